Context: an optimization exercise on an open-source flow, tuned for small area, a short achievable clock period and few clock cycles per item. The choices shown serve that exercise and are no tape-out recipe.
Function was checked by simulation only, so behaviour that the tests miss may differ from the original.
Order is by start time. A run may have started before the one above it ended, and the first run may already hold edits.
Some runs may be left out. An edit can pass the tests and still lose a function that they never use.
In runs 8 to 26 the design's own scripts or RTL, not TritonCTS, make the clock network.
The flow treats the clock pin as an ideal source. Dropping or thinning the clock tree relies on that and would not hold on a real chip.

$ cat design/flow/config.mk
export PLATFORM = sky130hd
export DESIGN_NAME = hilbert_curve_converter
export DESIGN_NICKNAME = hilbert_curve_converter
export VERILOG_FILES = /design/flow/design.v
export SDC_FILE = /design/flow/constraint.sdc
export NUM_CORES = 4
export LEC_CHECK = 0
export CAP_MARGIN = 20
export CORE_MARGIN = 2
export CORE_UTILIZATION = 40
export SLEW_MARGIN = 20
$ cat design/flow/constraint.sdc
create_clock -name core_clock -period 5.0 [get_ports {clock}]
set_input_delay 1.0000 -clock core_clock [delete_from_list [all_inputs] [get_ports {clock}]]
set_output_delay 1.0000 -clock core_clock [all_outputs]
set_load 0.01 [all_outputs]
$ cat design/flow/design.v
package hcc_pkg;
   localparam int MAX_ORDER = 16;
   localparam int COORD_W   = MAX_ORDER;
   localparam int INDEX_W   = 2 * MAX_ORDER;
   localparam int ORDER_W   = 5;
   localparam int LEVEL_W   = $clog2(MAX_ORDER + 1);
   localparam logic ACT_TO_INDEX  = 1'b0;
   localparam logic ACT_TO_COORDS = 1'b1;
   typedef struct packed {
      logic               action;
      logic [COORD_W-1:0] coord_x;
      logic [COORD_W-1:0] coord_y;
      logic [INDEX_W-1:0] curve_index;
   } hcc_req_type;
   typedef struct packed {
      logic [INDEX_W-1:0] index_out;
      logic [COORD_W-1:0] x_out;
      logic [COORD_W-1:0] y_out;
   } hcc_rsp_type;
   typedef struct packed {
      logic               action;
      logic [ORDER_W-1:0] order;
      logic [COORD_W-1:0] x;
      logic [COORD_W-1:0] y;
      logic [INDEX_W-1:0] index;
   } hcc_word_type;
   typedef struct packed {
      logic         valid;
      hcc_word_type word;
   } hcc_link_type;
endpackage
module hcc_cell (
   input  logic                        clock,
   input  logic                        reset,
   input  logic [hcc_pkg::LEVEL_W-1:0] cell_pos,
   input  hcc_pkg::hcc_link_type       in_link,
   output logic                        in_ready,
   output hcc_pkg::hcc_link_type       out_link,
   input  logic                        out_ready
);
   logic               valid_ff;
   hcc_pkg::hcc_word_type       word_ff;
   hcc_pkg::hcc_word_type       word_in;
   logic [hcc_pkg::LEVEL_W-1:0] lvl;
   logic               active;
   logic               rx;
   logic               ry;
   logic [1:0]         pair;
   logic [hcc_pkg::COORD_W-1:0] lmask;
   logic [hcc_pkg::COORD_W-1:0] xt;
   logic [hcc_pkg::COORD_W-1:0] yt;
   assign lvl    = (in_link.word.action == hcc_pkg::ACT_TO_COORDS) ? cell_pos
                   : hcc_pkg::LEVEL_W'(hcc_pkg::MAX_ORDER - 1) - cell_pos;
   assign active = hcc_pkg::ORDER_W'(lvl) < in_link.word.order;
   assign pair   = 2'(in_link.word.index >> {lvl, 1'b0});
   assign lmask  = (hcc_pkg::COORD_W'(1) << lvl) - hcc_pkg::COORD_W'(1);
   always_comb begin
      word_in = in_link.word;
      xt      = in_link.word.x;
      yt      = in_link.word.y;
      rx      = 1'b0;
      ry      = 1'b0;
      if (in_link.word.action == hcc_pkg::ACT_TO_INDEX) begin
         rx = 1'((in_link.word.x >> lvl) & hcc_pkg::COORD_W'(1));
         ry = 1'((in_link.word.y >> lvl) & hcc_pkg::COORD_W'(1));
         if (active) begin
            word_in.index = in_link.word.index | (hcc_pkg::INDEX_W'({rx, rx ^ ry}) << {lvl, 1'b0});
            if (!ry) begin
               if (rx) begin
                  xt = ~xt;
                  yt = ~yt;
               end
               word_in.x = yt;
               word_in.y = xt;
            end
         end
      end else begin
         rx = pair[1];
         ry = pair[0] ^ pair[1];
         if (active) begin
            if (!ry) begin
               if (rx) begin
                  xt = xt ^ lmask;
                  yt = yt ^ lmask;
               end
               word_in.x = yt;
               word_in.y = xt;
            end
            word_in.x = word_in.x | (hcc_pkg::COORD_W'(rx) << lvl);
            word_in.y = word_in.y | (hcc_pkg::COORD_W'(ry) << lvl);
         end
      end
   end
   assign in_ready = !valid_ff || out_ready;
   always_ff @(posedge clock) begin
      if (reset) begin
         valid_ff <= 1'b0;
      end else if (in_ready) begin
         valid_ff <= in_link.valid;
      end
   end
   always_ff @(posedge clock) begin
      if (in_ready && in_link.valid) begin
         word_ff <= word_in;
      end
   end
   assign out_link.valid = valid_ff;
   assign out_link.word  = word_ff;
endmodule
module hilbert_curve_converter (
   input  logic                        clock,
   input  logic                        reset,
   input  logic                        req_valid,
   output logic                        req_stall,
   input  logic [64:0]                 req_word,
   output logic                        rsp_valid,
   input  logic                        rsp_stall,
   output logic [63:0]                 rsp_word,
   input  logic                        csr_write_enable,
   input  logic [4:0]                  csr_write_data
);
   localparam int LINK_W = 2 + hcc_pkg::ORDER_W + 2 * hcc_pkg::COORD_W + hcc_pkg::INDEX_W;
   logic [hcc_pkg::ORDER_W-1:0] grid_order_ff;
   logic [hcc_pkg::ORDER_W-1:0] eff_order;
   hcc_pkg::hcc_req_type        req;
   hcc_pkg::hcc_link_type       head_link;
   hcc_pkg::hcc_link_type       tail_link;
   logic [hcc_pkg::MAX_ORDER:0][LINK_W-1:0] link;
   logic [hcc_pkg::MAX_ORDER:0] ready;
   logic                        rsp_valid_ff;
   hcc_pkg::hcc_rsp_type        rsp_word_ff;
   hcc_pkg::hcc_rsp_type        rsp_word_in;
   hcc_pkg::hcc_word_type       last_word;
   assign req = req_word;
   always_ff @(posedge clock) begin
      if (reset) begin
         grid_order_ff <= hcc_pkg::ORDER_W'(hcc_pkg::MAX_ORDER);
      end else if (csr_write_enable) begin
         grid_order_ff <= csr_write_data;
      end
   end
   assign eff_order = (grid_order_ff > hcc_pkg::ORDER_W'(hcc_pkg::MAX_ORDER)) ? hcc_pkg::ORDER_W'(hcc_pkg::MAX_ORDER)
                      : grid_order_ff;
   always_comb begin
      head_link.valid       = req_valid;
      head_link.word.action = req.action;
      head_link.word.order  = eff_order;
      head_link.word.index  = '0;
      head_link.word.x      = '0;
      head_link.word.y      = '0;
      if (req.action == hcc_pkg::ACT_TO_INDEX) begin
         head_link.word.x = req.coord_x;
         head_link.word.y = req.coord_y;
      end else begin
         head_link.word.index = req.curve_index;
      end
   end
   assign link[0]   = head_link;
   assign req_stall = !ready[0];
   for (genvar i = 0; i < hcc_pkg::MAX_ORDER; i++) begin : g_cell
      hcc_cell u_cell (
         .clock     (clock),
         .reset     (reset),
         .cell_pos  (hcc_pkg::LEVEL_W'(i)),
         .in_link   (link[i]),
         .in_ready  (ready[i]),
         .out_link  (link[i+1]),
         .out_ready (ready[i+1])
      );
   end
   assign tail_link = link[hcc_pkg::MAX_ORDER];
   assign last_word = tail_link.word;
   always_comb begin
      rsp_word_in = '0;
      if (last_word.action == hcc_pkg::ACT_TO_INDEX) begin
         rsp_word_in.index_out = last_word.index;
      end else begin
         rsp_word_in.x_out = last_word.x;
         rsp_word_in.y_out = last_word.y;
      end
   end
   assign ready[hcc_pkg::MAX_ORDER] = !rsp_valid_ff || !rsp_stall;
   always_ff @(posedge clock) begin
      if (reset) begin
         rsp_valid_ff <= 1'b0;
      end else if (ready[hcc_pkg::MAX_ORDER]) begin
         rsp_valid_ff <= tail_link.valid;
      end
   end
   always_ff @(posedge clock) begin
      if (ready[hcc_pkg::MAX_ORDER] && tail_link.valid) begin
         rsp_word_ff <= rsp_word_in;
      end
   end
   assign rsp_valid = rsp_valid_ff;
   assign rsp_word  = rsp_word_ff;
endmodule
$ cat design/flow/run.sh
#!/bin/bash
# synth_recipe.tcl (not shown) runs the flow's synth.tcl, then flattens the netlist and writes it again
# the make line also repeats each setting of config.mk as NAME=value (left out here)
make -C /OpenROAD-flow-scripts/flow DESIGN_CONFIG=/design/flow/config.mk WORK_HOME=/design/flow/orfs CLKGATE_MAP_FILE= SYNTH_SCRIPT=/design/flow/synth_recipe.tcl finish
==> impl_metrics.py, run 1 <==
metrics = {
    "hold_path": {
        "worstHoldStart": "g_cell[6].u_cell.word_ff[9]",
        "holdPathEnd": "g_cell[7].u_cell.word_ff[9]",
        "hp-class": "reg2reg",
        "hold_depth": 0,
    },
    "route": {
        "dr.pass1.iters": 7,
        "remaining_drc_errors": 0,
        "dr_total_vias": 39517,
        "via_per_inst": 5.37,
        "wl_per_cell_microns": 17.5,
        "antenna_left": 0,
        "wirelength_microns": 129000,
        "drtIter0Drc": 2549,
    },
    "global_routing": {
        "grt_pass1_vias": 37803,
        "top_usage_layer": "met2",
        "antenna_found_initial": 0,
        "grtUsageMet2_pct": 26.9,
        "gr-total-overflow": 0,
        "grt_usage_pct": 15.4,
        "met1_usage_pct": 19.6,
        "grt_max_degree": 87,
        "grt_pass1_wl_microns": 206000,
        "grt_use_met3_pct": 2.36,
    },
    "yosys": {
        "synthArstFlopShare_pct": 0,
        "netlist_area_sq_mm": 0.0646,
        "yosysUniqueCellTypes": 91,
        "ys_warn_count": 2,
        "seq_area_frac_synth_pct": 55.5,
        "syn_avg_cell_area_sq_um": 11.6,
        "synth_ff_type": "edfxtp_1",
        "syn_nets": 5710,
        "synth_edf_count": 1179,
        "ys_seq_elements": 1201,
        "synthCells": 5562,
    },
    "clock_network": {
        "post_cts_buffers": 0,
        "clkTransAtPathRegs_ps": 60,
        "cts.sink_count": 1201,
        "cts_root_buf": "clkbuf_16",
        "postCtsHoldBufs": 0,
        "cts_tree": "built",
        "h-tree-depth": 4,
        "clock_path_buffers": 3,
        "cts.repair.resized": 0,
        "clkLatencyLatePin_ps": 750,
        "numCtsBuffers": 131,
    },
    "critical_path": {
        "rrSetupSlack_ps": 1180,
        "r2r-start": "g_cell[3].u_cell.word_ff[69]",
        "end_kind": "primary output",
        "critPathKind": "in2out",
        "start_kind": "input pin",
        "rr_endpoint": "g_cell[4].u_cell.word_ff[43]",
        "cp_max_fo": 4,
        "cp.arrival_ps": 3270,
        "rr_worst_depth": 7,
        "required_ps": 4000,
    },
    "floorplan": {
        "io_pins": 141,
        "start_util_pct": 40.2,
        "fp.dieH_microns": 406,
        "rows": 147,
        "die-area_sq_mm": 0.165,
        "die_w_microns": 406,
        "design.core.area_sq_mm": 0.161,
    },
    "placement": {
        "place_hpwl_microns": 87400,
        "portBuffers": 140,
        "gp_congestion": 0.805,
        "pre_cts_slack_ps": 643,
    },
    "sta": {
        "slew_viol_final": 0,
        "fin_crit_ps": 4270,
        "skew_ps": 36.3,
        "fin_ws_ps": 726,
        "tns_ps": 0,
        "rsz0062_at_grt": "false",
        "setup_viol": 0,
        "worst_pin_slew_ps": 1140,
        "max-slew-margin-rel_pct": 24.2,
        "whs_ps": 395,
        "finalHoldViolations": 0,
        "fin_crit_sh_pct": 85.5,
        "max_freq_ghz": 0.234,
    },
    "finish": {
        "seqCellArea_sq_mm": 0.0358,
        "final.fill_count": 14479,
        "n_antenna_cell": 0,
        "multiInputGateArea_sq_mm": 0.0253,
        "area_growth_pct": 9.91,
        "layout-drive-gt1-share_pct": 8.92,
        "fin_nets": 5250,
    },
    "job": {
        "max-cap-violations": 0,
    },
    "run_status": {
        "run_status": "no timing/DRC/antenna violations",
    },
}
## registers in the layout, summed over array words and instances, names as in the netlist
register	cells
g_cell.u_cell.valid_ff	16
rsp_valid_ff	1
g_cell.u_cell.word_ff	1115
rsp_word_ff	64
grid_order_ff	5
## cells in the final DEF, fill, tap and decap left out, types with 21 or more instances in the layout
cell,instances
xnor2_1,194
mux2i_1,529
inv_1,108
o221a_2,21
nor2_1,185
a21oi_1,138
o32ai_1,31
ha_1,69
clkinv_1,23
clkdlybuf4s50_1,138
a311o_1,22
a221oi_1,49
clkbuf_16,135
dfxtp_1,22
a21o_1,32
clkbuf_1,22
clkinv_2,22
o221ai_1,223
mux2_2,35
nor3_1,29
edfxtp_1,1179
o22ai_1,45
xor2_1,442
nand3_1,285
nand2b_1,24
and3_1,38
buf_4,96
nand2_1,339
a211oi_1,34
and2_1,77
o21ai_0,186
nor2b_1,70
## how the worst max path moves through the flow
| stage | from | end | slack (ps) | depth (start not counted) |
|---|---|---|---|---|
| floorplan | rsp_stall | g_cell[2].u_cell.word_ff[0] | -420 | 5 |
| finish | rsp_stall | req_stall | 730 | 6 |
| global route | rsp_stall | req_stall | 530 | 6 |
| global placement | rsp_stall | req_stall | 640 | 6 |
| detailed placement | rsp_stall | req_stall | 640 | 6 |
| CTS | rsp_stall | req_stall | 620 | 6 |
## worst max-delay path, stage by stage
cell,delay (ps)
clkdlybuf4s50_1,570
and4_1,340
nand4_1,170
nor3_2,270
and4_1,350
clkdlybuf4s50_1,580
## metrics by stage
| stage | std cells | area, sq um | util [%] |
|---|---|---|---|
| 2_1_floorplan | 5562 | 64700 | - |
| 3_3_place_gp | 7128 | 66800 | 41.6 |
| 3_5_place_dp | 7128 | 66800 | 41.6 |
| 4_1_cts | 7358 | 71000 | 44.2 |
| 5_1_grt | 7359 | 71000 | 44.2 |
| 6_report | 7359 | 71000 | 44.2 |
## per-layer routing
metal	up-vias	routed length, microns
met3	199	4850
met5	-	0
li1	19260	-
met1	19296	55700
met4	0	2980
met2	762	65000
## synthesized netlist by cell type, types with 13 or more instances
library cell	number	share of area, %
a211oi_1	36	0.42
a21o_1	32	0.37
a21oi_1	144	1.1
a221oi_1	50	0.68
a2bb2oi_1	18	0.24
a311o_1	22	0.34
a31o_2	13	0.18
a31oi_1	20	0.19
and2_1	78	0.76
and3_1	39	0.38
buf_1	48	0.28
buf_2	65	0.50
buf_4	17	0.20
clkbuf_1	713	4.1
dfxtp_1	22	0.68
edfxtp_1	1179	55
ha_1	73	1.4
inv_1	108	0.63
mux2_2	35	0.61
mux2i_1	530	8.2
nand2_1	339	2.0
nand2b_1	24	0.23
nand3_1	286	2.2
nor2_1	187	1.1
nor2b_1	77	0.75
nor3_1	33	0.26
o21a_1	15	0.17
o21ai_0	186	1.4
o221a_2	21	0.37
o221ai_1	223	3.0
o22ai_1	47	0.45
o32ai_1	31	0.42
or2_2	14	0.14
or3_1	15	0.15
xnor2_1	194	2.6
xor2_1	442	6.0
## cell families (layout without fill, tap and decap cells)
group           count (synthesis)  after routing  share of synthesized area (%)
compound gates                996            996                           11.4
simple gates                 1127           1127                           8.37
mux                           566            566                           8.84
flops                        1201           1201                           55.5
xor+xnor                      636            636                           8.62
buf+inv                       963            600                           5.88
fa+ha+maj                      73             73                           1.41
## layout make-up
cell class,instances,area share (%)
inverter,116,0.613
clock buffer,159,4.91
clock inverter,71,1.06
timing repair buffer,254,3.48
tap,2160,3.80
multi-input combinational,3398,35.7
sequential,1201,50.5
Testbench counts, summed over its fixed seeds: cycles 2,688, items 2,560.
Power of run 1 is not shown: the default activity estimate is doubtful for this run.
==> run 2, diff against run 1 <==
==> design/flow/design.v (replaced) <==
package hcc_pkg;
   localparam int MAX_ORDER = 16;
   localparam int COORD_W   = MAX_ORDER;
   localparam int INDEX_W   = 2 * MAX_ORDER;
   localparam int ORDER_W   = 5;
   localparam logic ACT_TO_INDEX  = 1'b0;
   localparam logic ACT_TO_COORDS = 1'b1;
   localparam int MAP_W = 6;
endpackage
module hcc_cell (
   input  logic [hcc_pkg::MAP_W-1:0] hi_map,
   input  logic [hcc_pkg::MAP_W-1:0] lo_map,
   output logic [hcc_pkg::MAP_W-1:0] out_map
);
   logic a00, a01, a10, a11, au, ac;    
   logic b00, b01, b10, b11, bu, bc;    
   assign {a00, a01, a10, a11, au, ac} = hi_map;
   assign {b00, b01, b10, b11, bu, bc} = lo_map;
   assign out_map[5] = (b00 & a00) ^ (b01 & a10);
   assign out_map[4] = (b00 & a01) ^ (b01 & a11);
   assign out_map[3] = (b10 & a00) ^ (b11 & a10);
   assign out_map[2] = (b10 & a01) ^ (b11 & a11);
   assign out_map[1] = (b00 & au) ^ (b01 & ac) ^ bu;
   assign out_map[0] = (b10 & au) ^ (b11 & ac) ^ bc;
endmodule
module hilbert_curve_converter (
   input  logic                        clock,
   input  logic                        reset,
   input  logic                        req_valid,
   output logic                        req_stall,
   input  logic [64:0]                 req_word,
   output logic                        rsp_valid,
   input  logic                        rsp_stall,
   output logic [63:0]                 rsp_word,
   input  logic                        csr_write_enable,
   input  logic [4:0]                  csr_write_data
);
   localparam int N  = hcc_pkg::MAX_ORDER;
   localparam int MW = hcc_pkg::MAP_W;
   logic [hcc_pkg::ORDER_W-1:0] order_ff;       
   logic [N-1:0]                lvl_mask;       
   logic                        take;           
   logic                        s1_take;        
   logic [N-1:0]                a_in, b_in;
   logic                        s1_valid_ff;
   logic                        s1_action_ff;
   logic [N-1:0]                s1_a_ff, s1_b_ff;
   logic [N-1:0][MW-1:0]        elem;           
   logic [N-1:0][MW-1:0]        pre [0:4];      
   logic [N-1:0]                st_u, st_c;     
   logic [2*N-1:0]              res_in;         
   logic                        rsp_valid_ff;
   logic                        rsp_action_ff;
   logic [2*N-1:0]              rsp_res_ff;
   always_ff @(posedge clock) begin
      if (reset) begin
         order_ff <= hcc_pkg::ORDER_W'(N);
      end else if (csr_write_enable) begin
         order_ff <= (csr_write_data > hcc_pkg::ORDER_W'(N)) ? hcc_pkg::ORDER_W'(N) : csr_write_data;
      end
   end
   for (genvar s = 0; s < N; s++) begin : g_mask
      assign lvl_mask[s] = hcc_pkg::ORDER_W'(s) < order_ff;
   end
   for (genvar s = 0; s < N; s++) begin : g_in
      always_comb begin
         if (req_word[64] == hcc_pkg::ACT_TO_INDEX) begin
            a_in[s] = req_word[48+s];
            b_in[s] = req_word[48+s] ^ req_word[32+s];
         end else begin
            a_in[s] = req_word[2*s+1];
            b_in[s] = req_word[2*s] ^ req_word[2*s+1];
         end
      end
   end
   assign take      = !rsp_valid_ff || !rsp_stall;
   assign s1_take   = !s1_valid_ff || take;
   assign req_stall = !s1_take;
   always_ff @(posedge clock) begin
      if (reset) begin
         s1_valid_ff <= 1'b0;
      end else if (s1_take) begin
         s1_valid_ff <= req_valid;
      end
   end
   always_ff @(posedge clock) begin
      if (reset) begin
         rsp_valid_ff <= 1'b0;
      end else if (take) begin
         rsp_valid_ff <= s1_valid_ff;
      end
   end
   always_ff @(posedge clock) begin
      if (s1_take) begin
         s1_action_ff <= req_word[64];
         s1_a_ff      <= a_in & lvl_mask;
         s1_b_ff      <= b_in & lvl_mask;
      end
   end
   for (genvar s = 0; s < N; s++) begin : g_elem
      logic a, b;
      assign a = s1_a_ff[s];
      assign b = s1_b_ff[s];
      assign elem[s] = (s1_action_ff == hcc_pkg::ACT_TO_INDEX)
                       ? {1'b1, !b, b, 1'b1, !(a | b), a & b}
                       : {1'b1, 1'b0, 1'b0, 1'b1, !(a | b), a & !b};
   end
   for (genvar i = 0; i < N; i++) begin : g_pre0
      if (i == 0) begin : g_top
         logic u0;
         assign u0 = order_ff[0];
         assign pre[0][i] = {4'b0000,
                             (elem[N-1][5] & u0) ^ elem[N-1][1],
                             (elem[N-1][3] & u0) ^ elem[N-1][0]};
      end else begin : g_rest
         assign pre[0][i] = elem[N-1-i];
      end
   end
   for (genvar r = 0; r < 4; r++) begin : g_round
      for (genvar i = 0; i < N; i++) begin : g_node
         if (((i >> r) & 1) == 1) begin : g_comb
            hcc_cell u_cell (
               .hi_map  (pre[r][((i >> r) << r) - 1]),
               .lo_map  (pre[r][i]),
               .out_map (pre[r+1][i])
            );
         end else begin : g_pass
            assign pre[r+1][i] = pre[r][i];
         end
      end
   end
   for (genvar s = 0; s < N; s++) begin : g_state
      if (s == N-1) begin : g_top
         assign st_u[s] = order_ff[0];
         assign st_c[s] = 1'b0;
      end else begin : g_rest
         assign st_u[s] = pre[4][N-2-s][1];
         assign st_c[s] = pre[4][N-2-s][0];
      end
   end
   for (genvar s = 0; s < N; s++) begin : g_out
      logic a, b, u, c;
      assign a = s1_a_ff[s];
      assign b = s1_b_ff[s];
      assign u = st_u[s];
      assign c = st_c[s];
      always_comb begin
         if (s1_action_ff == hcc_pkg::ACT_TO_INDEX) begin
            res_in[2*s+1] = a ^ (b ? u : c);
            res_in[2*s]   = b;
         end else begin
            res_in[2*s+1] = ((u ^ c) ? b : a) ^ c;
            res_in[2*s]   = ((u ^ c) ? a : b) ^ c;
         end
      end
   end
   always_ff @(posedge clock) begin
      if (take) begin
         rsp_action_ff <= s1_action_ff;
         rsp_res_ff    <= res_in;
      end
   end
   for (genvar s = 0; s < N; s++) begin : g_rsp
      assign rsp_word[32+2*s+1] = rsp_res_ff[2*s+1] & (rsp_action_ff == hcc_pkg::ACT_TO_INDEX);
      assign rsp_word[32+2*s]   = rsp_res_ff[2*s]   & (rsp_action_ff == hcc_pkg::ACT_TO_INDEX);
      assign rsp_word[16+s]     = rsp_res_ff[2*s+1] & (rsp_action_ff == hcc_pkg::ACT_TO_COORDS);
      assign rsp_word[s]        = rsp_res_ff[2*s]   & (rsp_action_ff == hcc_pkg::ACT_TO_COORDS);
   end
   assign rsp_valid = rsp_valid_ff;
endmodule
==> impl_metrics.py, run 2 <==
metrics = {
    "run_status": {
        "run_status": "no timing/DRC/antenna violations",
    },
    "route": {
        "remaining_drc_errors": 0,
        "drtIter0Drc": 535,
        "via_per_inst": 5.35,
        "antenna_left": 0,
        "dr_total_vias": 7621,
        "wl_per_cell_microns": 15.8,
        "dr.pass1.iters": 5,
        "wirelength_microns": 22500,
    },
    "finish": {
        "reg_top3": "rsp_res_ff (32), s1_a_ff (16), s1_b_ff (16)",
        "largest_register_ffs": 32,
        "largest_register": "rsp_res_ff",
        "layout-drive-gt1-share_pct": 6.93,
        "fin_util_pct": 51.0,
        "final.fill_count": 1965,
        "stdcell_count": 1424,
        "n_antenna_cell": 0,
        "area_growth_pct": 24.0,
        "layout_commonest_cell": "clkdlybuf4s50_1",
        "fin_nets": 1253,
        "final_cell_mix": "139 x clkdlybuf4s50_1, 133 x nor2_1, 95 x xnor2_1",
    },
    "yosys": {
        "synth_common_cells": "133 x nor2_1, 97 x xnor2_1, 81 x a21oi_1, 81 x nand2_1, 66 x edfxtp_1",
        "netlist_area_sq_mm": 0.00837,
        "synthCells": 1042,
        "synth.top_cell.area_share_pct": 23.7,
        "yosys.area.top_type": "edfxtp_1",
        "yosys-top-cells-area": "edfxtp_1 24%, xnor2_1 10%, nor2_1 6.0%",
        "synthArstFlopShare_pct": 0,
        "syn_avg_cell_area_sq_um": 8.03,
        "seq_area_frac_synth_pct": 25.4,
        "ys_warn_count": 3,
        "ys_seq_elements": 73,
        "yosysMostFrequentCell": "nor2_1",
        "synth_edf_count": 66,
        "yosysUniqueCellTypes": 80,
        "synth_ff_type": "edfxtp_1",
        "syn_nets": 1146,
    },
    "clock_network": {
        "clock_path_buffers": 2,
        "h-tree-depth": 3,
        "post_cts_buffers": 0,
        "cts_tree": "built",
        "postCtsHoldBufs": 0,
        "clkTransAtPathRegs_ps": 70,
        "numCtsBuffers": 9,
        "cts.sink_count": 73,
        "cts_root_buf": "clkbuf_16",
        "clkLatencyLatePin_ps": 350,
    },
    "placement": {
        "portBuffers": 140,
        "pre_cts_slack_ps": 228,
        "post-place-cells": 1408,
        "gp_congestion": 0.886,
        "place_hpwl_microns": 17100,
    },
    "critical_path": {
        "worst_path_dominant_cell_family": "compound AO/OA/AOI/OAI gates",
        "worst-path-buf-inv": 2,
        "end_kind": "register",
        "cp.arrival_ps": 4760,
        "r2r-start": "s1_action_ff",
        "rr_endpoint": "rsp_res_ff[10]",
        "required_ps": 5110,
        "cp_max_fo": 12,
        "rrSetupSlack_ps": 350,
        "crit_chain": "clkinv_4 -> ha_1 -> and2b_4 -> xnor2_4 -> xnor3_2 -> a2111oi_4 -> o21ba_2 -> o31ai_1 -> a21oi_2 -> xnor3_2 -> buf_4 -> nor3_1 -> a211oi_1 -> a311oi_1 -> xor2_1 -> a21oi_1 -> o211a_1",
        "slowest_stage": "xnor3_2",
        "slowest_delay_ps": 500,
        "start_kind": "register",
        "critPathKind": "reg2reg",
        "rr_worst_depth": 17,
        "crit_top_cell": "xnor3_2",
    },
    "floorplan": {
        "start_util_pct": 41.1,
        "design.core.area_sq_mm": 0.0204,
        "fp.dieH_microns": 149,
        "die-area_sq_mm": 0.0221,
        "rows": 52,
        "die_w_microns": 149,
        "io_pins": 141,
    },
    "global_routing": {
        "gr-total-overflow": 0,
        "grt_pass1_wl_microns": 36700,
        "antenna_found_initial": 0,
        "grt_usage_pct": 20.6,
        "grt_use_met3_pct": 2.76,
        "top_usage_layer": "met2",
        "grtUsageMet2_pct": 34.9,
        "met1_usage_pct": 27.7,
        "grt_pass1_vias": 7112,
        "grt_max_degree": 50,
    },
    "sta": {
        "fin_crit_sh_pct": 93.0,
        "tns_ps": 0,
        "finalHoldViolations": 0,
        "max_freq_ghz": 0.215,
        "slew_viol_final": 0,
        "setup_viol": 0,
        "rsz0062_at_grt": "false",
        "worst_pin_slew_ps": 761,
        "skew_ps": 9.87,
        "fin_ws_ps": 351,
        "max-slew-margin-rel_pct": 49.0,
        "fin_crit_ps": 4650,
    },
    "job": {
        "max-cap-violations": 0,
    },
    "hold_path": {
        "hp-class": "reg2reg",
        "worstHoldStart": "s1_valid_ff",
        "holdPathEnd": "rsp_valid_ff",
        "hold_depth": 2,
    },
}
-- run 2: cell types whose count changed in the layout (fill, tap and decap cells not counted), moves of 99 or more --
cell | previous run | this run
o21ai_0 | 186 | 44
clkbuf_16 | 135 | 9
mux2i_1 | 529 | 43
xor2_1 | 442 | 38
xnor2_1 | 194 | 95
edfxtp_1 | 1179 | 66
nand3_1 | 285 | 12
o221ai_1 | 223 | 4
nand2_1 | 339 | 81
-- run 2: routing by layer --
metal / share of wire, % / vias to the layer above
met1: 47 / 3478
met4: 1.5 / 0
li1: - / 3895
met5: 0 / -
met3: 4.9 / 23
met2: 47 / 225
-- run 2: worst max path at each step --
stage / from / to / slack (ps) / depth (start not counted)
2_1_floorplan: s1_action_ff / rsp_res_ff[9] / 170 / 17
3_3_place_gp: s1_action_ff / rsp_res_ff[10] / 310 / 17
3_5_place_dp: s1_action_ff / rsp_res_ff[10] / 230 / 17
4_1_cts: s1_action_ff / rsp_res_ff[10] / 200 / 17
5_1_grt: s1_action_ff / rsp_res_ff[10] / 20 / 17
6_report: s1_action_ff / rsp_res_ff[10] / 350 / 17
-- run 2: final cells by class --
type                    count  area, sq um  share of cell area (%)
clock buffers               9          225                    2.17
clock inverters             7         83.8                   0.808
inverters                  40          155                    1.50
multi-input cells         859         5860                    56.5
flip-flops and latches     73         2120                    20.5
well taps                 270          338                    3.26
repair buffers            166         1590                    15.4
-- run 2: through the flow --
| step | hold WS, ps | instance area (sq um) |
|---|---|---|
| 2_1_floorplan | 425 | 8370 |
| 3_3_place_gp | 469 | 10000 |
| 3_5_place_dp | 494 | 10000 |
| 4_1_cts | 497 | 10300 |
| 5_1_grt | 546 | 10400 |
| 6_report | 493 | 10400 |
-- run 2: worst min-delay path, delay by kind of cell (launching register included) --
kind / cells / cell delay (ps)
compound gates: 1 / 50
simple gates: 1 / 70
flops: 1 / 340
-- run 2: what timing repair did --
item | CTS | global route
setup endpoints to repair | 0 | 8
hold endpoints to repair | 0 | 0
gates resized for setup | 0 | 7
-- run 2: logic make-up (layout without fill, tap and decap cells) --
| family | after synthesis | in the layout | synth area share (%) |
|---|---|---|---|
| mux | 46 | 46 | 5.55 |
| compound gates | 272 | 272 | 22.0 |
| flops | 73 | 73 | 25.4 |
| fa+ha+maj | 29 | 29 | 4.34 |
| buf+inv | 110 | 222 | 5.13 |
| simple gates | 366 | 366 | 20.8 |
| xor+xnor | 146 | 146 | 16.9 |
Testbench counts for the RTL of run 2, summed over its fixed seeds: cycles 2,568, items 2,560.
Power of run 2 is not shown: the default activity estimate is doubtful for this run.
==> run 3, diff against run 2 <==
--- a/design/flow/config.mk
+++ b/design/flow/config.mk
@@ -7,2 +7,3 @@
 export LEC_CHECK = 0
+export ABC_CLOCK_PERIOD_IN_PS = 3500
 export CAP_MARGIN = 20
@@ -10,2 +11,3 @@
 export CORE_UTILIZATION = 40
+export SETUP_SLACK_MARGIN = 1.5
 export SLEW_MARGIN = 20
==> impl_metrics.py, run 3 <==
metrics = {
    "finish": {
        "reg_top3": "rsp_res_ff (32), s1_a_ff (16), s1_b_ff (16)",
        "layout_commonest_cell": "clkdlybuf4s50_1",
        "multiInputGateArea_sq_mm": 0.00648,
        "fin_nets": 1304,
        "stdcell_count": 1475,
        "seqCellArea_sq_mm": 0.00212,
        "largest_register": "rsp_res_ff",
        "final.fill_count": 1878,
        "layout-drive-gt1-share_pct": 17.4,
        "fin_util_pct": 56.8,
        "area_growth_pct": 38.3,
        "n_antenna_cell": 0,
        "largest_register_ffs": 32,
        "final_cell_mix": "139 x clkdlybuf4s50_1, 122 x nor2_1, 80 x nand2_1",
    },
    "global_routing": {
        "antenna_found_initial": 0,
        "met1_usage_pct": 28.9,
        "grtUsageMet2_pct": 36.9,
        "gr-total-overflow": 0,
        "grt_max_degree": 41,
        "grt_use_met3_pct": 2.79,
        "grt_pass1_vias": 7319,
        "grt_usage_pct": 21.4,
        "top_usage_layer": "met2",
        "grt_pass1_wl_microns": 38000,
    },
    "placement": {
        "place_hpwl_microns": 16800,
        "portBuffers": 140,
        "post-place-cells": 1409,
        "gp_congestion": 0.859,
    },
    "route": {
        "dr_total_vias": 7957,
        "dr.pass1.iters": 5,
        "remaining_drc_errors": 0,
        "drtIter0Drc": 490,
        "via_per_inst": 5.39,
        "wirelength_microns": 23900,
        "antenna_left": 0,
        "wl_per_cell_microns": 16.2,
    },
    "clock_network": {
        "clock_path_buffers": 2,
        "cts.sink_count": 73,
        "clkLatencyLatePin_ps": 350,
        "h-tree-depth": 3,
        "cts_tree": "built",
        "cts_root_buf": "clkbuf_16",
        "numCtsBuffers": 9,
        "clkTransAtPathRegs_ps": 60,
    },
    "critical_path": {
        "start_kind": "register",
        "critPathKind": "reg2reg",
        "cp.arrival_ps": 4780,
        "end_kind": "register",
        "cp_max_fo": 6,
        "required_ps": 5190,
    },
    "sta": {
        "setup_viol": 0,
        "max-slew-margin-rel_pct": 43.0,
        "max_freq_ghz": 0.218,
        "finalHoldViolations": 0,
        "worst_pin_slew_ps": 847,
        "skew_ps": 6.99,
        "tns_ps": 0,
        "fin_crit_sh_pct": 91.6,
        "rsz0062_at_grt": "true",
        "fin_crit_ps": 4580,
        "slew_viol_final": 0,
    },
    "job": {
        "max-cap-violations": 0,
    },
    "yosys": {
        "yosysUniqueCellTypes": 80,
        "synth_edf_count": 66,
        "ys_warn_count": 3,
        "synth_common_cells": "133 x nor2_1, 97 x xnor2_1, 81 x a21oi_1, 81 x nand2_1, 66 x edfxtp_1",
        "synth.top_cell.area_share_pct": 23.7,
        "yosysMostFrequentCell": "nor2_1",
        "syn_avg_cell_area_sq_um": 8.03,
        "syn_nets": 1146,
        "yosys-top-cells-area": "edfxtp_1 24%, xnor2_1 10%, nor2_1 6.0%",
        "seq_area_frac_synth_pct": 25.4,
        "synth_ff_type": "edfxtp_1",
        "synthCells": 1042,
        "yosys.area.top_type": "edfxtp_1",
        "synthArstFlopShare_pct": 0,
        "ys_seq_elements": 73,
        "netlist_area_sq_mm": 0.00837,
    },
    "floorplan": {
        "design.core.area_sq_mm": 0.0204,
        "start_util_pct": 41.1,
        "io_pins": 141,
        "die-area_sq_mm": 0.0221,
        "rows": 52,
        "fp.dieH_microns": 149,
        "die_w_microns": 149,
    },
    "hold_path": {
        "hp-class": "reg2reg",
    },
    "run_status": {
        "run_status": "no timing/DRC/antenna violations",
    },
}
[run 3: layout make-up]
cell class | count | share of cell area [%]
flip-flops and latches | 73 | 18.3
clock buffers | 12 | 2.30
clock inverters | 4 | 0.843
well taps | 270 | 2.92
multi-input cells | 860 | 56.0
inverters | 40 | 1.52
repair buffers | 216 | 18.1
[run 3: stage by stage]
step                instance area [sq um]  setup WS, ps  hold WS (ps)
finish                              11600           418           490
global route                        11600           298           545
CTS                                 11100           645           497
detailed placement                  10200           125           477
global placement                    10200           223           469
floorplan                            8580           647           437
[run 3: path summary, 6_finish.rpt]
path                                   start              to  slack, ps  cells past startpoint
worst max register to register  s1_action_ff  rsp_res_ff[11]        420                     19
worst max-delay path            s1_action_ff  rsp_res_ff[11]        420                     19
worst min register to register   s1_valid_ff    rsp_valid_ff        490                      2
worst min-delay path             s1_valid_ff    rsp_valid_ff        490                      2
[run 3: logic make-up after synthesis]
group / Yosys count / synth area share, %
simple gates: 366 / 20.8
flops: 73 / 25.4
buf+inv: 110 / 5.13
fa+ha+maj: 29 / 4.34
compound gates: 272 / 22.0
mux: 46 / 5.55
xor+xnor: 146 / 16.9
[run 3: layer usage]
layer | vias up | wire, microns
met5 | - | 0
met1 | 3725 | 11000
li1 | 3985 | -
met3 | 25 | 1110
met2 | 222 | 11500
met4 | 0 | 343
[run 3: critical path, cell delays in order, from the launching register on]
cell	delay [ps]
edfxtp_1	420
buf_12	170
clkinv_16	50
ha_4	180
and2b_4	270
xnor2_4	100
buf_6	140
a21o_4	230
a2111oi_4	420
o31ai_4	110
and3_4	170
or3_4	360
xnor3_2	440
or2_4	290
o41ai_2	250
a311oi_2	80
xor2_1	200
buf_4	150
mux2_4	270
mux2i_1	120
[run 3: timing repair]
| action | in CTS | in global routing |
|---|---|---|
| endpoints found under the hold margin | 0 | 0 |
| setup buffers | 31 | 16 |
| hold buffers | 0 | 0 |
| pin swaps | 34 | 39 |
| gates cloned | 1 | 2 |
| resized for setup | 45 | 64 |
| endpoints found under the setup margin | 31 | 22 |
Power of run 3 is not shown: the default activity estimate is doubtful for this run.
==> run 4, diff against run 3 <==
--- a/design/flow/config.mk
+++ b/design/flow/config.mk
@@ -7,3 +7,2 @@
 export LEC_CHECK = 0
-export ABC_CLOCK_PERIOD_IN_PS = 3500
 export CAP_MARGIN = 20
==> impl_metrics.py, run 4 <==
metrics = {
    "yosys": {
        "synth_edf_count": 66,
        "seq_area_frac_synth_pct": 25.4,
        "netlist_area_sq_mm": 0.00837,
        "synthArstFlopShare_pct": 0,
        "synth_ff_type": "edfxtp_1",
        "synth_common_cells": "133 x nor2_1, 97 x xnor2_1, 81 x a21oi_1, 81 x nand2_1, 66 x edfxtp_1",
        "syn_avg_cell_area_sq_um": 8.03,
        "ys_seq_elements": 73,
        "yosys-top-cells-area": "edfxtp_1 24%, xnor2_1 10%, nor2_1 6.0%",
        "yosys.area.top_type": "edfxtp_1",
        "yosysUniqueCellTypes": 80,
        "ys_warn_count": 3,
        "yosysMostFrequentCell": "nor2_1",
        "synthCells": 1042,
        "syn_nets": 1146,
        "synth.top_cell.area_share_pct": 23.7,
    },
    "critical_path": {
        "critPathKind": "reg2reg",
        "rr_worst_depth": 19,
        "slowest_stage": "xnor3_2",
        "worst_path_dominant_cell_family": "simple AND/OR/NAND/NOR gates",
        "cp.arrival_ps": 4780,
        "start_kind": "register",
        "end_kind": "register",
        "r2r-start": "s1_action_ff",
        "worst-path-buf-inv": 4,
        "cp_max_fo": 6,
        "slowest_delay_ps": 440,
        "rrSetupSlack_ps": 420,
        "crit_chain": "buf_12 -> clkinv_16 -> ha_4 -> and2b_4 -> xnor2_4 -> buf_6 -> a21o_4 -> a2111oi_4 -> o31ai_4 -> and3_4 -> or3_4 -> xnor3_2 -> or2_4 -> o41ai_2 -> a311oi_2 -> xor2_1 -> buf_4 -> mux2_4 -> mux2i_1",
        "required_ps": 5190,
        "rr_endpoint": "rsp_res_ff[11]",
    },
    "finish": {
        "area_growth_pct": 38.3,
        "layout_commonest_cell": "clkdlybuf4s50_1",
        "largest_register": "rsp_res_ff",
        "layout-drive-gt1-share_pct": 17.4,
        "fin_nets": 1304,
        "final.fill_count": 1878,
        "fin_area_sq_mm": 0.0116,
        "reg_top3": "rsp_res_ff (32), s1_a_ff (16), s1_b_ff (16)",
        "n_antenna_cell": 0,
        "largest_register_ffs": 32,
        "final_cell_mix": "139 x clkdlybuf4s50_1, 122 x nor2_1, 80 x nand2_1",
    },
    "floorplan": {
        "die-area_sq_mm": 0.0221,
        "start_util_pct": 41.1,
        "die_w_microns": 149,
        "rows": 52,
        "io_pins": 141,
        "design.core.area_sq_mm": 0.0204,
        "fp.dieH_microns": 149,
    },
    "sta": {
        "slew_viol_final": 0,
        "skew_ps": 6.99,
        "max_freq_ghz": 0.218,
        "max-slew-margin-rel_pct": 43.0,
        "worst_pin_slew_ps": 847,
        "rsz0062_at_grt": "true",
        "setup_viol": 0,
        "fin_crit_sh_pct": 91.6,
        "fin_crit_ps": 4580,
        "finalHoldViolations": 0,
        "tns_ps": 0,
    },
    "hold_path": {
        "hp-class": "reg2reg",
        "worstHoldStart": "s1_valid_ff",
        "hold_depth": 2,
        "holdPathEnd": "rsp_valid_ff",
    },
    "route": {
        "antenna_left": 0,
        "via_per_inst": 5.39,
        "wl_per_cell_microns": 16.2,
        "drtIter0Drc": 490,
        "wirelength_microns": 23900,
        "dr.pass1.iters": 5,
        "remaining_drc_errors": 0,
        "dr_total_vias": 7957,
    },
    "clock_network": {
        "cts_root_buf": "clkbuf_16",
        "clkTransAtPathRegs_ps": 60,
        "h-tree-depth": 3,
        "cts.sink_count": 73,
        "clock_path_buffers": 2,
        "cts_tree": "built",
        "numCtsBuffers": 9,
        "clkLatencyLatePin_ps": 350,
        "postCtsHoldBufs": 0,
    },
    "global_routing": {
        "grt_pass1_wl_microns": 38000,
        "gr-total-overflow": 0,
        "grt_usage_pct": 21.4,
        "antenna_found_initial": 0,
        "grt_max_degree": 41,
        "grt_pass1_vias": 7319,
    },
    "job": {
        "max-cap-violations": 0,
    },
    "placement": {
        "place_hpwl_microns": 16800,
        "gp_congestion": 0.859,
        "portBuffers": 140,
        "dpl-instance-area_sq_mm": 0.0102,
    },
    "run_status": {
        "run_status": "no timing/DRC/antenna violations",
    },
}
run 4: cell counts in the layout (fill, tap and decap cells not counted):
No cell type changed its count.
run 4: cells by family (layout without fill, tap and decap cells):
group | count (synthesis) | in the layout | share of synthesized area [%]
muxes | 46 | 46 | 5.55
DFF | 73 | 73 | 25.4
and+or+nand+nor | 366 | 366 | 20.8
adders and majority gates | 29 | 29 | 4.34
AOI/OAI and AO/OA | 272 | 272 | 22.0
xor gates and xnor gates | 146 | 147 | 16.9
buffers and inverters | 110 | 272 | 5.13
run 4: repair_timing:
item,CTS,global route
endpoints found under the setup margin,31,22
cloned,1,2
setup buffers,31,16
pin swaps,34,39
gates resized for setup,45,64
hold endpoints to repair,0,0
run 4: metrics by stage:
step | cells | setup WS (ps) | hold slack (ps) | utilization (%)
final | 1475 | 418 | 490 | 56.8
after global routing | 1475 | 298 | 545 | 56.8
after CTS | 1457 | 645 | 497 | 54.4
after detailed placement | 1409 | 125 | 477 | 50.2
after global placement | 1409 | 223 | 469 | 50.2
after floorplan | 1042 | 647 | 437 | -
run 4: final cells by class:
| cell class | count | area (sq um) | share of cell area, % |
|---|---|---|---|
| Multi-Input combinational cell | 860 | 6480 | 56.0 |
| Inverter | 40 | 176 | 1.52 |
| Timing Repair Buffer | 216 | 2100 | 18.1 |
| Clock buffer | 12 | 267 | 2.30 |
| Sequential cell | 73 | 2120 | 18.3 |
| Clock inverter | 4 | 97.6 | 0.843 |
| Tap cell | 270 | 338 | 2.92 |
run 4: worst min-delay path: cells and delay by family (launching register included):
kind               cells  cell delay (ps)
AOI/OAI and AO/OA      1               40
and+or+nand+nor        1               70
DFF                    1              340
run 4: worst max path at each step:
stage,depth (start not counted),from,endpoint,slack (ps)
2_1_floorplan,18,s1_action_ff,rsp_res_ff[9],650
3_3_place_gp,17,s1_action_ff,rsp_res_ff[5],220
3_5_place_dp,17,s1_action_ff,rsp_res_ff[5],130
4_1_cts,18,s1_action_ff,rsp_res_ff[9],650
5_1_grt,19,s1_action_ff,rsp_res_ff[11],300
6_report,19,s1_action_ff,rsp_res_ff[11],420
run 4: metal layers:
metal / vias to the layer above / GRT usage [%] / part of all wire [%]
met5: - / 0 / 0
met4: 0 / 4.19 / 1.4
met3: 25 / 2.79 / 4.6
met2: 222 / 36.9 / 48
met1: 3725 / 28.9 / 46
li1: 3985 / - / -
Power of run 4 is not shown: the default activity estimate is doubtful for this run.
==> run 5, diff against run 4 <==
==> design/flow/design.v (replaced) <==
package hcc_pkg;
   localparam int MAX_ORDER = 16;
   localparam int COORD_W   = MAX_ORDER;
   localparam int INDEX_W   = 2 * MAX_ORDER;
   localparam int ORDER_W   = 5;
   localparam logic ACT_TO_INDEX  = 1'b0;
   localparam logic ACT_TO_COORDS = 1'b1;
   localparam int MAP_W = 4;
endpackage
module hcc_cell (
   input  logic [hcc_pkg::MAP_W-1:0] hi_map,
   input  logic [hcc_pkg::MAP_W-1:0] lo_map,
   output logic [hcc_pkg::MAP_W-1:0] out_map
);
   logic [1:0] hr, hk, lr, lk;
   assign {hr, hk} = hi_map;
   assign {lr, lk} = lo_map;
   assign out_map[2] = (lr[0] & hr[0]) ^ (lr[1] & hr[1]);
   assign out_map[3] = (lr[0] & hr[1]) ^ (lr[1] & (hr[0] ^ hr[1]));
   assign out_map[0] = (lr[0] & hk[0]) ^ (lr[1] & hk[1]) ^ lk[0];
   assign out_map[1] = (lr[0] & hk[1]) ^ (lr[1] & (hk[0] ^ hk[1])) ^ lk[1];
endmodule
module hcc_apply (
   input  logic [1:0]                state_in,
   input  logic [hcc_pkg::MAP_W-1:0] lo_map,
   output logic [1:0]                state_out
);
   logic [1:0] lr, lk;
   assign {lr, lk} = lo_map;
   assign state_out[0] = (lr[0] & state_in[0]) ^ (lr[1] & state_in[1]) ^ lk[0];
   assign state_out[1] = (lr[0] & state_in[1]) ^ (lr[1] & (state_in[0] ^ state_in[1])) ^ lk[1];
endmodule
module hilbert_curve_converter (
   input  logic                        clock,
   input  logic                        reset,
   input  logic                        req_valid,
   output logic                        req_stall,
   input  logic [64:0]                 req_word,
   output logic                        rsp_valid,
   input  logic                        rsp_stall,
   output logic [63:0]                 rsp_word,
   input  logic                        csr_write_enable,
   input  logic [4:0]                  csr_write_data
);
   localparam int N  = hcc_pkg::MAX_ORDER;
   localparam int NP = N / 2;
   localparam int MW = hcc_pkg::MAP_W;
   logic [hcc_pkg::ORDER_W-1:0] order_ff;       
   logic [N-1:0]                lvl_mask;       
   logic                        take;           
   logic                        s1_take;        
   logic [N-1:0]                a_in, e_in;
   logic                        s1_valid_ff;
   logic                        s1_action_ff;
   logic [N-1:0]                s1_a_ff, s1_e_ff;
   logic [NP-1:0][MW-1:0]       pmap;           
   logic [NP-1:0][MW-1:0]       pre_in;         
   logic [NP-1:0][MW-1:0]       pre_out;        
   logic [N-1:0]                st_u, st_c;     
   logic [2*N-1:0]              res_in;         
   logic                        rsp_valid_ff;
   logic                        rsp_action_ff;
   logic [2*N-1:0]              rsp_res_ff;
   function automatic logic [1:0] lvl_step(input logic act, input logic a, input logic e,
                                           input logic [1:0] z);
      logic u, c;
      u = z[1];
      c = z[0];
      if (act == hcc_pkg::ACT_TO_INDEX) begin
         if (!e) u = u ^ c;
         else    c = c ^ u;
      end
      lvl_step = {u ^ (!a & !e), c ^ (a & e)};
   endfunction
   always_ff @(posedge clock) begin
      if (reset) begin
         order_ff <= hcc_pkg::ORDER_W'(N);
      end else if (csr_write_enable) begin
         order_ff <= (csr_write_data[4] && csr_write_data[3:0] != 4'd0) ? hcc_pkg::ORDER_W'(N) : csr_write_data;
      end
   end
   always_comb begin
      lvl_mask = '0;
      for (int s = 0; s < N; s++) begin
         if (order_ff[4] || order_ff[3:0] > 4'(s)) lvl_mask[s] = 1'b1;
      end
   end
   for (genvar s = 0; s < N; s++) begin : g_in
      assign a_in[s] = req_word[64] ? req_word[2*s+1] : req_word[48+s];
      assign e_in[s] = req_word[64] ? req_word[2*s] : req_word[48+s] ^ req_word[32+s];
   end
   assign take      = !rsp_valid_ff || !rsp_stall;
   assign s1_take   = !s1_valid_ff || take;
   assign req_stall = !s1_take;
   always_ff @(posedge clock) begin
      if (reset) begin
         s1_valid_ff <= 1'b0;
      end else if (s1_take) begin
         s1_valid_ff <= req_valid;
      end
   end
   always_ff @(posedge clock) begin
      if (reset) begin
         rsp_valid_ff <= 1'b0;
      end else if (take) begin
         rsp_valid_ff <= s1_valid_ff;
      end
   end
   always_ff @(posedge clock) begin
      if (s1_take) begin
         s1_action_ff <= req_word[64];
         s1_a_ff      <= a_in & lvl_mask;
         s1_e_ff      <= e_in & lvl_mask;
      end
   end
   for (genvar j = 0; j < NP; j++) begin : g_pair
      logic ah, eh, al, el;
      logic [1:0] r, k;
      assign ah = s1_a_ff[2*j+1];
      assign eh = s1_e_ff[2*j+1];
      assign al = s1_a_ff[2*j];
      assign el = s1_e_ff[2*j];
      assign r = (s1_action_ff == hcc_pkg::ACT_TO_INDEX) ? {eh ^ el, !(eh && !el)} : 2'b01;
      assign k = lvl_step(s1_action_ff, al, el, lvl_step(s1_action_ff, ah, eh, 2'b00));
      assign pmap[j] = {r, k[0], k[1]};
   end
   for (genvar i = 0; i < NP; i++) begin : g_pre0
      if (i == 0) begin : g_top
         logic u0;
         assign u0 = order_ff[0];
         assign pre_in[i] = {2'b00, pmap[NP-1][1:0] ^ ({2{u0}} & pmap[NP-1][3:2])};
      end else begin : g_rest
         assign pre_in[i] = pmap[NP-1-i];
      end
   end
   logic [MW-1:0] p0_0;
   logic [MW-1:0] p1_0;
   logic [MW-1:0] p2_0;
   logic [MW-1:0] p3_0;
   logic [MW-1:0] p4_0;
   logic [MW-1:0] p5_0;
   logic [MW-1:0] p6_0;
   logic [MW-1:0] p7_0;
   logic [MW-1:0] p1_1;
   logic [MW-1:0] p3_1;
   logic [MW-1:0] p5_1;
   logic [MW-1:0] p7_1;
   logic [MW-1:0] p2_1;
   logic [MW-1:0] p3_2;
   logic [MW-1:0] p6_1;
   logic [MW-1:0] p7_2;
   logic [MW-1:0] p4_1;
   logic [MW-1:0] p5_2;
   logic [MW-1:0] p6_2;
   logic [MW-1:0] p7_3;
   assign p0_0 = pre_in[0];
   assign p1_0 = pre_in[1];
   assign p2_0 = pre_in[2];
   assign p3_0 = pre_in[3];
   assign p4_0 = pre_in[4];
   assign p5_0 = pre_in[5];
   assign p6_0 = pre_in[6];
   assign p7_0 = pre_in[7];
   assign p1_1[3:2] = 2'b00;
   hcc_apply u_n1_1 (.state_in(p0_0[1:0]), .lo_map(p1_0), .state_out(p1_1[1:0]));
   hcc_cell u_n3_1 (.hi_map(p2_0), .lo_map(p3_0), .out_map(p3_1));
   hcc_cell u_n5_1 (.hi_map(p4_0), .lo_map(p5_0), .out_map(p5_1));
   hcc_cell u_n7_1 (.hi_map(p6_0), .lo_map(p7_0), .out_map(p7_1));
   assign p2_1[3:2] = 2'b00;
   hcc_apply u_n2_1 (.state_in(p1_1[1:0]), .lo_map(p2_0), .state_out(p2_1[1:0]));
   assign p3_2[3:2] = 2'b00;
   hcc_apply u_n3_2 (.state_in(p1_1[1:0]), .lo_map(p3_1), .state_out(p3_2[1:0]));
   hcc_cell u_n6_1 (.hi_map(p5_1), .lo_map(p6_0), .out_map(p6_1));
   hcc_cell u_n7_2 (.hi_map(p5_1), .lo_map(p7_1), .out_map(p7_2));
   assign p4_1[3:2] = 2'b00;
   hcc_apply u_n4_1 (.state_in(p3_2[1:0]), .lo_map(p4_0), .state_out(p4_1[1:0]));
   assign p5_2[3:2] = 2'b00;
   hcc_apply u_n5_2 (.state_in(p3_2[1:0]), .lo_map(p5_1), .state_out(p5_2[1:0]));
   assign p6_2[3:2] = 2'b00;
   hcc_apply u_n6_2 (.state_in(p3_2[1:0]), .lo_map(p6_1), .state_out(p6_2[1:0]));
   assign p7_3[3:2] = 2'b00;
   hcc_apply u_n7_3 (.state_in(p3_2[1:0]), .lo_map(p7_2), .state_out(p7_3[1:0]));
   assign pre_out[0] = p0_0;
   assign pre_out[1] = p1_1;
   assign pre_out[2] = p2_1;
   assign pre_out[3] = p3_2;
   assign pre_out[4] = p4_1;
   assign pre_out[5] = p5_2;
   assign pre_out[6] = p6_2;
   assign pre_out[7] = p7_3;
   for (genvar j = 0; j < NP; j++) begin : g_state
      logic [1:0] zs;
      if (j == NP-1) begin : g_top
         assign zs = {order_ff[0], 1'b0};
      end else begin : g_rest
         assign zs = {pre_out[NP-2-j][0], pre_out[NP-2-j][1]};
      end
      assign {st_u[2*j+1], st_c[2*j+1]} = zs;
      assign {st_u[2*j], st_c[2*j]} = lvl_step(s1_action_ff, s1_a_ff[2*j+1], s1_e_ff[2*j+1], zs);
   end
   for (genvar s = 0; s < N; s++) begin : g_out
      logic a, e, u, c, hi;
      assign a  = s1_a_ff[s];
      assign e  = s1_e_ff[s];
      assign u  = st_u[s];
      assign c  = st_c[s];
      assign hi = a ^ c ^ ((u ^ c) & e);
      assign res_in[2*s+1] = hi;
      assign res_in[2*s]   = e ^ (hi & (s1_action_ff == hcc_pkg::ACT_TO_COORDS));
   end
   always_ff @(posedge clock) begin
      if (take) begin
         rsp_action_ff <= s1_action_ff;
         rsp_res_ff    <= res_in;
      end
   end
   for (genvar s = 0; s < N; s++) begin : g_rsp
      assign rsp_word[32+2*s+1] = rsp_res_ff[2*s+1] & (rsp_action_ff == hcc_pkg::ACT_TO_INDEX);
      assign rsp_word[32+2*s]   = rsp_res_ff[2*s]   & (rsp_action_ff == hcc_pkg::ACT_TO_INDEX);
      assign rsp_word[16+s]     = rsp_res_ff[2*s+1] & (rsp_action_ff == hcc_pkg::ACT_TO_COORDS);
      assign rsp_word[s]        = rsp_res_ff[2*s]   & (rsp_action_ff == hcc_pkg::ACT_TO_COORDS);
   end
   assign rsp_valid = rsp_valid_ff;
endmodule
--- a/design/flow/config.mk
+++ b/design/flow/config.mk
@@ -7,2 +7,3 @@
 export LEC_CHECK = 0
+export ABC_AREA = 1
 export CAP_MARGIN = 20
@@ -10,3 +11,2 @@
 export CORE_UTILIZATION = 40
-export SETUP_SLACK_MARGIN = 1.5
 export SLEW_MARGIN = 20
==> impl_metrics.py, run 5 <==
metrics = {
    "finish": {
        "area_growth_pct": 28.1,
        "final_cell_mix": "271 x nand2_1, 185 x inv_1, 140 x clkdlybuf4s50_1",
        "reg_top3": "rsp_res_ff (32), s1_a_ff (16), s1_e_ff (16)",
        "seqCellArea_sq_mm": 0.00212,
        "layout_commonest_cell": "nand2_1",
        "layout-drive-gt1-share_pct": 5.23,
        "fin_nets": 1220,
        "largest_register_ffs": 32,
        "largest_register": "rsp_res_ff",
        "multiInputGateArea_sq_mm": 0.00361,
        "final.fill_count": 1598,
        "fin_util_pct": 52.9,
        "n_antenna_cell": 0,
    },
    "critical_path": {
        "worst_path_dominant_cell_family": "simple AND/OR/NAND/NOR gates",
        "required_ps": 5100,
        "slowest_stage": "edfxtp_1",
        "rr_endpoint": "rsp_res_ff[0]",
        "r2r-start": "s1_e_ff[14]",
        "rrSetupSlack_ps": 1030,
        "critPathLaunch": "s1_e_ff[14]",
        "rr_worst_depth": 31,
        "cp_max_fo": 13,
        "crit_top_cell": "nand2_1",
        "start_kind": "register",
        "slowest_delay_ps": 490,
        "end_kind": "register",
        "worst-path-buf-inv": 2,
        "cp.arrival_ps": 4070,
        "critPathKind": "reg2reg",
    },
    "global_routing": {
        "antenna_found_initial": 0,
        "gr-total-overflow": 0,
        "grt_usage_pct": 19.3,
        "grt_max_degree": 59,
        "grt_pass1_wl_microns": 27300,
        "grt_pass1_vias": 5639,
    },
    "job": {
        "max-cap-violations": 0,
    },
    "route": {
        "drtIter0Drc": 417,
        "wl_per_cell_microns": 12.1,
        "dr_total_vias": 6167,
        "via_per_inst": 4.59,
        "wirelength_microns": 16300,
        "dr.pass1.iters": 5,
        "antenna_left": 0,
        "remaining_drc_errors": 0,
    },
    "yosys": {
        "ys_seq_elements": 73,
        "synth_edf_count": 66,
        "synth.top_cell.area_share_pct": 30.0,
        "yosysMostFrequentCell": "nand2_1",
        "synth_common_cells": "271 x nand2_1, 185 x inv_1, 100 x nor2_1, 93 x nand3_1, 66 x edfxtp_1",
        "yosysUniqueCellTypes": 36,
        "seq_area_frac_synth_pct": 32.1,
        "ys_warn_count": 1,
        "synth_ff_type": "edfxtp_1",
        "yosys.area.top_type": "edfxtp_1",
        "syn_nets": 1090,
        "yosys-top-cells-area": "edfxtp_1 30%, nand2_1 15%, inv_1 11%",
        "synthCells": 994,
        "syn_avg_cell_area_sq_um": 6.64,
        "netlist_area_sq_mm": 0.00661,
        "synthArstFlopShare_pct": 0,
    },
    "placement": {
        "portBuffers": 140,
        "gp_congestion": 0.852,
        "place_hpwl_microns": 13200,
        "pre_cts_slack_ps": 1050,
    },
    "floorplan": {
        "die_w_microns": 133,
        "design.core.area_sq_mm": 0.0160,
        "start_util_pct": 41.3,
        "rows": 46,
        "io_pins": 141,
        "fp.dieH_microns": 133,
        "die-area_sq_mm": 0.0176,
    },
    "sta": {
        "worst_pin_slew_ps": 825,
        "fin_ws_ps": 1030,
        "fin_crit_ps": 3970,
        "tns_ps": 0,
        "rsz0062_at_grt": "false",
        "max_freq_ghz": 0.252,
        "skew_ps": 8.00,
        "setup_viol": 0,
        "finalHoldViolations": 0,
        "max-slew-margin-rel_pct": 44.9,
        "fin_crit_sh_pct": 79.4,
        "slew_viol_final": 0,
    },
    "hold_path": {
        "hold_depth": 2,
        "holdPathEnd": "rsp_valid_ff",
        "worstHoldStart": "s1_valid_ff",
        "hp-class": "reg2reg",
    },
    "clock_network": {
        "h-tree-depth": 3,
        "cts_tree": "built",
        "clock_path_buffers": 2,
        "numCtsBuffers": 9,
        "clkTransAtPathRegs_ps": 60,
        "postCtsHoldBufs": 0,
        "post_cts_buffers": 0,
        "clkLatencyLatePin_ps": 350,
        "cts.repair.resized": 0,
        "cts.sink_count": 73,
        "cts_root_buf": "clkbuf_16",
    },
    "run_status": {
        "run_status": "no timing/DRC/antenna violations",
    },
}
==> run 5: worst max-delay path by stage <==
stage | slack, ps | depth (start not counted) | end
after floorplan | 1660 | 33 | rsp_res_ff[0]
after global placement | 1130 | 32 | rsp_res_ff[8]
after detailed placement | 1050 | 31 | rsp_res_ff[0]
after CTS | 1030 | 31 | rsp_res_ff[0]
after global routing | 520 | 32 | rsp_res_ff[8]
final | 1030 | 31 | rsp_res_ff[0]
==> run 5: cell families after synthesis <==
kind of cell             Yosys count  synth area share, %
adder cells (fa/ha/maj)           21                 3.98
flip-flops                        73                 32.1
AO/OA/AOI/OAI                     99                 8.22
AND/OR/NAND/NOR                  506                 32.8
buffers and inverters            222                 13.2
XOR/XNOR                          73                 9.68
==> run 5: final cells by class <==
cell class	instances	share of cell area (%)
sequential	73	25.1
tap	216	3.19
inverter	194	8.61
timing repair buffer	147	17.2
multi-input combinational	699	42.6
clock inverter	7	0.636
clock buffer	9	2.66
==> run 5: through the flow <==
stage | instances | instance area [sq um] | hold WS [ps]
CTS | 1345 | 8460 | 475
global placement | 1329 | 8180 | 445
finish | 1345 | 8460 | 476
global route | 1345 | 8460 | 506
floorplan | 994 | 6610 | 430
detailed placement | 1329 | 8180 | 460
==> run 5: metal layers <==
metal | GRT usage (%) | share of wire, % | vias to the layer above
met5 | 0 | 0 | -
met4 | 6.27 | 1.6 | 0
met3 | 4.75 | 7.4 | 15
met2 | 30.4 | 43 | 189
met1 | 26.2 | 48 | 2605
li1 | - | - | 3358
==> run 5: worst min-delay path, stage by stage, from the launching register on <==
cell and delay (ps):
dfxtp_1 300, inv_1 60, a21oi_1 70
Testbench counts for the RTL of run 5, summed over its fixed seeds: cycles 2,568, items 2,560.
Power of run 5 is not shown: the default activity estimate is doubtful for this run.
==> run 6, diff against run 5 <==
==> design/flow/flow/run.sh (new file) <==
#!/bin/bash
# The standard layout, with the ports buffered by the smallest buffer instead
# of the delay buffer buffer_ports picks by default. Every port still gets
# its own buffer.
set -euo pipefail
export BUFFER_PORTS_ARGS="-buffer_cell sky130_fd_sc_hd__buf_1"
bash standard.sh finish > standard_flow.log 2>&1
==> design/flow/standard.sh (new file) <==
#!/bin/bash
# synth_recipe.tcl (not shown) runs the flow's synth.tcl, then flattens the netlist and writes it again
# the make line also repeats each setting of config.mk as NAME=value (left out here)
make -C /OpenROAD-flow-scripts/flow DESIGN_CONFIG=/design/flow/config.mk WORK_HOME=/design/flow/orfs CLKGATE_MAP_FILE= SYNTH_SCRIPT=/design/flow/synth_recipe.tcl "${@:-finish}"
--- a/design/flow/config.mk
+++ b/design/flow/config.mk
@@ -10,3 +10,4 @@
 export CORE_MARGIN = 2
-export CORE_UTILIZATION = 40
+export CORE_UTILIZATION = 55
+export SETUP_SLACK_MARGIN = 1.5
 export SLEW_MARGIN = 20
removed: design/flow/run.sh
==> impl_metrics.py, run 6 <==
metrics = {
    "run_status": {
        "run_status": "no timing/DRC/antenna violations",
    },
    "clock_network": {
        "cts.sink_count": 73,
        "h-tree-depth": 3,
        "postCtsHoldBufs": 0,
        "numCtsBuffers": 9,
        "clock_path_buffers": 2,
        "clkLatencyLatePin_ps": 340,
        "cts_root_buf": "clkbuf_16",
        "clkTransAtPathRegs_ps": 60,
        "cts_tree": "built",
    },
    "sta": {
        "setup_viol": 0,
        "finalHoldViolations": 0,
        "max-slew-margin-rel_pct": 55.5,
        "slew_viol_final": 0,
        "max_freq_ghz": 0.272,
        "worst_pin_slew_ps": 667,
        "fin_crit_sh_pct": 73.7,
        "tns_ps": 0,
        "fin_crit_ps": 3680,
        "skew_ps": 7.91,
        "rsz0062_at_grt": "true",
    },
    "route": {
        "wl_per_cell_microns": 12.1,
        "remaining_drc_errors": 0,
        "dr.pass1.iters": 5,
        "dr_total_vias": 6478,
        "antenna_left": 0,
        "wirelength_microns": 15900,
        "drtIter0Drc": 365,
        "via_per_inst": 4.93,
    },
    "finish": {
        "final_cell_mix": "228 x nand2_1, 178 x inv_1, 140 x buf_1",
        "n_antenna_cell": 0,
        "fin_nets": 1258,
        "area_growth_pct": 25.9,
        "largest_register": "rsp_res_ff",
        "reg_top3": "rsp_res_ff (32), s1_a_ff (16), s1_e_ff (16)",
        "largest_register_ffs": 32,
        "layout_commonest_cell": "nand2_1",
        "layout-drive-gt1-share_pct": 16.7,
    },
    "yosys": {
        "synth_ff_type": "edfxtp_1",
        "syn_avg_cell_area_sq_um": 6.64,
        "yosys-top-cells-area": "edfxtp_1 30%, nand2_1 15%, inv_1 11%",
        "ys_warn_count": 1,
        "yosysUniqueCellTypes": 36,
        "synthArstFlopShare_pct": 0,
        "netlist_area_sq_mm": 0.00661,
        "synth.top_cell.area_share_pct": 30.0,
        "syn_nets": 1090,
        "yosys.area.top_type": "edfxtp_1",
        "yosysMostFrequentCell": "nand2_1",
        "synthCells": 994,
        "synth_edf_count": 66,
        "seq_area_frac_synth_pct": 32.1,
        "synth_common_cells": "271 x nand2_1, 185 x inv_1, 100 x nor2_1, 93 x nand3_1, 66 x edfxtp_1",
        "ys_seq_elements": 73,
    },
    "critical_path": {
        "critPathLaunch": "s1_e_ff[15]",
        "start_kind": "register",
        "required_ps": 5140,
        "cp-endpoint": "rsp_res_ff[16]",
        "cp.arrival_ps": 3820,
        "rr_endpoint": "rsp_res_ff[16]",
        "r2r-start": "s1_e_ff[15]",
        "end_kind": "register",
        "rrSetupSlack_ps": 1320,
        "rr_worst_depth": 24,
        "critPathKind": "reg2reg",
        "cp_max_fo": 8,
    },
    "floorplan": {
        "io_pins": 141,
        "design.core.area_sq_mm": 0.0119,
        "start_util_pct": 55.7,
        "die_w_microns": 114,
        "rows": 40,
        "fp.dieH_microns": 114,
        "die-area_sq_mm": 0.0129,
    },
    "hold_path": {
        "hp-class": "reg2reg",
    },
    "placement": {
        "place_hpwl_microns": 11800,
        "gp_congestion": 0.884,
        "portBuffers": 140,
    },
    "global_routing": {
        "grt_usage_pct": 23.8,
        "gr-total-overflow": 0,
        "grt_max_degree": 65,
        "grt_pass1_wl_microns": 24700,
        "antenna_found_initial": 0,
        "grt_pass1_vias": 5411,
    },
    "job": {
        "max-cap-violations": 0,
    },
}
-- run 6: routing by layer --
metal	part of all wire, %	vias to the layer above	track usage [%]
met5	0	-	0
met2	45	231	38.3
li1	-	3435	-
met3	6.2	18	2.92
met1	48	2794	33.6
met4	1.2	0	7.40
-- run 6: kinds of logic (layout without fill, tap and decap cells) --
group | after synthesis | count (layout) | share of synthesized area (%)
compound gates | 99 | 99 | 8.22
xor+xnor | 73 | 73 | 9.68
fa+ha+maj | 21 | 21 | 3.98
buf+inv | 222 | 395 | 13.2
flops | 73 | 73 | 32.1
simple gates | 506 | 506 | 32.8
-- run 6: final cells by class --
type / count / area (sq um)
fillers: 1024 / 3540
repair buffers: 185 / 907
flip-flops and latches: 73 / 2120
inverters: 194 / 736
clock inverters: 6 / 42.5
clock buffers: 10 / 239
multi-input cells: 699 / 4090
well taps: 147 / 184
-- run 6: how the worst min path moves through the flow --
stage,startpoint,end,depth (start not counted)
final,s1_valid_ff,rsp_valid_ff,2
after global routing,s1_valid_ff,rsp_valid_ff,2
after CTS,s1_valid_ff,rsp_valid_ff,2
after detailed placement,s1_valid_ff,rsp_valid_ff,2
after global placement,s1_valid_ff,rsp_valid_ff,2
after floorplan,s1_valid_ff,rsp_valid_ff,2
-- run 6: per-stage QoR --
step	setup slack (ps)	hold WS, ps	cells	area (sq um)	util (%)
after global placement	1160	446	1262	7240	61.0
after floorplan	1660	430	994	6610	-
after global routing	1010	487	1314	8320	70.1
after detailed placement	1080	452	1262	7240	61.0
final	1320	461	1314	8320	70.1
after CTS	1410	461	1291	7750	65.3
-- run 6: critical path: stages (launching register included) --
cell,delay (ps)
edfxtp_1,490
ha_4,290
nor2_4,120
nand2_2,60
nand2_2,110
nand2_2,50
nand2_2,80
nand2_4,90
nand2_4,90
inv_4,40
nor2_4,120
nand3_4,100
buf_4,160
nand3_2,80
nand2_4,70
buf_4,150
nand2_1,60
xor2_1,280
xor2_1,240
a21oi_1,120
o21ai_2,70
nand2_2,70
xor2_2,150
nor2_1,120
xor2_1,270
-- run 6: timing repair --
action / CTS / global route
gates resized for setup: 32 / 104
endpoints found under the setup margin: 15 / 18
setup buffers: 13 / 23
pin swaps: 10 / 54
Power of run 6 is not shown: the default activity estimate is doubtful for this run.
==> run 7, diff against run 6 <==
--- a/design/flow/design.v
+++ b/design/flow/design.v
@@ -53,3 +53,6 @@
    logic                        s1_valid_ff;
-   logic                        s1_action_ff;
+   logic                        s1_action_ff;   
+   logic                        s1_action_n_ff;
+   logic                        s1_act;         
+   logic                        s1_act_b;
    logic [N-1:0]                s1_a_ff, s1_e_ff;
@@ -58,7 +61,12 @@
    logic [NP-1:0][MW-1:0]       pre_out;        
+   logic [NP-2:0][1:0]          pz_in;          
+   logic                        rsp_valid_ff;
+   logic                        rsp_act_x_ff;   
+   logic                        rsp_act_y_ff;
+   logic                        rsp_ix_hi_ff;   
+   logic                        rsp_ix_lo_ff;
+   logic [N-1:0]                rsp_a_ff, rsp_e_ff;
+   logic [NP-2:0][1:0]          rsp_pz_ff;
    logic [N-1:0]                st_u, st_c;     
-   logic [2*N-1:0]              res_in;         
-   logic                        rsp_valid_ff;
-   logic                        rsp_action_ff;
-   logic [2*N-1:0]              rsp_res_ff;
+   logic [N-1:0]                st1_u, st1_c;   
    function automatic logic [1:0] lvl_step(input logic act, input logic a, input logic e,
@@ -110,3 +118,4 @@
       if (s1_take) begin
-         s1_action_ff <= req_word[64];
+         s1_action_ff   <= req_word[64];
+         s1_action_n_ff <= !req_word[64];
          s1_a_ff      <= a_in & lvl_mask;
@@ -115,2 +124,4 @@
    end
+   assign s1_act   = s1_action_ff;
+   assign s1_act_b = !s1_action_n_ff;
    for (genvar j = 0; j < NP; j++) begin : g_pair
@@ -122,4 +133,6 @@
       assign el = s1_e_ff[2*j];
-      assign r = (s1_action_ff == hcc_pkg::ACT_TO_INDEX) ? {eh ^ el, !(eh && !el)} : 2'b01;
-      assign k = lvl_step(s1_action_ff, al, el, lvl_step(s1_action_ff, ah, eh, 2'b00));
+      logic act;
+      assign act = (j < NP/2) ? s1_act : s1_act_b;
+      assign r = (act == hcc_pkg::ACT_TO_INDEX) ? {eh ^ el, !(eh && !el)} : 2'b01;
+      assign k = lvl_step(act, al, el, lvl_step(act, ah, eh, 2'b00));
       assign pmap[j] = {r, k[0], k[1]};
@@ -190,2 +203,16 @@
    assign pre_out[7] = p7_3;
+   for (genvar j = 0; j < NP-1; j++) begin : g_pz
+      assign pz_in[j] = {pre_out[NP-2-j][0], pre_out[NP-2-j][1]};
+   end
+   always_ff @(posedge clock) begin
+      if (take) begin
+         rsp_act_x_ff  <= s1_action_ff;
+         rsp_act_y_ff  <= !s1_action_n_ff;
+         rsp_ix_hi_ff  <= !s1_action_ff;
+         rsp_ix_lo_ff  <= s1_action_n_ff;
+         rsp_a_ff      <= s1_a_ff;
+         rsp_e_ff      <= s1_e_ff;
+         rsp_pz_ff     <= pz_in;
+      end
+   end
    for (genvar j = 0; j < NP; j++) begin : g_state
@@ -195,28 +222,21 @@
       end else begin : g_rest
-         assign zs = {pre_out[NP-2-j][0], pre_out[NP-2-j][1]};
+         assign zs = rsp_pz_ff[j];
       end
       assign {st_u[2*j+1], st_c[2*j+1]} = zs;
-      assign {st_u[2*j], st_c[2*j]} = lvl_step(s1_action_ff, s1_a_ff[2*j+1], s1_e_ff[2*j+1], zs);
-   end
-   for (genvar s = 0; s < N; s++) begin : g_out
-      logic a, e, u, c, hi;
-      assign a  = s1_a_ff[s];
-      assign e  = s1_e_ff[s];
-      assign u  = st_u[s];
-      assign c  = st_c[s];
-      assign hi = a ^ c ^ ((u ^ c) & e);
-      assign res_in[2*s+1] = hi;
-      assign res_in[2*s]   = e ^ (hi & (s1_action_ff == hcc_pkg::ACT_TO_COORDS));
-   end
-   always_ff @(posedge clock) begin
-      if (take) begin
-         rsp_action_ff <= s1_action_ff;
-         rsp_res_ff    <= res_in;
-      end
+      assign {st_u[2*j], st_c[2*j]} =
+         lvl_step(hcc_pkg::ACT_TO_INDEX, rsp_a_ff[2*j+1], rsp_e_ff[2*j+1], zs);
+      assign {st1_u[2*j+1], st1_c[2*j+1]} = zs;
+      assign {st1_u[2*j], st1_c[2*j]} =
+         lvl_step(hcc_pkg::ACT_TO_COORDS, rsp_a_ff[2*j+1], rsp_e_ff[2*j+1], zs);
    end
    for (genvar s = 0; s < N; s++) begin : g_rsp
-      assign rsp_word[32+2*s+1] = rsp_res_ff[2*s+1] & (rsp_action_ff == hcc_pkg::ACT_TO_INDEX);
-      assign rsp_word[32+2*s]   = rsp_res_ff[2*s]   & (rsp_action_ff == hcc_pkg::ACT_TO_INDEX);
-      assign rsp_word[16+s]     = rsp_res_ff[2*s+1] & (rsp_action_ff == hcc_pkg::ACT_TO_COORDS);
-      assign rsp_word[s]        = rsp_res_ff[2*s]   & (rsp_action_ff == hcc_pkg::ACT_TO_COORDS);
+      logic a, e, hi0, hi1;
+      assign a   = rsp_a_ff[s];
+      assign e   = rsp_e_ff[s];
+      assign hi0 = a ^ st_c[s] ^ ((st_u[s] ^ st_c[s]) & e);
+      assign hi1 = a ^ st1_c[s] ^ ((st1_u[s] ^ st1_c[s]) & e);
+      assign rsp_word[32+2*s+1] = hi0 & rsp_ix_hi_ff;
+      assign rsp_word[32+2*s]   = e & rsp_ix_lo_ff;
+      assign rsp_word[16+s]     = hi1 & (rsp_act_x_ff == hcc_pkg::ACT_TO_COORDS);
+      assign rsp_word[s]        = (hi1 ^ e) & (rsp_act_y_ff == hcc_pkg::ACT_TO_COORDS);
    end
--- a/design/flow/config.mk
+++ b/design/flow/config.mk
@@ -9,5 +9,5 @@
 export CAP_MARGIN = 20
-export CORE_MARGIN = 2
-export CORE_UTILIZATION = 55
-export SETUP_SLACK_MARGIN = 1.5
+export CORE_AREA = 2.3 2.72 121.9 122.4
+export DIE_AREA = 0 0 124 124.5
+export SETUP_SLACK_MARGIN = 2.0
 export SLEW_MARGIN = 20
==> impl_metrics.py, run 7 <==
metrics = {
    "run_status": {
        "run_status": "no timing/DRC/antenna violations",
    },
    "route": {
        "remaining_drc_errors": 0,
        "dr_total_vias": 6228,
        "dr.pass1.iters": 5,
        "wirelength_microns": 16100,
        "antenna_left": 0,
        "via_per_inst": 4.84,
        "wl_per_cell_microns": 12.5,
        "drtIter0Drc": 293,
    },
    "yosys": {
        "yosys.area_share.simple_pct": 24.6,
        "synthMuxAreaShare_pct": 0,
        "ys_seq_elements": 91,
        "syn_nets": 1009,
        "synth_fa_ha_area_share_pct": 3.83,
        "synthCells": 913,
        "yosysMostFrequentCell": "nand2_1",
        "yosys.area.top_type": "edfxtp_1",
        "yosys-top-cells-area": "edfxtp_1 37%, nand2_1 12%, inv_1 8.1%",
        "synth.top_cell.area_share_pct": 36.8,
        "synthArstFlopShare_pct": 0,
        "netlist_area_sq_mm": 0.00686,
        "ys_warn_count": 1,
        "synth_common_cells": "218 x nand2_1, 148 x inv_1, 84 x edfxtp_1, 81 x nor2_1, 77 x o21ai_0",
        "yosysUniqueCellTypes": 43,
        "synth-compound-area-share_pct": 12.6,
        "synth_comb_area_leader": "simple AND/OR/NAND/NOR gates",
        "seq_area_frac_synth_pct": 38.8,
        "synth-xor-area-share_pct": 10.7,
        "synth_edf_count": 84,
        "synth_ff_type": "edfxtp_1",
        "syn_avg_cell_area_sq_um": 7.52,
    },
    "sta": {
        "whs_ps": 418,
        "max-slew-margin-rel_pct": 29.1,
        "setup_viol": 0,
        "tns_ps": 0,
        "fin_crit_ps": 2950,
        "max_freq_ghz": 0.338,
        "worst_pin_slew_ps": 1060,
        "fin_crit_sh_pct": 59.1,
        "rsz0062_at_grt": "true",
        "finalHoldViolations": 0,
        "skew_ps": 2.85,
        "slew_viol_final": 0,
    },
    "global_routing": {
        "grt_pass1_vias": 5254,
        "antenna_found_initial": 0,
        "grt_pass1_wl_microns": 25400,
        "grt_max_degree": 52,
        "gr-total-overflow": 0,
        "grt_usage_pct": 20.8,
    },
    "finish": {
        "fin_area_sq_mm": 0.00836,
        "area_growth_pct": 21.8,
        "final_cell_mix": "205 x nand2_1, 142 x inv_1, 130 x buf_1",
        "fin_nets": 1195,
        "layout-drive-gt1-share_pct": 13.5,
        "n_antenna_cell": 0,
        "layout_commonest_cell": "nand2_1",
    },
    "clock_network": {
        "postCtsHoldBufs": 0,
        "clock_path_buffers": 2,
        "cts_root_buf": "clkbuf_16",
        "cts.sink_count": 91,
        "numCtsBuffers": 9,
        "clkTransAtPathRegs_ps": 60,
        "clkLatencyLatePin_ps": 340,
        "h-tree-depth": 3,
        "cts_tree": "built",
    },
    "floorplan": {
        "fp.dieH_microns": 125,
        "start_util_pct": 47.9,
        "die_w_microns": 124,
        "design.core.area_sq_mm": 0.0143,
        "die-area_sq_mm": 0.0154,
        "rows": 44,
        "io_pins": 141,
    },
    "critical_path": {
        "r2r-start": "s1_e_ff[15]",
        "required_ps": 4000,
        "cp_max_fo": 7,
        "critPathKind": "reg2out",
        "cp-endpoint": "rsp_word[0]",
        "start_kind": "register",
        "end_kind": "primary output",
        "cp.arrival_ps": 1950,
        "rr_worst_depth": 21,
        "rr_endpoint": "rsp_pz_ff[1]",
        "critPathLaunch": "rsp_e_ff[1]",
        "rrSetupSlack_ps": 2170,
    },
    "hold_path": {
        "hp-class": "reg2reg",
    },
    "job": {
        "max-cap-violations": 0,
    },
    "placement": {
        "dpl-instance-area_sq_mm": 0.00756,
        "portBuffers": 140,
        "place_hpwl_microns": 12200,
        "gp_congestion": 0.900,
    },
}
## run 7: worst min path at each step
stage	end	cells past startpoint	slack [ps]	startpoint
floorplan	rsp_a_ff[0]	0	400	s1_a_ff[0]
global placement	rsp_e_ff[0]	0	410	s1_e_ff[0]
detailed placement	rsp_e_ff[0]	0	400	s1_e_ff[0]
CTS	rsp_e_ff[0]	0	420	s1_e_ff[0]
global route	rsp_e_ff[0]	0	440	s1_e_ff[0]
finish	rsp_e_ff[0]	0	420	s1_e_ff[0]
## run 7: kinds of logic after synthesis
kind of cell,Yosys count
AOI/OAI and AO/OA,158
xor gates and xnor gates,81
adders and majority gates,21
buffers and inverters,168
DFF,91
and+or+nand+nor,394
## run 7: repair_timing
item / 4_1_cts / 5_1_grt
gates cloned: 0 / 0
setup buffers: 5 / 42
resized for setup: 7 / 72
pin swaps: 1 / 24
setup endpoints to repair: 42 / 36
## run 7: area by class of cell
type | instances | area, sq um
Clock inverter | 4 | 18.8
Sequential cell | 91 | 2670
Tap cell | 184 | 230
Multi-Input combinational cell | 654 | 3720
Fill cell | 1389 | 5960
Inverter | 154 | 583
Clock buffer | 11 | 233
Timing Repair Buffer | 189 | 906
## run 7: metal layers
layer | GRT usage, % | part of all wire (%) | vias to the layer above
li1 | - | - | 3319
met1 | 31.8 | 50 | 2699
met2 | 30.8 | 42 | 198
met5 | 0 | 0 | -
met4 | 6.08 | 1.2 | 0
met3 | 2.52 | 6.1 | 12
## run 7: stage by stage
stage | std cells | util (%) | worst slack, ps
floorplan | 913 | - | 2010
global placement | 1225 | 52.8 | 1270
detailed placement | 1225 | 52.8 | 1230
CTS | 1245 | 54.9 | 2010
global route | 1287 | 58.4 | 1900
finish | 1287 | 58.4 | 2050
## run 7: critical path: stages (launching register included)
cell	delay, ps
edfxtp_1	480
nor2_1	160
xor2_1	230
o21ai_2	80
xor2_1	240
o21ai_0	110
a21oi_1	160
buf_2	150
Testbench counts for the RTL of run 7, summed over its fixed seeds: cycles 2,568, items 2,560.
Power of run 7 is not shown: the default activity estimate is doubtful for this run.
==> run 8, diff against run 7 <==
==> design/flow/flow/run.sh (replaced) <==
#!/bin/bash
# The standard layout, with two changes:
#  - the ports are buffered by the smallest buffer instead of the delay buffer
#    buffer_ports picks by default; every port still gets its own buffer;
#  - the clock tree is one level of four clkbuf_16 (flow/one_level_cts.tcl)
#    instead of TritonCTS's two-level H-tree.
set -euo pipefail
export BUFFER_PORTS_ARGS="-buffer_cell sky130_fd_sc_hd__buf_1"
export PRE_CTS_TCL="$(pwd)/flow/one_level_cts.tcl"
bash standard.sh finish > standard_flow.log 2>&1
==> design/flow/flow/one_level_cts.tcl (new file) <==
# PRE_CTS hook: build a one-level clock tree in place of TritonCTS's H-tree.
# The clock port drives four clkbuf_16, each of which drives the register
# clock pins of one quarter of the placed registers (split by y, then by x),
# placed at the middle of its quarter. All registers see the same one buffer
# stage, so the tree adds no skew on purpose; it only has less insertion delay.
proc one_level_clock {nb} {
  set block [ord::get_db_block]
  set clk_net [[$block findBTerm clock] getNet]
  set master [[ord::get_db] findMaster sky130_fd_sc_hd__clkbuf_16]
  set pts {}
  foreach it [$clk_net getITerms] {
    set loc [[$it getInst] getLocation]
    lappend pts [list [lindex $loc 0] [lindex $loc 1] $it]
  }
  set pts [lsort -integer -index 1 $pts]
  set n [llength $pts]
  set halves [list [lrange $pts 0 [expr {$n / 2 - 1}]] [lrange $pts [expr {$n / 2}] end]]
  set groups {}
  foreach h $halves {
    set h [lsort -integer -index 0 $h]
    set m [llength $h]
    set k [expr {$nb / 2}]
    for {set g 0} {$g < $k} {incr g} {
      lappend groups [lrange $h [expr {$g * $m / $k}] [expr {($g + 1) * $m / $k - 1}]]
    }
  }
  for {set g 0} {$g < [llength $groups]} {incr g} {
    set grp [lindex $groups $g]
    set sx 0
    set sy 0
    foreach p $grp {
      incr sx [lindex $p 0]
      incr sy [lindex $p 1]
    }
    set cx [expr {$sx / [llength $grp]}]
    set cy [expr {$sy / [llength $grp]}]
    set buf [odb::dbInst_create $block $master "clkbuf_leaf_$g"]
    $buf setLocation $cx $cy
    $buf setPlacementStatus PLACED
    set net [odb::dbNet_create $block "clknet_leaf_$g"]
    $net setSigType CLOCK
    foreach p $grp {
      set it [lindex $p 2]
      $it disconnect
      $it connect $net
    }
    [$buf findITerm X] connect $net
    [$buf findITerm A] connect $clk_net
  }
  puts "one-level clock tree: [llength $groups] clkbuf_16 for $n clock pins"
}

one_level_clock 4
set_propagated_clock [all_clocks]
# the tree is built; TritonCTS is not run on top of it
proc clock_tree_synthesis {args} {
  puts "clock_tree_synthesis skipped: one-level clock tree built in the PRE_CTS hook"
}
--- a/design/flow/config.mk
+++ b/design/flow/config.mk
@@ -11,3 +11,3 @@
 export DIE_AREA = 0 0 124 124.5
-export SETUP_SLACK_MARGIN = 2.0
+export SETUP_SLACK_MARGIN = 2.2
 export SLEW_MARGIN = 20
==> impl_metrics.py, run 8 <==
metrics = {
    "yosys": {
        "synth_edf_count": 84,
        "synthArstFlopShare_pct": 0,
        "yosys.area.top_type": "edfxtp_1",
        "ys_warn_count": 1,
        "synthCells": 913,
        "synth_common_cells": "218 x nand2_1, 148 x inv_1, 84 x edfxtp_1, 81 x nor2_1, 77 x o21ai_0",
        "yosys-top-cells-area": "edfxtp_1 37%, nand2_1 12%, inv_1 8.1%",
        "syn_avg_cell_area_sq_um": 7.52,
        "netlist_area_sq_mm": 0.00686,
        "yosysMostFrequentCell": "nand2_1",
        "yosysUniqueCellTypes": 43,
        "syn_nets": 1009,
        "ys_seq_elements": 91,
        "synth.top_cell.area_share_pct": 36.8,
        "seq_area_frac_synth_pct": 38.8,
        "synth_ff_type": "edfxtp_1",
    },
    "placement": {
        "gp_congestion": 0.880,
        "place_hpwl_microns": 12300,
        "portBuffers": 140,
    },
    "sta": {
        "finalHoldViolations": 0,
        "skew_ps": 5.67,
        "worst_pin_slew_ps": 675,
        "rsz0062_at_grt": "true",
        "fin_crit_ps": 2760,
        "setup_viol": 0,
        "tns_ps": 0,
        "fin_crit_sh_pct": 55.1,
        "max_freq_ghz": 0.363,
        "slew_viol_final": 0,
        "max-slew-margin-rel_pct": 54.9,
    },
    "route": {
        "wirelength_microns": 17000,
        "remaining_drc_errors": 0,
        "drtIter0Drc": 292,
        "wl_per_cell_microns": 13.2,
        "antenna_left": 0,
        "dr_total_vias": 6303,
        "via_per_inst": 4.89,
        "dr.pass1.iters": 4,
    },
    "finish": {
        "n_antenna_cell": 0,
        "fin_util_pct": 60.0,
        "final_cell_mix": "179 x nand2_1, 139 x inv_1, 129 x buf_1",
        "seqCellArea_sq_mm": 0.00267,
        "layout-drive-gt1-share_pct": 18.2,
        "final.fill_count": 1304,
        "fin_nets": 1202,
        "area_growth_pct": 25.1,
        "multiInputGateArea_sq_mm": 0.00400,
        "layout_commonest_cell": "nand2_1",
    },
    "critical_path": {
        "cp-endpoint": "rsp_word[14]",
        "critPathLaunch": "rsp_e_ff[15]",
        "rrSetupSlack_ps": 2280,
        "required_ps": 4000,
        "slowest_delay_ps": 470,
        "cp.arrival_ps": 1760,
        "rr_endpoint": "rsp_pz_ff[3]",
        "cp_max_fo": 5,
        "slowest_stage": "edfxtp_1",
        "start_kind": "register",
        "r2r-start": "s1_e_ff[15]",
        "crit_chain": "a21o_1 -> nand2_2 -> inv_2 -> nand2_2 -> inv_2 -> o211ai_1 -> xnor2_1 -> o21ai_1 -> a21oi_1 -> buf_2",
        "rr_worst_depth": 19,
        "end_kind": "primary output",
        "critPathKind": "reg2out",
    },
    "floorplan": {
        "die-area_sq_mm": 0.0154,
        "design.core.area_sq_mm": 0.0143,
        "start_util_pct": 47.9,
        "fp.dieH_microns": 125,
        "die_w_microns": 124,
        "rows": 44,
        "io_pins": 141,
    },
    "hold_path": {
        "hp-class": "reg2reg",
    },
    "global_routing": {
        "grt_pass1_vias": 5302,
        "grt_pass1_wl_microns": 25500,
        "grt_usage_pct": 20.1,
        "antenna_found_initial": 0,
        "gr-total-overflow": 0,
        "grt_max_degree": 44,
    },
    "clock_network": {
        "clkTransAtPathRegs_ps": 90,
        "postCtsHoldBufs": 0,
        "clkLatencyLatePin_ps": 150,
    },
    "job": {
        "max-cap-violations": 0,
    },
    "run_status": {
        "run_status": "no timing/DRC/antenna violations",
    },
}
-- run 8: cell counts after synthesis --
Identical to the previous run, type by type.
-- run 8: cell type report --
class / instances / area share [%]
plain buffers: 4 / 1.17
inverters: 154 / 6.82
multi-input cells: 657 / 46.6
flip-flops and latches: 91 / 31.1
well taps: 184 / 2.68
repair buffers: 198 / 11.7
-- run 8: logic make-up (layout without fill, tap and decap cells) --
logic type      after synthesis  in the layout  synth area share [%]
xor+xnor                     81             81                  10.7
compound gates              158            158                  12.6
buf+inv                     168            356                  9.52
flops                        91             91                  38.8
simple gates                394            397                  24.6
fa+ha+maj                    21             21                  3.83
-- run 8: critical path, delay by kind of cell, from the launching register on --
| family | cells | cell delay [ps] |
|---|---|---|
| AOI/OAI and AO/OA | 4 | 620 |
| DFF | 1 | 470 |
| buffers and inverters | 3 | 220 |
| xor gates and xnor gates | 1 | 160 |
| and+or+nand+nor | 2 | 150 |
-- run 8: how the worst min path moves through the flow --
stage,depth (start not counted),end,start,slack (ps)
after floorplan,0,rsp_a_ff[0],s1_a_ff[0],400
after global placement,0,rsp_e_ff[0],s1_e_ff[0],400
after detailed placement,0,rsp_a_ff[1],s1_a_ff[1],400
after CTS,0,rsp_a_ff[1],s1_a_ff[1],420
after global routing,0,rsp_a_ff[1],s1_a_ff[1],430
final,0,rsp_a_ff[1],s1_a_ff[1],420
-- run 8: repair_timing --
item | CTS | global route
pin swaps | 3 | 54
setup endpoints to repair | 46 | 26
setup buffers | 8 | 49
gates resized for setup | 9 | 131
cloned | 1 | 2
-- run 8: per-stage QoR --
step / area [sq um] / setup WS [ps] / hold WS, ps / cells
after floorplan: 6880 / 2410 / 400 / 913
after global placement: 7570 / 1950 / 403 / 1224
after detailed placement: 7570 / 1940 / 405 / 1224
after CTS: 7760 / 2200 / 423 / 1237
after global routing: 8580 / 2100 / 429 / 1288
final: 8580 / 2240 / 423 / 1288
-- run 8: layer usage --
layer,share of wire [%],track usage [%],up-vias
met5,0,0,-
met4,1.8,2.58,0
met3,6.0,1.05,16
met2,43,30.8,206
met1,49,32.0,2746
li1,-,-,3335
Power of run 8 is not shown: the default activity estimate is doubtful for this run.
==> run 9, diff against run 8 <==
--- a/design/flow/design.v
+++ b/design/flow/design.v
@@ -47,2 +47,3 @@
    localparam int MW = hcc_pkg::MAP_W;
+   localparam int NL = 5;                       
    logic [hcc_pkg::ORDER_W-1:0] order_ff;       
@@ -62,2 +63,3 @@
    logic [NP-2:0][1:0]          pz_in;          
+   logic [N-1:0]                ah_in;          
    logic                        rsp_valid_ff;
@@ -68,5 +70,5 @@
    logic [N-1:0]                rsp_a_ff, rsp_e_ff;
-   logic [NP-2:0][1:0]          rsp_pz_ff;
-   logic [N-1:0]                st_u, st_c;     
-   logic [N-1:0]                st1_u, st1_c;   
+   logic [NL-1:0][1:0]          rsp_pz_ff;
+   logic [2*NL-1:0]             st_u, st_c;     
+   logic [2*NL-1:0]             st1_u, st1_c;   
    function automatic logic [1:0] lvl_step(input logic act, input logic a, input logic e,
@@ -206,2 +208,18 @@
    end
+   for (genvar j = 0; j < NP; j++) begin : g_upper
+      if (j < NL) begin : g_lower
+         assign ah_in[2*j+1] = s1_a_ff[2*j+1];
+         assign ah_in[2*j]   = s1_a_ff[2*j];
+      end else begin : g_upper
+         logic [1:0] zs, zl;
+         if (j == NP-1) begin : g_top
+            assign zs = {order_ff[0], 1'b0};
+         end else begin : g_rest
+            assign zs = pz_in[j];
+         end
+         assign zl = lvl_step(s1_act_b, s1_a_ff[2*j+1], s1_e_ff[2*j+1], zs);
+         assign ah_in[2*j+1] = s1_a_ff[2*j+1] ^ zs[0] ^ ((zs[1] ^ zs[0]) & s1_e_ff[2*j+1]);
+         assign ah_in[2*j]   = s1_a_ff[2*j] ^ zl[0] ^ ((zl[1] ^ zl[0]) & s1_e_ff[2*j]);
+      end
+   end
    always_ff @(posedge clock) begin
@@ -212,14 +230,10 @@
          rsp_ix_lo_ff  <= s1_action_n_ff;
-         rsp_a_ff      <= s1_a_ff;
+         rsp_a_ff      <= ah_in;
          rsp_e_ff      <= s1_e_ff;
-         rsp_pz_ff     <= pz_in;
-      end
-   end
-   for (genvar j = 0; j < NP; j++) begin : g_state
+         rsp_pz_ff     <= pz_in[NL-1:0];
+      end
+   end
+   for (genvar j = 0; j < NL; j++) begin : g_state
       logic [1:0] zs;
-      if (j == NP-1) begin : g_top
-         assign zs = {order_ff[0], 1'b0};
-      end else begin : g_rest
-         assign zs = rsp_pz_ff[j];
-      end
+      assign zs = rsp_pz_ff[j];
       assign {st_u[2*j+1], st_c[2*j+1]} = zs;
@@ -232,7 +246,11 @@
    for (genvar s = 0; s < N; s++) begin : g_rsp
-      logic a, e, hi0, hi1;
-      assign a   = rsp_a_ff[s];
-      assign e   = rsp_e_ff[s];
-      assign hi0 = a ^ st_c[s] ^ ((st_u[s] ^ st_c[s]) & e);
-      assign hi1 = a ^ st1_c[s] ^ ((st1_u[s] ^ st1_c[s]) & e);
+      logic e, hi0, hi1;
+      assign e = rsp_e_ff[s];
+      if (s < 2*NL) begin : g_lower
+         assign hi0 = rsp_a_ff[s] ^ st_c[s] ^ ((st_u[s] ^ st_c[s]) & e);
+         assign hi1 = rsp_a_ff[s] ^ st1_c[s] ^ ((st1_u[s] ^ st1_c[s]) & e);
+      end else begin : g_upper
+         assign hi0 = rsp_a_ff[s];
+         assign hi1 = rsp_a_ff[s];
+      end
       assign rsp_word[32+2*s+1] = hi0 & rsp_ix_hi_ff;
==> impl_metrics.py, run 9 <==
metrics = {
    "sta": {
        "slew_viol_final": 0,
        "rsz0062_at_grt": "true",
        "finalHoldViolations": 0,
        "tns_ps": 0,
        "fin_crit_sh_pct": 55.9,
        "skew_ps": 16.3,
        "max-slew-margin-rel_pct": 45.8,
        "fin_ws_ps": 2210,
        "worst_pin_slew_ps": 813,
        "fin_crit_ps": 2790,
        "setup_viol": 0,
        "max_freq_ghz": 0.358,
    },
    "yosys": {
        "synth_common_cells": "213 x nand2_1, 146 x inv_1, 80 x edfxtp_1, 77 x o21ai_0, 66 x nor2_1",
        "synth_fa_ha_area_share_pct": 3.97,
        "netlist_area_sq_mm": 0.00661,
        "ys_warn_count": 1,
        "synthMuxAreaShare_pct": 0,
        "yosys-top-cells-area": "edfxtp_1 36%, nand2_1 12%, inv_1 8.3%",
        "seq_area_frac_synth_pct": 38.4,
        "yosys.area.top_type": "edfxtp_1",
        "synthCells": 879,
        "synth-xor-area-share_pct": 10.9,
        "syn_avg_cell_area_sq_um": 7.52,
        "synth.top_cell.area_share_pct": 36.3,
        "synthArstFlopShare_pct": 0,
        "ys_seq_elements": 87,
        "yosysUniqueCellTypes": 40,
        "synth_ff_type": "edfxtp_1",
        "synth_edf_count": 80,
        "yosysMostFrequentCell": "nand2_1",
        "synth_comb_area_leader": "simple AND/OR/NAND/NOR gates",
        "syn_nets": 975,
        "synth-compound-area-share_pct": 12.7,
        "yosys.area_share.simple_pct": 23.9,
    },
    "critical_path": {
        "end_kind": "register",
        "crit_chain": "ha_4 -> nor2_2 -> nand2_1 -> nand2_2 -> nand2_2 -> nand2_4 -> nand2_4 -> inv_4 -> nor2_4 -> nand3_2 -> nand2_4 -> nand2_2 -> nand2_2 -> nand2_4 -> inv_2 -> nand2_4 -> nand2_8 -> nand2_4 -> nand2_4 -> nand2_2 -> nand2_2 -> nand2_1 -> nand2_1 -> nand2_1",
        "cp_max_fo": 8,
        "slowest_delay_ps": 510,
        "start_kind": "register",
        "slowest_stage": "edfxtp_1",
        "required_ps": 4910,
        "crit_top_cell": "nand2_4",
        "critPathKind": "reg2reg",
        "cp.arrival_ps": 2700,
    },
    "route": {
        "via_per_inst": 4.82,
        "dr.pass1.iters": 6,
        "wl_per_cell_microns": 13.4,
        "drtIter0Drc": 227,
        "wirelength_microns": 16700,
        "remaining_drc_errors": 0,
        "antenna_left": 0,
        "dr_total_vias": 6023,
    },
    "finish": {
        "final_cell_mix": "189 x nand2_1, 134 x buf_1, 132 x inv_1",
        "fin_nets": 1164,
        "area_growth_pct": 24.1,
        "layout-drive-gt1-share_pct": 17.4,
        "fin_util_pct": 57.4,
        "final.fill_count": 1385,
        "seqCellArea_sq_mm": 0.00254,
        "multiInputGateArea_sq_mm": 0.00378,
        "layout_commonest_cell": "nand2_1",
        "n_antenna_cell": 0,
    },
    "floorplan": {
        "design.core.area_sq_mm": 0.0143,
        "start_util_pct": 46.2,
        "fp.dieH_microns": 125,
        "die_w_microns": 124,
        "io_pins": 141,
        "die-area_sq_mm": 0.0154,
        "rows": 44,
    },
    "global_routing": {
        "gr-total-overflow": 0,
        "grt_max_degree": 44,
        "grt_pass1_wl_microns": 25400,
        "grt_usage_pct": 20.4,
        "antenna_found_initial": 0,
        "grt_pass1_vias": 5180,
    },
    "clock_network": {
        "clkTransAtPathRegs_ps": 100,
        "postCtsHoldBufs": 0,
        "clkLatencyLatePin_ps": 160,
    },
    "placement": {
        "place_hpwl_microns": 12100,
        "gp_congestion": 0.885,
        "portBuffers": 140,
        "pre_cts_slack_ps": 1820,
    },
    "run_status": {
        "run_status": "no timing/DRC/antenna violations",
    },
    "job": {
        "max-cap-violations": 0,
    },
    "hold_path": {
        "hp-class": "reg2reg",
    },
}
==> run 9: cell count changes after synthesis, moves of 3 or more <==
cell	delta
edfxtp_1	-4
inv_2	+3
nand2_1	-5
nand2_2	+5
nand3_1	-12
nor2_1	-15
==> run 9: logic make-up (layout without fill, tap and decap cells) <==
logic type,count (synthesis),count (layout)
and+or+nand+nor,366,367
adders and majority gates,21,21
xor gates and xnor gates,80,80
AOI/OAI and AO/OA,155,155
DFF,87,87
buffers and inverters,170,356
==> run 9: metrics by stage <==
stage	cells	area, sq um	hold slack, ps
global placement	1189	7310	432
finish	1250	8210	469
CTS	1210	7560	461
floorplan	879	6630	400
detailed placement	1189	7310	427
global route	1250	8210	472
==> run 9: layout make-up <==
cell class,instances,area share [%]
Buffer,4,1.22
Inverter,155,7.18
Multi-Input combinational cell,623,46.0
Sequential cell,87,31.0
Tap cell,184,2.80
Timing Repair Buffer,197,11.8
==> run 9: final timing paths <==
check | start | endpoint | slack [ps] | depth (start not counted)
worst min register to register | s1_a_ff[1] | rsp_a_ff[1] | 470 | 0
worst max register to register | s1_e_ff[15] | rsp_pz_ff[4] | 2210 | 24
worst min-delay path | s1_a_ff[1] | rsp_a_ff[1] | 470 | 0
worst max-delay path | s1_e_ff[15] | rsp_pz_ff[4] | 2210 | 24
==> run 9: critical path: cells and delay by family, from the launching register on <==
kind | cells | cell delay, ps
flip-flops | 1 | 510
buffers and inverters | 2 | 90
AND/OR/NAND/NOR | 21 | 1630
adder cells (fa/ha/maj) | 1 | 330
==> run 9: repair_timing <==
action                                 4_1_cts  5_1_grt
pin swaps                                    5       50
endpoints found under the hold margin        0        0
gates resized for setup                      6      116
setup buffers                               16       40
gates cloned                                 1        0
setup endpoints to repair                   61       21
==> run 9: metal layers <==
layer	GRT usage (%)	wire length, microns	vias to the layer above
met3	1.24	765	11
met2	33.0	7520	164
met1	30.8	8210	2657
met4	2.38	222	0
met5	0	0	-
li1	-	-	3191
Testbench counts for the RTL of run 9, summed over its fixed seeds: cycles 2,568, items 2,560.
Power of run 9 is not shown: the default activity estimate is doubtful for this run.
==> run 10, diff against run 9 <==
--- a/design/flow/config.mk
+++ b/design/flow/config.mk
@@ -9,5 +9,5 @@
 export CAP_MARGIN = 20
-export CORE_AREA = 2.3 2.72 121.9 122.4
-export DIE_AREA = 0 0 124 124.5
-export SETUP_SLACK_MARGIN = 2.2
+export CORE_AREA = 2.3 2.72 112.7 112.88
+export DIE_AREA = 0 0 115 115.2
+export SETUP_SLACK_MARGIN = 2.1
 export SLEW_MARGIN = 20
==> impl_metrics.py, run 10 <==
metrics = {
    "run_status": {
        "run_status": "no timing/DRC/antenna violations",
    },
    "route": {
        "wirelength_microns": 17200,
        "antenna_left": 0,
        "wl_met3_microns": 1020,
        "via_per_inst": 5.11,
        "wl_met2_microns": 8160,
        "wl_per_cell_microns": 14.3,
        "dr_total_vias": 6156,
        "wl_met1_microns": 7710,
        "dr.pass1.iters": 5,
        "top_layer": "met4",
        "drtIter0Drc": 387,
        "remaining_drc_errors": 0,
    },
    "finish": {
        "area_growth_pct": 21.8,
        "layout-drive-gt1-share_pct": 15.4,
        "multiInputGateArea_sq_mm": 0.00371,
        "seqCellArea_sq_mm": 0.00254,
        "fin_nets": 1156,
        "final.fill_count": 1045,
        "layout_commonest_cell": "nand2_1",
        "final_cell_mix": "191 x nand2_1, 134 x inv_1, 134 x buf_1",
        "n_antenna_cell": 0,
    },
    "yosys": {
        "yosysMostFrequentCell": "nand2_1",
        "synth_common_cells": "213 x nand2_1, 146 x inv_1, 80 x edfxtp_1, 77 x o21ai_0, 66 x nor2_1",
        "synth.top_cell.area_share_pct": 36.3,
        "syn_nets": 975,
        "seq_area_frac_synth_pct": 38.4,
        "yosysUniqueCellTypes": 40,
        "synthArstFlopShare_pct": 0,
        "syn_avg_cell_area_sq_um": 7.52,
        "yosys-top-cells-area": "edfxtp_1 36%, nand2_1 12%, inv_1 8.3%",
        "ys_warn_count": 1,
        "ys_seq_elements": 87,
        "netlist_area_sq_mm": 0.00661,
        "yosys.area.top_type": "edfxtp_1",
        "synthCells": 879,
        "synth_ff_type": "edfxtp_1",
        "synth_edf_count": 80,
    },
    "sta": {
        "setup_viol": 0,
        "tns_ps": 0,
        "worst_pin_slew_ps": 848,
        "max-slew-margin-rel_pct": 43.5,
        "fin_crit_sh_pct": 57.2,
        "finalHoldViolations": 0,
        "fin_ws_ps": 2140,
        "slew_viol_final": 0,
        "skew_ps": 16.1,
        "max_freq_ghz": 0.349,
        "rsz0062_at_grt": "true",
        "fin_crit_ps": 2860,
    },
    "floorplan": {
        "fp.dieH_microns": 115,
        "rows": 40,
        "io_pins": 141,
        "start_util_pct": 55.1,
        "design.core.area_sq_mm": 0.0120,
        "die-area_sq_mm": 0.0132,
        "die_w_microns": 115,
    },
    "critical_path": {
        "crit_top_cell": "nand2_4",
        "rrSetupSlack_ps": 2140,
        "slowest_delay_ps": 510,
        "cp.arrival_ps": 2770,
        "slowest_stage": "edfxtp_1",
        "crit_chain": "ha_4 -> inv_2 -> nand3_2 -> nand2_4 -> nand2_4 -> nand2_4 -> nand2_8 -> nand2_4 -> nand2_2 -> nand2_2 -> nand3_2 -> nand2_4 -> nand2_2 -> nand2_2 -> nand2_4 -> inv_2 -> nand2_4 -> nand2_4 -> buf_6 -> nand2_4 -> xnor2_2 -> xor2_1",
        "worst_path_dominant_cell_family": "simple AND/OR/NAND/NOR gates",
        "worst-path-buf-inv": 3,
        "critPathKind": "reg2reg",
        "end_kind": "register",
        "required_ps": 4900,
        "start_kind": "register",
        "cp_max_fo": 8,
    },
    "global_routing": {
        "grt_pass1_vias": 5451,
        "gr-total-overflow": 0,
        "grt_max_degree": 48,
        "grt_pass1_wl_microns": 25600,
        "grt_usage_pct": 23.8,
        "antenna_found_initial": 0,
    },
    "placement": {
        "portBuffers": 140,
        "place_hpwl_microns": 12700,
        "gp_congestion": 0.904,
        "pre_cts_slack_ps": 1390,
    },
    "clock_network": {
        "postCtsHoldBufs": 0,
        "clkTransAtPathRegs_ps": 100,
        "clkLatencyLatePin_ps": 160,
    },
    "hold_path": {
        "hp-class": "reg2reg",
    },
    "job": {
        "max-cap-violations": 0,
    },
}
run 10: cell counts after synthesis:
Identical to the previous run, type by type.
run 10: cells by family (layout without fill, tap and decap cells):
group,after synthesis,after routing,share of synthesized area [%]
buf+inv,170,349,10.1
simple gates,366,366,23.9
fa+ha+maj,21,21,3.97
xor+xnor,80,80,10.9
compound gates,155,155,12.7
flops,87,87,38.4
run 10: cell type report:
type / count / area share, %
repair buffers: 190 / 11.5
flip-flops and latches: 87 / 31.6
inverters: 155 / 7.36
plain buffers: 4 / 1.24
well taps: 147 / 2.28
multi-input cells: 622 / 46.0
run 10: worst paths after layout:
path	endpoint	cells past startpoint	startpoint
worst max-delay path	rsp_pz_ff[2]	22	s1_e_ff[15]
worst min-delay path	rsp_a_ff[1]	0	s1_a_ff[1]
worst max register to register	rsp_pz_ff[2]	22	s1_e_ff[15]
worst min register to register	rsp_a_ff[1]	0	s1_a_ff[1]
run 10: per-layer routing:
metal,vias to the layer above,GRT usage (%)
met1,2726,32.9
met5,-,0
li1,3175,-
met3,24,1.53
met2,231,42.2
met4,0,3.61
run 10: what timing repair did:
item / CTS / global route
resized for setup: 8 / 93
setup endpoints to repair: 41 / 18
pin swaps: 3 / 39
gates cloned: 0 / 0
setup buffers: 10 / 39
run 10: worst register-to-register path, cell delays in order, from the launching register on:
cell      delay (ps)
edfxtp_1         510
ha_4             290
inv_2             50
nand3_2           70
nand2_4          110
nand2_4           60
nand2_4           90
nand2_8           90
nand2_4           70
nand2_2           60
nand2_2           70
nand3_2          100
nand2_4          150
nand2_2           70
nand2_2           90
nand2_4           60
inv_2             60
nand2_4           50
nand2_4          120
buf_6            120
nand2_4           40
xnor2_2          120
xor2_1           160
run 10: metrics by stage:
stage	hold slack, ps	instances	util [%]	instance area (sq um)
2_1_floorplan	400	879	-	6620
3_3_place_gp	410	1152	60.4	7260
3_5_place_dp	413	1152	60.4	7260
4_1_cts	424	1166	62.1	7460
5_1_grt	446	1205	67.1	8060
6_report	416	1205	67.1	8060
Power of run 10 is not shown: the default activity estimate is doubtful for this run.
==> run 11, diff against run 10 <==
--- a/design/flow/design.v
+++ b/design/flow/design.v
@@ -220,4 +220,4 @@
          assign zl = lvl_step(s1_act_b, s1_a_ff[2*j+1], s1_e_ff[2*j+1], zs);
-         assign ah_in[2*j+1] = s1_a_ff[2*j+1] ^ zs[0] ^ ((zs[1] ^ zs[0]) & s1_e_ff[2*j+1]);
-         assign ah_in[2*j]   = s1_a_ff[2*j] ^ zl[0] ^ ((zl[1] ^ zl[0]) & s1_e_ff[2*j]);
+         assign ah_in[2*j+1] = s1_a_ff[2*j+1] ^ (s1_e_ff[2*j+1] ? zs[1] : zs[0]);
+         assign ah_in[2*j]   = s1_a_ff[2*j] ^ (s1_e_ff[2*j] ? zl[1] : zl[0]);
       end
@@ -249,4 +249,4 @@
       if (s < 2*NL) begin : g_lower
-         assign hi0 = rsp_a_ff[s] ^ st_c[s] ^ ((st_u[s] ^ st_c[s]) & e);
-         assign hi1 = rsp_a_ff[s] ^ st1_c[s] ^ ((st1_u[s] ^ st1_c[s]) & e);
+         assign hi0 = rsp_a_ff[s] ^ (e ? st_u[s] : st_c[s]);
+         assign hi1 = rsp_a_ff[s] ^ (e ? st1_u[s] : st1_c[s]);
       end else begin : g_upper
--- a/design/flow/config.mk
+++ b/design/flow/config.mk
@@ -9,5 +9,5 @@
 export CAP_MARGIN = 20
-export CORE_AREA = 2.3 2.72 112.7 112.88
-export DIE_AREA = 0 0 115 115.2
-export SETUP_SLACK_MARGIN = 2.1
+export CORE_AREA = 2.3 2.72 121.9 122.4
+export DIE_AREA = 0 0 124 124.5
+export SETUP_SLACK_MARGIN = 2.2
 export SLEW_MARGIN = 20
==> impl_metrics.py, run 11 <==
metrics = {
    "global_routing": {
        "grt_pass1_wl_microns": 24600,
        "gr-total-overflow": 0,
        "antenna_found_initial": 0,
        "grt_usage_pct": 19.6,
        "grt_max_degree": 46,
        "grt_pass1_vias": 5023,
    },
    "floorplan": {
        "start_util_pct": 46.1,
        "design.core.area_sq_mm": 0.0143,
        "die-area_sq_mm": 0.0154,
        "rows": 44,
        "io_pins": 141,
        "die_w_microns": 124,
        "fp.dieH_microns": 125,
    },
    "critical_path": {
        "r2r-start": "s1_e_ff[14]",
        "required_ps": 4920,
        "critPathLaunch": "s1_e_ff[14]",
        "start_kind": "register",
        "critPathKind": "reg2reg",
        "cp_max_fo": 6,
        "cp.arrival_ps": 2710,
        "end_kind": "register",
    },
    "placement": {
        "gp_congestion": 0.895,
        "portBuffers": 140,
        "place_hpwl_microns": 11700,
    },
    "route": {
        "wl_met3_microns": 1240,
        "via_per_inst": 4.86,
        "antenna_left": 0,
        "wl_per_cell_microns": 13.0,
        "dr_total_vias": 6133,
        "top_layer": "met4",
        "remaining_drc_errors": 0,
        "drtIter0Drc": 324,
        "wl_met1_microns": 8190,
        "dr.pass1.iters": 5,
        "wirelength_microns": 16500,
        "wl_met2_microns": 6620,
    },
    "yosys": {
        "yosysUniqueCellTypes": 38,
        "netlist_area_sq_mm": 0.00660,
        "yosysMostFrequentCell": "nand2_1",
        "yosys-top-cells-area": "edfxtp_1 36%, nand2_1 15%, inv_1 7.5%",
        "synth_ff_type": "edfxtp_1",
        "seq_area_frac_synth_pct": 38.5,
        "yosys.area.top_type": "edfxtp_1",
        "synth.top_cell.area_share_pct": 36.4,
        "synth_common_cells": "268 x nand2_1, 131 x inv_1, 80 x edfxtp_1, 75 x nor2_1, 63 x nand3_1",
        "synthCells": 900,
        "syn_nets": 996,
        "ys_warn_count": 1,
        "ys_seq_elements": 87,
        "synth_edf_count": 80,
        "syn_avg_cell_area_sq_um": 7.33,
        "synthArstFlopShare_pct": 0,
    },
    "sta": {
        "worst_pin_slew_ps": 700,
        "rsz0062_at_grt": "true",
        "setup_viol": 0,
        "slew_viol_final": 0,
        "skew_ps": 11.8,
        "tns_ps": 0,
        "finalHoldViolations": 0,
        "fin_crit_sh_pct": 55.8,
        "fin_crit_ps": 2790,
        "max-slew-margin-rel_pct": 53.3,
        "max_freq_ghz": 0.359,
    },
    "clock_network": {
        "clkLatencyLatePin_ps": 160,
        "clkTransAtPathRegs_ps": 90,
    },
    "run_status": {
        "run_status": "no timing/DRC/antenna violations",
    },
    "hold_path": {
        "hp-class": "reg2reg",
        "worstHoldStart": "s1_e_ff[0]",
    },
    "finish": {
        "n_antenna_cell": 0,
        "layout-drive-gt1-share_pct": 16.0,
        "area_growth_pct": 24.8,
        "fin_nets": 1175,
        "fin_util_pct": 57.5,
        "layout_commonest_cell": "nand2_1",
        "final_cell_mix": "233 x nand2_1, 132 x buf_1, 119 x inv_1",
    },
    "job": {
        "max-cap-violations": 0,
    },
}
## run 11: cells by family (layout without fill, tap and decap cells)
kind of cell | count (synthesis) | in the layout | synth area share, %
adder cells (fa/ha/maj) | 21 | 21 | 3.98
buffers and inverters | 157 | 329 | 9.25
flip-flops | 87 | 87 | 38.5
AO/OA/AOI/OAI | 119 | 119 | 10.2
XOR/XNOR | 80 | 80 | 10.6
AND/OR/NAND/NOR | 436 | 441 | 27.5
## run 11: layer usage
metal / vias up / track usage, %
li1: 3229 / -
met1: 2631 / 32.0
met2: 242 / 28.1
met3: 31 / 1.65
met4: 0 / 3.64
met5: - / 0
## run 11: per-stage QoR
step           worst slack [ps]  area [sq um]  hold slack (ps)  cells
5_1_grt                    2060          8240              448   1261
3_3_place_gp               1980          7300              412   1209
2_1_floorplan              2400          6610              400    900
3_5_place_dp               1960          7300              406   1209
4_1_cts                    2190          7490              423   1222
6_report                   2210          8240              422   1261
## run 11: path summary, 6_finish.rpt
path / endpoint / slack [ps] / cells after the start
max: rsp_pz_ff[4] / 2210 / 24
min: rsp_e_ff[0] / 420 / 0
max reg2reg: rsp_pz_ff[4] / 2210 / 24
min reg2reg: rsp_e_ff[0] / 420 / 0
## run 11: what timing repair did
action | CTS | global route
setup buffers | 7 | 36
cloned | 2 | 3
hold buffers | 0 | 0
endpoints found under the setup margin | 23 | 16
pin swaps | 2 | 52
hold endpoints to repair | 0 | 0
gates resized for setup | 6 | 124
## run 11: area by class of cell
class                           instances  area (sq um)
Fill cell                            1411          6080
Multi-Input combinational cell        661          3940
Sequential cell                        87          2540
Timing Repair Buffer                  184           888
Inverter                              141           536
Tap cell                              184           230
Buffer                                  4           100
## run 11: worst max-delay path: stages, from the launching register on
cell	delay, ps
edfxtp_1	440
inv_2	140
ha_4	230
inv_2	50
nand3_2	50
nand2_2	130
nand2_2	70
nand2_4	100
nand2_4	80
nand2_2	70
nand2_2	60
nand2_2	110
nand3_4	100
nand2_4	130
nand2_2	60
nand2_2	70
nand2_2	80
inv_2	70
nand2_4	100
nand2_8	140
nand2_8	70
nand2_4	70
nor2_1	40
nand2_1	60
nand2_1	50
Testbench counts for the RTL of run 11, summed over its fixed seeds: cycles 2,568, items 2,560.
Power of run 11 is not shown: the default activity estimate is doubtful for this run.
==> run 12, diff against run 11 <==
==> design/flow/flow/run.sh (replaced) <==
#!/bin/bash
# The standard layout, with three changes:
#  - after the standard synthesis, its combinational logic is mapped again by
#    ABC (flow/remap.tcl, script below); every register instance is kept as
#    the standard synthesis made it, with its name and cell;
#  - the ports are buffered by the smallest buffer instead of the delay buffer
#    buffer_ports picks by default; every port still gets its own buffer;
#  - the clock tree is one level of four clkbuf_16 (flow/one_level_cts.tcl)
#    instead of TritonCTS's two-level H-tree.
# Each tool's output goes to a log file of its own in this folder.
set -euo pipefail
work=$(pwd)
results=$work/orfs/results/sky130hd/hilbert_curve_converter/base
export BUFFER_PORTS_ARGS="-buffer_cell sky130_fd_sc_hd__buf_1"
export PRE_CTS_TCL="$work/flow/one_level_cts.tcl"

# standard synthesis
bash standard.sh "$results/1_2_yosys.v" > standard_synth.log 2>&1

# re-map the combinational logic
cp "$results/1_2_yosys.v" "$work/standard_netlist.v"
YOSYS=$(command -v yosys || echo "$FLOW_HOME/../tools/install/yosys/bin/yosys")
REMAP_IN=$work/standard_netlist.v REMAP_OUT=$work/remapped_netlist.v \
REMAP_TOP=${FLOW_TOP:-hilbert_curve_converter} REMAP_STAT=$work/remap_stat.txt \
REMAP_LIB=$FLOW_HOME/platforms/sky130hd/lib/sky130_fd_sc_hd__tt_025C_1v80.lib \
REMAP_SCRIPT="strash; &get -n; &dch -f; &nf -R 1000; &put" \
  "$YOSYS" -c "$work/flow/remap.tcl" > remap.log 2>&1
cp "$work/remapped_netlist.v" "$results/1_2_yosys.v"
touch "$results/1_2_yosys.v"

# the rest of the standard layout on the re-mapped netlist
bash standard.sh finish > standard_layout.log 2>&1
==> design/flow/flow/remap.tcl (new file) <==
# Re-map the combinational logic of the standard synthesis netlist for area,
# keeping every register instance (and so its name and cell) as it is.
# Reads $::env(REMAP_IN), writes $::env(REMAP_OUT).
set lib $::env(REMAP_LIB)
yosys read_liberty -ignore_miss_func $lib
# registers and tie cells stay as they are
yosys blackbox {sky130_fd_sc_hd__*df*} {sky130_fd_sc_hd__conb_*}
yosys read_verilog $::env(REMAP_IN)
yosys hierarchy -top $::env(REMAP_TOP)
yosys flatten
yosys opt_clean -purge
yosys abc -liberty $lib -dont_use sky130_fd_sc_hd__probe_p_8 -dont_use sky130_fd_sc_hd__probec_p_8 -dont_use {sky130_fd_sc_hd__lpflow_*} -script "+$::env(REMAP_SCRIPT)"
yosys opt_clean -purge
yosys hilomap -singleton -hicell sky130_fd_sc_hd__conb_1 HI -locell sky130_fd_sc_hd__conb_1 LO
yosys splitnets
yosys opt_clean -purge
yosys write_verilog -noattr -nohex -nodec $::env(REMAP_OUT)
# check the result against the cells as the layout reads them
yosys design -reset
yosys read_liberty -lib $lib
yosys read_verilog $::env(REMAP_OUT)
yosys hierarchy -check -top $::env(REMAP_TOP)
yosys check -assert
yosys tee -o $::env(REMAP_STAT) stat -liberty $lib
==> impl_metrics.py, run 12 <==
metrics = {
    "run_status": {
        "run_status": "no timing/DRC/antenna violations",
    },
    "floorplan": {
        "die-area_sq_mm": 0.0154,
        "io_pins": 141,
        "start_util_pct": 39.2,
        "fp.dieH_microns": 125,
        "die_w_microns": 124,
        "rows": 44,
        "design.core.area_sq_mm": 0.0143,
    },
    "critical_path": {
        "rr_worst_depth": 12,
        "cp.arrival_ps": 3110,
        "required_ps": 4910,
        "end_kind": "register",
        "start_kind": "register",
        "critPathKind": "reg2reg",
        "critPathLaunch": "s1_a_ff[11]",
        "cp_max_fo": 4,
        "r2r-start": "s1_a_ff[11]",
    },
    "global_routing": {
        "grtUsageMet2_pct": 28.2,
        "grt_max_degree": 47,
        "gr-total-overflow": 0,
        "grt_usage_pct": 16.9,
        "grt_pass1_vias": 4510,
        "top_usage_layer": "met2",
        "antenna_found_initial": 0,
        "met1_usage_pct": 24.5,
        "grt_pass1_wl_microns": 21400,
        "grt_use_met3_pct": 1.05,
    },
    "yosys": {
        "netlist_area_sq_mm": 0.00561,
        "ys_warn_count": 1,
        "syn_nets": 671,
        "syn_avg_cell_area_sq_um": 9.41,
        "synthCells": 596,
    },
    "finish": {
        "final_cell_mix": "127 x buf_1, 80 x edfxtp_1, 69 x nand2_1",
        "area_growth_pct": 29.3,
        "layout-drive-gt1-share_pct": 16.7,
        "layout_commonest_cell": "buf_1",
        "fin_nets": 868,
        "n_antenna_cell": 0,
        "final.fill_count": 1363,
    },
    "clock_network": {
        "clkLatencyLatePin_ps": 150,
        "clkTransAtPathRegs_ps": 90,
    },
    "hold_path": {
        "worstHoldStart": "s1_a_ff[1]",
        "hold_depth": 0,
        "hp-class": "reg2reg",
    },
    "route": {
        "dr_total_vias": 4811,
        "drtIter0Drc": 247,
        "via_per_inst": 4.93,
        "wirelength_microns": 13700,
        "wl_per_cell_microns": 14.1,
        "antenna_left": 0,
        "remaining_drc_errors": 0,
        "dr.pass1.iters": 5,
    },
    "sta": {
        "finalHoldViolations": 0,
        "fin_crit_ps": 3200,
        "rsz0062_at_grt": "true",
        "worst_pin_slew_ps": 761,
        "skew_ps": 9.34,
        "tns_ps": 0,
        "max-slew-margin-rel_pct": 49.2,
        "fin_crit_sh_pct": 64.0,
        "max_freq_ghz": 0.313,
        "slew_viol_final": 0,
        "setup_viol": 0,
    },
    "placement": {
        "gp_congestion": 0.905,
        "portBuffers": 140,
        "place_hpwl_microns": 10100,
    },
    "job": {
        "max-cap-violations": 0,
    },
}
-- run 12: area by class of cell --
| class | instances | area, sq um | area share, % |
|---|---|---|---|
| Buffer | 4 | 100 | 1.38 |
| Inverter | 18 | 70.1 | 0.966 |
| Multi-Input combinational cell | 491 | 3390 | 46.7 |
| Sequential cell | 87 | 2540 | 35.0 |
| Tap cell | 184 | 230 | 3.17 |
| Timing Repair Buffer | 191 | 928 | 12.8 |
-- run 12: timing repair --
| item | in CTS | in global routing |
|---|---|---|
| resized for setup | 29 | 68 |
| hold buffers | 0 | 0 |
| pin swaps | 16 | 20 |
| setup buffers | 32 | 18 |
| endpoints found under the setup margin | 24 | 27 |
| cloned | 0 | 0 |
-- run 12: final timing paths --
| path | end | slack [ps] |
|---|---|---|
| min reg2reg | rsp_a_ff[1] | 430 |
| max | rsp_pz_ff[2] | 1800 |
| max reg2reg | rsp_pz_ff[2] | 1800 |
| min | rsp_a_ff[1] | 430 |
-- run 12: per-layer routing --
metal | up-vias | routed length, microns
met2 | 179 | 6400
met4 | 0 | 256
met1 | 2171 | 6300
met5 | - | 0
li1 | 2438 | -
met3 | 23 | 764
-- run 12: worst max-delay path, stage by stage, from the launching register on --
cell,delay (ps)
edfxtp_1,500
nor2_2,270
a31oi_4,120
xnor2_2,300
mux2_1,400
mux2i_2,230
xnor2_2,180
xnor2_2,160
xor2_2,230
buf_4,170
xor2_2,180
nand2_1,90
xnor2_1,150
-- run 12: metrics by stage --
step | setup slack, ps | instances | hold WS, ps | cell area [sq um] | util [%]
after floorplan | 1830 | 596 | 400 | 5660 | -
after global placement | 1440 | 921 | 408 | 6420 | 44.9
after detailed placement | 1290 | 921 | 415 | 6420 | 44.9
after CTS | 1880 | 957 | 435 | 6910 | 48.3
after global routing | 1620 | 975 | 446 | 7260 | 50.7
final | 1800 | 975 | 430 | 7260 | 50.7
Power of run 12 is not shown: the default activity estimate is doubtful for this run.
==> run 13, diff against run 12 <==
==> design/flow/flow/run.sh (replaced) <==
#!/bin/bash
# The standard layout, with two changes:
#  - the ports are buffered by the smallest buffer instead of the delay buffer
#    buffer_ports picks by default; every port still gets its own buffer;
#  - the clock tree is one level of four clkbuf_16 (flow/one_level_cts.tcl)
#    instead of TritonCTS's two-level H-tree.
set -euo pipefail
export BUFFER_PORTS_ARGS="-buffer_cell sky130_fd_sc_hd__buf_1"
export PRE_CTS_TCL="$(pwd)/flow/one_level_cts.tcl"
bash standard.sh finish > standard_flow.log 2>&1
--- a/design/flow/config.mk
+++ b/design/flow/config.mk
@@ -13 +13,2 @@
 export SLEW_MARGIN = 20
+export TNS_END_PERCENT = 5
removed: design/flow/flow/remap.tcl
==> impl_metrics.py, run 13 <==
metrics = {
    "route": {
        "antenna_left": 0,
        "dr_total_vias": 6103,
        "drtIter0Drc": 308,
        "wl_per_cell_microns": 12.8,
        "remaining_drc_errors": 0,
        "dr.pass1.iters": 5,
        "via_per_inst": 4.85,
        "wirelength_microns": 16100,
    },
    "critical_path": {
        "crit_chain": "buf_2 -> nand2_8 -> nor2_4 -> buf_1",
        "required_ps": 4000,
        "rrSetupSlack_ps": 2240,
        "slowest_stage": "buf_2",
        "end_kind": "primary output",
        "cp_max_fo": 24,
        "critPathKind": "in2out",
        "slowest_delay_ps": 210,
        "rr_endpoint": "rsp_a_ff[10]",
        "r2r-start": "s1_e_ff[15]",
        "rr_worst_depth": 18,
        "cp.arrival_ps": 1760,
        "start_kind": "input pin",
    },
    "yosys": {
        "syn_nets": 996,
        "synthArstFlopShare_pct": 0,
        "synth_edf_count": 80,
        "yosys-top-cells-area": "edfxtp_1 36%, nand2_1 15%, inv_1 7.5%",
        "synth-xor-area-share_pct": 10.6,
        "syn_avg_cell_area_sq_um": 7.33,
        "synth_fa_ha_area_share_pct": 3.98,
        "yosys.area_share.simple_pct": 27.5,
        "yosys.area.top_type": "edfxtp_1",
        "synth_common_cells": "268 x nand2_1, 131 x inv_1, 80 x edfxtp_1, 75 x nor2_1, 63 x nand3_1",
        "synth_comb_area_leader": "simple AND/OR/NAND/NOR gates",
        "ys_seq_elements": 87,
        "ys_warn_count": 1,
        "synth.top_cell.area_share_pct": 36.4,
        "synthCells": 900,
        "netlist_area_sq_mm": 0.00660,
        "synth_ff_type": "edfxtp_1",
        "synthMuxAreaShare_pct": 0,
        "synth-compound-area-share_pct": 10.2,
        "seq_area_frac_synth_pct": 38.5,
        "yosysUniqueCellTypes": 38,
        "yosysMostFrequentCell": "nand2_1",
    },
    "floorplan": {
        "die_w_microns": 124,
        "fp.dieH_microns": 125,
        "io_pins": 141,
        "design.core.area_sq_mm": 0.0143,
        "start_util_pct": 46.1,
        "die-area_sq_mm": 0.0154,
        "rows": 44,
    },
    "clock_network": {
        "clkLatencyLatePin_ps": 160,
        "postCtsHoldBufs": 0,
        "clkTransAtPathRegs_ps": 90,
    },
    "global_routing": {
        "grt_pass1_vias": 5023,
        "grt_pass1_wl_microns": 24600,
        "grt_max_degree": 46,
        "antenna_found_initial": 0,
        "gr-total-overflow": 0,
        "grt_usage_pct": 19.6,
    },
    "placement": {
        "place_hpwl_microns": 11700,
        "portBuffers": 140,
        "gp_congestion": 0.895,
    },
    "finish": {
        "fin_util_pct": 56.5,
        "layout_commonest_cell": "nand2_1",
        "layout-drive-gt1-share_pct": 12.8,
        "n_antenna_cell": 0,
        "final.fill_count": 1425,
        "area_growth_pct": 22.6,
        "final_cell_mix": "251 x nand2_1, 136 x buf_1, 121 x inv_1",
        "fin_nets": 1172,
    },
    "sta": {
        "skew_ps": 12.5,
        "finalHoldViolations": 0,
        "worst_pin_slew_ps": 694,
        "fin_crit_sh_pct": 55.2,
        "max-slew-margin-rel_pct": 53.8,
        "max_freq_ghz": 0.362,
        "setup_viol": 0,
        "tns_ps": 0,
        "slew_viol_final": 0,
        "whs_ps": 422,
        "fin_crit_ps": 2760,
        "rsz0062_at_grt": "true",
    },
    "job": {
        "max-cap-violations": 0,
    },
    "hold_path": {
        "holdPathEnd": "rsp_e_ff[0]",
        "worstHoldStart": "s1_e_ff[0]",
        "hold_depth": 0,
        "hp-class": "reg2reg",
    },
    "run_status": {
        "run_status": "no timing/DRC/antenna violations",
    },
}
[run 13: critical path: cells and delay by family]
kind | cells | cell delay [ps]
buffers and inverters | 2 | 380
and+or+nand+nor | 2 | 370
[run 13: repair_timing]
action	CTS	global route
gates resized for setup	6	82
endpoints found under the setup margin	23	16
setup buffers	7	34
cloned	2	2
pin swaps	2	41
[run 13: logic make-up after synthesis]
kind of cell | after synthesis
AOI/OAI and AO/OA | 119
xor gates and xnor gates | 80
adders and majority gates | 21
buffers and inverters | 157
DFF | 87
and+or+nand+nor | 436
[run 13: layer usage]
layer / up-vias / global-route usage (%) / wire length, microns
met5: - / 0 / 0
met4: 0 / 3.64 / 361
met3: 22 / 1.65 / 1070
met2: 230 / 28.1 / 6500
met1: 2630 / 32.0 / 8190
li1: 3221 / - / -
[run 13: through the flow]
stage	instances	setup slack, ps	area (sq um)
2_1_floorplan	900	2400	6610
3_3_place_gp	1209	1980	7300
3_5_place_dp	1209	1960	7300
4_1_cts	1222	2190	7490
5_1_grt	1258	2080	8090
6_report	1258	2240	8090
[run 13: worst max-delay path by stage]
stage               cells after the start      endpoint  slack, ps   startpoint
floorplan                              23  rsp_pz_ff[2]       2400  s1_e_ff[14]
global placement                        4     req_stall       1980    rsp_stall
detailed placement                      4     req_stall       1960    rsp_stall
CTS                                     4     req_stall       2190    rsp_stall
global route                           24  rsp_pz_ff[1]       2080  s1_e_ff[14]
finish                                  4     req_stall       2240    rsp_stall
[run 13: cell type report]
class                   count  area, sq um  share of cell area [%]
inverters                 141          536                    6.62
flip-flops and latches     87         2540                    31.4
repair buffers            182          866                    10.7
plain buffers               4          100                    1.24
well taps                 184          230                    2.85
multi-input cells         660         3820                    47.2
Power of run 13 is not shown: the default activity estimate is doubtful for this run.
==> run 14, diff against run 13 <==
==> design/flow/flow/run.sh (replaced) <==
#!/bin/bash
# The standard layout, with three changes:
#  - after the standard synthesis, its combinational logic is mapped again by
#    ABC (flow/remap.tcl, script below); every register instance is kept as
#    the standard synthesis made it, with its name and cell;
#  - the ports are buffered by the smallest buffer instead of the delay buffer
#    buffer_ports picks by default; every port still gets its own buffer;
#  - the clock tree is one level of four clkbuf_16 (flow/one_level_cts.tcl)
#    instead of TritonCTS's two-level H-tree.
# Each tool's output goes to a log file of its own in this folder.
set -euo pipefail
work=$(pwd)
results=$work/orfs/results/sky130hd/hilbert_curve_converter/base
export BUFFER_PORTS_ARGS="-buffer_cell sky130_fd_sc_hd__buf_1"
export PRE_CTS_TCL="$work/flow/one_level_cts.tcl"

# standard synthesis
bash standard.sh "$results/1_2_yosys.v" > standard_synth.log 2>&1

# re-map the combinational logic
cp "$results/1_2_yosys.v" "$work/standard_netlist.v"
YOSYS=$(command -v yosys || echo "$FLOW_HOME/../tools/install/yosys/bin/yosys")
REMAP_IN=$work/standard_netlist.v REMAP_OUT=$work/remapped_netlist.v \
REMAP_TOP=${FLOW_TOP:-hilbert_curve_converter} REMAP_STAT=$work/remap_stat.txt \
REMAP_LIB=$FLOW_HOME/platforms/sky130hd/lib/sky130_fd_sc_hd__tt_025C_1v80.lib \
REMAP_SCRIPT="strash; &get -n; &dch -f; &nf -R 1000; &put" \
  "$YOSYS" -c "$work/flow/remap.tcl" > remap.log 2>&1
cp "$work/remapped_netlist.v" "$results/1_2_yosys.v"
touch "$results/1_2_yosys.v"

# the rest of the standard layout on the re-mapped netlist
bash standard.sh finish > standard_layout.log 2>&1
==> design/flow/flow/remap.tcl (new file) <==
# Re-map the combinational logic of the standard synthesis netlist for area,
# keeping every register instance (and so its name and cell) as it is.
# Reads $::env(REMAP_IN), writes $::env(REMAP_OUT).
set lib $::env(REMAP_LIB)
yosys read_liberty -ignore_miss_func $lib
# registers and tie cells stay as they are
yosys blackbox {sky130_fd_sc_hd__*df*} {sky130_fd_sc_hd__conb_*}
yosys read_verilog $::env(REMAP_IN)
yosys hierarchy -top $::env(REMAP_TOP)
yosys flatten
yosys opt_clean -purge
yosys abc -liberty $lib -dont_use sky130_fd_sc_hd__probe_p_8 -dont_use sky130_fd_sc_hd__probec_p_8 -dont_use {sky130_fd_sc_hd__lpflow_*} -script "+$::env(REMAP_SCRIPT)"
yosys opt_clean -purge
yosys hilomap -singleton -hicell sky130_fd_sc_hd__conb_1 HI -locell sky130_fd_sc_hd__conb_1 LO
yosys splitnets
yosys opt_clean -purge
yosys write_verilog -noattr -nohex -nodec $::env(REMAP_OUT)
# check the result against the cells as the layout reads them
yosys design -reset
yosys read_liberty -lib $lib
yosys read_verilog $::env(REMAP_OUT)
yosys hierarchy -check -top $::env(REMAP_TOP)
yosys check -assert
yosys tee -o $::env(REMAP_STAT) stat -liberty $lib
--- a/design/flow/config.mk
+++ b/design/flow/config.mk
@@ -11,3 +11,3 @@
 export DIE_AREA = 0 0 124 124.5
-export SETUP_SLACK_MARGIN = 2.2
+export SETUP_SLACK_MARGIN = 2.6
 export SLEW_MARGIN = 20
==> impl_metrics.py, run 14 <==
metrics = {
    "floorplan": {
        "start_util_pct": 39.2,
        "rows": 44,
        "die_w_microns": 124,
        "die-area_sq_mm": 0.0154,
        "io_pins": 141,
        "design.core.area_sq_mm": 0.0143,
        "fp.dieH_microns": 125,
    },
    "route": {
        "dr_total_vias": 4645,
        "via_per_inst": 4.89,
        "wirelength_microns": 13000,
        "drtIter0Drc": 209,
        "wl_per_cell_microns": 13.7,
        "antenna_left": 0,
        "dr.pass1.iters": 5,
        "remaining_drc_errors": 0,
    },
    "critical_path": {
        "start_kind": "register",
        "r2r-start": "s1_e_ff[11]",
        "cp.arrival_ps": 3050,
        "worst_path_dominant_cell_family": "XOR/XNOR gates",
        "required_ps": 4920,
        "rrSetupSlack_ps": 1870,
        "critPathKind": "reg2reg",
        "crit_top_cell": "xnor2_2",
        "end_kind": "register",
        "crit_chain": "and2_0 -> a31oi_2 -> xnor2_2 -> mux2_1 -> mux2i_1 -> xnor2_2 -> xnor2_4 -> xor2_4 -> buf_6 -> nor2_1 -> xor2_1 -> xnor2_1",
        "slowest_stage": "edfxtp_1",
        "slowest_delay_ps": 480,
        "worst-path-buf-inv": 1,
        "rr_worst_depth": 12,
        "cp_max_fo": 5,
        "rr_endpoint": "rsp_pz_ff[4]",
    },
    "sta": {
        "tns_ps": 0,
        "max-slew-margin-rel_pct": 49.4,
        "skew_ps": 13.0,
        "whs_ps": 430,
        "setup_viol": 0,
        "fin_crit_ps": 3130,
        "slew_viol_final": 0,
        "fin_crit_sh_pct": 62.6,
        "worst_pin_slew_ps": 759,
        "max_freq_ghz": 0.319,
        "finalHoldViolations": 0,
        "rsz0062_at_grt": "true",
    },
    "clock_network": {
        "clkLatencyLatePin_ps": 160,
        "clkTransAtPathRegs_ps": 90,
        "postCtsHoldBufs": 0,
    },
    "finish": {
        "final.fill_count": 1359,
        "layout-drive-gt1-share_pct": 7.84,
        "area_growth_pct": 22.7,
        "final_cell_mix": "139 x buf_1, 80 x edfxtp_1, 73 x nand2_1",
        "layout_commonest_cell": "buf_1",
        "fin_nets": 842,
        "n_antenna_cell": 0,
    },
    "hold_path": {
        "hold_depth": 0,
        "holdPathEnd": "rsp_e_ff[1]",
        "worstHoldStart": "s1_e_ff[1]",
        "hp-class": "reg2reg",
    },
    "global_routing": {
        "grt_max_degree": 47,
        "gr-total-overflow": 0,
        "grt_usage_pct": 15.8,
        "grt_pass1_wl_microns": 19900,
        "grt_pass1_vias": 4116,
        "antenna_found_initial": 0,
    },
    "placement": {
        "gp_congestion": 0.881,
        "portBuffers": 140,
        "place_hpwl_microns": 9880,
    },
    "yosys": {
        "synthCells": 596,
        "ys_warn_count": 1,
        "netlist_area_sq_mm": 0.00561,
        "syn_nets": 671,
        "syn_avg_cell_area_sq_um": 9.41,
    },
    "job": {
        "max-cap-violations": 0,
    },
    "run_status": {
        "run_status": "no timing/DRC/antenna violations",
    },
}
run 14: cell types whose count changed in the layout (fill, tap and decap cells not counted), sizes merged, moves of 13 or more:
cell / change
a21oi: +17
and2: +44
buf: -16
clkinv: +16
ha: -21
inv: -138
mux2i: +26
nand2: -209
nand3: -62
nor2: -13
nor2b: +14
xnor2: +49
run 14: area by class of cell:
type	count	area (sq um)	area share [%]
multi-input cells	491	3220	46.8
flip-flops and latches	87	2540	36.9
repair buffers	165	718	10.4
well taps	184	230	3.34
plain buffers	4	100	1.45
inverters	18	68.8	1.00
run 14: per-stage QoR:
| step | cell area, sq um | utilization, % | worst slack (ps) | std cells |
|---|---|---|---|---|
| 6_report | 6880 | 48.1 | 1870 | 949 |
| 3_3_place_gp | 6420 | 44.8 | 1440 | 921 |
| 2_1_floorplan | 5650 | - | 1830 | 596 |
| 3_5_place_dp | 6420 | 44.8 | 1290 | 921 |
| 5_1_grt | 6880 | 48.1 | 1690 | 949 |
| 4_1_cts | 6720 | 46.9 | 1890 | 941 |
run 14: how the worst max path moves through the flow:
stage | start | slack [ps] | cells past startpoint | to
after detailed placement | s1_action_n_ff | 1290 | 14 | rsp_pz_ff[4]
after global routing | s1_e_ff[14] | 1690 | 13 | rsp_pz_ff[4]
after CTS | s1_e_ff[14] | 1890 | 13 | rsp_pz_ff[4]
final | s1_e_ff[11] | 1870 | 12 | rsp_pz_ff[4]
after global placement | s1_action_n_ff | 1440 | 14 | rsp_pz_ff[4]
after floorplan | s1_action_n_ff | 1830 | 14 | rsp_pz_ff[4]
run 14: layer usage:
| layer | vias to the layer above | track usage [%] | part of all wire (%) | routed length (microns) |
|---|---|---|---|---|
| met3 | 9 | 0.412 | 5.0 | 647 |
| li1 | 2390 | - | - | - |
| met5 | - | 0 | 0 | 0 |
| met1 | 2088 | 24.6 | 49 | 6430 |
| met4 | 0 | 2.12 | 1.1 | 149 |
| met2 | 158 | 25.0 | 44 | 5770 |
run 14: repair_timing:
action / CTS / global route
gates resized for setup: 14 / 17
setup buffers: 16 / 8
endpoints found under the setup margin: 61 / 67
pin swaps: 12 / 8
Power of run 14 is not shown: the default activity estimate is doubtful for this run.
==> run 15, diff against run 14 <==
--- a/design/flow/design.v
+++ b/design/flow/design.v
@@ -59,2 +59,4 @@
    logic [N-1:0]                s1_a_ff, s1_e_ff;
+   logic [1:0]                  z7_in;          
+   logic [1:0]                  s1_z7_ff;
    logic [NP-1:0][MW-1:0]       pmap;           
@@ -101,2 +103,13 @@
    end
+   always_comb begin
+      logic ah, eh, al, el, act;
+      logic [1:0] z;
+      act = req_word[64];
+      ah  = a_in[N-1] & lvl_mask[N-1];
+      eh  = e_in[N-1] & lvl_mask[N-1];
+      al  = a_in[N-2] & lvl_mask[N-2];
+      el  = e_in[N-2] & lvl_mask[N-2];
+      z   = lvl_step(act, al, el, lvl_step(act, ah, eh, {order_ff[0], 1'b0}));
+      z7_in = {z[0], z[1]};
+   end
    assign take      = !rsp_valid_ff || !rsp_stall;
@@ -124,2 +137,3 @@
          s1_e_ff      <= e_in & lvl_mask;
+         s1_z7_ff     <= z7_in;
       end
@@ -143,5 +157,3 @@
       if (i == 0) begin : g_top
-         logic u0;
-         assign u0 = order_ff[0];
-         assign pre_in[i] = {2'b00, pmap[NP-1][1:0] ^ ({2{u0}} & pmap[NP-1][3:2])};
+         assign pre_in[i] = {2'b00, s1_z7_ff};
       end else begin : g_rest
==> impl_metrics.py, run 15 <==
metrics = {
    "sta": {
        "fin_crit_ps": 2940,
        "finalHoldViolations": 0,
        "skew_ps": 4.51,
        "tns_ps": 0,
        "rsz0062_at_grt": "true",
        "slew_viol_final": 0,
        "fin_crit_sh_pct": 58.7,
        "setup_viol": 0,
        "worst_pin_slew_ps": 745,
        "max-slew-margin-rel_pct": 50.3,
        "max_freq_ghz": 0.341,
    },
    "route": {
        "remaining_drc_errors": 0,
        "drtIter0Drc": 190,
        "dr.pass1.iters": 5,
        "via_per_inst": 5.02,
        "wl_per_cell_microns": 14.7,
        "dr_total_vias": 4876,
        "wirelength_microns": 14300,
        "antenna_left": 0,
    },
    "finish": {
        "layout-drive-gt1-share_pct": 8.38,
        "final.fill_count": 1378,
        "seqCellArea_sq_mm": 0.00260,
        "area_growth_pct": 22.8,
        "n_antenna_cell": 0,
        "multiInputGateArea_sq_mm": 0.00323,
        "fin_area_sq_mm": 0.00702,
        "fin_nets": 865,
        "final_cell_mix": "139 x buf_1, 82 x edfxtp_1, 78 x nor2_1",
        "layout_commonest_cell": "buf_1",
    },
    "floorplan": {
        "io_pins": 141,
        "die-area_sq_mm": 0.0154,
        "design.core.area_sq_mm": 0.0143,
        "die_w_microns": 124,
        "start_util_pct": 39.9,
        "rows": 44,
        "fp.dieH_microns": 125,
    },
    "run_status": {
        "run_status": "no timing/DRC/antenna violations",
    },
    "hold_path": {
        "hp-class": "reg2reg",
    },
    "global_routing": {
        "grt_pass1_vias": 4526,
        "gr-total-overflow": 0,
        "grt_pass1_wl_microns": 22200,
        "antenna_found_initial": 0,
        "grt_max_degree": 47,
        "grt_usage_pct": 17.8,
    },
    "yosys": {
        "ys_warn_count": 1,
        "synthCells": 611,
        "netlist_area_sq_mm": 0.00571,
        "syn_avg_cell_area_sq_um": 9.35,
        "syn_nets": 686,
    },
    "critical_path": {
        "cp.arrival_ps": 2840,
        "end_kind": "register",
        "slowest_stage": "edfxtp_1",
        "start_kind": "register",
        "crit_chain": "clkinv_2 -> nor2_4 -> nand2_2 -> nand2_2 -> nand2_1 -> xnor2_2 -> xnor2_2 -> xor2_1 -> nor2b_1 -> mux2i_1 -> xnor2_2 -> buf_6 -> xnor2_4 -> a21oi_1 -> a31oi_1 -> xnor2_1",
        "crit_top_cell": "xnor2_2",
        "required_ps": 4910,
        "slowest_delay_ps": 440,
        "cp_max_fo": 6,
        "critPathKind": "reg2reg",
    },
    "placement": {
        "dpl-instance-area_sq_mm": 0.00654,
        "place_hpwl_microns": 10000,
        "gp_congestion": 0.851,
        "portBuffers": 140,
    },
    "clock_network": {
        "clkTransAtPathRegs_ps": 90,
        "clkLatencyLatePin_ps": 150,
    },
    "job": {
        "max-cap-violations": 0,
    },
}
==> run 15: stage by stage <==
step	instances	worst slack, ps	hold WS [ps]	util [%]
floorplan	611	2120	400	-
global placement	937	1740	405	45.7
detailed placement	937	1600	412	45.7
CTS	965	2160	433	48.1
global route	972	1880	448	49.0
finish	972	2060	431	49.0
==> run 15: per-layer routing <==
layer	vias to the layer above	GRT usage, %	wire (microns)
li1	2464	-	-
met2	151	31.0	7050
met1	2245	25.2	6260
met3	16	0.595	744
met4	0	2.58	231
met5	-	0	0
==> run 15: final timing paths <==
| kind | start | endpoint | slack (ps) | cells after the start |
|---|---|---|---|---|
| worst min-delay path | s1_e_ff[1] | rsp_e_ff[1] | 430 | 0 |
| worst min register to register | s1_e_ff[1] | rsp_e_ff[1] | 430 | 0 |
| worst max register to register | s1_action_n_ff | rsp_pz_ff[0] | 2060 | 16 |
| worst max-delay path | s1_action_n_ff | rsp_pz_ff[0] | 2060 | 16 |
==> run 15: worst max-delay path: cells and delay by family (launching register included) <==
kind | cells | cell delay (ps)
simple gates | 5 | 470
mux | 1 | 250
compound gates | 2 | 290
flops | 1 | 440
buf+inv | 2 | 300
xor+xnor | 6 | 940
==> run 15: what timing repair did <==
action                     4_1_cts  5_1_grt
hold buffers                     0        0
gates resized for setup         15       15
setup endpoints to repair       63       74
setup buffers                   24        7
pin swaps                       11       11
==> run 15: cell type report <==
type	instances	area share (%)
timing repair buffer	173	11.3
buffer	4	1.43
inverter	15	0.838
sequential	89	37.1
multi-input combinational	507	46.0
tap	184	3.28
Testbench counts for the RTL of run 15, summed over its fixed seeds: cycles 2,568, items 2,560.
Power of run 15 is not shown: the default activity estimate is doubtful for this run.
==> run 16, diff against run 15 <==
--- a/design/flow/design.v
+++ b/design/flow/design.v
@@ -59,4 +59,2 @@
    logic [N-1:0]                s1_a_ff, s1_e_ff;
-   logic [1:0]                  z7_in;          
-   logic [1:0]                  s1_z7_ff;
    logic [NP-1:0][MW-1:0]       pmap;           
@@ -103,13 +101,2 @@
    end
-   always_comb begin
-      logic ah, eh, al, el, act;
-      logic [1:0] z;
-      act = req_word[64];
-      ah  = a_in[N-1] & lvl_mask[N-1];
-      eh  = e_in[N-1] & lvl_mask[N-1];
-      al  = a_in[N-2] & lvl_mask[N-2];
-      el  = e_in[N-2] & lvl_mask[N-2];
-      z   = lvl_step(act, al, el, lvl_step(act, ah, eh, {order_ff[0], 1'b0}));
-      z7_in = {z[0], z[1]};
-   end
    assign take      = !rsp_valid_ff || !rsp_stall;
@@ -137,3 +124,2 @@
          s1_e_ff      <= e_in & lvl_mask;
-         s1_z7_ff     <= z7_in;
       end
@@ -157,3 +143,5 @@
       if (i == 0) begin : g_top
-         assign pre_in[i] = {2'b00, s1_z7_ff};
+         logic u0;
+         assign u0 = order_ff[0];
+         assign pre_in[i] = {2'b00, pmap[NP-1][1:0] ^ ({2{u0}} & pmap[NP-1][3:2])};
       end else begin : g_rest
--- a/design/flow/config.mk
+++ b/design/flow/config.mk
@@ -11,3 +11,3 @@
 export DIE_AREA = 0 0 124 124.5
-export SETUP_SLACK_MARGIN = 2.6
+export SETUP_SLACK_MARGIN = 3.0
 export SLEW_MARGIN = 20
==> impl_metrics.py, run 16 <==
metrics = {
    "run_status": {
        "run_status": "no timing/DRC/antenna violations",
    },
    "critical_path": {
        "rr_worst_depth": 15,
        "start_kind": "register",
        "cp_max_fo": 5,
        "rrSetupSlack_ps": 1840,
        "cp.arrival_ps": 3070,
        "rr_endpoint": "rsp_pz_ff[0]",
        "required_ps": 4910,
        "critPathKind": "reg2reg",
        "end_kind": "register",
        "r2r-start": "s1_e_ff[15]",
    },
    "global_routing": {
        "antenna_found_initial": 0,
        "grt_usage_pct": 15.9,
        "grt_pass1_vias": 4242,
        "grt_pass1_wl_microns": 20200,
        "grt_max_degree": 47,
        "gr-total-overflow": 0,
    },
    "route": {
        "wl_per_cell_microns": 13.7,
        "remaining_drc_errors": 0,
        "via_per_inst": 4.88,
        "antenna_left": 0,
        "drtIter0Drc": 195,
        "dr.pass1.iters": 7,
        "wirelength_microns": 13100,
        "dr_total_vias": 4666,
    },
    "sta": {
        "fin_crit_ps": 3160,
        "fin_crit_sh_pct": 63.3,
        "tns_ps": 0,
        "whs_ps": 438,
        "max-slew-margin-rel_pct": 59.1,
        "rsz0062_at_grt": "true",
        "worst_pin_slew_ps": 609,
        "skew_ps": 7.43,
        "finalHoldViolations": 0,
        "setup_viol": 0,
        "slew_viol_final": 0,
        "max_freq_ghz": 0.316,
    },
    "finish": {
        "seqCellArea_sq_mm": 0.00254,
        "fin_nets": 849,
        "area_growth_pct": 25.2,
        "layout_commonest_cell": "buf_1",
        "final_cell_mix": "139 x buf_1, 80 x edfxtp_1, 71 x nand2_1",
        "layout-drive-gt1-share_pct": 9.59,
        "n_antenna_cell": 0,
        "fin_area_sq_mm": 0.00703,
        "stdcell_count": 956,
        "final.fill_count": 1371,
        "multiInputGateArea_sq_mm": 0.00330,
    },
    "floorplan": {
        "fp.dieH_microns": 125,
        "die-area_sq_mm": 0.0154,
        "io_pins": 141,
        "design.core.area_sq_mm": 0.0143,
        "rows": 44,
        "start_util_pct": 39.2,
        "die_w_microns": 124,
    },
    "placement": {
        "dpl-instance-area_sq_mm": 0.00643,
        "portBuffers": 140,
        "post-place-cells": 922,
        "gp_congestion": 0.878,
        "place_hpwl_microns": 9870,
    },
    "yosys": {
        "synthCells": 596,
        "syn_nets": 671,
        "syn_avg_cell_area_sq_um": 9.41,
        "ys_warn_count": 1,
        "netlist_area_sq_mm": 0.00561,
    },
    "clock_network": {
        "clkLatencyLatePin_ps": 150,
        "clkTransAtPathRegs_ps": 90,
    },
    "hold_path": {
        "hold_depth": 0,
        "worstHoldStart": "s1_e_ff[1]",
        "holdPathEnd": "rsp_e_ff[1]",
        "hp-class": "reg2reg",
    },
    "job": {
        "max-cap-violations": 0,
    },
}
## run 16: cell count changes in the layout (fill, tap and decap cells not counted), sizes merged, moves of 3 or more
cell	previous run	this run
a22oi	0	4
a31oi	7	4
clkinv	15	18
nand2	61	77
nand2b	13	4
nand3	9	3
nor2	81	65
nor3	5	2
o21ai	46	50
or2	5	2
or3	5	1
xnor2	76	81
## run 16: cell type report
cell class | instances | area share [%]
multi-input combinational | 491 | 47.0
sequential | 87 | 36.2
timing repair buffer | 172 | 11.1
tap | 184 | 3.28
buffer | 4 | 1.42
inverter | 18 | 0.980
## run 16: metrics by stage
step	setup slack [ps]	utilization [%]
final	1840	49.1
after CTS	1850	47.0
after global placement	1440	44.9
after global routing	1650	49.1
after floorplan	1830	-
after detailed placement	1240	44.9
## run 16: critical path, cell delays in order (launching register included)
cell      delay [ps]
edfxtp_1         480
xnor2_1          170
nor2_1           200
xnor2_2          170
xnor2_2          140
buf_6            140
xor2_2           170
nand2_2          110
xnor2_4          220
buf_6            140
nand2_4           60
xnor2_4          240
xor2_4           230
xor2_2           210
nand2_1          120
xnor2_1          140
## run 16: worst max path at each step
stage               slack [ps]  depth (start not counted)           end           start
finish                    1840                         15  rsp_pz_ff[0]     s1_e_ff[15]
global placement          1440                         14  rsp_pz_ff[4]  s1_action_n_ff
floorplan                 1830                         14  rsp_pz_ff[4]  s1_action_n_ff
CTS                       1850                         11  rsp_pz_ff[4]     s1_e_ff[11]
global route              1650                         12  rsp_pz_ff[4]     s1_e_ff[13]
detailed placement        1240                         14  rsp_pz_ff[4]  s1_action_n_ff
## run 16: timing repair
action                     4_1_cts  5_1_grt
hold endpoints to repair         0        0
setup endpoints to repair      133       96
setup buffers                   17       13
hold buffers                     0        0
pin swaps                        8       16
gates cloned                     0        0
resized for setup               13       31
## run 16: metal layers
layer / part of all wire [%] / track usage [%]
met5: 0 / 0
met4: 1.5 / 2.64
met3: 4.8 / 0.549
met2: 46 / 25.8
met1: 48 / 24.1
Testbench counts for the RTL of run 16, summed over its fixed seeds: cycles 2,568, items 2,560.
Power of run 16 is not shown: the default activity estimate is doubtful for this run.
==> run 17, diff against run 16 <==
--- a/design/flow/design.v
+++ b/design/flow/design.v
@@ -59,2 +59,4 @@
    logic [N-1:0]                s1_a_ff, s1_e_ff;
+   logic [1:0]                  z7_in;          
+   logic [1:0]                  s1_z7_ff;
    logic [NP-1:0][MW-1:0]       pmap;           
@@ -101,2 +103,13 @@
    end
+   always_comb begin
+      logic ah, eh, al, el, act;
+      logic [1:0] z;
+      act = req_word[64];
+      ah  = a_in[N-1] & lvl_mask[N-1];
+      eh  = e_in[N-1] & lvl_mask[N-1];
+      al  = a_in[N-2] & lvl_mask[N-2];
+      el  = e_in[N-2] & lvl_mask[N-2];
+      z   = lvl_step(act, al, el, lvl_step(act, ah, eh, {order_ff[0], 1'b0}));
+      z7_in = {z[0], z[1]};
+   end
    assign take      = !rsp_valid_ff || !rsp_stall;
@@ -124,2 +137,3 @@
          s1_e_ff      <= e_in & lvl_mask;
+         s1_z7_ff     <= z7_in;
       end
@@ -143,5 +157,3 @@
       if (i == 0) begin : g_top
-         logic u0;
-         assign u0 = order_ff[0];
-         assign pre_in[i] = {2'b00, pmap[NP-1][1:0] ^ ({2{u0}} & pmap[NP-1][3:2])};
+         assign pre_in[i] = {2'b00, s1_z7_ff};
       end else begin : g_rest
--- a/design/flow/config.mk
+++ b/design/flow/config.mk
@@ -11,3 +11,3 @@
 export DIE_AREA = 0 0 124 124.5
-export SETUP_SLACK_MARGIN = 3.0
+export SETUP_SLACK_MARGIN = 2.8
 export SLEW_MARGIN = 20
==> impl_metrics.py, run 17 <==
metrics = {
    "floorplan": {
        "die-area_sq_mm": 0.0154,
        "io_pins": 141,
        "rows": 44,
        "start_util_pct": 39.9,
        "die_w_microns": 124,
        "fp.dieH_microns": 125,
        "design.core.area_sq_mm": 0.0143,
    },
    "critical_path": {
        "crit_chain": "buf_4 -> nand2_1 -> or2_0 -> o21ai_1 -> xor2_1 -> buf_4 -> a21oi_1 -> o21ai_2 -> xnor2_2 -> xnor2_2 -> buf_6 -> xnor2_4 -> a21oi_2 -> a31oi_1 -> xnor2_1",
        "critPathKind": "reg2reg",
        "slowest_stage": "edfxtp_1",
        "worst-path-buf-inv": 3,
        "worst_path_dominant_cell_family": "XOR/XNOR gates",
        "end_kind": "register",
        "rrSetupSlack_ps": 2010,
        "start_kind": "register",
        "slowest_delay_ps": 430,
        "cp.arrival_ps": 2900,
        "required_ps": 4910,
        "cp_max_fo": 5,
    },
    "finish": {
        "fin_util_pct": 51.1,
        "n_antenna_cell": 0,
        "area_growth_pct": 28.1,
        "layout-drive-gt1-share_pct": 12.9,
        "final.fill_count": 1295,
        "layout_commonest_cell": "buf_1",
        "fin_nets": 881,
        "final_cell_mix": "138 x buf_1, 82 x edfxtp_1, 74 x nor2_1",
    },
    "route": {
        "drtIter0Drc": 317,
        "dr_total_vias": 5018,
        "antenna_left": 0,
        "wl_per_cell_microns": 15.1,
        "wirelength_microns": 14900,
        "dr.pass1.iters": 5,
        "via_per_inst": 5.08,
        "remaining_drc_errors": 0,
    },
    "job": {
        "max-cap-violations": 0,
    },
    "clock_network": {
        "clkTransAtPathRegs_ps": 90,
        "postCtsHoldBufs": 0,
        "clkLatencyLatePin_ps": 150,
    },
    "global_routing": {
        "antenna_found_initial": 0,
        "gr-total-overflow": 0,
        "grt_max_degree": 47,
        "grt_pass1_vias": 4740,
        "grt_usage_pct": 18.8,
        "grt_pass1_wl_microns": 23200,
    },
    "sta": {
        "slew_viol_final": 0,
        "setup_viol": 0,
        "tns_ps": 0,
        "fin_crit_ps": 2990,
        "fin_crit_sh_pct": 59.9,
        "rsz0062_at_grt": "true",
        "max-slew-margin-rel_pct": 47.5,
        "worst_pin_slew_ps": 788,
        "skew_ps": 9.33,
        "max_freq_ghz": 0.334,
        "finalHoldViolations": 0,
    },
    "placement": {
        "gp_congestion": 0.848,
        "portBuffers": 140,
        "place_hpwl_microns": 10100,
    },
    "yosys": {
        "syn_avg_cell_area_sq_um": 9.35,
        "netlist_area_sq_mm": 0.00571,
        "synthCells": 611,
        "ys_warn_count": 1,
        "syn_nets": 686,
    },
    "run_status": {
        "run_status": "no timing/DRC/antenna violations",
    },
    "hold_path": {
        "hp-class": "reg2reg",
    },
}
-- run 17: area by class of cell --
cell class	count	area, sq um	share of cell area (%)
Buffer	4	100	1.37
Multi-Input combinational cell	508	3340	45.6
Timing Repair Buffer	188	977	13.4
Inverter	15	70.1	0.957
Sequential cell	89	2600	35.6
Tap cell	184	230	3.15
-- run 17: path summary, 6_finish.rpt --
path | endpoint | from | cells after the start
setup / recovery | rsp_pz_ff[4] | s1_action_n_ff | 15
hold / removal | rsp_e_ff[1] | s1_e_ff[1] | 0
setup reg to reg | rsp_pz_ff[4] | s1_action_n_ff | 15
hold reg to reg | rsp_e_ff[1] | s1_e_ff[1] | 0
-- run 17: timing repair --
item                       4_1_cts  5_1_grt
setup buffers                   32       13
setup endpoints to repair      143       78
pin swaps                       23       21
gates resized for setup         46       22
cloned                           3        0
-- run 17: stage by stage --
step | cells | area (sq um) | setup slack (ps) | hold WS [ps]
global placement | 936 | 6550 | 1670 | 406
global route | 988 | 7320 | 1810 | 445
detailed placement | 936 | 6550 | 1590 | 406
CTS | 975 | 7120 | 2130 | 426
floorplan | 611 | 5780 | 2120 | 400
finish | 988 | 7320 | 2010 | 423
-- run 17: per-layer routing --
metal,wire length [microns],vias up,GRT usage (%),share of wire [%]
li1,-,2510,-,-
met1,6610,2334,26.2,44
met2,7220,155,32.4,48
met3,793,19,1.24,5.3
met4,305,0,3.37,2.0
met5,0,-,0,0
Testbench counts for the RTL of run 17, summed over its fixed seeds: cycles 2,568, items 2,560.
Power of run 17 is not shown: the default activity estimate is doubtful for this run.
==> run 18, diff against run 17 <==
--- a/design/flow/config.mk
+++ b/design/flow/config.mk
@@ -9,5 +9,5 @@
 export CAP_MARGIN = 20
-export CORE_AREA = 2.3 2.72 121.9 122.4
-export DIE_AREA = 0 0 124 124.5
-export SETUP_SLACK_MARGIN = 2.8
+export CORE_AREA = 2.3 2.72 112.7 112.88
+export DIE_AREA = 0 0 115 115.2
+export SETUP_SLACK_MARGIN = 2.6
 export SLEW_MARGIN = 20
==> impl_metrics.py, run 18 <==
metrics = {
    "critical_path": {
        "end_kind": "register",
        "slowest_stage": "edfxtp_1",
        "worst_path_dominant_cell_family": "XOR/XNOR gates",
        "cp_max_fo": 5,
        "r2r-start": "s1_action_n_ff",
        "crit_top_cell": "xnor2_2",
        "critPathKind": "reg2reg",
        "required_ps": 4910,
        "rrSetupSlack_ps": 2110,
        "slowest_delay_ps": 460,
        "worst-path-buf-inv": 1,
        "crit_chain": "buf_6 -> nand3b_1 -> nand2_1 -> xnor2_2 -> xnor2_2 -> xor2_1 -> nor2b_1 -> mux2i_1 -> xnor2_2 -> xnor2_2 -> a21oi_1 -> a31oi_1 -> xnor2_1",
        "cp.arrival_ps": 2800,
        "start_kind": "register",
        "rr_worst_depth": 13,
        "rr_endpoint": "rsp_pz_ff[0]",
    },
    "finish": {
        "fin_util_pct": 57.6,
        "fin_nets": 862,
        "n_antenna_cell": 0,
        "stdcell_count": 932,
        "area_growth_pct": 21.2,
        "layout_commonest_cell": "buf_1",
        "final.fill_count": 1066,
        "layout-drive-gt1-share_pct": 8.03,
        "final_cell_mix": "139 x buf_1, 82 x edfxtp_1, 79 x nor2_1",
    },
    "sta": {
        "max-slew-margin-rel_pct": 48.0,
        "fin_crit_ps": 2890,
        "whs_ps": 428,
        "tns_ps": 0,
        "worst_pin_slew_ps": 780,
        "fin_crit_sh_pct": 57.9,
        "max_freq_ghz": 0.346,
        "rsz0062_at_grt": "true",
        "setup_viol": 0,
        "slew_viol_final": 0,
        "skew_ps": 9.40,
        "finalHoldViolations": 0,
    },
    "route": {
        "wl_per_cell_microns": 15.1,
        "via_per_inst": 5.23,
        "wirelength_microns": 14000,
        "dr.pass1.iters": 4,
        "antenna_left": 0,
        "dr_total_vias": 4878,
        "remaining_drc_errors": 0,
        "drtIter0Drc": 222,
    },
    "floorplan": {
        "rows": 40,
        "die_w_microns": 115,
        "io_pins": 141,
        "design.core.area_sq_mm": 0.0120,
        "fp.dieH_microns": 115,
        "start_util_pct": 47.6,
        "die-area_sq_mm": 0.0132,
    },
    "placement": {
        "portBuffers": 140,
        "post-place-cells": 900,
        "place_hpwl_microns": 10100,
        "gp_congestion": 0.905,
    },
    "clock_network": {
        "clkLatencyLatePin_ps": 160,
        "clkTransAtPathRegs_ps": 90,
    },
    "global_routing": {
        "grt_pass1_wl_microns": 22000,
        "gr-total-overflow": 0,
        "antenna_found_initial": 0,
        "grt_pass1_vias": 4538,
        "grt_max_degree": 47,
        "grt_usage_pct": 20.5,
    },
    "run_status": {
        "run_status": "no timing/DRC/antenna violations",
    },
    "yosys": {
        "syn_avg_cell_area_sq_um": 9.35,
        "netlist_area_sq_mm": 0.00571,
        "synthCells": 611,
        "syn_nets": 686,
        "ys_warn_count": 1,
    },
    "hold_path": {
        "hold_depth": 0,
        "holdPathEnd": "rsp_e_ff[1]",
        "worstHoldStart": "s1_e_ff[1]",
        "hp-class": "reg2reg",
    },
    "job": {
        "max-cap-violations": 0,
    },
}
run 18: routing by layer:
metal  share of wire [%]  wire length [microns]  track usage [%]  up-vias
met2                  47                   6570             35.9      164
met5                   0                      0                0        -
li1                    -                      -                -     2468
met3                 5.3                    744            0.791       17
met1                  46                   6470             29.2     2229
met4                 1.7                    245             3.21        0
run 18: repair_timing:
action,4_1_cts,5_1_grt
endpoints found under the setup margin,68,78
resized for setup,17,12
setup buffers,25,3
hold buffers,0,0
endpoints found under the hold margin,0,0
pin swaps,14,12
run 18: worst max path at each step:
stage	startpoint	end	slack (ps)	cells past startpoint
after floorplan	s1_action_n_ff	rsp_pz_ff[4]	2120	15
after global placement	s1_action_n_ff	rsp_pz_ff[0]	1700	15
after detailed placement	s1_action_n_ff	rsp_pz_ff[0]	1550	15
after CTS	s1_e_ff[13]	rsp_pz_ff[0]	2150	12
after global routing	s1_action_n_ff	rsp_pz_ff[4]	1930	15
final	s1_action_n_ff	rsp_pz_ff[0]	2110	13
run 18: worst reg2reg max path, stage by stage, from the launching register on:
cell	delay, ps
edfxtp_1	460
buf_6	160
nand3b_1	150
nand2_1	120
xnor2_2	170
xnor2_2	270
xor2_1	230
nor2b_1	70
mux2i_1	230
xnor2_2	210
xnor2_2	180
a21oi_1	90
a31oi_1	230
xnor2_1	100
run 18: cell type report:
class | instances | area (sq um) | share of cell area [%]
Multi-Input combinational cell | 507 | 3210 | 46.4
Sequential cell | 89 | 2600 | 37.6
Timing Repair Buffer | 170 | 762 | 11.0
Tap cell | 147 | 184 | 2.66
Buffer | 4 | 100 | 1.45
Inverter | 15 | 60.1 | 0.868
run 18: metrics by stage:
step	setup WS [ps]	cell area, sq um
3_3_place_gp	1700	6500
2_1_floorplan	2120	5770
6_report	2110	6920
3_5_place_dp	1550	6500
4_1_cts	2150	6840
5_1_grt	1930	6920
Power of run 18 is not shown: the default activity estimate is doubtful for this run.
==> run 19, diff against run 18 <==
--- a/design/flow/config.mk
+++ b/design/flow/config.mk
@@ -9,4 +9,4 @@
 export CAP_MARGIN = 20
-export CORE_AREA = 2.3 2.72 112.7 112.88
-export DIE_AREA = 0 0 115 115.2
+export CORE_AREA = 2.3 2.72 105.8 106.08
+export DIE_AREA = 0 0 108 108.5
 export SETUP_SLACK_MARGIN = 2.6
==> impl_metrics.py, run 19 <==
metrics = {
    "global_routing": {
        "grtUsageMet2_pct": 39.2,
        "grt_pass1_wl_microns": 20800,
        "top_usage_layer": "met2",
        "grt_use_met3_pct": 1.21,
        "grt_pass1_vias": 4349,
        "gr-total-overflow": 0,
        "grt_usage_pct": 22.2,
        "antenna_found_initial": 0,
        "met1_usage_pct": 31.0,
        "grt_max_degree": 47,
    },
    "sta": {
        "tns_ps": 0,
        "worst_pin_slew_ps": 705,
        "setup_viol": 0,
        "slew_viol_final": 0,
        "rsz0062_at_grt": "true",
        "max_freq_ghz": 0.343,
        "whs_ps": 423,
        "skew_ps": 6.82,
        "max-slew-margin-rel_pct": 53.0,
        "fin_crit_ps": 2920,
        "fin_crit_sh_pct": 58.3,
        "finalHoldViolations": 0,
    },
    "route": {
        "dr.pass1.iters": 5,
        "dr_total_vias": 4945,
        "remaining_drc_errors": 0,
        "wirelength_microns": 13600,
        "wl_per_cell_microns": 14.5,
        "antenna_left": 0,
        "via_per_inst": 5.27,
        "drtIter0Drc": 272,
    },
    "critical_path": {
        "required_ps": 4900,
        "cp.arrival_ps": 2820,
        "end_kind": "register",
        "critPathKind": "reg2reg",
        "rr_endpoint": "rsp_pz_ff[0]",
        "rr_worst_depth": 15,
        "rrSetupSlack_ps": 2080,
        "r2r-start": "s1_action_n_ff",
        "cp_max_fo": 4,
        "start_kind": "register",
    },
    "finish": {
        "fin_util_pct": 65.7,
        "fin_nets": 876,
        "area_growth_pct": 23.0,
        "layout_commonest_cell": "buf_1",
        "n_antenna_cell": 0,
        "layout-drive-gt1-share_pct": 9.76,
        "final_cell_mix": "139 x buf_1, 82 x edfxtp_1, 78 x nor2_1",
    },
    "hold_path": {
        "hold_depth": 0,
        "hp-class": "reg2reg",
        "holdPathEnd": "rsp_e_ff[1]",
        "worstHoldStart": "s1_e_ff[1]",
    },
    "floorplan": {
        "rows": 38,
        "design.core.area_sq_mm": 0.0107,
        "start_util_pct": 53.4,
        "io_pins": 141,
        "die-area_sq_mm": 0.0117,
        "fp.dieH_microns": 109,
        "die_w_microns": 108,
    },
    "yosys": {
        "netlist_area_sq_mm": 0.00571,
        "syn_avg_cell_area_sq_um": 9.35,
        "synthCells": 611,
        "ys_warn_count": 1,
        "syn_nets": 686,
    },
    "clock_network": {
        "clkTransAtPathRegs_ps": 90,
        "clkLatencyLatePin_ps": 150,
        "postCtsHoldBufs": 0,
    },
    "placement": {
        "portBuffers": 140,
        "place_hpwl_microns": 9700,
        "gp_congestion": 0.891,
    },
    "run_status": {
        "run_status": "no timing/DRC/antenna violations",
    },
    "job": {
        "max-cap-violations": 0,
    },
}
-- run 19: critical path, cell delays in order, from the launching register on --
cell	delay [ps]
edfxtp_1	440
buf_6	130
nand2_2	50
or2_1	270
o21ai_2	160
xor2_2	220
nor2_1	110
o21ai_1	130
o21ai_1	110
xnor2_1	250
xnor2_2	150
buf_6	150
xnor2_4	130
a21oi_1	90
a31oi_1	200
xnor2_1	90
-- run 19: final cells by class --
class / instances / area, sq um
inverter: 15 / 58.8
buffer: 4 / 100
fill: 915 / 3670
timing repair buffer: 184 / 872
sequential: 89 / 2600
tap: 140 / 175
multi-input combinational: 507 / 3220
-- run 19: per-layer routing --
metal	vias up	share of wire [%]	routed length [microns]
met5	-	0	0
met4	0	1.7	235
met3	17	6.5	882
met2	189	47	6470
met1	2245	44	6060
li1	2494	-	-
-- run 19: how the worst max path moves through the flow --
stage	start	to	slack, ps	depth (start not counted)
final	s1_action_n_ff	rsp_pz_ff[0]	2080	15
after global routing	s1_action_n_ff	rsp_pz_ff[0]	1900	16
after detailed placement	s1_action_n_ff	rsp_pz_ff[0]	1660	15
after floorplan	s1_action_n_ff	rsp_pz_ff[4]	2120	15
after global placement	s1_action_n_ff	rsp_pz_ff[4]	1820	15
after CTS	s1_e_ff[11]	rsp_pz_ff[0]	2160	13
-- run 19: repair_timing --
action,CTS,global route
resized for setup,11,20
pin swaps,14,16
endpoints found under the setup margin,50,55
setup buffers,29,12
cloned,0,0
-- run 19: metrics by stage --
step / std cells / setup WS (ps) / cell area (sq um)
finish: 939 / 2080 / 7030
global route: 939 / 1900 / 7030
CTS: 927 / 2160 / 6860
detailed placement: 894 / 1660 / 6500
global placement: 894 / 1820 / 6500
floorplan: 611 / 2120 / 5770
Power of run 19 is not shown: the default activity estimate is doubtful for this run.
==> run 20, diff against run 19 <==
--- a/design/flow/config.mk
+++ b/design/flow/config.mk
@@ -9,5 +9,5 @@
 export CAP_MARGIN = 20
-export CORE_AREA = 2.3 2.72 105.8 106.08
-export DIE_AREA = 0 0 108 108.5
-export SETUP_SLACK_MARGIN = 2.6
+export CORE_AREA = 2.3 2.72 112.7 112.88
+export DIE_AREA = 0 0 115 115.2
+export SETUP_SLACK_MARGIN = 2.4
 export SLEW_MARGIN = 20
==> impl_metrics.py, run 20 <==
metrics = {
    "hold_path": {
        "hp-class": "reg2reg",
    },
    "sta": {
        "fin_crit_sh_pct": 57.7,
        "setup_viol": 0,
        "rsz0062_at_grt": "true",
        "whs_ps": 428,
        "skew_ps": 9.77,
        "slew_viol_final": 0,
        "max_freq_ghz": 0.346,
        "max-slew-margin-rel_pct": 52.1,
        "tns_ps": 0,
        "fin_crit_ps": 2890,
        "finalHoldViolations": 0,
        "worst_pin_slew_ps": 719,
    },
    "placement": {
        "place_hpwl_microns": 10100,
        "dpl-instance-area_sq_mm": 0.00650,
        "portBuffers": 140,
        "gp_congestion": 0.905,
    },
    "finish": {
        "final.fill_count": 1062,
        "area_growth_pct": 22.1,
        "n_antenna_cell": 0,
        "fin_area_sq_mm": 0.00698,
        "fin_nets": 865,
        "fin_util_pct": 58.1,
        "layout_commonest_cell": "buf_1",
        "final_cell_mix": "139 x buf_1, 82 x edfxtp_1, 77 x nor2_1",
        "layout-drive-gt1-share_pct": 9.39,
    },
    "floorplan": {
        "die_w_microns": 115,
        "fp.dieH_microns": 115,
        "io_pins": 141,
        "design.core.area_sq_mm": 0.0120,
        "die-area_sq_mm": 0.0132,
        "rows": 40,
        "start_util_pct": 47.6,
    },
    "yosys": {
        "syn_nets": 686,
        "syn_avg_cell_area_sq_um": 9.35,
        "netlist_area_sq_mm": 0.00571,
        "ys_warn_count": 1,
        "synthCells": 611,
    },
    "critical_path": {
        "slowest_stage": "edfxtp_1",
        "cp.arrival_ps": 2800,
        "cp_max_fo": 4,
        "slowest_delay_ps": 410,
        "crit_chain": "buf_6 -> nand2_1 -> or2_1 -> o21ai_2 -> xor2_2 -> buf_4 -> nor2_1 -> xnor2_1 -> xnor2_2 -> clkinv_2 -> xnor2_2 -> a21oi_1 -> a31oi_1 -> xnor2_1",
        "critPathKind": "reg2reg",
        "required_ps": 4910,
        "start_kind": "register",
        "end_kind": "register",
    },
    "route": {
        "remaining_drc_errors": 0,
        "wirelength_microns": 14000,
        "antenna_left": 0,
        "drtIter0Drc": 220,
        "dr_total_vias": 4884,
        "wl_per_cell_microns": 15.0,
        "via_per_inst": 5.22,
        "dr.pass1.iters": 4,
    },
    "global_routing": {
        "gr-total-overflow": 0,
        "grt_usage_pct": 20.5,
        "grt_pass1_wl_microns": 22000,
        "grt_pass1_vias": 4533,
        "grt_max_degree": 47,
        "antenna_found_initial": 0,
    },
    "clock_network": {
        "clkLatencyLatePin_ps": 160,
        "postCtsHoldBufs": 0,
        "clkTransAtPathRegs_ps": 90,
    },
    "run_status": {
        "run_status": "no timing/DRC/antenna violations",
    },
    "job": {
        "max-cap-violations": 0,
    },
}
run 20: what timing repair did:
| item | CTS | global route |
|---|---|---|
| setup buffers | 25 | 6 |
| resized for setup | 11 | 27 |
| setup endpoints to repair | 29 | 41 |
| pin swaps | 12 | 17 |
| hold endpoints to repair | 0 | 0 |
run 20: worst max-delay path, delay by kind of cell (launching register included):
kind	cells	cell delay [ps]
AOI/OAI and AO/OA	3	480
xor gates and xnor gates	5	970
buffers and inverters	3	400
DFF	1	410
and+or+nand+nor	3	380
run 20: worst paths after layout:
kind	start	depth (start not counted)	end	slack [ps]
max	s1_action_n_ff	14	rsp_pz_ff[0]	2110
min	s1_a_ff[1]	0	rsp_a_ff[1]	430
min reg2reg	s1_a_ff[1]	0	rsp_a_ff[1]	430
max reg2reg	s1_action_n_ff	14	rsp_pz_ff[0]	2110
run 20: metal layers:
metal | vias up | track usage [%] | share of wire (%)
li1 | 2473 | - | -
met1 | 2257 | 29.2 | 47
met2 | 145 | 35.8 | 47
met3 | 9 | 0.791 | 5.0
met4 | 0 | 3.21 | 0.96
met5 | - | 0 | 0
run 20: metrics by stage:
stage	cells	setup slack [ps]
6_report	935	2110
5_1_grt	935	1930
4_1_cts	929	2140
3_5_place_dp	900	1550
3_3_place_gp	900	1700
2_1_floorplan	611	2120
run 20: cell type report:
type                       instances  area, sq um  area share, %
tap                              147          184           2.64
sequential                        89         2600           37.3
multi-input combinational        507         3250           46.5
buffer                             4          100           1.43
timing repair buffer             173          785           11.2
inverter                          15         58.8          0.843
Power of run 20 is not shown: the default activity estimate is doubtful for this run.
==> run 21, diff against run 20 <==
--- a/design/flow/flow/run.sh
+++ b/design/flow/flow/run.sh
@@ -25,3 +25,3 @@
 REMAP_LIB=$FLOW_HOME/platforms/sky130hd/lib/sky130_fd_sc_hd__tt_025C_1v80.lib \
-REMAP_SCRIPT="strash; &get -n; &dch -f; &nf -R 1000; &put" \
+REMAP_SCRIPT="strash; &get -n; &fraig -x; &dch -f; &nf -R 1000; &put" \
   "$YOSYS" -c "$work/flow/remap.tcl" > remap.log 2>&1
--- a/design/flow/config.mk
+++ b/design/flow/config.mk
@@ -11,3 +11,3 @@
 export DIE_AREA = 0 0 115 115.2
-export SETUP_SLACK_MARGIN = 2.4
+export SETUP_SLACK_MARGIN = 2.6
 export SLEW_MARGIN = 20
==> impl_metrics.py, run 21 <==
metrics = {
    "sta": {
        "max-slew-margin-rel_pct": 45.8,
        "finalHoldViolations": 0,
        "worst_pin_slew_ps": 814,
        "rsz0062_at_grt": "true",
        "slew_viol_final": 0,
        "fin_crit_sh_pct": 58.0,
        "skew_ps": 6.35,
        "setup_viol": 0,
        "max_freq_ghz": 0.345,
        "fin_crit_ps": 2900,
        "tns_ps": 0,
    },
    "finish": {
        "n_antenna_cell": 0,
        "fin_nets": 879,
        "final_cell_mix": "139 x buf_1, 82 x edfxtp_1, 75 x nor2_1",
        "stdcell_count": 949,
        "layout_commonest_cell": "buf_1",
        "area_growth_pct": 25.5,
        "layout-drive-gt1-share_pct": 11.1,
    },
    "placement": {
        "gp_congestion": 0.874,
        "portBuffers": 140,
        "post-place-cells": 904,
        "place_hpwl_microns": 9830,
    },
    "yosys": {
        "netlist_area_sq_mm": 0.00572,
        "synthCells": 616,
        "syn_nets": 691,
        "syn_avg_cell_area_sq_um": 9.28,
        "ys_warn_count": 1,
    },
    "global_routing": {
        "antenna_found_initial": 0,
        "gr-total-overflow": 0,
        "grt_pass1_wl_microns": 23000,
        "grt_pass1_vias": 4671,
        "grt_usage_pct": 21.5,
        "grt_max_degree": 47,
    },
    "hold_path": {
        "hp-class": "reg2reg",
    },
    "floorplan": {
        "rows": 40,
        "design.core.area_sq_mm": 0.0120,
        "start_util_pct": 47.6,
        "die-area_sq_mm": 0.0132,
        "die_w_microns": 115,
        "fp.dieH_microns": 115,
        "io_pins": 141,
    },
    "critical_path": {
        "slowest_stage": "edfxtp_1",
        "crit_chain": "buf_4 -> buf_4 -> o21ai_2 -> xor2_2 -> nand2_1 -> xnor2_2 -> xnor2_2 -> xnor2_2 -> clkinv_2 -> xnor2_2 -> clkinv_2 -> a22oi_2 -> o21bai_1 -> xnor2_1",
        "cp.arrival_ps": 2810,
        "slowest_delay_ps": 460,
        "start_kind": "register",
        "worst-path-buf-inv": 4,
        "cp_max_fo": 4,
        "required_ps": 4910,
        "end_kind": "register",
        "worst_path_dominant_cell_family": "XOR/XNOR gates",
        "critPathKind": "reg2reg",
        "crit_top_cell": "xnor2_2",
        "rrSetupSlack_ps": 2100,
    },
    "route": {
        "wirelength_microns": 14700,
        "dr_total_vias": 5003,
        "wl_per_cell_microns": 15.4,
        "via_per_inst": 5.27,
        "drtIter0Drc": 266,
        "dr.pass1.iters": 5,
        "antenna_left": 0,
        "remaining_drc_errors": 0,
    },
    "job": {
        "max-cap-violations": 0,
    },
    "clock_network": {
        "clkTransAtPathRegs_ps": 90,
        "clkLatencyLatePin_ps": 150,
        "postCtsHoldBufs": 0,
    },
    "run_status": {
        "run_status": "no timing/DRC/antenna violations",
    },
}
-- run 21: final timing paths --
kind / cells after the start / end / from
max: 14 / rsp_pz_ff[0] / s1_e_ff[11]
min: 0 / rsp_e_ff[1] / s1_e_ff[1]
max reg2reg: 14 / rsp_pz_ff[0] / s1_e_ff[11]
min reg2reg: 0 / rsp_e_ff[1] / s1_e_ff[1]
-- run 21: metal layers --
metal  global-route usage (%)  wire [microns]
met1                     30.3            6490
met4                     3.61             322
met3                     1.90             791
met5                        0               0
met2                     37.0            7050
-- run 21: cell type report --
cell class,instances,area (sq um)
Sequential cell,89,2600
Multi-Input combinational cell,512,3340
Buffer,4,100
Inverter,16,76.3
Timing Repair Buffer,181,876
Tap cell,147,184
Fill cell,1039,4840
-- run 21: metrics by stage --
stage	area, sq um	hold WS (ps)	setup slack, ps	util [%]
after floorplan	5770	400	1870	-
after global placement	6490	402	1380	54.0
after detailed placement	6490	408	1240	54.0
after CTS	6960	428	2140	58.0
after global routing	7170	432	1920	59.7
final	7170	426	2100	59.7
-- run 21: what timing repair did --
item / in CTS / in global routing
pin swaps: 15 / 17
gates resized for setup: 33 / 22
setup buffers: 26 / 13
endpoints found under the setup margin: 70 / 76
gates cloned: 2 / 0
Power of run 21 is not shown: the default activity estimate is doubtful for this run.
==> run 22, diff against run 21 <==
--- a/design/flow/flow/run.sh
+++ b/design/flow/flow/run.sh
@@ -25,3 +25,3 @@
 REMAP_LIB=$FLOW_HOME/platforms/sky130hd/lib/sky130_fd_sc_hd__tt_025C_1v80.lib \
-REMAP_SCRIPT="strash; &get -n; &fraig -x; &dch -f; &nf -R 1000; &put" \
+REMAP_SCRIPT="strash; &get -n; &dch; &nf -R 1000; &put" \
   "$YOSYS" -c "$work/flow/remap.tcl" > remap.log 2>&1
==> impl_metrics.py, run 22 <==
metrics = {
    "run_status": {
        "run_status": "no timing/DRC/antenna violations",
    },
    "critical_path": {
        "crit_top_cell": "nand2_2",
        "cp.arrival_ps": 2810,
        "required_ps": 4910,
        "slowest_stage": "edfxtp_1",
        "worst_path_dominant_cell_family": "XOR/XNOR gates",
        "end_kind": "register",
        "worst-path-buf-inv": 3,
        "critPathKind": "reg2reg",
        "cp_max_fo": 6,
        "crit_chain": "inv_4 -> nor2_4 -> nand2_2 -> nand2_2 -> nand2_2 -> xor2_2 -> xnor2_2 -> buf_6 -> xnor2_4 -> a31oi_4 -> xor2_2 -> buf_6 -> xnor2_4 -> a21oi_2 -> a31oi_1 -> xnor2_1",
        "slowest_delay_ps": 450,
        "start_kind": "register",
    },
    "sta": {
        "rsz0062_at_grt": "true",
        "tns_ps": 0,
        "slew_viol_final": 0,
        "fin_crit_ps": 2900,
        "worst_pin_slew_ps": 770,
        "max-slew-margin-rel_pct": 48.7,
        "skew_ps": 5.47,
        "max_freq_ghz": 0.345,
        "finalHoldViolations": 0,
        "fin_crit_sh_pct": 58.0,
        "setup_viol": 0,
    },
    "clock_network": {
        "clkLatencyLatePin_ps": 150,
        "clkTransAtPathRegs_ps": 90,
    },
    "yosys": {
        "syn_avg_cell_area_sq_um": 9.45,
        "ys_warn_count": 1,
        "syn_nets": 675,
        "synthCells": 600,
        "netlist_area_sq_mm": 0.00567,
    },
    "finish": {
        "final_cell_mix": "138 x buf_1, 82 x edfxtp_1, 75 x nor2_1",
        "n_antenna_cell": 0,
        "layout_commonest_cell": "buf_1",
        "stdcell_count": 935,
        "layout-drive-gt1-share_pct": 11.9,
        "area_growth_pct": 26.3,
        "final.fill_count": 1048,
        "fin_nets": 865,
    },
    "global_routing": {
        "grt_pass1_wl_microns": 21600,
        "gr-total-overflow": 0,
        "grt_pass1_vias": 4379,
        "grt_max_degree": 47,
        "antenna_found_initial": 0,
        "grt_usage_pct": 20.3,
    },
    "route": {
        "wl_per_cell_microns": 15.6,
        "wirelength_microns": 14600,
        "via_per_inst": 5.29,
        "dr_total_vias": 4948,
        "remaining_drc_errors": 0,
        "antenna_left": 0,
        "dr.pass1.iters": 5,
        "drtIter0Drc": 225,
    },
    "floorplan": {
        "io_pins": 141,
        "die_w_microns": 115,
        "start_util_pct": 47.2,
        "design.core.area_sq_mm": 0.0120,
        "rows": 40,
        "fp.dieH_microns": 115,
        "die-area_sq_mm": 0.0132,
    },
    "hold_path": {
        "hp-class": "reg2reg",
    },
    "placement": {
        "gp_congestion": 0.813,
        "post-place-cells": 889,
        "portBuffers": 140,
        "place_hpwl_microns": 9770,
    },
    "job": {
        "max-cap-violations": 0,
    },
}
-- run 22: final cells by class --
type / instances / area [sq um] / share of cell area [%]
Sequential cell: 89 / 2600 / 36.4
Buffer: 4 / 100 / 1.40
Tap cell: 147 / 184 / 2.57
Timing Repair Buffer: 183 / 908 / 12.7
Multi-Input combinational cell: 501 / 3310 / 46.3
Inverter: 11 / 48.8 / 0.682
-- run 22: path summary, 6_finish.rpt --
| path | startpoint | end | slack, ps | cells after the start |
|---|---|---|---|---|
| min | s1_a_ff[1] | rsp_a_ff[1] | 430 | 0 |
| max reg2reg | s1_action_n_ff | rsp_pz_ff[0] | 2100 | 16 |
| min reg2reg | s1_a_ff[1] | rsp_a_ff[1] | 430 | 0 |
| max | s1_action_n_ff | rsp_pz_ff[0] | 2100 | 16 |
-- run 22: stage by stage --
stage	setup slack, ps	hold slack (ps)	utilization, %	instance area, sq um
2_1_floorplan	2090	400	-	5720
4_1_cts	2100	432	56.7	6810
3_3_place_gp	1430	403	53.7	6440
3_5_place_dp	1340	411	53.7	6440
6_report	2100	428	59.6	7160
5_1_grt	1940	436	59.6	7160
-- run 22: timing repair --
item / in CTS / in global routing
endpoints found under the hold margin: 0 / 0
pin swaps: 14 / 19
gates cloned: 2 / 0
setup buffers: 18 / 22
endpoints found under the setup margin: 75 / 78
hold buffers: 0 / 0
gates resized for setup: 19 / 46
-- run 22: layer usage --
layer | GRT usage, % | vias to the layer above | share of wire [%]
met5 | 0 | - | 0
met4 | 1.93 | 0 | 1.2
met3 | 1.32 | 9 | 4.3
met2 | 37.8 | 136 | 52
met1 | 27.1 | 2320 | 43
li1 | - | 2483 | -
Power of run 22 is not shown: the default activity estimate is doubtful for this run.
==> run 23, diff against run 22 <==
--- a/design/flow/design.v
+++ b/design/flow/design.v
@@ -68,5 +68,3 @@
    logic                        rsp_act_x_ff;   
-   logic                        rsp_act_y_ff;
    logic                        rsp_ix_hi_ff;   
-   logic                        rsp_ix_lo_ff;
    logic [N-1:0]                rsp_a_ff, rsp_e_ff;
@@ -239,5 +237,3 @@
          rsp_act_x_ff  <= s1_action_ff;
-         rsp_act_y_ff  <= !s1_action_n_ff;
          rsp_ix_hi_ff  <= !s1_action_ff;
-         rsp_ix_lo_ff  <= s1_action_n_ff;
          rsp_a_ff      <= ah_in;
@@ -268,5 +264,5 @@
       assign rsp_word[32+2*s+1] = hi0 & rsp_ix_hi_ff;
-      assign rsp_word[32+2*s]   = e & rsp_ix_lo_ff;
+      assign rsp_word[32+2*s]   = e & rsp_ix_hi_ff;
       assign rsp_word[16+s]     = hi1 & (rsp_act_x_ff == hcc_pkg::ACT_TO_COORDS);
-      assign rsp_word[s]        = (hi1 ^ e) & (rsp_act_y_ff == hcc_pkg::ACT_TO_COORDS);
+      assign rsp_word[s]        = (hi1 ^ e) & (rsp_act_x_ff == hcc_pkg::ACT_TO_COORDS);
    end
--- a/design/flow/flow/run.sh
+++ b/design/flow/flow/run.sh
@@ -25,3 +25,3 @@
 REMAP_LIB=$FLOW_HOME/platforms/sky130hd/lib/sky130_fd_sc_hd__tt_025C_1v80.lib \
-REMAP_SCRIPT="strash; &get -n; &dch; &nf -R 1000; &put" \
+REMAP_SCRIPT="strash; &get -n; &dch -f; &nf -R 1000; &put" \
   "$YOSYS" -c "$work/flow/remap.tcl" > remap.log 2>&1
==> impl_metrics.py, run 23 <==
metrics = {
    "run_status": {
        "run_status": "no timing/DRC/antenna violations",
    },
    "floorplan": {
        "io_pins": 141,
        "die-area_sq_mm": 0.0132,
        "design.core.area_sq_mm": 0.0120,
        "die_w_microns": 115,
        "rows": 40,
        "start_util_pct": 46.9,
        "fp.dieH_microns": 115,
    },
    "placement": {
        "place_hpwl_microns": 9500,
        "portBuffers": 140,
        "gp_congestion": 0.900,
    },
    "critical_path": {
        "critPathKind": "reg2reg",
        "rrSetupSlack_ps": 1810,
        "slowest_stage": "edfxtp_1",
        "required_ps": 4900,
        "crit_top_cell": "buf_4",
        "end_kind": "register",
        "start_kind": "register",
        "cp_max_fo": 4,
        "cp.arrival_ps": 3090,
        "slowest_delay_ps": 480,
        "crit_chain": "nor2b_4 -> nand2_2 -> o21ai_2 -> o21ai_1 -> a21oi_1 -> xor2_1 -> xor2_2 -> buf_4 -> buf_4 -> o41ai_4 -> xnor2_2 -> buf_4 -> o211ai_1 -> nand2_1 -> xnor2_1",
    },
    "yosys": {
        "ys_warn_count": 1,
        "syn_nets": 678,
        "synthCells": 603,
        "netlist_area_sq_mm": 0.00563,
        "syn_avg_cell_area_sq_um": 9.34,
    },
    "finish": {
        "n_antenna_cell": 0,
        "layout-drive-gt1-share_pct": 8.23,
        "layout_commonest_cell": "buf_1",
        "area_growth_pct": 23.6,
        "final_cell_mix": "139 x buf_1, 80 x edfxtp_1, 70 x nor2_1",
        "fin_nets": 855,
        "fin_util_pct": 57.9,
    },
    "route": {
        "via_per_inst": 5.27,
        "wirelength_microns": 13400,
        "wl_per_cell_microns": 14.5,
        "wl_met2_microns": 6590,
        "top_layer": "met4",
        "drtIter0Drc": 224,
        "wl_met3_microns": 684,
        "remaining_drc_errors": 0,
        "wl_met1_microns": 6090,
        "dr_total_vias": 4876,
        "antenna_left": 0,
        "dr.pass1.iters": 4,
    },
    "global_routing": {
        "gr-total-overflow": 0,
        "grt_max_degree": 45,
        "antenna_found_initial": 0,
        "grt_usage_pct": 19.0,
        "grt_pass1_wl_microns": 20800,
        "grt_pass1_vias": 4503,
    },
    "sta": {
        "tns_ps": 0,
        "skew_ps": 8.01,
        "max-slew-margin-rel_pct": 34.8,
        "fin_crit_ps": 3190,
        "worst_pin_slew_ps": 978,
        "max_freq_ghz": 0.314,
        "rsz0062_at_grt": "true",
        "setup_viol": 0,
        "fin_crit_sh_pct": 63.8,
        "finalHoldViolations": 0,
        "slew_viol_final": 0,
    },
    "clock_network": {
        "clkTransAtPathRegs_ps": 80,
        "postCtsHoldBufs": 0,
        "clkLatencyLatePin_ps": 150,
    },
    "hold_path": {
        "hp-class": "reg2reg",
    },
    "job": {
        "max-cap-violations": 0,
    },
}
## run 23: worst paths after layout
path,from,endpoint,cells past startpoint
hold reg to reg,s1_e_ff[0],rsp_e_ff[0],0
setup / recovery,s1_e_ff[12],rsp_pz_ff[0],15
setup reg to reg,s1_e_ff[12],rsp_pz_ff[0],15
hold / removal,s1_e_ff[0],rsp_e_ff[0],0
## run 23: final cells by class
cell class	count	area (sq um)
multi-input cells	499	3200
flip-flops and latches	87	2540
well taps	147	184
repair buffers	171	853
inverters	17	72.6
plain buffers	4	100
fillers	1072	5050
## run 23: worst max-delay path: cells and delay by family (launching register included)
family	cells	cell delay (ps)
AO/OA/AOI/OAI	5	930
XOR/XNOR	4	710
buffers and inverters	3	480
flip-flops	1	480
AND/OR/NAND/NOR	3	330
## run 23: per-layer routing
| layer | GRT usage (%) | up-vias |
|---|---|---|
| li1 | - | 2449 |
| met1 | 26.8 | 2299 |
| met2 | 33.1 | 119 |
| met3 | 1.21 | 9 |
| met4 | 3.05 | 0 |
| met5 | 0 | - |
## run 23: what timing repair did
| action | 4_1_cts | 5_1_grt |
|---|---|---|
| gates cloned | 0 | 2 |
| resized for setup | 10 | 33 |
| endpoints found under the setup margin | 79 | 68 |
| pin swaps | 11 | 12 |
| setup buffers | 18 | 7 |
| hold endpoints to repair | 0 | 0 |
## run 23: through the flow
step	worst slack, ps	area (sq um)	hold slack [ps]	instances
after global routing	1670	6960	439	925
after floorplan	1800	5680	400	603
after detailed placement	1270	6410	405	893
after CTS	1930	6700	425	915
final	1810	6960	423	925
after global placement	1540	6410	402	893
Testbench counts for the RTL of run 23, summed over its fixed seeds: cycles 2,568, items 2,560.
Power of run 23 is not shown: the default activity estimate is doubtful for this run.
==> run 24, diff against run 23 <==
--- a/design/flow/design.v
+++ b/design/flow/design.v
@@ -47,3 +47,3 @@
    localparam int MW = hcc_pkg::MAP_W;
-   localparam int NL = 5;                       
+   localparam int NL = 4;                       
    logic [hcc_pkg::ORDER_W-1:0] order_ff;       
@@ -68,3 +68,5 @@
    logic                        rsp_act_x_ff;   
+   logic                        rsp_act_y_ff;
    logic                        rsp_ix_hi_ff;   
+   logic                        rsp_ix_lo_ff;
    logic [N-1:0]                rsp_a_ff, rsp_e_ff;
@@ -237,3 +239,5 @@
          rsp_act_x_ff  <= s1_action_ff;
+         rsp_act_y_ff  <= !s1_action_n_ff;
          rsp_ix_hi_ff  <= !s1_action_ff;
+         rsp_ix_lo_ff  <= s1_action_n_ff;
          rsp_a_ff      <= ah_in;
@@ -264,5 +268,5 @@
       assign rsp_word[32+2*s+1] = hi0 & rsp_ix_hi_ff;
-      assign rsp_word[32+2*s]   = e & rsp_ix_hi_ff;
+      assign rsp_word[32+2*s]   = e & rsp_ix_lo_ff;
       assign rsp_word[16+s]     = hi1 & (rsp_act_x_ff == hcc_pkg::ACT_TO_COORDS);
-      assign rsp_word[s]        = (hi1 ^ e) & (rsp_act_x_ff == hcc_pkg::ACT_TO_COORDS);
+      assign rsp_word[s]        = (hi1 ^ e) & (rsp_act_y_ff == hcc_pkg::ACT_TO_COORDS);
    end
==> impl_metrics.py, run 24 <==
metrics = {
    "run_status": {
        "run_status": "no timing/DRC/antenna violations",
    },
    "critical_path": {
        "end_kind": "register",
        "rr_worst_depth": 15,
        "rrSetupSlack_ps": 1960,
        "cp_max_fo": 4,
        "cp.arrival_ps": 2950,
        "start_kind": "register",
        "rr_endpoint": "rsp_a_ff[8]",
        "required_ps": 4910,
        "r2r-start": "s1_e_ff[12]",
        "critPathKind": "reg2reg",
    },
    "route": {
        "wl_met2_microns": 6720,
        "wl_met1_microns": 6430,
        "remaining_drc_errors": 0,
        "antenna_left": 0,
        "wirelength_microns": 14400,
        "wl_met3_microns": 852,
        "dr_total_vias": 4905,
        "drtIter0Drc": 224,
        "top_layer": "met4",
        "wl_per_cell_microns": 15.7,
        "via_per_inst": 5.34,
        "dr.pass1.iters": 6,
    },
    "hold_path": {
        "hp-class": "reg2reg",
        "hold_depth": 0,
        "holdPathEnd": "rsp_a_ff[1]",
        "worstHoldStart": "s1_a_ff[1]",
    },
    "finish": {
        "final_cell_mix": "139 x buf_1, 80 x edfxtp_1, 69 x nand2_1",
        "layout-drive-gt1-share_pct": 7.77,
        "fin_area_sq_mm": 0.00679,
        "layout_commonest_cell": "buf_1",
        "n_antenna_cell": 0,
        "area_growth_pct": 21.1,
        "fin_nets": 849,
    },
    "floorplan": {
        "design.core.area_sq_mm": 0.0120,
        "die_w_microns": 115,
        "start_util_pct": 46.7,
        "rows": 40,
        "io_pins": 141,
        "die-area_sq_mm": 0.0132,
        "fp.dieH_microns": 115,
    },
    "clock_network": {
        "clkTransAtPathRegs_ps": 90,
        "postCtsHoldBufs": 0,
        "clkLatencyLatePin_ps": 150,
    },
    "global_routing": {
        "grt_pass1_wl_microns": 22000,
        "gr-total-overflow": 0,
        "grt_usage_pct": 20.7,
        "grt_pass1_vias": 4480,
        "antenna_found_initial": 0,
        "grt_max_degree": 45,
    },
    "sta": {
        "slew_viol_final": 0,
        "rsz0062_at_grt": "true",
        "setup_viol": 0,
        "worst_pin_slew_ps": 773,
        "finalHoldViolations": 0,
        "tns_ps": 0,
        "skew_ps": 5.73,
        "max-slew-margin-rel_pct": 48.5,
        "max_freq_ghz": 0.329,
        "fin_crit_sh_pct": 60.8,
        "fin_crit_ps": 3040,
    },
    "placement": {
        "portBuffers": 140,
        "gp_congestion": 0.858,
        "dpl-instance-area_sq_mm": 0.00638,
        "place_hpwl_microns": 10200,
    },
    "yosys": {
        "ys_warn_count": 1,
        "netlist_area_sq_mm": 0.00561,
        "syn_nets": 677,
        "synthCells": 602,
        "syn_avg_cell_area_sq_um": 9.32,
    },
    "job": {
        "max-cap-violations": 0,
    },
}
==> run 24: worst max path at each step <==
stage,startpoint,to,slack [ps]
2_1_floorplan,s1_action_n_ff,rsp_pz_ff[0],1730
3_3_place_gp,s1_action_n_ff,rsp_pz_ff[4],1350
3_5_place_dp,s1_action_n_ff,rsp_pz_ff[4],1170
4_1_cts,s1_action_n_ff,rsp_a_ff[8],1900
5_1_grt,s1_e_ff[12],rsp_a_ff[8],1750
6_report,s1_e_ff[12],rsp_a_ff[8],1960
==> run 24: what timing repair did <==
action | in CTS | in global routing
setup buffers | 19 | 5
pin swaps | 14 | 5
resized for setup | 16 | 8
endpoints found under the setup margin | 54 | 67
==> run 24: layout make-up <==
cell class	count	area (sq um)
Buffer	4	100
Fill cell	1114	5220
Inverter	20	80.1
Multi-Input combinational cell	495	3160
Sequential cell	87	2540
Tap cell	147	184
Timing Repair Buffer	166	726
==> run 24: worst max-delay path: stages (launching register included) <==
cell and delay [ps]:
edfxtp_1 500, nor2_4 130, nand2_1 100, o21ai_2 90, o21ai_1 80, a21oi_1 150, xor2_1 240, xnor2_2 190
buf_4 190, nand3_1 120, xnor2_2 280, xnor2_2 160, nand3b_1 140, a21oi_2 200, o22ai_2 110, xnor2_1 140
==> run 24: metal layers <==
layer | global-route usage (%) | up-vias
met1 | 29.0 | 2269
met5 | 0 | -
met4 | 5.14 | 0
met3 | 1.58 | 21
met2 | 34.9 | 190
li1 | - | 2425
==> run 24: per-stage QoR <==
step	hold slack (ps)	worst slack, ps	utilization, %	instances
finish	426	1960	56.6	919
global route	439	1750	56.6	919
detailed placement	407	1170	53.1	891
floorplan	400	1730	-	602
CTS	429	1900	55.9	914
global placement	402	1350	53.1	891
Testbench counts for the RTL of run 24, summed over its fixed seeds: cycles 2,568, items 2,560.
Power of run 24 is not shown: the default activity estimate is doubtful for this run.
==> run 25, diff against run 24 <==
--- a/design/flow/design.v
+++ b/design/flow/design.v
@@ -47,3 +47,3 @@
    localparam int MW = hcc_pkg::MAP_W;
-   localparam int NL = 4;                       
+   localparam int NL = 5;                       
    logic [hcc_pkg::ORDER_W-1:0] order_ff;       
--- a/design/flow/config.mk
+++ b/design/flow/config.mk
@@ -11,2 +11,3 @@
 export DIE_AREA = 0 0 115 115.2
+export GPL_TIMING_DRIVEN = 1
 export SETUP_SLACK_MARGIN = 2.6
==> impl_metrics.py, run 25 <==
metrics = {
    "yosys": {
        "synthCells": 611,
        "netlist_area_sq_mm": 0.00571,
        "syn_avg_cell_area_sq_um": 9.35,
        "ys_warn_count": 1,
        "syn_nets": 686,
    },
    "finish": {
        "layout_commonest_cell": "buf_1",
        "stdcell_count": 932,
        "seqCellArea_sq_mm": 0.00260,
        "multiInputGateArea_sq_mm": 0.00321,
        "final_cell_mix": "139 x buf_1, 82 x edfxtp_1, 79 x nor2_1",
        "area_growth_pct": 21.2,
        "final.fill_count": 1066,
        "layout-drive-gt1-share_pct": 8.03,
        "fin_nets": 862,
        "n_antenna_cell": 0,
    },
    "global_routing": {
        "met1_usage_pct": 29.2,
        "grt_usage_pct": 20.5,
        "grt_max_degree": 47,
        "grt_pass1_wl_microns": 22000,
        "grt_use_met3_pct": 0.791,
        "gr-total-overflow": 0,
        "antenna_found_initial": 0,
        "top_usage_layer": "met2",
        "grt_pass1_vias": 4538,
        "grtUsageMet2_pct": 35.9,
    },
    "sta": {
        "finalHoldViolations": 0,
        "rsz0062_at_grt": "true",
        "worst_pin_slew_ps": 780,
        "max-slew-margin-rel_pct": 48.0,
        "setup_viol": 0,
        "fin_crit_sh_pct": 57.9,
        "max_freq_ghz": 0.346,
        "slew_viol_final": 0,
        "skew_ps": 9.40,
        "tns_ps": 0,
        "fin_crit_ps": 2890,
    },
    "critical_path": {
        "rr_endpoint": "rsp_pz_ff[0]",
        "required_ps": 4910,
        "end_kind": "register",
        "rrSetupSlack_ps": 2110,
        "cp_max_fo": 5,
        "start_kind": "register",
        "r2r-start": "s1_action_n_ff",
        "rr_worst_depth": 13,
        "critPathKind": "reg2reg",
        "cp.arrival_ps": 2800,
    },
    "floorplan": {
        "io_pins": 141,
        "design.core.area_sq_mm": 0.0120,
        "fp.dieH_microns": 115,
        "start_util_pct": 47.6,
        "die-area_sq_mm": 0.0132,
        "rows": 40,
        "die_w_microns": 115,
    },
    "run_status": {
        "run_status": "no timing/DRC/antenna violations",
    },
    "hold_path": {
        "hold_depth": 0,
        "hp-class": "reg2reg",
        "worstHoldStart": "s1_e_ff[1]",
        "holdPathEnd": "rsp_e_ff[1]",
    },
    "placement": {
        "portBuffers": 140,
        "gp_congestion": 0.905,
        "post-place-cells": 900,
        "place_hpwl_microns": 10100,
    },
    "route": {
        "dr.pass1.iters": 4,
        "drtIter0Drc": 222,
        "antenna_left": 0,
        "via_per_inst": 5.23,
        "dr_total_vias": 4878,
        "wirelength_microns": 14000,
        "wl_per_cell_microns": 15.1,
        "remaining_drc_errors": 0,
    },
    "clock_network": {
        "clkLatencyLatePin_ps": 160,
        "postCtsHoldBufs": 0,
        "clkTransAtPathRegs_ps": 90,
    },
    "job": {
        "max-cap-violations": 0,
    },
}
==> run 25: cell types whose count changed in the layout (fill, tap and decap cells not counted), moves of 8 or more <==
cell / before / now
xor2_1: 41 / 32
nand2b_1: 5 / 13
xnor2_1: 58 / 67
o21ai_0: 49 / 40
nand2_1: 69 / 57
nor2_1: 61 / 79
==> run 25: timing repair <==
action / in CTS / in global routing
endpoints found under the setup margin: 68 / 78
resized for setup: 17 / 12
setup buffers: 25 / 3
pin swaps: 14 / 12
==> run 25: layout make-up <==
type | instances | area share, %
Timing Repair Buffer | 170 | 11.0
Tap cell | 147 | 2.66
Sequential cell | 89 | 37.6
Buffer | 4 | 1.45
Inverter | 15 | 0.868
Multi-Input combinational cell | 507 | 46.4
==> run 25: worst max-delay path by stage <==
stage	startpoint	endpoint	slack [ps]
finish	s1_action_n_ff	rsp_pz_ff[0]	2110
global route	s1_action_n_ff	rsp_pz_ff[4]	1930
CTS	s1_e_ff[13]	rsp_pz_ff[0]	2150
detailed placement	s1_action_n_ff	rsp_pz_ff[0]	1550
global placement	s1_action_n_ff	rsp_pz_ff[0]	1700
floorplan	s1_action_n_ff	rsp_pz_ff[4]	2120
==> run 25: per-stage QoR <==
stage	utilization (%)	setup WS (ps)	hold WS [ps]	instance area, sq um
after floorplan	-	2120	400	5770
after global placement	54.1	1700	409	6500
final	57.6	2110	428	6920
after global routing	57.6	1930	451	6920
after detailed placement	54.1	1550	415	6500
after CTS	57.0	2150	434	6840
==> run 25: worst max-delay path, stage by stage (launching register included) <==
cell and delay, ps:
edfxtp_1 460, buf_6 160, nand3b_1 150, nand2_1 120, xnor2_2 170, xnor2_2 270
xor2_1 230, nor2b_1 70, mux2i_1 230, xnor2_2 210, xnor2_2 170, a21oi_1 90
a31oi_1 230, xnor2_1 100
==> run 25: layer usage <==
metal	vias to the layer above	part of all wire, %
met5	-	0
met4	0	1.7
met3	17	5.3
met2	164	47
met1	2229	46
li1	2468	-
Testbench counts for the RTL of run 25, summed over its fixed seeds: cycles 2,568, items 2,560.
Power of run 25 is not shown: the default activity estimate is doubtful for this run.
==> run 26, diff against run 25 <==
--- a/design/flow/config.mk
+++ b/design/flow/config.mk
@@ -11,3 +11,3 @@
 export DIE_AREA = 0 0 115 115.2
-export GPL_TIMING_DRIVEN = 1
+export PLACE_DENSITY = 0.75
 export SETUP_SLACK_MARGIN = 2.6
==> impl_metrics.py, run 26 <==
metrics = {
    "critical_path": {
        "slowest_stage": "edfxtp_1",
        "critPathKind": "reg2reg",
        "start_kind": "register",
        "required_ps": 4900,
        "slowest_delay_ps": 510,
        "worst-path-buf-inv": 3,
        "rr_worst_depth": 15,
        "r2r-start": "s1_action_n_ff",
        "cp_max_fo": 4,
        "rrSetupSlack_ps": 1980,
        "end_kind": "register",
        "worst_path_dominant_cell_family": "XOR/XNOR gates",
        "rr_endpoint": "rsp_pz_ff[0]",
        "crit_chain": "inv_4 -> nor2_4 -> nand3_1 -> o21ai_2 -> xnor2_1 -> xnor2_2 -> buf_4 -> nand2_1 -> xnor2_2 -> xnor2_2 -> clkinv_2 -> xnor2_2 -> a21oi_1 -> a31oi_1 -> xnor2_1",
        "crit_top_cell": "xnor2_2",
        "cp.arrival_ps": 2920,
    },
    "floorplan": {
        "start_util_pct": 47.6,
        "fp.dieH_microns": 115,
        "die-area_sq_mm": 0.0132,
        "rows": 40,
        "die_w_microns": 115,
        "design.core.area_sq_mm": 0.0120,
        "io_pins": 141,
    },
    "clock_network": {
        "clkLatencyLatePin_ps": 150,
        "clkTransAtPathRegs_ps": 90,
        "postCtsHoldBufs": 0,
    },
    "route": {
        "dr.pass1.iters": 5,
        "dr_total_vias": 4955,
        "drtIter0Drc": 275,
        "wl_per_cell_microns": 15.4,
        "via_per_inst": 5.26,
        "antenna_left": 0,
        "remaining_drc_errors": 0,
        "wirelength_microns": 14500,
    },
    "finish": {
        "fin_nets": 872,
        "layout_commonest_cell": "buf_1",
        "final_cell_mix": "139 x buf_1, 82 x edfxtp_1, 78 x nor2_1",
        "layout-drive-gt1-share_pct": 11.3,
        "area_growth_pct": 24.0,
        "n_antenna_cell": 0,
        "final.fill_count": 1031,
    },
    "global_routing": {
        "grt_pass1_wl_microns": 21700,
        "grt_pass1_vias": 4517,
        "antenna_found_initial": 0,
        "grt_max_degree": 47,
        "gr-total-overflow": 0,
        "grt_usage_pct": 20.2,
    },
    "sta": {
        "skew_ps": 6.78,
        "slew_viol_final": 0,
        "fin_crit_ps": 3020,
        "tns_ps": 0,
        "fin_crit_sh_pct": 60.4,
        "rsz0062_at_grt": "true",
        "max_freq_ghz": 0.331,
        "worst_pin_slew_ps": 694,
        "setup_viol": 0,
        "finalHoldViolations": 0,
        "max-slew-margin-rel_pct": 53.2,
    },
    "hold_path": {
        "hold_depth": 0,
        "worstHoldStart": "s1_a_ff[3]",
        "holdPathEnd": "rsp_a_ff[3]",
        "hp-class": "reg2reg",
    },
    "yosys": {
        "syn_avg_cell_area_sq_um": 9.35,
        "syn_nets": 686,
        "synthCells": 611,
        "ys_warn_count": 1,
        "netlist_area_sq_mm": 0.00571,
    },
    "placement": {
        "gp_congestion": 0.856,
        "place_hpwl_microns": 10100,
        "portBuffers": 140,
    },
    "run_status": {
        "run_status": "no timing/DRC/antenna violations",
    },
    "job": {
        "max-cap-violations": 0,
    },
}
[run 26: repair_timing]
action / CTS / global route
setup buffers: 24 / 13
endpoints found under the setup margin: 51 / 64
gates resized for setup: 8 / 40
pin swaps: 11 / 27
[run 26: final cells by class]
type                       instances  area [sq um]  share of cell area, %
multi-input combinational        507          3310                   46.6
sequential                        89          2600                   36.7
timing repair buffer             180           835                   11.8
tap                              147           184                   2.60
buffer                             4           100                   1.41
inverter                          15          60.1                  0.847
[run 26: worst max-delay path by stage]
stage	from	to	slack (ps)	cells past startpoint
final	s1_action_n_ff	rsp_pz_ff[0]	1980	15
after global routing	s1_action_n_ff	rsp_pz_ff[0]	1810	15
after CTS	s1_action_n_ff	rsp_pz_ff[4]	2170	16
after detailed placement	s1_action_n_ff	rsp_pz_ff[0]	1650	14
after global placement	s1_action_n_ff	rsp_pz_ff[4]	1840	15
after floorplan	s1_action_n_ff	rsp_pz_ff[4]	2120	15
[run 26: through the flow]
step	hold slack (ps)	setup WS (ps)	util, %	instances	cell area [sq um]
floorplan	400	2120	-	611	5770
global placement	469	1840	54.2	901	6500
detailed placement	456	1650	54.2	901	6500
CTS	477	2170	56.8	929	6820
global route	482	1810	59.0	942	7090
finish	474	1980	59.0	942	7090
[run 26: routing by layer]
metal  global-route usage, %  vias to the layer above  part of all wire, %
met5                       0                        -                    0
met4                    3.69                        0                  1.8
met3                    1.85                       24                  5.5
met2                    35.2                      192                   49
met1                    27.9                     2264                   44
li1                        -                     2475                    -
Power of run 26 is not shown: the default activity estimate is doubtful for this run.

==> afterwards: timing with drivers on the ports <==
Ports are ideal in the flow. The routed layouts listed here were re-timed in OpenROAD. Step 1 sets driving cells, clkbuf_16 on the clock port and buf_2 on the other inputs (assumed; they add their load-dependent delay and slew). Step 2 times the ports against the registers' clock, not the clock port: input delays grow and output delays shrink by t, the midpoint of the rising clock arrivals with the driver on. Three values: ideal, step 1, step 2; two values: the first two.
| run | t (ns) | setup slack, ns | slew at the worst register clock pin (ns) |
|---|---|---|---|
| run 1 | 0.816 | 0.726 / 0.703 / 0.703 | 0.06 / 0.06 |
| run 2 | 0.393 | 0.351 / 0.351 / 0.351 | 0.07 / 0.07 |
| run 3 | 0.386 | 0.418 / 0.418 / 0.418 | 0.06 / 0.06 |
| run 4 | 0.386 | 0.418 / 0.418 / 0.418 | 0.06 / 0.06 |
| run 5 | 0.386 | 1.028 / 1.028 / 1.028 | 0.06 / 0.06 |
| run 6 | 0.376 | 1.317 / 1.317 / 1.317 | 0.06 / 0.06 |
| run 7 | 0.379 | 2.046 / 2.009 / 2.159 | 0.06 / 0.06 |
| run 8 | 0.235 | 2.243 / 2.158 / 2.259 | 0.09 / 0.09 |
| run 9 | 0.240 | 2.206 / 2.206 / 2.206 | 0.10 / 0.10 |
| run 10 | 0.239 | 2.138 / 2.082 / 2.123 | 0.10 / 0.10 |
| run 11 | 0.237 | 2.212 / 2.190 / 2.212 | 0.09 / 0.09 |
| run 12 | 0.230 | 1.801 / 1.800 / 1.800 | 0.09 / 0.09 |
| run 13 | 0.236 | 2.241 / 2.188 / 2.220 | 0.09 / 0.09 |
| run 14 | 0.231 | 1.869 / 1.870 / 1.870 | 0.09 / 0.09 |
| run 15 | 0.236 | 2.065 / 2.065 / 2.058 | 0.09 / 0.09 |
| run 16 | 0.230 | 1.837 / 1.837 / 1.837 | 0.09 / 0.09 |
| run 17 | 0.239 | 2.007 / 2.007 / 2.007 | 0.09 / 0.09 |
| run 18 | 0.238 | 2.106 / 2.099 / 1.978 | 0.09 / 0.09 |
| run 19 | 0.232 | 2.085 / 2.085 / 2.037 | 0.09 / 0.09 |
| run 20 | 0.238 | 2.113 / 2.109 / 1.973 | 0.10 / 0.10 |
| run 21 | 0.233 | 2.101 / 2.101 / 2.101 | 0.09 / 0.09 |
| run 22 | 0.236 | 2.100 / 2.078 / 2.100 | 0.09 / 0.09 |
| run 23 | 0.231 | 1.811 / 1.811 / 1.811 | 0.09 / 0.09 |
| run 24 | 0.233 | 1.958 / 1.958 / 1.856 | 0.09 / 0.09 |
| run 25 | 0.238 | 2.106 / 2.099 / 1.978 | 0.09 / 0.09 |
| run 26 | 0.234 | 1.978 / 1.978 / 1.978 | 0.09 / 0.09 |
After both steps every run listed still meets setup and hold. For run 20, which loses most, drivers alone change the setup slack by -0.004 ns; drivers and shift together by -0.140 ns.
